Context: an optimization exercise on an open-source flow, tuned for small area. The choices shown serve that exercise and are no tape-out recipe. Where RTL was checked, it was by simulation tests only, not by an equivalence proof against the original. The runs stand in the order in which they began. Some may have run side by side, so a run need not build on the results above it, and the first need not be the original design. The series may have gaps, and a smaller design here may also do less where the tests do not look. For runs 2, 7 and 12, only the layout was checked, not whether the RTL still works.

==> flow/design.v <==
package cordic_pkg;
   typedef enum logic {ROTATE = 1'b0, VECTOR = 1'b1} mode_e;
   localparam logic [15:0] CORDIC_GAIN = 16'hD2C9;
   localparam logic [31:0] QTR32  = 32'h4000_0000;
   localparam logic [31:0] HALF32 = 32'h8000_0000;
   localparam logic [31:0] TQTR32 = 32'hC000_0000;
   localparam logic [32*32-1:0] ATAN_TAB = {
      32'h0000_0000,   
      32'h0000_0001,   
      32'h0000_0001,   
      32'h0000_0003,   
      32'h0000_0005,   
      32'h0000_000A,   
      32'h0000_0014,   
      32'h0000_0029,   
      32'h0000_0051,   
      32'h0000_00A3,   
      32'h0000_0146,   
      32'h0000_028C,   
      32'h0000_0518,   
      32'h0000_0A30,   
      32'h0000_145F,   
      32'h0000_28BE,   
      32'h0000_517D,   
      32'h0000_A2FA,   
      32'h0001_45F3,   
      32'h0002_8BE6,   
      32'h0005_17CC,   
      32'h000A_2F98,   
      32'h0014_5F2F,   
      32'h0028_BE53,   
      32'h0051_7C55,   
      32'h00A2_F61E,   
      32'h0145_D7E1,   
      32'h028B_0D43,   
      32'h0511_11D4,   
      32'h09FB_385B,   
      32'h12E4_051E,   
      32'h2000_0000   
   };
endpackage
module cordic_stage
#(
   parameter int W     = 22,
   parameter int PW    = 32,
   parameter int SHIFT = 0
) (
   input  logic                clk,
   input  logic                rst_n,
   input  logic                vld_i,
   input  cordic_pkg::mode_e   mode_i,
   input  logic signed [W-1:0] x_i,
   input  logic signed [W-1:0] y_i,
   input  logic [PW-1:0]       z_i,
   output logic                vld_o,
   output cordic_pkg::mode_e   mode_o,
   output logic signed [W-1:0] x_o,
   output logic signed [W-1:0] y_o,
   output logic [PW-1:0]       z_o
);
   localparam logic [PW-1:0] ATAN = PW'(cordic_pkg::ATAN_TAB[32*SHIFT +: 32] >> (32 - PW));
   logic                vld_q;
   cordic_pkg::mode_e   mode_q;
   logic signed [W-1:0] x_q, y_q, x_d, y_d, xs, ys;
   logic [PW-1:0]       z_q, z_d;
   logic                cw;
   always_comb begin
      cw  = (mode_i == cordic_pkg::VECTOR) ? !y_i[W-1] : z_i[PW-1];
      xs  = x_i >>> SHIFT;
      ys  = y_i >>> SHIFT;
      x_d = x_i - ys;
      y_d = y_i + xs;
      z_d = z_i - ATAN;
      if (cw) begin
         x_d = x_i + ys;
         y_d = y_i - xs;
         z_d = z_i + ATAN;
      end
   end
   always_ff @(posedge clk or negedge rst_n) begin
      if (!rst_n) begin
         vld_q  <= 1'b0;
         mode_q <= cordic_pkg::ROTATE;
         x_q    <= '0;
         y_q    <= '0;
         z_q    <= '0;
      end else begin
         vld_q  <= vld_i;
         mode_q <= mode_i;
         x_q    <= x_d;
         y_q    <= y_d;
         z_q    <= z_d;
      end
   end
   assign vld_o  = vld_q;
   assign mode_o = mode_q;
   assign x_o    = x_q;
   assign y_o    = y_q;
   assign z_o    = z_q;
endmodule
module cordic_nco_rotator
#(
   parameter int IN_W    = 16,
   parameter int OUT_W   = 22,
   parameter int PHASE_W = 32,
   parameter int STAGES  = 16
) (
   input  logic                      clk,
   input  logic                      rst_n,
   input  logic                      in_valid,
   input  logic                      mode,
   input  logic signed [IN_W-1:0]    xin,
   input  logic signed [IN_W-1:0]    yin,
   input  logic        [PHASE_W-1:0] phase_step,
   input  logic                      phase_load,
   input  logic        [PHASE_W-1:0] phase_init,
   output logic                      out_valid,
   output logic                      out_mode,
   output logic signed [OUT_W-1:0]   xout,
   output logic signed [OUT_W-1:0]   yout,
   output logic        [PHASE_W-1:0] phase_out
);
   localparam logic [PHASE_W-1:0] QTR  = PHASE_W'(cordic_pkg::QTR32  >> (32 - PHASE_W));
   localparam logic [PHASE_W-1:0] HALF = PHASE_W'(cordic_pkg::HALF32 >> (32 - PHASE_W));
   localparam logic [PHASE_W-1:0] TQTR = PHASE_W'(cordic_pkg::TQTR32 >> (32 - PHASE_W));
   logic [PHASE_W-1:0]      acc_q, acc_d, p;
   cordic_pkg::mode_e       mode_in;
   logic signed [OUT_W-1:0] xe, ye;
   logic                    pv_q;
   cordic_pkg::mode_e       pm_q;
   logic signed [OUT_W-1:0] px_q, py_q, px_d, py_d;
   logic [PHASE_W-1:0]      pz_q, pz_d;
   assign mode_in = cordic_pkg::mode_e'(mode);
   assign p       = phase_load ? phase_init : acc_q;
   assign xe      = {{(OUT_W-IN_W){xin[IN_W-1]}}, xin};
   assign ye      = {{(OUT_W-IN_W){yin[IN_W-1]}}, yin};
   always_comb begin
      acc_d = acc_q;
      if (in_valid)
         acc_d = p + phase_step;
      else if (phase_load)
         acc_d = phase_init;
   end
   always_comb begin
      px_d = xe;
      py_d = ye;
      pz_d = p;
      if (mode_in == cordic_pkg::VECTOR) begin
         pz_d = '0;
         if (xe[OUT_W-1]) begin
            px_d = -xe;
            py_d = -ye;
            pz_d = HALF;
         end
      end else begin
         case (p[PHASE_W-1 -: 2])
            2'b01:   begin px_d = -ye; py_d = xe;  pz_d = p - QTR;  end
            2'b10:   begin px_d = -xe; py_d = -ye; pz_d = p - HALF; end
            2'b11:   begin px_d = ye;  py_d = -xe; pz_d = p - TQTR; end
            default: begin px_d = xe;  py_d = ye;  pz_d = p;        end
         endcase
      end
   end
   always_ff @(posedge clk or negedge rst_n) begin
      if (!rst_n) begin
         acc_q <= '0;
         pv_q  <= 1'b0;
         pm_q  <= cordic_pkg::ROTATE;
         px_q  <= '0;
         py_q  <= '0;
         pz_q  <= '0;
      end else begin
         acc_q <= acc_d;
         pv_q  <= in_valid;
         pm_q  <= mode_in;
         px_q  <= px_d;
         py_q  <= py_d;
         pz_q  <= pz_d;
      end
   end
   logic [STAGES:0]                    vld_c;
   logic [STAGES:0]                    mode_c;
   logic [STAGES:0][OUT_W-1:0]         x_c;
   logic [STAGES:0][OUT_W-1:0]         y_c;
   logic [STAGES:0][PHASE_W-1:0]       z_c;
   assign vld_c[0]  = pv_q;
   assign mode_c[0] = pm_q;
   assign x_c[0]    = px_q;
   assign y_c[0]    = py_q;
   assign z_c[0]    = pz_q;
   for (genvar i = 0; i < STAGES; i++) begin : g_stage
      cordic_stage #(
         .W     (OUT_W),
         .PW    (PHASE_W),
         .SHIFT (i)
      ) u_stage (
         .clk    (clk),
         .rst_n  (rst_n),
         .vld_i  (vld_c[i]),
         .mode_i (cordic_pkg::mode_e'(mode_c[i])),
         .x_i    (x_c[i]),
         .y_i    (y_c[i]),
         .z_i    (z_c[i]),
         .vld_o  (vld_c[i+1]),
         .mode_o (mode_c[i+1]),
         .x_o    (x_c[i+1]),
         .y_o    (y_c[i+1]),
         .z_o    (z_c[i+1])
      );
   end
   assign out_valid = vld_c[STAGES];
   assign out_mode  = mode_c[STAGES];
   assign xout      = x_c[STAGES];
   assign yout      = y_c[STAGES];
   assign phase_out = z_c[STAGES];
endmodule
==> flow/run.sh <==
#!/bin/bash
# synth_recipe.tcl (not shown) runs the flow's synth.tcl, then flattens the netlist and writes it again
# the make line also repeats each setting of config.mk as NAME=value (left out here)
make -C /OpenROAD-flow-scripts/flow DESIGN_CONFIG=/design/flow/config.mk WORK_HOME=/design/flow/orfs CLKGATE_MAP_FILE= SYNTH_SCRIPT=/design/flow/synth_recipe.tcl finish
==> flow/config.mk <==
export PLATFORM = sky130hd
export DESIGN_NAME = cordic_nco_rotator
export DESIGN_NICKNAME = cordic_nco_rotator
export VERILOG_FILES = /design/flow/design.v
export SDC_FILE = /design/flow/constraint.sdc
export NUM_CORES = 4
export LEC_CHECK = 0
export CAP_MARGIN = 20
export CORE_MARGIN = 2
export CORE_UTILIZATION = 40
export SLEW_MARGIN = 20
==> flow/constraint.sdc <==
create_clock -name core_clock -period 4.6 [get_ports {clk}]
set_input_delay 0.9200 -clock core_clock [delete_from_list [all_inputs] [get_ports {clk}]]
set_output_delay 0.9200 -clock core_clock [all_outputs]
set_load 0.01 [all_outputs]
==> PnR_summary.wiki, run 1 <==
{| class="wikitable"
! Metric !! Value
|-
| Status || no timing/DRC/antenna violations
|-
| Worst slew margin relative to its limit || 32.1%
|-
| Std-Cell Core Area || 0.248 mm2
|-
| Avg WL per Cell || 17.1 um
|-
| Area added between synthesis and finish || 13.3%
|-
| Synth area leader || dfrtp_1
|-
| Minimum clock period after layout || 4.40 ns
|-
| Worst R2R End || g_stage[14].u_stage.y_q[20]
|-
| First-pass iteration count of the detailed router || 6
|-
| Slew Limit Fails || 0
|-
| Most common cell after layout, fill and taps aside || dfrtp_1
|-
| Gate count after technology mapping || 10,700
|-
| Vert. Die Dim || 503 um
|-
| CTS clock-pin slew for the worst setup and hold paths || 0.06 ns
|-
| Root buffer cell || clkbuf_16
|-
| Area of the die || 0.253 mm2
|-
| Number of max-capacitance violations reported || 0
|-
| Max Clock Freq || 227 MHz
|-
| Net count of the finished layout || 12,600
|-
| Syn. warnings || 17
|-
| R2r startpoint || g_stage[13].u_stage.y_q[21]
|-
| Sequential cell area fraction in the yosys report || 34.1%
|-
| Max Clock Skew || 0.0377 ns
|-
| Routed wire length || 249,000 um
|-
| CP Max Fanout || 18
|-
| Synth top area share || 34.1%
|-
| Top library cells by usage in the layout, fill and taps aside || dfrtp_1 (1,356), ha_1 (1,288), a21oi_1 (1,048), xnor2_1 (989), nor2_1 (881)
|-
| Post-synth ARST share || 100%
|-
| Post-synthesis cell type count || 92
|-
| Post-Syn Area per Cell || 9.29 um2
|-
| Final Core Density || 45.5%
|-
| Starting Density || 40.2%
|-
| Iteration-0 DRC Markers || 4,255
|-
| Start-to-end type of the worst setup path || reg2reg
|-
| Final GP Congestion || 0.902
|-
| Die Width || 503 um
|-
| Number of flip-flops and latches in the synthesized netlist || 1,357
|-
| Clock latency on the worst-skew pair || 0.82 ns
|-
| Startpoint type of the worst setup path || register
|-
| Leading post-synthesis cells by cell area || dfrtp_1 (34%), ha_1 (16%), xnor2_1 (8.7%)
|-
| Worst reg-to-reg setup slack || 0.20 ns
|-
| R2r worst-path depth || 18
|-
| Nature of the critical path endpoint || register
|-
| Final count of hold timing violations || 0
|-
| GRT Residual Overflow || 0
|-
| Actual transition at the worst max-transition pin || 1.01 ns
|-
| Row Count || 183
|-
| Top Ports || 179
|-
| Largest net degree at the start of global routing || 135
|-
| Vias per inst || 5.36
|-
| Number of remaining DRC errors || 0
|-
| Final Setup Violations || 0
|-
| Ys flop type || dfrtp_1
|-
| Final clock period utilization by the worst path || 95.7%
|-
| Number of synthesized flops with an enable pin || 0
|-
| Initial antenna violation count || 7
|-
| Vias in the first global route || 79,100
|-
| Number of fill cells in the layout || 23,600
|-
| Post-synth design cell area || 0.0997 mm2
|-
| Type of the most critical hold path || in2async
|-
| Share of final-layout standard cells stronger than drive strength 1 || 5.83%
|-
| Largest buffer count on any clock path || 3
|-
| Buffers added on ports || 178
|-
| All-Layer GR Usage || 19.5%
|-
| Crit path to || g_stage[14].u_stage.y_q[20]
|-
| Data required time of the worst path || 5.32 ns
|-
| RSZ-0062 raised after global routing || no
|-
| Total clock buffers created by CTS || 166
|-
| Launch point of the worst path || g_stage[13].u_stage.y_q[21]
|-
| Detailed-route via count || 78,200
|-
| Data arrival time at the worst-slack endpoint || 5.12 ns
|-
| CTS tree || built
|-
| Clock tree sinks || 1,357
|-
| Count of hold buffers inserted by post-cts repair || 0
|-
| Antenna viol nets, final || 0
|-
| Post-detail-place hpwl || 198,000 um
|-
| Post-Synthesis Net Count || 12,200
|-
| Htree depth || 4
|-
| First-pass GRT wire length || 405,000 um
|}
Yosys cell counts, drive strengths merged, types with 22 or more instances:
| master | n |
|---|---|
| a211oi | 92 |
| a21o | 428 |
| o21a | 152 |
| a21boi | 40 |
| nor3 | 285 |
| o21ai | 569 |
| a211o | 23 |
| and2 | 67 |
| dfrtp | 1357 |
| nor2 | 881 |
| o22ai | 35 |
| a21oi | 1061 |
| nand2 | 622 |
| nand2b | 151 |
| nor4 | 43 |
| nand3 | 181 |
| or2 | 50 |
| or4 | 23 |
| o21bai | 132 |
| inv | 516 |
| nand4 | 45 |
| o31ai | 115 |
| a31o | 26 |
| ha | 1288 |
| buf | 22 |
| o211ai | 51 |
| mux2 | 50 |
| o41ai | 41 |
| o31a | 22 |
| fa | 50 |
| xnor2 | 989 |
| mux2i | 66 |
| xor2 | 440 |
| nor2b | 147 |
| and3 | 80 |
| a31oi | 88 |
| clkbuf | 138 |
| or3 | 96 |
flip-flops by register name (all words and copies together), names as in the netlist:
| signal | flops |
|---|---|
| g_stage.u_stage.z_q | 512 |
| g_stage.u_stage.x_q | 352 |
| g_stage.u_stage.y_q | 351 |
| acc_q | 32 |
| pz_q | 32 |
| px_q | 22 |
| py_q | 22 |
| g_stage.u_stage.mode_q | 16 |
| g_stage.u_stage.vld_q | 16 |
| pm_q | 1 |
| pv_q | 1 |
through the flow:
| stage | std cells | cell area [um2] | hold slack, ns | TNS, ns | setup WS (ns) |
|---|---|---|---|---|---|
| floorplan | 10700 | 99700 | 0.331 | 0 | 0.0448 |
| global placement | 14300 | 107000 | 0.332 | -0.386 | -0.223 |
| detailed placement | 14300 | 107000 | 0.335 | 0 | 0.000204 |
| CTS | 14600 | 113000 | 0.0464 | 0 | 0.101 |
| global route | 14600 | 113000 | 0.0684 | 0 | 0.00378 |
| finish | 14600 | 113000 | 0.0813 | 0 | 0.198 |
how the worst min path moves through the flow:
stage / to / startpoint / depth (start not counted) / slack (ns)
floorplan: g_stage[0].u_stage.vld_q / pv_q / 0 / 0.33
global route: g_stage[14].u_stage.y_q[14] / rst_n / 1 / 0.07
detailed placement: g_stage[0].u_stage.z_q[26] / pz_q[26] / 0 / 0.33
CTS: g_stage[14].u_stage.y_q[14] / rst_n / 1 / 0.05
finish: g_stage[14].u_stage.y_q[14] / rst_n / 1 / 0.08
global placement: g_stage[0].u_stage.z_q[10] / pz_q[10] / 0 / 0.33
per-layer routing:
metal / GRT usage, % / share of wire (%)
met3: 2.52 / 3.5
met1: 22.2 / 41
met5: 0 / 0.016
met2: 36.6 / 51
met4: 7.47 / 3.8
cell families after synthesis:
| group | Yosys count | share of synthesized area [%] |
|---|---|---|
| simple gates | 2736 | 13.0 |
| buf+inv | 681 | 2.57 |
| xor+xnor | 1429 | 12.6 |
| compound gates | 3069 | 19.4 |
| mux | 117 | 1.25 |
| flops | 1357 | 34.1 |
| other cells | 1 | 0.00376 |
| fa+ha+maj | 1338 | 17.2 |
layout make-up:
cell class | count | area (um2) | area share (%)
Sequential cell | 1357 | 34000 | 30.1
Timing Repair Buffer | 380 | 3550 | 3.14
Clock inverter | 82 | 1370 | 1.21
Multi-Input combinational cell | 8690 | 63300 | 56.1
Tap cell | 3330 | 4170 | 3.69
Inverter | 521 | 1960 | 1.73
Antenna cell | 2 | 5.00 | 0.00443
Clock buffer | 218 | 4600 | 4.07
what timing repair did:
| item | in CTS | in global routing |
|---|---|---|
| gates resized for setup | 0 | 24 |
| setup buffers | 0 | 3 |
| setup endpoints to repair | 0 | 23 |
worst max-delay path: stages (launching register included):
cell	delay [ns]
dfrtp_1	0.42
inv_1	0.13
mux2_2	0.29
inv_1	0.19
buf_12	0.20
mux2i_1	0.21
fa_1	0.49
a21o_1	0.17
a21oi_1	0.22
nand2b_1	0.13
a21boi_0	0.13
o22ai_1	0.29
o2111a_1	0.24
nor3_1	0.05
buf_4	0.15
a221o_1	0.35
a211o_1	0.27
a21oi_1	0.18
xnor2_1	0.18
Power of run 1 is left out: the tool's default activity adds up to more than one toggle a clock period on the data nets, which glitch-free logic cannot reach.
==> run 2: changes to the inputs <==
==> flow/design.v (replaced) <==
package cordic_pkg;
   typedef enum logic {ROTATE = 1'b0, VECTOR = 1'b1} mode_e;
   localparam logic [15:0] CORDIC_GAIN = 16'hD2C9;
   localparam logic [31:0] QTR32  = 32'h4000_0000;
   localparam logic [31:0] HALF32 = 32'h8000_0000;
   localparam logic [31:0] TQTR32 = 32'hC000_0000;
   localparam logic [32*32-1:0] ATAN_TAB = {
      32'h0000_0000,   
      32'h0000_0001,   
      32'h0000_0001,   
      32'h0000_0003,   
      32'h0000_0005,   
      32'h0000_000A,   
      32'h0000_0014,   
      32'h0000_0029,   
      32'h0000_0051,   
      32'h0000_00A3,   
      32'h0000_0146,   
      32'h0000_028C,   
      32'h0000_0518,   
      32'h0000_0A30,   
      32'h0000_145F,   
      32'h0000_28BE,   
      32'h0000_517D,   
      32'h0000_A2FA,   
      32'h0001_45F3,   
      32'h0002_8BE6,   
      32'h0005_17CC,   
      32'h000A_2F98,   
      32'h0014_5F2F,   
      32'h0028_BE53,   
      32'h0051_7C55,   
      32'h00A2_F61E,   
      32'h0145_D7E1,   
      32'h028B_0D43,   
      32'h0511_11D4,   
      32'h09FB_385B,   
      32'h12E4_051E,   
      32'h2000_0000   
   };
endpackage
module cordic_addc
#(
   parameter int W = 18,
   parameter int STYLE = 3
) (
   input  logic [W-1:0] a,
   input  logic [W-1:0] b,
   input  logic         ci,
   output logic [W-1:0] s
);
   localparam int N = W + 1;   
   localparam int L = $clog2(N);
   if (STYLE == 0) begin : g_beh
      logic [W:0] t;
      assign t = {a, 1'b1} + {b, ci};
      assign s = t[W:1];
   end else begin : g_pfx
      logic [W-1:0] hp;
      logic [N-1:0] c;
      assign hp = a ^ b;
      always_comb begin
         logic [N-1:0] g, pp, gn, pn;
         g  = {a & b, ci};
         pp = {hp, 1'b0};
         if (STYLE == 1) begin
            for (int i = 1; i < N; i++) g[i] = g[i] | (pp[i] & g[i-1]);
         end else if (STYLE == 2) begin
            for (int l = 0; l < L; l++)
               for (int i = 0; i < N; i++)
                  if (((i + 1) % (1 << (l + 1))) == 0) begin
                     g[i]  = g[i] | (pp[i] & g[i - (1 << l)]);
                     pp[i] = pp[i] & pp[i - (1 << l)];
                  end
            for (int l = L - 1; l >= 1; l--)
               for (int i = 0; i < N; i++)
                  if (((i + 1) % (1 << l)) == (1 << (l - 1)) && i >= (1 << l))
                     g[i] = g[i] | (pp[i] & g[i - (1 << (l - 1))]);
         end else if (STYLE == 3) begin
            for (int l = 0; l < L; l++) begin
               gn = g; pn = pp;
               for (int i = 0; i < N; i++)
                  if (((i >> l) & 1) == 1) begin
                     gn[i] = g[i] | (pp[i] & g[((i >> l) << l) - 1]);
                     pn[i] = pp[i] & pp[((i >> l) << l) - 1];
                  end
               g = gn; pp = pn;
            end
         end else begin
            for (int l = 0; l < L; l++) begin
               gn = g; pn = pp;
               for (int i = 0; i < N; i++)
                  if (i >= (1 << l)) begin
                     gn[i] = g[i] | (pp[i] & g[i - (1 << l)]);
                     pn[i] = pp[i] & pp[i - (1 << l)];
                  end
               g = gn; pp = pn;
            end
         end
         c = g;
      end
      assign s = hp ^ c[W-1:0];
   end
endmodule
module cordic_stage
#(
   parameter int W     = 18,
   parameter int PW    = 32,
   parameter int SHIFT = 1
) (
   input  logic                clk,
   input  logic                mode_i,
   input  logic signed [W-1:0] x_i,
   input  logic signed [W-1:0] y_i,
   input  logic [PW-1:0]       z_i,
   output logic                mode_o,
   output logic signed [W-1:0] x_o,
   output logic signed [W-1:0] y_o,
   output logic [PW-1:0]       z_o
);
   localparam logic [PW-1:0] ATAN = PW'(cordic_pkg::ATAN_TAB[32*SHIFT +: 32] >> (32 - PW));
   logic                cw;
   logic signed [W-1:0] xs, ys, x_d, y_d;
   logic [PW-1:0]       z_d;
   assign cw = mode_i ? !y_i[W-1] : z_i[PW-1];
   assign xs = x_i >>> SHIFT;
   assign ys = y_i >>> SHIFT;
   cordic_addc #(.W(W))  u_ax (.a(x_i), .b(ys ^ {W{!cw}}),    .ci(!cw), .s(x_d));
   cordic_addc #(.W(W))  u_ay (.a(y_i), .b(xs ^ {W{cw}}),     .ci(cw),  .s(y_d));
   cordic_addc #(.W(PW)) u_az (.a(z_i), .b(ATAN ^ {PW{!cw}}), .ci(!cw), .s(z_d));
   always_ff @(posedge clk) begin
      mode_o <= mode_i;
      x_o    <= x_d;
      y_o    <= y_d;
      z_o    <= z_d;
   end
endmodule
module cordic_nco_rotator
#(
   parameter int IN_W    = 16,
   parameter int OUT_W   = 22,
   parameter int PHASE_W = 32,
   parameter int STAGES  = 16
) (
   input  logic                      clk,
   input  logic                      rst_n,
   input  logic                      in_valid,
   input  logic                      mode,
   input  logic signed [IN_W-1:0]    xin,
   input  logic signed [IN_W-1:0]    yin,
   input  logic        [PHASE_W-1:0] phase_step,
   input  logic                      phase_load,
   input  logic        [PHASE_W-1:0] phase_init,
   output logic                      out_valid,
   output logic                      out_mode,
   output logic signed [OUT_W-1:0]   xout,
   output logic signed [OUT_W-1:0]   yout,
   output logic        [PHASE_W-1:0] phase_out
);
   localparam int W = IN_W + 2;
   logic [PHASE_W-1:0] acc_q, acc_d, p;
   assign p     = phase_load ? phase_init : acc_q;
   assign acc_d = p + (phase_step & {PHASE_W{in_valid}});
   always_ff @(posedge clk or negedge rst_n) begin
      if (!rst_n) acc_q <= '0;
      else        acc_q <= acc_d;
   end
   logic [STAGES:0] vld_q;
   always_ff @(posedge clk or negedge rst_n) begin
      if (!rst_n) vld_q <= '0;
      else        vld_q <= {vld_q[STAGES-1:0], in_valid};
   end
   logic                   m0_q;
   logic signed [IN_W-1:0] x0_q, y0_q;
   logic [PHASE_W-1:0]     p0_q;
   always_ff @(posedge clk) begin
      m0_q <= mode;
      x0_q <= xin;
      y0_q <= yin;
      p0_q <= p;
   end
   logic signed [W-1:0] xe, ye, s_sum, d_sum, u, v, x1, y1;
   logic                nx, yz, d0;
   logic [1:0]          q;
   logic [PHASE_W-1:0]  z1;
   assign xe = {{(W-IN_W){x0_q[IN_W-1]}}, x0_q};
   assign ye = {{(W-IN_W){y0_q[IN_W-1]}}, y0_q};
   assign nx = x0_q[IN_W-1];
   assign yz = (y0_q == '0);
   assign d0 = nx ? (y0_q[IN_W-1] | yz) : !y0_q[IN_W-1];
   assign q  = m0_q ? {nx ^ d0, d0} : p0_q[PHASE_W-1 -: 2];
   cordic_addc #(.W(W)) u_s (.a(xe), .b(ye),  .ci(1'b0), .s(s_sum));
   cordic_addc #(.W(W)) u_d (.a(xe), .b(~ye), .ci(1'b1), .s(d_sum));
   assign u = q[0] ? s_sum : d_sum;
   assign v = q[0] ? d_sum : s_sum;
   cordic_addc #(.W(W)) u_nx (.a(u ^ {W{q[1] ^ q[0]}}), .b({W{1'b0}}), .ci(q[1] ^ q[0]), .s(x1));
   cordic_addc #(.W(W)) u_ny (.a(v ^ {W{q[1]}}),        .b({W{1'b0}}), .ci(q[1]),      .s(y1));
   always_comb begin
      if (m0_q) begin
         case (q)
            2'b00:   z1 = 32'hE000_0000;
            2'b11:   z1 = 32'h2000_0000;
            2'b01:   z1 = 32'hA000_0000;
            default: z1 = 32'h6000_0000;
         endcase
      end else begin
         z1 = {{3{!p0_q[29]}}, p0_q[28:0]};
      end
   end
   logic [STAGES-1:0]             m_c;
   logic [STAGES-1:0][W-1:0]      x_c, y_c;
   logic [STAGES-1:0][PHASE_W-1:0] z_c;
   always_ff @(posedge clk) begin
      m_c[0] <= m0_q;
      x_c[0] <= x1;
      y_c[0] <= y1;
      z_c[0] <= z1;
   end
   for (genvar i = 1; i < STAGES; i++) begin : g_stage
      cordic_stage #(
         .W     (W),
         .PW    (PHASE_W),
         .SHIFT (i)
      ) u_stage (
         .clk    (clk),
         .mode_i (m_c[i-1]),
         .x_i    (x_c[i-1]),
         .y_i    (y_c[i-1]),
         .z_i    (z_c[i-1]),
         .mode_o (m_c[i]),
         .x_o    (x_c[i]),
         .y_o    (y_c[i]),
         .z_o    (z_c[i])
      );
   end
   assign out_valid = vld_q[STAGES];
   assign out_mode  = m_c[STAGES-1];
   assign xout      = OUT_W'($signed(x_c[STAGES-1]));
   assign yout      = OUT_W'($signed(y_c[STAGES-1]));
   assign phase_out = z_c[STAGES-1];
endmodule
==> run 2 against run 1 <==
Worst setup slack improved by 0.20 ns; sequential share of layout area rose by 0.45 points; final area shrank 29%; first-iteration DRC count decreased by 65%; sequential cell count decreased by 140; largest cell class unchanged; fmax increased by 4.7%; global-route usage decreased by 3.9 points; critical path depth decreased by 2; still clean on timing, DRC and antenna.
==> PnR_summary.wiki, run 2 <==
{| class="wikitable"
! Metric !! Value
|-
| Cells traversed along the worst timing path || nor2_1 -> nor2_2 -> inv_2 -> xnor2_1 -> ha_1 -> a31oi_1 -> o41ai_1 -> a2111oi_1 -> o21ai_1 -> a41o_1 -> o211ai_1 -> a21boi_1 -> o21a_1 -> nor2_1 -> fa_1 -> inv_1
|-
| Worst reg-to-reg setup slack || 0.40 ns
|-
| Minimum clock period after layout || 4.20 ns
|-
| Root buffer cell || clkbuf_16
|-
| Routed wire length || 139,000 um
|-
| Area share of fa/ha/maj cells after synthesis || 23.8%
|-
| First-pass GRT wire length || 233,000 um
|-
| Type of the most critical hold path || in2async
|-
| Slew Limit Fails || 0
|-
| Number of flip-flops and latches in the synthesized netlist || 1,217
|-
| Leading post-synthesis cells by cell area || dfxtp_1 (33%), ha_1 (18%), xnor2_1 (8.8%)
|-
| Clock tree sinks || 1,217
|-
| Registers with the most flip-flops || g_stage.u_stage.z_o: 480 flops, g_stage.u_stage.x_o: 270 flops, g_stage.u_stage.y_o: 270 flops
|-
| Initial antenna violation count || 0
|-
| Net count of the finished layout || 8,684
|-
| Parity-gate share of the synthesized area counting xor and xnor cells || 13.3%
|-
| GRT Residual Overflow || 0
|-
| Post-Syn Area per Cell || 10.0 um2
|-
| Starting Density || 40.3%
|-
| Top Ports || 179
|-
| Buffers added on ports || 178
|-
| Vert. Die Dim || 423 um
|-
| Antenna viol nets, final || 0
|-
| Total clock buffers created by CTS || 143
|-
| Number of fill cells in the layout || 16,200
|-
| Area share of and/or/nand/nor cells after synthesis || 10.8%
|-
| Syn. warnings || 18
|-
| Post-detail-place hpwl || 113,000 um
|-
| Post-synth ARST share || 4.03%
|-
| Vias per inst || 4.91
|-
| Synth top area share || 33.3%
|-
| Post-synth design cell area || 0.0702 mm2
|-
| Area fraction in compound gates after synthesis || 13.7%
|-
| Detailed-route via count || 48,100
|-
| Number of synthesized flops with an enable pin || 0
|-
| Post-CTS Setup Repair Bufs || 0
|-
| All-Layer GR Usage || 15.6%
|-
| Synth area leader || dfxtp_1
|-
| Gate count after technology mapping || 6,988
|-
| Die Width || 423 um
|-
| Largest buffer count on any clock path || 3
|-
| Number of antenna cells inserted || 0
|-
| Data arrival time at the worst-slack endpoint || 4.93 ns
|-
| Top cell types by occurrence after synthesis || dfxtp_1 (1,168), ha_1 (1,031), xnor2_1 (703)
|-
| CTS clock-pin slew for the worst setup and hold paths || 0.06 ns
|-
| Avg WL per Cell || 14.2 um
|-
| Sequential cell area fraction in the yosys report || 35.1%
|-
| Top library cells by usage in the layout, fill and taps aside || dfxtp_1 (1,168), ha_1 (1,031), xnor2_1 (700), nor2_1 (491), inv_1 (404)
|-
| Status || no timing/DRC/antenna violations
|-
| Delay of the slowest cell on the worst path || 0.55 ns
|-
| Number of remaining DRC errors || 0
|-
| Final count of hold timing violations || 0
|-
| Final sum of negative setup slack || 0 ns
|-
| Iteration-0 DRC Markers || 1,492
|-
| Mux share of post-synthesis cell area || 0.824%
|-
| Max Clock Freq || 238 MHz
|-
| Dominant combinational cell family by area after synthesis || adder cells
|-
| CTS tree || built
|-
| Data required time of the worst path || 5.32 ns
|-
| Post-Synthesis Net Count || 8,309
|-
| Area of the die || 0.179 mm2
|-
| Max Clock Skew || 0.0307 ns
|-
| Most common cell after layout, fill and taps aside || dfxtp_1
|-
| Actual transition at the worst max-transition pin || 0.873 ns
|-
| First-pass iteration count of the detailed router || 5
|-
| Nature of the critical path endpoint || register
|-
| Largest net degree at the start of global routing || 42
|-
| Start-to-end type of the worst setup path || reg2reg
|-
| Htree depth || 4
|-
| Std-Cell Core Area || 0.174 mm2
|-
| Number of flip-flops in the largest register || 480
|-
| Biggest register || g_stage.u_stage.z_o
|-
| Final clock period utilization by the worst path || 91.4%
|-
| Share of final-layout standard cells stronger than drive strength 1 || 6.79%
|-
| Final Setup Violations || 0
|-
| Cell at the slowest stage of the critical path || dfxtp_1
|-
| Row Count || 153
|-
| Area added between synthesis and finish || 14.9%
|-
| CP Max Fanout || 7
|-
| Ys flop type || dfxtp_1
|-
| Vias in the first global route || 49,500
|-
| Most common cell in the netlist || dfxtp_1
|-
| Startpoint type of the worst setup path || register
|-
| Worst slew margin relative to its limit || 41.7%
|-
| Number of max-capacitance violations reported || 0
|-
| Most repeated library cell on the critical path || nor2_1
|-
| Post-synthesis cell type count || 82
|-
| Minimum hold slack || 0.0863 ns
|-
| RSZ-0062 raised after global routing || no
|-
| Final GP Congestion || 0.887
|-
| Clock latency on the worst-skew pair || 0.77 ns
|}
-- run 2: cell type report --
type / count / area, um2 / area share [%]
well taps: 2325 / 2910 / 3.61
multi-input cells: 5296 / 43800 / 54.3
inverters: 410 / 1540 / 1.91
flip-flops and latches: 1217 / 24600 / 30.5
repair buffers: 295 / 2740 / 3.40
clock buffers: 195 / 4060 / 5.03
clock inverters: 67 / 976 / 1.21
-- run 2: per-stage QoR --
stage               setup slack, ns  utilization (%)  instance area (um2)  cells
global placement           -0.00757             43.4                75600   9543
detailed placement           0.0242             43.4                75600   9543
finish                        0.396             46.3                80600   9805
floorplan                    0.0262                -                70200   6988
global route                 0.0360             46.3                80600   9805
CTS                           0.274             46.3                80600   9805
-- run 2: cell families (layout without fill, tap and decap cells) --
| group | count (synthesis) | count (layout) |
|---|---|---|
| multiplexers | 53 | 53 |
| buffers and inverters | 475 | 967 |
| flip-flops | 1217 | 1217 |
| AND/OR/NAND/NOR | 1554 | 1554 |
| adder cells (fa/ha/maj) | 1220 | 1220 |
| XOR/XNOR | 1063 | 1063 |
| AO/OA/AOI/OAI | 1406 | 1406 |
-- run 2: path summary, 6_finish.rpt --
kind	startpoint	endpoint	cells after the start
worst max-delay path	g_stage[2].u_stage.mode_o	g_stage[3].u_stage.y_o[15]	16
worst min-delay path	rst_n	acc_q[29]	1
worst max register to register	g_stage[2].u_stage.mode_o	g_stage[3].u_stage.y_o[15]	16
worst min register to register	vld_q[8]	vld_q[9]	0
max in group asynchronous	rst_n	vld_q[6]	2
min in group core_clock	vld_q[8]	vld_q[9]	0
-- run 2: routing by layer --
metal | part of all wire [%] | wire length [um] | up-vias | global-route usage [%]
li1 | - | - | 25200 | -
met1 | 40 | 55100 | 22100 | 15.9
met2 | 54 | 74900 | 586 | 30.8
met3 | 2.7 | 3770 | 249 | 2.37
met4 | 3.8 | 5270 | 0 | 6.55
met5 | 0 | 0 | - | 0
-- run 2: what timing repair did --
action,in CTS,in global routing
endpoints found under the setup margin,0,2
resized for setup,0,2
hold buffers,0,0
-- run 2: worst max-delay path, delay by kind of cell, from the launching register on --
kind                       cells  cell delay, ns
adders and majority gates      2            0.72
AOI/OAI and AO/OA              8            2.02
buffers and inverters          2            0.14
DFF                            1            0.55
and+or+nand+nor                3            0.46
xor gates and xnor gates       1            0.26
Power of run 2 is left out for the same reason.
==> run 3: changes to the inputs <==
--- a/flow/design.v
+++ b/flow/design.v
@@ -42,6 +42,5 @@
 module cordic_addc
 #(
-   parameter int W = 18,
-   parameter int STYLE = 3
+   parameter int W = 18
 ) (
    input  logic [W-1:0] a,
@@ -50,56 +49,24 @@
    output logic [W-1:0] s
 );
-   localparam int N = W + 1;   
-   localparam int L = $clog2(N);
-   if (STYLE == 0) begin : g_beh
-      logic [W:0] t;
-      assign t = {a, 1'b1} + {b, ci};
-      assign s = t[W:1];
-   end else begin : g_pfx
-      logic [W-1:0] hp;
-      logic [N-1:0] c;
-      assign hp = a ^ b;
-      always_comb begin
-         logic [N-1:0] g, pp, gn, pn;
-         g  = {a & b, ci};
-         pp = {hp, 1'b0};
-         if (STYLE == 1) begin
-            for (int i = 1; i < N; i++) g[i] = g[i] | (pp[i] & g[i-1]);
-         end else if (STYLE == 2) begin
-            for (int l = 0; l < L; l++)
-               for (int i = 0; i < N; i++)
-                  if (((i + 1) % (1 << (l + 1))) == 0) begin
-                     g[i]  = g[i] | (pp[i] & g[i - (1 << l)]);
-                     pp[i] = pp[i] & pp[i - (1 << l)];
-                  end
-            for (int l = L - 1; l >= 1; l--)
-               for (int i = 0; i < N; i++)
-                  if (((i + 1) % (1 << l)) == (1 << (l - 1)) && i >= (1 << l))
-                     g[i] = g[i] | (pp[i] & g[i - (1 << (l - 1))]);
-         end else if (STYLE == 3) begin
-            for (int l = 0; l < L; l++) begin
-               gn = g; pn = pp;
-               for (int i = 0; i < N; i++)
-                  if (((i >> l) & 1) == 1) begin
-                     gn[i] = g[i] | (pp[i] & g[((i >> l) << l) - 1]);
-                     pn[i] = pp[i] & pp[((i >> l) << l) - 1];
-                  end
-               g = gn; pp = pn;
-            end
-         end else begin
-            for (int l = 0; l < L; l++) begin
-               gn = g; pn = pp;
-               for (int i = 0; i < N; i++)
-                  if (i >= (1 << l)) begin
-                     gn[i] = g[i] | (pp[i] & g[i - (1 << l)]);
-                     pn[i] = pp[i] & pp[i - (1 << l)];
-                  end
-               g = gn; pp = pn;
-            end
+   localparam int N = W + 1;
+   localparam int L = (N > 32) ? 6 : (N > 16) ? 5 : (N > 8) ? 4 : (N > 4) ? 3 : 2;
+   logic [W-1:0]      hp;
+   logic [L:0][N-1:0] g, p;
+   assign hp   = a ^ b;
+   assign g[0] = {a & b, ci};
+   assign p[0] = {hp, 1'b0};
+   for (genvar l = 0; l < L; l++) begin : g_lvl
+      for (genvar i = 0; i < N; i++) begin : g_bit
+         if (((i >> l) & 1) == 1) begin : g_op
+            localparam int J = ((i >> l) << l) - 1;
+            assign g[l+1][i] = g[l][i] | (p[l][i] & g[l][J]);
+            assign p[l+1][i] = p[l][i] & p[l][J];
+         end else begin : g_pass
+            assign g[l+1][i] = g[l][i];
+            assign p[l+1][i] = p[l][i];
          end
-         c = g;
       end
-      assign s = hp ^ c[W-1:0];
-   end
+   end
+   assign s = hp ^ g[L][W-1:0];
 endmodule
 module cordic_stage
@@ -236,6 +203,6 @@
    assign out_valid = vld_q[STAGES];
    assign out_mode  = m_c[STAGES-1];
-   assign xout      = OUT_W'($signed(x_c[STAGES-1]));
-   assign yout      = OUT_W'($signed(y_c[STAGES-1]));
+   assign xout      = {{(OUT_W-W){x_c[STAGES-1][W-1]}}, x_c[STAGES-1]};
+   assign yout      = {{(OUT_W-W){y_c[STAGES-1][W-1]}}, y_c[STAGES-1]};
    assign phase_out = z_c[STAGES-1];
 endmodule
==> run 3 against run 2 <==
First-iteration DRC count decreased by 1.5%; synthesized area about the same; global-route usage down 0.82 points; critical path depth down 1; routed wire length down 5.8%; core utilization about the same; via count shrank 0.47%; sequential cell count stayed put; critical endpoint is now g_stage[5].u_stage.z_o[31]; largest cell class unchanged.
==> PnR_summary.wiki, run 3 <==
{| class="wikitable"
! Metric !! Value
|-
| Final sum of negative setup slack || 0 ns
|-
| Max Clock Freq || 237 MHz
|-
| Antenna viol nets, final || 0
|-
| Max Clock Skew || 0.0260 ns
|-
| Starting Density || 40.3%
|-
| Slew Limit Fails || 0
|-
| Top cell types by occurrence after synthesis || dfxtp_1 (1,168), ha_1 (1,031), xnor2_1 (747)
|-
| Initial antenna violation count || 0
|-
| Share of final-layout standard cells stronger than drive strength 1 || 6.78%
|-
| Registers with the most flip-flops || g_stage.u_stage.z_o: 480 flops, g_stage.u_stage.x_o: 270 flops, g_stage.u_stage.y_o: 270 flops
|-
| Iteration-0 DRC Markers || 1,469
|-
| Htree depth || 4
|-
| Vias in the first global route || 49,400
|-
| Minimum clock period after layout || 4.22 ns
|-
| Total clock buffers created by CTS || 144
|-
| Startpoint type of the worst setup path || register
|-
| Sequential cell area fraction in the yosys report || 35.0%
|-
| Largest net degree at the start of global routing || 50
|-
| Number of flip-flops in the largest register || 480
|-
| Post-place instance area || 0.0759 mm2
|-
| Count of hold buffers inserted by post-cts repair || 0
|-
| Ys flop type || dfxtp_1
|-
| Number of fill cells in the layout || 16,300
|-
| Leading post-synthesis cells by cell area || dfxtp_1 (33%), ha_1 (18%), xnor2_1 (9.3%)
|-
| Post-detail-place hpwl || 106,000 um
|-
| Routed wire length || 131,000 um
|-
| Final Setup Violations || 0
|-
| All-Layer GR Usage || 14.7%
|-
| First-pass iteration count of the detailed router || 5
|-
| Nature of the critical path endpoint || register
|-
| Post-synth ARST share || 4.03%
|-
| Post-Synthesis Net Count || 8,436
|-
| Number of flip-flops and latches in the synthesized netlist || 1,217
|-
| Status || no timing/DRC/antenna violations
|-
| Synth top area share || 33.3%
|-
| Buffers added on ports || 178
|-
| Post-synthesis cell type count || 95
|-
| Final GP Congestion || 0.858
|-
| Final count of hold timing violations || 0
|-
| Type of the most critical hold path || in2async
|-
| Avg WL per Cell || 13.1 um
|-
| Die Width || 423 um
|-
| Gate count after technology mapping || 7,115
|-
| First-pass GRT wire length || 223,000 um
|-
| Clock latency on the worst-skew pair || 0.77 ns
|-
| Cell at the slowest stage of the critical path || o311ai_0
|-
| CTS tree || built
|-
| Biggest register || g_stage.u_stage.z_o
|-
| Top library cells by usage in the layout, fill and taps aside || dfxtp_1 (1,168), ha_1 (1,031), xnor2_1 (745), nor2_1 (714), inv_1 (388)
|-
| RSZ-0062 raised after global routing || no
|-
| Detailed-route via count || 47,900
|-
| CP Max Fanout || 11
|-
| Most common cell after layout, fill and taps aside || dfxtp_1
|-
| Number of antenna cells inserted || 0
|-
| Row Count || 153
|-
| Vias per inst || 4.81
|-
| Data arrival time at the worst-slack endpoint || 4.85 ns
|-
| Vert. Die Dim || 423 um
|-
| Number of max-capacitance violations reported || 0
|-
| Number of synthesized flops with an enable pin || 0
|-
| Clock tree sinks || 1,217
|-
| Worst slew margin relative to its limit || 39.6%
|-
| GRT Residual Overflow || 0
|-
| Synth area leader || dfxtp_1
|-
| Start-to-end type of the worst setup path || reg2reg
|-
| Largest buffer count on any clock path || 3
|-
| Top Ports || 179
|-
| Most common cell in the netlist || dfxtp_1
|-
| Net count of the finished layout || 8,857
|-
| Area of the die || 0.179 mm2
|-
| Syn. warnings || 16
|-
| Area added between synthesis and finish || 15.0%
|-
| Final worst slack || 0.379 ns
|-
| Data required time of the worst path || 5.23 ns
|-
| Final clock period utilization by the worst path || 91.8%
|-
| Cells traversed along the worst timing path || and2_1 -> or2_2 -> buf_4 -> ha_1 -> a21oi_1 -> a21oi_1 -> o311ai_0 -> a21boi_1 -> a21oi_1 -> buf_4 -> o21ai_1 -> o41ai_1 -> o21ba_2 -> o21bai_1 -> xor2_1
|-
| Root buffer cell || clkbuf_16
|-
| Std-Cell Core Area || 0.174 mm2
|-
| Final std cell area, no fill || 0.0807 mm2
|-
| Actual transition at the worst max-transition pin || 0.904 ns
|-
| Post-Place Worst Slack || -0.137 ns
|-
| Number of remaining DRC errors || 0
|-
| Delay of the slowest cell on the worst path || 0.57 ns
|-
| Post-Syn Area per Cell || 9.87 um2
|-
| Post-synth design cell area || 0.0702 mm2
|-
| Most repeated library cell on the critical path || a21oi_1
|-
| CTS clock-pin slew for the worst setup and hold paths || 0.05 ns
|}
run 3: cell count changes after synthesis, moves of 20 or more:
cell,delta
nor4_1,-23
o211ai_1,+40
xor2_1,-127
o21ai_0,-36
nor2_1,+222
and2_1,+53
nor3_1,+27
a41o_1,-20
nand2_1,+22
a21oi_1,-38
o31ai_1,-20
xnor2_1,+44
nand4_1,+30
run 3: what timing repair did:
action,CTS,global route
setup buffers,0,0
hold endpoints to repair,0,0
resized for setup,0,1
setup endpoints to repair,0,1
run 3: through the flow:
step                instances  hold slack (ns)  utilization (%)
finish                   9968            0.282             46.3
global route             9968            0.291             46.3
CTS                      9968            0.237             46.3
detailed placement       9715            0.336             43.6
global placement         9715            0.336             43.6
floorplan                7115            0.331                -
run 3: logic make-up after synthesis:
kind of cell	Yosys count	share of synthesized area (%)
flip-flops	1217	35.0
AND/OR/NAND/NOR	1895	13.0
XOR/XNOR	979	12.2
buffers and inverters	448	2.47
multiplexers	60	0.936
adder cells (fa/ha/maj)	1220	23.8
AO/OA/AOI/OAI	1296	12.6
run 3: metal layers:
layer	up-vias	global-route usage, %	share of wire [%]
li1	25600	-	-
met1	21400	14.9	40
met2	608	28.9	53
met3	316	2.25	2.9
met4	0	7.29	4.6
met5	-	0	0
run 3: layout make-up:
cell class	count	area [um2]	share of cell area (%)
clock buffer	216	4240	5.25
tap	2325	2910	3.60
timing repair buffer	326	2980	3.69
clock inverter	37	591	0.732
inverter	397	1490	1.85
sequential	1217	24600	30.5
multi-input combinational	5450	43900	54.4
run 3: worst paths after layout:
path                                                 from                    endpoint  slack, ns  cells past startpoint
worst max-delay path            g_stage[4].u_stage.mode_o  g_stage[5].u_stage.z_o[31]       0.38                     15
worst min-delay path                                rst_n                   acc_q[16]       0.28                      2
worst max register to register  g_stage[4].u_stage.mode_o  g_stage[5].u_stage.z_o[31]       0.38                     15
worst min register to register                   vld_q[7]                    vld_q[8]       0.34                      0
max in group asynchronous                           rst_n                   acc_q[29]       3.88                      2
min in group core_clock                          vld_q[7]                    vld_q[8]       0.34                      0
run 3: worst max-delay path: cells and delay by family, from the launching register on:
family	cells	cell delay (ns)
AOI/OAI and AO/OA	9	2.29
and+or+nand+nor	2	0.55
adders and majority gates	1	0.33
buffers and inverters	2	0.42
DFF	1	0.36
xor gates and xnor gates	1	0.14
Power of run 3 is left out for the same reason.
==> run 4: changes to the inputs <==
--- a/flow/config.mk
+++ b/flow/config.mk
@@ -8,4 +8,5 @@
 export CAP_MARGIN = 20
 export CORE_MARGIN = 2
-export CORE_UTILIZATION = 40
+export CORE_UTILIZATION = 60
+export CTS_BUF_LIST = sky130_fd_sc_hd__clkbuf_4
 export SLEW_MARGIN = 20
==> run 4 against run 3 <==
Still clean on timing, DRC and antenna; clock skew is 0.068 ns higher; worst hold slack worse by 0.12 ns; via count is 6.6% higher; final area is 1.6% lower; worst setup slack worse by 0.091 ns; die area is 33% lower; critical path depth stayed put; non-clock buffer count is 51 higher; fmax is 2.1% lower.
==> PnR_summary.wiki, run 4 <==
{| class="wikitable"
! Metric !! Value
|-
| Final GP Congestion || 0.890
|-
| Worst Hold Depth || 1
|-
| Post-Place Worst Slack || -0.183 ns
|-
| Row Count || 125
|-
| Root buffer cell || clkbuf_4
|-
| Largest net degree at the start of global routing || 50
|-
| Synth area leader || dfxtp_1
|-
| Die Width || 346 um
|-
| Leading post-synthesis cells by cell area || dfxtp_1 (33%), ha_1 (18%), xnor2_1 (9.3%)
|-
| Detailed-route via count || 51,100
|-
| Syn. warnings || 16
|-
| Registers with the most flip-flops || g_stage.u_stage.z_o: 480 flops, g_stage.u_stage.x_o: 270 flops, g_stage.u_stage.y_o: 270 flops
|-
| Number of flip-flops and latches in the synthesized netlist || 1,217
|-
| First-pass GRT wire length || 238,000 um
|-
| Biggest register || g_stage.u_stage.z_o
|-
| Data arrival time at the worst-slack endpoint || 5.50 ns
|-
| Total clock buffers created by CTS || 346
|-
| Gate count after technology mapping || 7,115
|-
| Net count of the finished layout || 9,110
|-
| First-pass iteration count of the detailed router || 7
|-
| All-Layer GR Usage || 24.0%
|-
| Data required time of the worst path || 5.79 ns
|-
| Post-synthesis cell type count || 95
|-
| Vias in the first global route || 51,900
|-
| Final Setup Violations || 0
|-
| Top library cells by usage in the layout, fill and taps aside || dfxtp_1 (1,168), ha_1 (1,031), xnor2_1 (745), nor2_1 (714), clkbuf_4 (504)
|-
| Area of the die || 0.120 mm2
|-
| Most common cell in the netlist || dfxtp_1
|-
| Multi-input combinational cell area || 0.0439 mm2
|-
| R2r startpoint || g_stage[8].u_stage.mode_o
|-
| Start-to-end type of the worst setup path || reg2reg
|-
| Final worst slack || 0.288 ns
|-
| Startpoint type of the worst setup path || register
|-
| Clock tree sinks || 1,217
|-
| Nature of the critical path endpoint || register
|-
| Starting Density || 60.4%
|-
| Vert. Die Dim || 346 um
|-
| Avg WL per Cell || 15.0 um
|-
| Post-synth ARST share || 4.03%
|-
| Max Clock Freq || 232 MHz
|-
| Minimum clock period after layout || 4.31 ns
|-
| Most common cell after layout, fill and taps aside || dfxtp_1
|-
| RSZ-0062 raised after global routing || no
|-
| Area taken by flip-flops and latches || 0.0246 mm2
|-
| Antenna viol nets, final || 0
|-
| CTS clock-pin slew for the worst setup and hold paths || 0.07 ns
|-
| Final count of hold timing violations || 0
|-
| Top cell types by occurrence after synthesis || dfxtp_1 (1,168), ha_1 (1,031), xnor2_1 (747)
|-
| Number of fill cells in the layout || 9,380
|-
| Post-synth design cell area || 0.0702 mm2
|-
| Largest buffer count on any clock path || 4
|-
| Buffers added on ports || 178
|-
| Post-CTS Setup Repair Bufs || 0
|-
| Share of final-layout standard cells stronger than drive strength 1 || 10.5%
|-
| Number of flip-flops in the largest register || 480
|-
| Vias per inst || 5.35
|-
| Clock latency on the worst-skew pair || 1.28 ns
|-
| Worst reg-to-reg setup slack || 0.29 ns
|-
| Worst Hold Launch || yin[11]
|-
| Worst slew margin relative to its limit || 44.4%
|-
| Number of max-capacitance violations reported || 0
|-
| R2r worst-path depth || 15
|-
| Post-detail-place hpwl || 114,000 um
|-
| Iteration-0 DRC Markers || 1,813
|-
| Post-Synthesis Net Count || 8,436
|-
| Number of synthesized flops with an enable pin || 0
|-
| Area added between synthesis and finish || 13.1%
|-
| Minimum hold slack || 0.165 ns
|-
| Initial antenna violation count || 4
|-
| Std-Cell Core Area || 0.116 mm2
|-
| Worst Hold Path EP || y0_q[11]
|-
| Synth top area share || 33.3%
|-
| Final clock period utilization by the worst path || 93.7%
|-
| Worst R2R End || g_stage[9].u_stage.y_o[15]
|-
| Ys flop type || dfxtp_1
|-
| CP Max Fanout || 10
|-
| Htree depth || 5
|-
| Max Clock Skew || 0.0942 ns
|-
| CTS tree || built
|-
| Top Ports || 179
|-
| Actual transition at the worst max-transition pin || 0.828 ns
|-
| Number of remaining DRC errors || 0
|-
| GRT Residual Overflow || 0
|-
| Sequential cell area fraction in the yosys report || 35.0%
|-
| Slew Limit Fails || 0
|-
| Status || no timing/DRC/antenna violations
|-
| Routed wire length || 143,000 um
|-
| Post-Syn Area per Cell || 9.87 um2
|-
| Type of the most critical hold path || in2reg
|}
## run 4: kinds of logic after synthesis
group	after synthesis	share of synthesized area (%)
AND/OR/NAND/NOR	1895	13.0
flip-flops	1217	35.0
multiplexers	60	0.936
adder cells (fa/ha/maj)	1220	23.8
buffers and inverters	448	2.47
XOR/XNOR	979	12.2
AO/OA/AOI/OAI	1296	12.6
## run 4: how the worst max path moves through the flow
stage / from / to / slack, ns / depth (start not counted)
4_1_cts: g_stage[2].u_stage.mode_o / g_stage[3].u_stage.z_o[31] / 0.30 / 16
2_1_floorplan: g_stage[12].u_stage.mode_o / g_stage[13].u_stage.y_o[15] / 0.04 / 15
5_1_grt: g_stage[2].u_stage.mode_o / g_stage[3].u_stage.y_o[15] / 0.007 / 14
6_report: g_stage[8].u_stage.mode_o / g_stage[9].u_stage.y_o[15] / 0.29 / 15
3_5_place_dp: phase_load / acc_q[30] / -0.18 / 16
3_3_place_gp: phase_load / acc_q[30] / -0.14 / 16
## run 4: metal layers
layer	global-route usage (%)	up-vias	share of wire (%)
li1	-	26400	-
met1	24.9	23500	40
met2	46.3	868	52
met3	4.66	323	3.9
met4	10.9	0	3.7
met5	0	-	0
## run 4: stage by stage
| stage | instance area [um2] | setup TNS [ns] | utilization [%] | instances |
|---|---|---|---|---|
| after global routing | 79400 | 0 | 68.4 | 9543 |
| after global placement | 75000 | -0.214 | 64.6 | 8937 |
| final | 79400 | 0 | 68.4 | 9543 |
| after detailed placement | 75000 | -0.270 | 64.6 | 8937 |
| after CTS | 79400 | 0 | 68.4 | 9537 |
| after floorplan | 70300 | 0 | - | 7115 |
## run 4: cell type report
class                      count  area share [%]
multi-input combinational   5450            55.3
sequential                  1217            31.0
clock buffer                 504            4.76
timing repair buffer         377            4.28
tap                         1524            2.40
inverter                     397            1.88
clock inverter                68           0.405
antenna                        6          0.0189
## run 4: worst max-delay path: stages (launching register included)
cell and delay [ns]:
dfxtp_1 0.42, nand2b_1 0.17, nand2_2 0.06, inv_1 0.39
xnor2_1 0.23, ha_1 0.29, and3_1 0.17, o21ai_0 0.21
a31oi_1 0.20, a211o_1 0.42, o311a_1 0.37, o21a_1 0.22
or4_1 0.49, nand2_1 0.13, fa_1 0.42, inv_1 0.06
## run 4: timing repair
action	4_1_cts	5_1_grt
resized for setup	0	1
hold buffers	28	0
setup endpoints to repair	0	1
hold endpoints to repair	76	0
Power of run 4 is left out for the same reason.
==> run 5: changes to the inputs <==
--- a/flow/config.mk
+++ b/flow/config.mk
@@ -9,4 +9,6 @@
 export CORE_MARGIN = 2
 export CORE_UTILIZATION = 60
-export CTS_BUF_LIST = sky130_fd_sc_hd__clkbuf_4
+export CTS_BUF_LIST = sky130_fd_sc_hd__clkbuf_8 sky130_fd_sc_hd__clkbuf_16
+export CTS_CLUSTER_DIAMETER = 100
+export CTS_CLUSTER_SIZE = 20
 export SLEW_MARGIN = 20
==> run 5 against run 4 <==
Still clean on timing, DRC and antenna; first-iteration DRC count rose by 3.1%; non-clock buffer count fell by 28; via count fell by 3.9%; sequential share of layout area rose by 0.99 points; final cell count fell by 5.4%; critical endpoint unchanged; largest cell class unchanged.
==> PnR_summary.wiki, run 5 <==
{| class="wikitable"
! Metric !! Value
|-
| Status || no timing/DRC/antenna violations
|-
| Most common cell after layout, fill and taps aside || dfxtp_1
|-
| Max Clock Freq || 232 MHz
|-
| Row Count || 125
|-
| Number of antenna cells inserted || 0
|-
| Std-Cell Core Area || 0.116 mm2
|-
| Vias in the first global route || 48,900
|-
| Multi-input combinational cell area || 0.0439 mm2
|-
| Minimum clock period after layout || 4.30 ns
|-
| First-pass iteration count of the detailed router || 7
|-
| First-pass GRT wire length || 231,000 um
|-
| Die Width || 346 um
|-
| Number of fill cells in the layout || 9,444
|-
| Number of synthesized flops with an enable pin || 0
|-
| Most common cell in the netlist || dfxtp_1
|-
| Biggest register || g_stage.u_stage.z_o
|-
| Avg WL per Cell || 15.5 um
|-
| CP Max Fanout || 10
|-
| CTS clock-pin slew for the worst setup and hold paths || 0.08 ns
|-
| Nature of the critical path endpoint || register
|-
| Worst slew margin relative to its limit || 43.9%
|-
| Post-Syn Area per Cell || 9.87 um2
|-
| Top cell types by occurrence after synthesis || dfxtp_1 (1,168), ha_1 (1,031), xnor2_1 (747)
|-
| Total clock buffers created by CTS || 71
|-
| Max Clock Skew || 0.0246 ns
|-
| Final Setup Violations || 0
|-
| Vert. Die Dim || 346 um
|-
| Post-synth design cell area || 0.0702 mm2
|-
| Number of flip-flops in the largest register || 480
|-
| Sequential cell area fraction in the yosys report || 35.0%
|-
| Top library cells by usage in the layout, fill and taps aside || dfxtp_1 (1,168), ha_1 (1,031), xnor2_1 (745), nor2_1 (714), inv_1 (396)
|-
| Root buffer cell || clkbuf_16
|-
| Synth area leader || dfxtp_1
|-
| Net count of the finished layout || 8,807
|-
| Startpoint type of the worst setup path || register
|-
| All-Layer GR Usage || 23.2%
|-
| Area taken by flip-flops and latches || 0.0246 mm2
|-
| Number of remaining DRC errors || 0
|-
| Post-Synthesis Net Count || 8,436
|-
| GRT Residual Overflow || 0
|-
| Leading post-synthesis cells by cell area || dfxtp_1 (33%), ha_1 (18%), xnor2_1 (9.3%)
|-
| Slew Limit Fails || 0
|-
| Type of the most critical hold path || reg2reg
|-
| Routed wire length || 140,000 um
|-
| Start-to-end type of the worst setup path || reg2reg
|-
| Clock tree sinks || 1,217
|-
| Share of final-layout standard cells stronger than drive strength 1 || 5.44%
|-
| Largest net degree at the start of global routing || 50
|-
| Count of hold buffers inserted by post-cts repair || 0
|-
| Cell count after placement || 8,937
|-
| Final clock period utilization by the worst path || 93.5%
|-
| Final count of hold timing violations || 0
|-
| Post-Place Worst Slack || -0.183 ns
|-
| Vias per inst || 5.44
|-
| RSZ-0062 raised after global routing || no
|-
| Detailed-route via count || 49,100
|-
| Gate count after technology mapping || 7,115
|-
| Htree depth || 3
|-
| Area of the die || 0.120 mm2
|-
| Antenna viol nets, final || 0
|-
| Registers with the most flip-flops || g_stage.u_stage.z_o: 480 flops, g_stage.u_stage.x_o: 270 flops, g_stage.u_stage.y_o: 270 flops
|-
| Data required time of the worst path || 5.22 ns
|-
| Ys flop type || dfxtp_1
|-
| Post-synth ARST share || 4.03%
|-
| Data arrival time at the worst-slack endpoint || 4.92 ns
|-
| CTS tree || built
|-
| Initial antenna violation count || 1
|-
| Post-cts gate resize count || 0
|-
| Area added between synthesis and finish || 9.63%
|-
| Post-CTS Setup Repair Bufs || 0
|-
| Iteration-0 DRC Markers || 1,869
|-
| Actual transition at the worst max-transition pin || 0.836 ns
|-
| Number of flip-flops and latches in the synthesized netlist || 1,217
|-
| Clock latency on the worst-skew pair || 0.67 ns
|-
| Number of standard cells in the layout, taps in and fillers out || 9,024
|-
| Starting Density || 60.4%
|-
| Synth top area share || 33.3%
|-
| Final worst slack || 0.298 ns
|-
| Post-synthesis cell type count || 95
|-
| Buffers added on ports || 178
|-
| Top Ports || 179
|-
| Syn. warnings || 16
|-
| Largest buffer count on any clock path || 3
|-
| Final GP Congestion || 0.890
|-
| Number of max-capacitance violations reported || 0
|-
| Final sum of negative setup slack || 0 ns
|-
| Post-detail-place hpwl || 114,000 um
|}
-- run 5: final timing paths --
path	slack [ns]	start	cells after the start	endpoint
min in group asynchronous	0.36	rst_n	2	acc_q[14]
max	0.30	g_stage[8].u_stage.mode_o	15	g_stage[9].u_stage.y_o[15]
min	0.35	vld_q[7]	0	vld_q[8]
min reg2reg	0.35	vld_q[7]	0	vld_q[8]
max reg2reg	0.30	g_stage[8].u_stage.mode_o	15	g_stage[9].u_stage.y_o[15]
max in group asynchronous	3.78	rst_n	2	acc_q[6]
-- run 5: cell type report --
cell class                 instances  share of cell area (%)
multi-input combinational       5450                    57.0
clock inverter                    13                   0.111
sequential                      1217                    32.0
clock buffer                      74                    2.41
timing repair buffer             349                    4.06
tap                             1524                    2.48
inverter                         397                    1.94
-- run 5: critical path: stages (launching register included) --
cell      delay, ns
dfxtp_1        0.42
nand2b_1       0.17
nand2_2        0.06
inv_1          0.39
xnor2_1        0.23
ha_1           0.29
and3_1         0.17
o21ai_0        0.21
a31oi_1        0.20
a211o_1        0.42
o311a_1        0.37
o21a_1         0.22
or4_1          0.49
nand2_1        0.13
fa_1           0.42
inv_1          0.06
-- run 5: stage by stage --
step / hold WS [ns] / instance area, um2 / utilization [%]
final: 0.353 / 77000 / 66.2
after global routing: 0.357 / 77000 / 66.2
after CTS: 0.348 / 77000 / 66.2
after detailed placement: 0.335 / 75000 / 64.6
after global placement: 0.332 / 75000 / 64.6
after floorplan: 0.331 / 70300 / -
-- run 5: logic make-up after synthesis --
family          Yosys count  synth area share (%)
simple gates           1895                  13.0
compound gates         1296                  12.6
fa+ha+maj              1220                  23.8
flops                  1217                  35.0
xor+xnor                979                  12.2
buf+inv                 448                  2.47
mux                      60                 0.936
-- run 5: routing by layer --
| layer | routed length [um] | track usage (%) | vias to the layer above |
|---|---|---|---|
| li1 | - | - | 25400 |
| met1 | 57300 | 25.6 | 22800 |
| met2 | 73600 | 45.6 | 588 |
| met3 | 3710 | 2.23 | 229 |
| met4 | 4970 | 8.66 | 0 |
| met5 | 0 | 0 | - |
Power of run 5 is left out for the same reason.
==> run 6: changes to the inputs <==
--- a/flow/config.mk
+++ b/flow/config.mk
@@ -9,6 +9,6 @@
 export CORE_MARGIN = 2
 export CORE_UTILIZATION = 60
-export CTS_BUF_LIST = sky130_fd_sc_hd__clkbuf_8 sky130_fd_sc_hd__clkbuf_16
-export CTS_CLUSTER_DIAMETER = 100
-export CTS_CLUSTER_SIZE = 20
+export CTS_BUF_LIST = sky130_fd_sc_hd__clkbuf_16
+export CTS_CLUSTER_DIAMETER = 80
+export CTS_CLUSTER_SIZE = 24
 export SLEW_MARGIN = 20
==> run 6 against run 5 <==
Sequential cell count did not move; first-iteration DRC count fell by 3.2%; worst setup slack improved by 0.011 ns; clock skew rose by 0.0034 ns; critical path type unchanged; die area did not move; global-route usage barely moved; non-clock buffer count did not move; routed wire length fell by 0.24%; clock-buffer cell count fell by 1; critical path depth did not move; fmax rose by 0.26%; highest routed layer unchanged; synthesized cell count did not move.
==> PnR_summary.wiki, run 6 <==
{| class="wikitable"
! Metric !! Value
|-
| Status || no timing/DRC/antenna violations
|-
| Synth area leader || dfxtp_1
|-
| Number of flip-flops in the largest register || 480
|-
| Avg WL per Cell || 15.4 um
|-
| Delay of the slowest cell on the worst path || 0.57 ns
|-
| Count of hold buffers inserted by post-cts repair || 0
|-
| First-pass iteration count of the detailed router || 5
|-
| Start-to-end type of the worst setup path || reg2reg
|-
| Final Core Density || 66.6%
|-
| Crit path buffers/inverters || 2
|-
| Slew Limit Fails || 0
|-
| Registers with the most flip-flops || g_stage.u_stage.z_o: 480 flops, g_stage.u_stage.x_o: 270 flops, g_stage.u_stage.y_o: 270 flops
|-
| Type of the most critical hold path || reg2reg
|-
| Top library cells by usage in the layout, fill and taps aside || dfxtp_1 (1,168), ha_1 (1,031), xnor2_1 (745), nor2_1 (714), inv_1 (393)
|-
| Antenna viol nets, final || 0
|-
| Final count of hold timing violations || 0
|-
| Gate count after technology mapping || 7,115
|-
| Final Setup Violations || 0
|-
| Net count of the finished layout || 8,806
|-
| Post-detail-place hpwl || 114,000 um
|-
| R2r startpoint || y0_q[4]
|-
| Post-Synthesis Net Count || 8,436
|-
| Detailed-route via count || 49,100
|-
| Root buffer cell || clkbuf_16
|-
| Most common cell after layout, fill and taps aside || dfxtp_1
|-
| Clock latency on the worst-skew pair || 0.68 ns
|-
| Data arrival time at the worst-slack endpoint || 4.85 ns
|-
| Number of synthesized flops with an enable pin || 0
|-
| Worst slew margin relative to its limit || 43.7%
|-
| Cell count after placement || 8,937
|-
| Number of max-capacitance violations reported || 0
|-
| Largest buffer count on any clock path || 3
|-
| Post-synthesis cell type count || 95
|-
| Actual transition at the worst max-transition pin || 0.838 ns
|-
| Data required time of the worst path || 5.16 ns
|-
| Total clock buffers created by CTS || 70
|-
| Area added between synthesis and finish || 10.2%
|-
| Starting Density || 60.4%
|-
| Synth top area share || 33.3%
|-
| RSZ-0062 raised after global routing || no
|-
| Most common cell in the netlist || dfxtp_1
|-
| Number of antenna cells inserted || 0
|-
| Post-CTS Setup Repair Bufs || 0
|-
| Launch point of the worst path || y0_q[4]
|-
| Vert. Die Dim || 346 um
|-
| Row Count || 125
|-
| Area of the die || 0.120 mm2
|-
| Biggest register || g_stage.u_stage.z_o
|-
| Worst Hold Launch || vld_q[15]
|-
| Number of remaining DRC errors || 0
|-
| Largest net degree at the start of global routing || 50
|-
| Max Clock Freq || 233 MHz
|-
| Final worst slack || 0.309 ns
|-
| Max Clock Skew || 0.0280 ns
|-
| Vias per inst || 5.42
|-
| All-Layer GR Usage || 23.2%
|-
| Ys flop type || dfxtp_1
|-
| CP Max Fanout || 8
|-
| Buffers added on ports || 178
|-
| Die Width || 346 um
|-
| Share of final-layout standard cells stronger than drive strength 1 || 5.80%
|-
| Post-Place Worst Slack || -0.183 ns
|-
| Post-synth ARST share || 4.03%
|-
| CTS tree || built
|-
| Number of standard cells in the layout, taps in and fillers out || 9,052
|-
| Minimum clock period after layout || 4.29 ns
|-
| Std-Cell Core Area || 0.116 mm2
|-
| Leading post-synthesis cells by cell area || dfxtp_1 (33%), ha_1 (18%), xnor2_1 (9.3%)
|-
| Vias in the first global route || 49,000
|-
| Initial antenna violation count || 1
|-
| Htree depth || 3
|-
| Top cell types by occurrence after synthesis || dfxtp_1 (1,168), ha_1 (1,031), xnor2_1 (747)
|-
| CTS clock-pin slew for the worst setup and hold paths || 0.08 ns
|-
| Iteration-0 DRC Markers || 1,810
|-
| GRT Residual Overflow || 0
|-
| Final sum of negative setup slack || 0 ns
|-
| Post-synth design cell area || 0.0702 mm2
|-
| Startpoint type of the worst setup path || register
|-
| Cell at the slowest stage of the critical path || a2111oi_2
|-
| Syn. warnings || 16
|-
| Cells traversed along the worst timing path || inv_1 -> ha_1 -> inv_1 -> a2111oi_2 -> a21oi_1 -> a21oi_1 -> o21ai_0 -> a31oi_1 -> o21bai_1 -> fa_1 -> nor2_1 -> a21oi_1 -> xnor2_1 -> ha_1 -> xnor2_1
|-
| Number of flip-flops and latches in the synthesized netlist || 1,217
|-
| Nature of the critical path endpoint || register
|-
| Most repeated library cell on the critical path || a21oi_1
|-
| Final GP Congestion || 0.890
|-
| First-pass GRT wire length || 231,000 um
|-
| Final clock period utilization by the worst path || 93.3%
|-
| Sequential cell area fraction in the yosys report || 35.0%
|-
| Clock tree sinks || 1,217
|-
| Top Ports || 179
|-
| Routed wire length || 139,000 um
|-
| Dominant delay contributor by cell family on the critical path || compound AO/OA/AOI/OAI gates
|-
| Post-Syn Area per Cell || 9.87 um2
|}
[run 6: cell count changes in the layout (fill, tap and decap cells not counted)]
cell / delta
a2111oi_0: +1
a2111oi_1: -1
bufinv_16: +7
clkbuf_16: -1
clkinv_1: +2
clkinv_2: +2
clkinv_4: +1
clkinv_8: +3
clkinvlp_4: +4
inv_1: -3
inv_12: +1
inv_16: +1
inv_6: +7
inv_8: +4
[run 6: area by class of cell]
type                            instances  area, um2
Fill cell                            9391      38800
Inverter                              397       1490
Clock buffer                           73       1830
Timing Repair Buffer                  349       3120
Tap cell                             1524       1910
Sequential cell                      1217      24600
Clock inverter                         42        532
Multi-Input combinational cell       5450      43900
[run 6: path summary, 6_finish.rpt]
check / end / cells after the start / slack (ns)
worst min register to register: vld_q[16] / 0 / 0.35
min in group asynchronous: acc_q[12] / 2 / 0.36
max in group asynchronous: vld_q[0] / 2 / 3.79
worst max-delay path: x_c[16] / 15 / 0.31
worst max register to register: x_c[16] / 15 / 0.31
worst min-delay path: vld_q[16] / 0 / 0.35
[run 6: cells by family (layout without fill, tap and decap cells)]
logic type / after synthesis / count (layout) / synth area share [%]
AOI/OAI and AO/OA: 1296 / 1296 / 12.6
xor gates and xnor gates: 979 / 979 / 12.2
adders and majority gates: 1220 / 1220 / 23.8
buffers and inverters: 448 / 861 / 2.47
DFF: 1217 / 1217 / 35.0
muxes: 60 / 60 / 0.936
and+or+nand+nor: 1895 / 1895 / 13.0
[run 6: per-stage QoR]
stage	hold slack (ns)	area, um2
after floorplan	0.331	70300
final	0.354	77400
after CTS	0.345	77400
after global routing	0.359	77400
after detailed placement	0.335	75000
after global placement	0.332	75000
[run 6: metal layers]
metal	global-route usage (%)	part of all wire (%)
met5	0	0
met4	8.64	3.5
met3	2.21	2.7
met2	45.7	53
met1	25.5	41
[run 6: timing repair]
item,in CTS,in global routing
setup endpoints to repair,0,1
endpoints found under the hold margin,0,0
gates resized for setup,0,1
Power of run 6 is left out for the same reason.
==> run 7: changes to the inputs <==
--- a/flow/design.v
+++ b/flow/design.v
@@ -47,5 +47,6 @@
    input  logic [W-1:0] b,
    input  logic         ci,
-   output logic [W-1:0] s
+   output logic [W-1:0] s,
+   output logic         co
 );
    localparam int N = W + 1;
@@ -68,5 +69,50 @@
       end
    end
-   assign s = hp ^ g[L][W-1:0];
+   assign s  = hp ^ g[L][W-1:0];
+   assign co = g[L][W];
+endmodule
+module cordic_addx
+#(
+   parameter int W  = 18,
+   parameter int LO = 9
+) (
+   input  logic [W-1:0]  a,
+   input  logic [LO-1:0] b,
+   input  logic          bs,
+   input  logic          ci,
+   output logic [W-1:0]  s
+);
+   logic          c;
+   logic [W-LO-1:0] ah, all1, all0;
+   logic          inc, dec;
+   cordic_addc #(.W(LO)) u_lo (.a(a[LO-1:0]), .b(b), .ci(ci), .s(s[LO-1:0]), .co(c));
+   assign ah = a[W-1:LO];
+   localparam int H  = W - LO;
+   localparam int HL = (H > 16) ? 5 : (H > 8) ? 4 : (H > 4) ? 3 : (H > 2) ? 2 : 1;
+   logic [HL:0][H-1:0] t1, t0;
+   if (H > 1) begin : g_init
+      assign t1[0] = {ah[H-2:0], 1'b1};
+      assign t0[0] = {~ah[H-2:0], 1'b1};
+   end else begin : g_init1
+      assign t1[0] = 1'b1;
+      assign t0[0] = 1'b1;
+   end
+   for (genvar l = 0; l < HL; l++) begin : g_lvl
+      for (genvar j = 0; j < H; j++) begin : g_bit
+         if (((j >> l) & 1) == 1) begin : g_op
+            localparam int J = ((j >> l) << l) - 1;
+            assign t1[l+1][j] = t1[l][j] & t1[l][J];
+            assign t0[l+1][j] = t0[l][j] & t0[l][J];
+         end else begin : g_pass
+            assign t1[l+1][j] = t1[l][j];
+            assign t0[l+1][j] = t0[l][j];
+         end
+      end
+   end
+   assign all1 = t1[HL];
+   assign all0 = t0[HL];
+   assign inc = c & !bs;
+   assign dec = !c & bs;
+   assign s[W-1:LO] = ah ^ (c ? (all1 & {(W-LO){!bs}}) : (all0 & {(W-LO){bs}}));
 endmodule
 module cordic_stage
@@ -87,13 +133,23 @@
 );
    localparam logic [PW-1:0] ATAN = PW'(cordic_pkg::ATAN_TAB[32*SHIFT +: 32] >> (32 - PW));
-   logic                cw;
-   logic signed [W-1:0] xs, ys, x_d, y_d;
-   logic [PW-1:0]       z_d;
+   localparam int ZLO = (ATAN >= 32'h1000_0000) ? 29 : (ATAN >= 32'h0800_0000) ? 28 :
+                        (ATAN >= 32'h0400_0000) ? 27 : (ATAN >= 32'h0200_0000) ? 26 :
+                        (ATAN >= 32'h0100_0000) ? 25 : (ATAN >= 32'h0080_0000) ? 24 :
+                        (ATAN >= 32'h0040_0000) ? 23 : (ATAN >= 32'h0020_0000) ? 22 :
+                        (ATAN >= 32'h0010_0000) ? 21 : (ATAN >= 32'h0008_0000) ? 20 :
+                        (ATAN >= 32'h0004_0000) ? 19 : (ATAN >= 32'h0002_0000) ? 18 :
+                        (ATAN >= 32'h0001_0000) ? 17 : (ATAN >= 32'h0000_8000) ? 16 :
+                        (ATAN >= 32'h0000_4000) ? 15 : 14;
+   localparam int XLO = W - SHIFT;
+   logic          cw;
+   logic [W-1:0]  x_d, y_d;
+   logic [PW-1:0] z_d;
    assign cw = mode_i ? !y_i[W-1] : z_i[PW-1];
-   assign xs = x_i >>> SHIFT;
-   assign ys = y_i >>> SHIFT;
-   cordic_addc #(.W(W))  u_ax (.a(x_i), .b(ys ^ {W{!cw}}),    .ci(!cw), .s(x_d));
-   cordic_addc #(.W(W))  u_ay (.a(y_i), .b(xs ^ {W{cw}}),     .ci(cw),  .s(y_d));
-   cordic_addc #(.W(PW)) u_az (.a(z_i), .b(ATAN ^ {PW{!cw}}), .ci(!cw), .s(z_d));
+   cordic_addx #(.W(W), .LO(XLO)) u_ax (
+      .a(x_i), .b(y_i[W-1:SHIFT] ^ {XLO{!cw}}), .bs(y_i[W-1] ^ !cw), .ci(!cw), .s(x_d));
+   cordic_addx #(.W(W), .LO(XLO)) u_ay (
+      .a(y_i), .b(x_i[W-1:SHIFT] ^ {XLO{cw}}),  .bs(x_i[W-1] ^ cw),  .ci(cw),  .s(y_d));
+   cordic_addx #(.W(PW), .LO(ZLO)) u_az (
+      .a(z_i), .b(ATAN[ZLO-1:0] ^ {ZLO{!cw}}), .bs(!cw), .ci(!cw), .s(z_d));
    always_ff @(posedge clk) begin
       mode_o <= mode_i;
@@ -157,10 +213,10 @@
    assign d0 = nx ? (y0_q[IN_W-1] | yz) : !y0_q[IN_W-1];
    assign q  = m0_q ? {nx ^ d0, d0} : p0_q[PHASE_W-1 -: 2];
-   cordic_addc #(.W(W)) u_s (.a(xe), .b(ye),  .ci(1'b0), .s(s_sum));
-   cordic_addc #(.W(W)) u_d (.a(xe), .b(~ye), .ci(1'b1), .s(d_sum));
+   cordic_addc #(.W(W)) u_s (.a(xe), .b(ye),  .ci(1'b0), .s(s_sum), .co());
+   cordic_addc #(.W(W)) u_d (.a(xe), .b(~ye), .ci(1'b1), .s(d_sum), .co());
    assign u = q[0] ? s_sum : d_sum;
    assign v = q[0] ? d_sum : s_sum;
-   cordic_addc #(.W(W)) u_nx (.a(u ^ {W{q[1] ^ q[0]}}), .b({W{1'b0}}), .ci(q[1] ^ q[0]), .s(x1));
-   cordic_addc #(.W(W)) u_ny (.a(v ^ {W{q[1]}}),        .b({W{1'b0}}), .ci(q[1]),      .s(y1));
+   cordic_addc #(.W(W)) u_nx (.a(u ^ {W{q[1] ^ q[0]}}), .b({W{1'b0}}), .ci(q[1] ^ q[0]), .s(x1), .co());
+   cordic_addc #(.W(W)) u_ny (.a(v ^ {W{q[1]}}),        .b({W{1'b0}}), .ci(q[1]),      .s(y1), .co());
    always_comb begin
       if (m0_q) begin
--- a/flow/config.mk
+++ b/flow/config.mk
@@ -9,6 +9,6 @@
 export CORE_MARGIN = 2
 export CORE_UTILIZATION = 60
-export CTS_BUF_LIST = sky130_fd_sc_hd__clkbuf_16
-export CTS_CLUSTER_DIAMETER = 80
-export CTS_CLUSTER_SIZE = 24
+export CTS_BUF_LIST = sky130_fd_sc_hd__clkbuf_8 sky130_fd_sc_hd__clkbuf_16
+export CTS_CLUSTER_DIAMETER = 100
+export CTS_CLUSTER_SIZE = 20
 export SLEW_MARGIN = 20
==> run 7 against run 6 <==
The layout now fails its checks (setup timing); worst setup slack got worse by 0.51 ns; clock skew shrank 0.0072 ns; first-iteration DRC count down 22%; clock-buffer cell count is 1 lower; final cell count fell by 6.8%; register-to-register slack got worse by 0.51 ns; core utilization grew 0.058 points; synthesized area decreased by 6.6%; sequential share of layout area is 2.2 points higher; via count fell by 8.5%; sequential cell count did not move; die area shrank 6.6%; largest cell class unchanged.
==> PnR_summary.wiki, run 7 <==
{| class="wikitable"
! Metric !! Value
|-
| Htree depth || 3
|-
| Most repeated library cell on the critical path || buf_4
|-
| CTS clock-pin slew for the worst setup and hold paths || 0.08 ns
|-
| Starting Density || 60.4%
|-
| Number of synthesized flops with an enable pin || 0
|-
| Synth top area share || 35.7%
|-
| Row Count || 121
|-
| Area of the die || 0.112 mm2
|-
| Data required time of the worst path || 5.12 ns
|-
| Violated layout checks || setup timing
|-
| Initial antenna violation count || 0
|-
| Sequential cell area fraction in the yosys report || 37.5%
|-
| Worst slew margin relative to its limit || 53.2%
|-
| Data arrival time at the worst-slack endpoint || 5.33 ns
|-
| Launch point of the worst path || g_stage[13].u_stage.mode_o
|-
| All-Layer GR Usage || 21.9%
|-
| Post-synth design cell area || 0.0656 mm2
|-
| Cell count after placement || 8,307
|-
| Minimum clock period after layout || 4.81 ns
|-
| Total clock buffers created by CTS || 70
|-
| Worst R2R End || g_stage[14].u_stage.z_o[10]
|-
| Vias per inst || 5.32
|-
| Ys flop type || dfxtp_1
|-
| Antenna viol nets, final || 0
|-
| Status || complete, but fails checks
|-
| Crit path buffers/inverters || 22
|-
| Routed wire length || 123,000 um
|-
| RSZ-0062 raised after global routing || yes
|-
| First-pass iteration count of the detailed router || 5
|-
| Post-synthesis cell type count || 90
|-
| Largest buffer count on any clock path || 3
|-
| Net count of the finished layout || 7,939
|-
| Clock latency on the worst-skew pair || 0.65 ns
|-
| Number of flip-flops and latches in the synthesized netlist || 1,217
|-
| Post-detail-place hpwl || 99,600 um
|-
| Type of the most critical hold path || reg2reg
|-
| Number of fill cells in the layout || 8,777
|-
| Root buffer cell || clkbuf_16
|-
| Post-synth ARST share || 4.03%
|-
| CTS tree || built
|-
| Iteration-0 DRC Markers || 1,407
|-
| Cell at the slowest stage of the critical path || dfxtp_4
|-
| Biggest register || g_stage.u_stage.z_o
|-
| GRT Residual Overflow || 0
|-
| Most common cell in the netlist || dfxtp_1
|-
| CP Max Fanout || 4
|-
| Number of remaining DRC errors || 0
|-
| R2r startpoint || g_stage[13].u_stage.mode_o
|-
| Worst path depth || 33
|-
| Final Setup Violations || 5
|-
| Area added between synthesis and finish || 10.4%
|-
| Top Ports || 179
|-
| Registers with the most flip-flops || g_stage.u_stage.z_o: 480 flops, g_stage.u_stage.x_o: 270 flops, g_stage.u_stage.y_o: 270 flops
|-
| Buffers added on ports || 178
|-
| Top cell types by occurrence after synthesis || dfxtp_1 (1,168), xnor2_1 (849), ha_1 (679)
|-
| Max Clock Freq || 208 MHz
|-
| Start-to-end type of the worst setup path || reg2reg
|-
| Count of hold buffers inserted by post-cts repair || 0
|-
| Post-Syn Area per Cell || 9.82 um2
|-
| Number of standard cells in the layout, taps in and fillers out || 8,435
|-
| Synth area leader || dfxtp_1
|-
| Post-Synthesis Net Count || 7,608
|-
| Final count of hold timing violations || 0
|-
| Syn. warnings || 16
|-
| Final sum of negative setup slack || -0.520 ns
|-
| First-pass GRT wire length || 204,000 um
|-
| Leading post-synthesis cells by cell area || dfxtp_1 (36%), ha_1 (13%), xnor2_1 (11%)
|-
| Top library cells by usage in the layout, fill and taps aside || dfxtp_1 (1,165), xnor2_1 (848), ha_1 (676), nor2_1 (471), xor2_1 (355)
|-
| Final clock period utilization by the worst path || 104%
|-
| Avg WL per Cell || 14.6 um
|-
| Share of final-layout standard cells stronger than drive strength 1 || 6.21%
|-
| Final GP Congestion || 0.883
|-
| Startpoint type of the worst setup path || register
|-
| Detailed-route via count || 44,900
|-
| Slew Limit Fails || 0
|-
| Actual transition at the worst max-transition pin || 0.685 ns
|-
| Dominant delay contributor by cell family on the critical path || buffers and inverters
|-
| Final Core Density || 66.7%
|-
| Delay of the slowest cell on the worst path || 0.39 ns
|-
| Vert. Die Dim || 335 um
|-
| Number of max-capacitance violations reported || 0
|-
| Crit path to || g_stage[14].u_stage.z_o[10]
|-
| Final worst slack || -0.206 ns
|-
| Worst reg-to-reg setup slack || -0.21 ns
|-
| Gate count after technology mapping || 6,678
|-
| Number of flip-flops in the largest register || 480
|-
| Std-Cell Core Area || 0.109 mm2
|-
| Die Width || 335 um
|-
| Nature of the critical path endpoint || register
|-
| Max Clock Skew || 0.0208 ns
|-
| R2r worst-path depth || 33
|-
| Most common cell after layout, fill and taps aside || dfxtp_1
|-
| Clock tree sinks || 1,217
|-
| Vias in the first global route || 44,400
|-
| Largest net degree at the start of global routing || 50
|}
-- run 7: area by class of cell --
type | instances | area (um2) | area share, %
Timing Repair Buffer | 383 | 3390 | 4.69
Antenna cell | 1 | 2.50 | 0.00346
Clock buffer | 72 | 1790 | 2.47
Clock inverter | 11 | 46.3 | 0.0640
Inverter | 347 | 1310 | 1.81
Sequential cell | 1217 | 24600 | 34.0
Multi-Input combinational cell | 4990 | 39400 | 54.5
Tap cell | 1414 | 1770 | 2.44
-- run 7: logic make-up (layout without fill, tap and decap cells) --
| logic type | after synthesis | after routing | share of synthesized area, % |
|---|---|---|---|
| AOI/OAI and AO/OA | 1084 | 1084 | 10.7 |
| xor gates and xnor gates | 1204 | 1204 | 16.1 |
| adders and majority gates | 829 | 829 | 17.5 |
| buffers and inverters | 471 | 813 | 2.76 |
| DFF | 1217 | 1217 | 37.5 |
| muxes | 124 | 124 | 1.96 |
| other | 0 | 1 | 0 |
| and+or+nand+nor | 1749 | 1749 | 13.4 |
-- run 7: timing repair --
action                     CTS  global route
resized for setup            9            32
setup buffers               32            12
pin swaps                   14            19
setup endpoints to repair    7            39
-- run 7: how the worst min path moves through the flow --
stage / cells past startpoint / to / startpoint / slack (ns)
4_1_cts: 2 / vld_q[16] / rst_n / 0.35
6_report: 0 / vld_q[9] / vld_q[8] / 0.35
2_1_floorplan: 0 / vld_q[10] / vld_q[9] / 0.33
3_3_place_gp: 0 / vld_q[14] / vld_q[13] / 0.33
5_1_grt: 0 / vld_q[11] / vld_q[10] / 0.36
3_5_place_dp: 0 / vld_q[16] / vld_q[15] / 0.34
-- run 7: metal layers --
metal,vias up,track usage [%],share of wire [%]
li1,23600,-,-
met1,20500,22.3,39
met2,566,44.6,55
met3,237,2.19,2.5
met4,0,9.27,4.0
met5,-,0,0
-- run 7: metrics by stage --
| step | worst slack (ns) | hold slack [ns] | instance area [um2] |
|---|---|---|---|
| floorplan | -0.228 | 0.331 | 65700 |
| global placement | -0.173 | 0.334 | 70000 |
| detailed placement | -0.208 | 0.336 | 70000 |
| CTS | -0.101 | 0.352 | 72200 |
| global route | -0.322 | 0.363 | 72400 |
| finish | -0.206 | 0.349 | 72400 |
Power of run 7 is left out for the same reason.
==> run 8: changes to the inputs <==
==> flow/design.v: back to that of run 3 <==
--- a/flow/config.mk
+++ b/flow/config.mk
@@ -9,6 +9,6 @@
 export CORE_MARGIN = 2
 export CORE_UTILIZATION = 60
-export CTS_BUF_LIST = sky130_fd_sc_hd__clkbuf_8 sky130_fd_sc_hd__clkbuf_16
-export CTS_CLUSTER_DIAMETER = 100
-export CTS_CLUSTER_SIZE = 20
+export CTS_BUF_LIST = sky130_fd_sc_hd__clkbuf_16
+export CTS_CLUSTER_DIAMETER = 90
+export CTS_CLUSTER_SIZE = 30
 export SLEW_MARGIN = 20
==> run 8 against run 7 <==
Now clean on timing, DRC and antenna; synthesized cell count up 6.5%; synthesized area up 7.1%; global-route usage increased by 1.1 points; register-to-register slack better by 0.51 ns; sequential share of layout area fell by 2.0 points; fmax up 12%; clock-buffer cell count is 17 lower; first-iteration DRC count up 35%; worst setup slack improved by 0.51 ns; non-clock buffer count down 34; final cell count increased by 7.0%; largest cell class unchanged.
==> PnR_summary.wiki, run 8 <==
{| class="wikitable"
! Metric !! Value
|-
| Status || no timing/DRC/antenna violations
|-
| Most common cell after layout, fill and taps aside || dfxtp_1
|-
| Final GP Congestion || 0.890
|-
| Antenna viol nets, final || 0
|-
| CP Max Fanout || 10
|-
| Std-Cell Core Area || 0.116 mm2
|-
| Max Clock Freq || 233 MHz
|-
| Minimum clock period after layout || 4.30 ns
|-
| Largest buffer count on any clock path || 3
|-
| Post-detail-place hpwl || 114,000 um
|-
| Vert. Die Dim || 346 um
|-
| Worst reg-to-reg setup slack || 0.30 ns
|-
| Number of synthesized flops with an enable pin || 0
|-
| Area of the die || 0.120 mm2
|-
| First-pass iteration count of the detailed router || 5
|-
| Gate count after technology mapping || 7,115
|-
| Type of the most critical hold path || in2async
|-
| Registers with the most flip-flops || g_stage.u_stage.z_o: 480 flops, g_stage.u_stage.x_o: 270 flops, g_stage.u_stage.y_o: 270 flops
|-
| Max Clock Skew || 0.0343 ns
|-
| Worst slew margin relative to its limit || 43.7%
|-
| Detailed-route via count || 49,000
|-
| First-pass GRT wire length || 230,000 um
|-
| Cell at the slowest stage of the critical path || or4_1
|-
| Parity-gate share of the synthesized area counting xor and xnor cells || 12.2%
|-
| Syn. warnings || 16
|-
| Root buffer cell || clkbuf_16
|-
| CTS tree || built
|-
| Synth area leader || dfxtp_1
|-
| RSZ-0062 raised after global routing || no
|-
| Dominant delay contributor by cell family on the critical path || compound AO/OA/AOI/OAI gates
|-
| Worst R2R End || g_stage[9].u_stage.y_o[15]
|-
| Count of hold buffers inserted by post-cts repair || 0
|-
| Die Width || 346 um
|-
| Area fraction in compound gates after synthesis || 12.6%
|-
| Cells traversed along the worst timing path || nand2b_1 -> nand2_2 -> clkinvlp_4 -> xnor2_1 -> ha_1 -> and3_1 -> o21ai_0 -> a31oi_1 -> a211o_1 -> o311a_1 -> o21a_1 -> or4_1 -> nand2_1 -> fa_1 -> inv_1
|-
| Number of flip-flops and latches in the synthesized netlist || 1,217
|-
| Post-Syn Area per Cell || 9.87 um2
|-
| Startpoint type of the worst setup path || register
|-
| Biggest register || g_stage.u_stage.z_o
|-
| Final clock period utilization by the worst path || 93.5%
|-
| Number of remaining DRC errors || 0
|-
| Net count of the finished layout || 8,789
|-
| Area share of and/or/nand/nor cells after synthesis || 13.0%
|-
| Sequential cell area fraction in the yosys report || 35.0%
|-
| Clock latency on the worst-skew pair || 0.71 ns
|-
| Leading post-synthesis cells by cell area || dfxtp_1 (33%), ha_1 (18%), xnor2_1 (9.3%)
|-
| Top Ports || 179
|-
| Post-Synthesis Net Count || 8,436
|-
| GRT Residual Overflow || 0
|-
| Post-synth design cell area || 0.0702 mm2
|-
| Synth top area share || 33.3%
|-
| Delay of the slowest cell on the worst path || 0.49 ns
|-
| R2r worst-path depth || 15
|-
| Avg WL per Cell || 15.4 um
|-
| R2r startpoint || g_stage[8].u_stage.mode_o
|-
| Total clock buffers created by CTS || 53
|-
| Nature of the critical path endpoint || register
|-
| Row Count || 125
|-
| Largest net degree at the start of global routing || 50
|-
| Data required time of the worst path || 5.26 ns
|-
| Multi-input combinational cell area || 0.0439 mm2
|-
| All-Layer GR Usage || 23.0%
|-
| Top cell types by occurrence after synthesis || dfxtp_1 (1,168), ha_1 (1,031), xnor2_1 (747)
|-
| Top library cells by usage in the layout, fill and taps aside || dfxtp_1 (1,168), ha_1 (1,031), xnor2_1 (745), nor2_1 (714), inv_1 (392)
|-
| Buffers added on ports || 178
|-
| Ys flop type || dfxtp_1
|-
| Area added between synthesis and finish || 9.32%
|-
| Post-synthesis cell type count || 95
|-
| Area share of fa/ha/maj cells after synthesis || 23.8%
|-
| Final Core Density || 66.1%
|-
| Routed wire length || 139,000 um
|-
| Share of final-layout standard cells stronger than drive strength 1 || 5.50%
|-
| CTS clock-pin slew for the worst setup and hold paths || 0.11 ns
|-
| Vias in the first global route || 48,800
|-
| Slew Limit Fails || 0
|-
| Post-synth ARST share || 4.03%
|-
| Number of flip-flops in the largest register || 480
|-
| Crit path buffers/inverters || 2
|-
| Final Setup Violations || 0
|-
| Number of antenna cells inserted || 0
|-
| Number of fill cells in the layout || 9,494
|-
| Number of max-capacitance violations reported || 0
|-
| Actual transition at the worst max-transition pin || 0.839 ns
|-
| Mux share of post-synthesis cell area || 0.936%
|-
| Iteration-0 DRC Markers || 1,895
|-
| Initial antenna violation count || 1
|-
| Post-cts gate resize count || 0
|-
| Clock tree sinks || 1,217
|-
| Post-CTS Setup Repair Bufs || 0
|-
| Minimum hold slack || 0.329 ns
|-
| Data arrival time at the worst-slack endpoint || 4.96 ns
|-
| Vias per inst || 5.42
|-
| Htree depth || 2
|-
| Area taken by flip-flops and latches || 0.0246 mm2
|-
| Most common cell in the netlist || dfxtp_1
|-
| Final count of hold timing violations || 0
|-
| Start-to-end type of the worst setup path || reg2reg
|-
| Starting Density || 60.4%
|-
| Dominant combinational cell family by area after synthesis || adder cells
|}
## run 8: how the worst max path moves through the flow
stage	from	to	cells after the start
global placement	phase_load	acc_q[30]	16
floorplan	g_stage[12].u_stage.mode_o	g_stage[13].u_stage.y_o[15]	15
detailed placement	phase_load	acc_q[30]	16
CTS	g_stage[2].u_stage.mode_o	g_stage[3].u_stage.z_o[31]	16
global route	g_stage[2].u_stage.mode_o	g_stage[3].u_stage.y_o[15]	14
finish	g_stage[8].u_stage.mode_o	g_stage[9].u_stage.y_o[15]	15
## run 8: logic make-up (layout without fill, tap and decap cells)
logic type | after synthesis | count (layout)
XOR/XNOR | 979 | 979
AO/OA/AOI/OAI | 1296 | 1296
AND/OR/NAND/NOR | 1895 | 1895
flip-flops | 1217 | 1217
adder cells (fa/ha/maj) | 1220 | 1220
buffers and inverters | 448 | 837
multiplexers | 60 | 60
## run 8: through the flow
stage | area (um2) | TNS [ns] | setup WS (ns) | instances
2_1_floorplan | 70300 | 0 | 0.0424 | 7115
3_3_place_gp | 75000 | -0.214 | -0.143 | 8937
3_5_place_dp | 75000 | -0.270 | -0.183 | 8937
4_1_cts | 76800 | 0 | 0.281 | 9028
5_1_grt | 76800 | 0 | 0.00317 | 9028
6_report | 76800 | 0 | 0.301 | 9028
## run 8: area by class of cell
type	count	area share [%]
multi-input combinational	5450	57.2
sequential	1217	32.1
timing repair buffer	349	4.07
tap	1524	2.48
inverter	397	1.95
clock buffer	55	1.79
clock inverter	36	0.445
## run 8: routing by layer
| metal | share of wire (%) | GRT usage, % |
|---|---|---|
| met5 | 0 | 0 |
| met4 | 3.8 | 8.69 |
| met3 | 2.4 | 1.93 |
| met2 | 53 | 45.3 |
| met1 | 41 | 25.4 |
Power of run 8 is left out for the same reason.
==> run 9: changes to the inputs <==
--- a/flow/design.v
+++ b/flow/design.v
@@ -47,5 +47,6 @@
    input  logic [W-1:0] b,
    input  logic         ci,
-   output logic [W-1:0] s
+   output logic [W-1:0] s,
+   output logic         co
 );
    localparam int N = W + 1;
@@ -68,5 +69,50 @@
       end
    end
-   assign s = hp ^ g[L][W-1:0];
+   assign s  = hp ^ g[L][W-1:0];
+   assign co = g[L][W];
+endmodule
+module cordic_addx
+#(
+   parameter int W  = 18,
+   parameter int LO = 9
+) (
+   input  logic [W-1:0]  a,
+   input  logic [LO-1:0] b,
+   input  logic          bs,
+   input  logic          ci,
+   output logic [W-1:0]  s
+);
+   logic          c;
+   logic [W-LO-1:0] ah, all1, all0;
+   logic          inc, dec;
+   cordic_addc #(.W(LO)) u_lo (.a(a[LO-1:0]), .b(b), .ci(ci), .s(s[LO-1:0]), .co(c));
+   assign ah = a[W-1:LO];
+   localparam int H  = W - LO;
+   localparam int HL = (H > 16) ? 5 : (H > 8) ? 4 : (H > 4) ? 3 : (H > 2) ? 2 : 1;
+   logic [HL:0][H-1:0] t1, t0;
+   if (H > 1) begin : g_init
+      assign t1[0] = {ah[H-2:0], 1'b1};
+      assign t0[0] = {~ah[H-2:0], 1'b1};
+   end else begin : g_init1
+      assign t1[0] = 1'b1;
+      assign t0[0] = 1'b1;
+   end
+   for (genvar l = 0; l < HL; l++) begin : g_lvl
+      for (genvar j = 0; j < H; j++) begin : g_bit
+         if (((j >> l) & 1) == 1) begin : g_op
+            localparam int J = ((j >> l) << l) - 1;
+            assign t1[l+1][j] = t1[l][j] & t1[l][J];
+            assign t0[l+1][j] = t0[l][j] & t0[l][J];
+         end else begin : g_pass
+            assign t1[l+1][j] = t1[l][j];
+            assign t0[l+1][j] = t0[l][j];
+         end
+      end
+   end
+   assign all1 = t1[HL];
+   assign all0 = t0[HL];
+   assign inc = c & !bs;
+   assign dec = !c & bs;
+   assign s[W-1:LO] = ah ^ (c ? (all1 & {(W-LO){!bs}}) : (all0 & {(W-LO){bs}}));
 endmodule
 module cordic_stage
@@ -87,13 +133,22 @@
 );
    localparam logic [PW-1:0] ATAN = PW'(cordic_pkg::ATAN_TAB[32*SHIFT +: 32] >> (32 - PW));
-   logic                cw;
-   logic signed [W-1:0] xs, ys, x_d, y_d;
-   logic [PW-1:0]       z_d;
+   localparam int ZLO = (ATAN >= 32'h1000_0000) ? 29 : (ATAN >= 32'h0800_0000) ? 28 :
+                        (ATAN >= 32'h0400_0000) ? 27 : (ATAN >= 32'h0200_0000) ? 26 :
+                        (ATAN >= 32'h0100_0000) ? 25 : (ATAN >= 32'h0080_0000) ? 24 :
+                        (ATAN >= 32'h0040_0000) ? 23 : (ATAN >= 32'h0020_0000) ? 22 :
+                        (ATAN >= 32'h0010_0000) ? 21 : (ATAN >= 32'h0008_0000) ? 20 :
+                        (ATAN >= 32'h0004_0000) ? 19 : (ATAN >= 32'h0002_0000) ? 18 :
+                        (ATAN >= 32'h0001_0000) ? 17 : (ATAN >= 32'h0000_8000) ? 16 :
+                        (ATAN >= 32'h0000_4000) ? 15 : 14;
+   localparam int XLO = W - SHIFT;
+   logic          cw;
+   logic [W-1:0]  x_d, y_d;
+   logic [PW-1:0] z_d;
    assign cw = mode_i ? !y_i[W-1] : z_i[PW-1];
-   assign xs = x_i >>> SHIFT;
-   assign ys = y_i >>> SHIFT;
-   cordic_addc #(.W(W))  u_ax (.a(x_i), .b(ys ^ {W{!cw}}),    .ci(!cw), .s(x_d));
-   cordic_addc #(.W(W))  u_ay (.a(y_i), .b(xs ^ {W{cw}}),     .ci(cw),  .s(y_d));
-   cordic_addc #(.W(PW)) u_az (.a(z_i), .b(ATAN ^ {PW{!cw}}), .ci(!cw), .s(z_d));
+   cordic_addx #(.W(W), .LO(XLO)) u_ax (
+      .a(x_i), .b(y_i[W-1:SHIFT] ^ {XLO{!cw}}), .bs(y_i[W-1] ^ !cw), .ci(!cw), .s(x_d));
+   cordic_addx #(.W(W), .LO(XLO)) u_ay (
+      .a(y_i), .b(x_i[W-1:SHIFT] ^ {XLO{cw}}),  .bs(x_i[W-1] ^ cw),  .ci(cw),  .s(y_d));
+   cordic_addc #(.W(PW)) u_az (.a(z_i), .b(ATAN ^ {PW{!cw}}), .ci(!cw), .s(z_d), .co());
    always_ff @(posedge clk) begin
       mode_o <= mode_i;
@@ -157,10 +212,10 @@
    assign d0 = nx ? (y0_q[IN_W-1] | yz) : !y0_q[IN_W-1];
    assign q  = m0_q ? {nx ^ d0, d0} : p0_q[PHASE_W-1 -: 2];
-   cordic_addc #(.W(W)) u_s (.a(xe), .b(ye),  .ci(1'b0), .s(s_sum));
-   cordic_addc #(.W(W)) u_d (.a(xe), .b(~ye), .ci(1'b1), .s(d_sum));
+   cordic_addc #(.W(W)) u_s (.a(xe), .b(ye),  .ci(1'b0), .s(s_sum), .co());
+   cordic_addc #(.W(W)) u_d (.a(xe), .b(~ye), .ci(1'b1), .s(d_sum), .co());
    assign u = q[0] ? s_sum : d_sum;
    assign v = q[0] ? d_sum : s_sum;
-   cordic_addc #(.W(W)) u_nx (.a(u ^ {W{q[1] ^ q[0]}}), .b({W{1'b0}}), .ci(q[1] ^ q[0]), .s(x1));
-   cordic_addc #(.W(W)) u_ny (.a(v ^ {W{q[1]}}),        .b({W{1'b0}}), .ci(q[1]),      .s(y1));
+   cordic_addc #(.W(W)) u_nx (.a(u ^ {W{q[1] ^ q[0]}}), .b({W{1'b0}}), .ci(q[1] ^ q[0]), .s(x1), .co());
+   cordic_addc #(.W(W)) u_ny (.a(v ^ {W{q[1]}}),        .b({W{1'b0}}), .ci(q[1]),      .s(y1), .co());
    always_comb begin
       if (m0_q) begin
--- a/flow/config.mk
+++ b/flow/config.mk
@@ -9,6 +9,6 @@
 export CORE_MARGIN = 2
 export CORE_UTILIZATION = 60
-export CTS_BUF_LIST = sky130_fd_sc_hd__clkbuf_16
-export CTS_CLUSTER_DIAMETER = 90
-export CTS_CLUSTER_SIZE = 30
+export CTS_BUF_LIST = sky130_fd_sc_hd__clkbuf_8 sky130_fd_sc_hd__clkbuf_16
+export CTS_CLUSTER_DIAMETER = 100
+export CTS_CLUSTER_SIZE = 20
 export SLEW_MARGIN = 20
==> run 9 against run 8 <==
Synthesized cell count down 1.3%; fmax down 0.24%; routed wire length fell by 1.4%; non-clock buffer count shrank 68; register-to-register slack barely moved; global-route usage increased by 0.17 points; final cell count decreased by 2.7%; first-iteration DRC count rose by 1.8%; worst setup slack worse by 0.010 ns; clock skew shrank 0.016 ns; critical path type unchanged; highest routed layer is now met5.
==> PnR_summary.wiki, run 9 <==
{| class="wikitable"
! Metric !! Value
|-
| Status || no timing/DRC/antenna violations
|-
| Crit path to || y_c[16]
|-
| Sequential cell area fraction in the yosys report || 35.6%
|-
| Clock tree sinks || 1,217
|-
| Cells traversed along the worst timing path || inv_1 -> ha_1 -> a21o_1 -> or3_1 -> o21ai_1 -> o21a_1 -> o211a_1 -> o21ai_0 -> a21oi_1 -> fa_1 -> nor2_1 -> a21oi_1 -> xnor2_1 -> ha_1 -> xnor2_1
|-
| GRT Residual Overflow || 0
|-
| Highest-utilization routing layer at the global route stage || met2
|-
| Delay of the slowest cell on the worst path || 0.56 ns
|-
| Post-synthesis cell type count || 106
|-
| Actual transition at the worst max-transition pin || 0.894 ns
|-
| Leading post-synthesis cells by cell area || dfxtp_1 (34%), ha_1 (15%), xnor2_1 (9.5%)
|-
| Slew Limit Fails || 0
|-
| Nature of the critical path endpoint || register
|-
| Synth area leader || dfxtp_1
|-
| Final sum of negative setup slack || 0 ns
|-
| Crit path buffers/inverters || 1
|-
| Number of fill cells in the layout || 9,431
|-
| Avg WL per Cell || 15.6 um
|-
| Largest buffer count on any clock path || 3
|-
| Post-Syn Area per Cell || 9.83 um2
|-
| Minimum hold slack || 0.169 ns
|-
| Vert. Die Dim || 343 um
|-
| Antenna viol nets, final || 0
|-
| Number of max-capacitance violations reported || 0
|-
| Met1 GRT Util || 25.7%
|-
| Largest net degree at the start of global routing || 37
|-
| Routing usage on met3 || 2.58%
|-
| Most common cell in the netlist || dfxtp_1
|-
| Number of remaining DRC errors || 0
|-
| Final count of hold timing violations || 0
|-
| Launch point of the worst path || y0_q[4]
|-
| Post-Place Worst Slack || -0.00567 ns
|-
| Number of antenna cells inserted || 0
|-
| Number of flip-flops in the largest register || 480
|-
| Vias per inst || 5.50
|-
| First-pass iteration count of the detailed router || 5
|-
| Share of final-layout standard cells stronger than drive strength 1 || 4.32%
|-
| Worst reg-to-reg setup slack || 0.29 ns
|-
| Startpoint type of the worst setup path || register
|-
| Initial antenna violation count || 2
|-
| Area added between synthesis and finish || 8.54%
|-
| Ys flop type || dfxtp_1
|-
| R2r worst-path depth || 15
|-
| Top Ports || 179
|-
| Start-to-end type of the worst setup path || reg2reg
|-
| Final Setup Violations || 0
|-
| Routed wire length || 137,000 um
|-
| Number of flip-flops and latches in the synthesized netlist || 1,217
|-
| Type of the most critical hold path || in2async
|-
| Minimum clock period after layout || 4.31 ns
|-
| Registers with the most flip-flops || g_stage.u_stage.z_o: 480 flops, g_stage.u_stage.x_o: 270 flops, g_stage.u_stage.y_o: 270 flops
|-
| Data arrival time at the worst-slack endpoint || 4.89 ns
|-
| Final GP Congestion || 0.883
|-
| Total clock buffers created by CTS || 70
|-
| Max Clock Freq || 232 MHz
|-
| Std-Cell Core Area || 0.114 mm2
|-
| Detailed-route via count || 48,300
|-
| Top library cells by usage in the layout, fill and taps aside || dfxtp_1 (1,168), ha_1 (815), xnor2_1 (748), nor2_1 (430), xor2_1 (412)
|-
| Max Clock Skew || 0.0183 ns
|-
| Synth top area share || 33.9%
|-
| Row Count || 124
|-
| Post-synth design cell area || 0.0690 mm2
|-
| Data required time of the worst path || 5.18 ns
|-
| Net count of the finished layout || 8,324
|-
| Gate count after technology mapping || 7,025
|-
| Most common cell after layout, fill and taps aside || dfxtp_1
|-
| Iteration-0 DRC Markers || 1,929
|-
| Post-Synthesis Net Count || 8,092
|-
| Clock latency on the worst-skew pair || 0.68 ns
|-
| Final worst slack || 0.291 ns
|-
| Post-synth ARST share || 4.03%
|-
| CTS clock-pin slew for the worst setup and hold paths || 0.09 ns
|-
| Count of hold buffers inserted by post-cts repair || 0
|-
| Top cell types by occurrence after synthesis || dfxtp_1 (1,168), ha_1 (815), xnor2_1 (749)
|-
| Die Width || 343 um
|-
| Biggest register || g_stage.u_stage.z_o
|-
| All-Layer GR Usage || 23.2%
|-
| CTS tree || built
|-
| Area of the die || 0.118 mm2
|-
| Number of synthesized flops with an enable pin || 0
|-
| Starting Density || 60.5%
|-
| First-pass GRT wire length || 226,000 um
|-
| Vias in the first global route || 47,800
|-
| Grt met2 use || 45.2%
|-
| Buffers added on ports || 178
|-
| R2r startpoint || y0_q[4]
|-
| Cell at the slowest stage of the critical path || a21oi_1
|-
| RSZ-0062 raised after global routing || no
|-
| Worst path depth || 15
|-
| Syn. warnings || 16
|-
| Dominant delay contributor by cell family on the critical path || compound AO/OA/AOI/OAI gates
|-
| CP Max Fanout || 8
|-
| Htree depth || 3
|-
| Post-detail-place hpwl || 112,000 um
|-
| Worst slew margin relative to its limit || 39.9%
|-
| Root buffer cell || clkbuf_16
|-
| Final clock period utilization by the worst path || 93.7%
|-
| Worst R2R End || y_c[16]
|}
-- run 9: cell count changes after synthesis, moves of 29 or more --
| cell | change |
|---|---|
| xor2_1 | +180 |
| a21oi_1 | +54 |
| or3_1 | +53 |
| nor4_1 | +30 |
| nor3_1 | -43 |
| fa_1 | -38 |
| nand3_1 | +42 |
| inv_1 | -35 |
| o21a_1 | -63 |
| nand4_1 | +29 |
| mux2i_1 | +47 |
| ha_1 | -216 |
| clkbuf_1 | +48 |
| nor2_1 | -280 |
-- run 9: layer usage --
metal  routed length, um  vias to the layer above
met5                  13                        -
met4                4760                        2
met3                4180                      227
met2               72300                      680
met1               55500                    22400
li1                    -                    25000
-- run 9: area by class of cell --
type                    instances  area (um2)  share of cell area, %
multi-input cells            5323       42600                   56.8
flip-flops and latches       1217       24600                   32.8
repair buffers                281        2560                   3.42
well taps                    1512        1890                   2.52
clock buffers                  74        1840                   2.46
inverters                     364        1370                   1.83
clock inverters                12        65.1                 0.0868
-- run 9: cells by family (layout without fill, tap and decap cells) --
logic type | count (synthesis) | in the layout | share of synthesized area [%]
buffers and inverters | 485 | 731 | 2.74
muxes | 97 | 97 | 1.47
adders and majority gates | 966 | 966 | 19.1
and+or+nand+nor | 1753 | 1753 | 13.2
AOI/OAI and AO/OA | 1345 | 1345 | 13.0
DFF | 1217 | 1217 | 35.6
xor gates and xnor gates | 1162 | 1162 | 14.8
-- run 9: worst reg2reg max path: stages (launching register included) --
cell and delay, ns:
dfxtp_1 0.38, inv_1 0.06, ha_1 0.43, a21o_1 0.24, or3_1 0.30, o21ai_1 0.34
o21a_1 0.30, o211a_1 0.24, o21ai_0 0.10, a21oi_1 0.56, fa_1 0.55, nor2_1 0.11
a21oi_1 0.06, xnor2_1 0.16, ha_1 0.22, xnor2_1 0.18
-- run 9: what timing repair did --
action / CTS / global route
setup buffers: 0 / 0
resized for setup: 0 / 4
endpoints found under the setup margin: 0 / 4
-- run 9: worst min path at each step --
stage                  start   endpoint  slack [ns]
floorplan               m0_q     m_c[0]        0.33
global placement    vld_q[0]   vld_q[1]        0.33
detailed placement  vld_q[5]   vld_q[6]        0.33
CTS                    rst_n  acc_q[21]        0.14
global route           rst_n   acc_q[8]        0.16
finish                 rst_n  acc_q[21]        0.17
-- run 9: per-stage QoR --
step,util (%),cells,area [um2]
after global placement,63.9,8697,73000
after CTS,65.6,8783,74900
final,65.6,8783,74900
after global routing,65.6,8783,74900
after detailed placement,63.9,8697,73000
after floorplan,-,7025,69100
Power of run 9 is left out for the same reason.
==> run 10: changes to the inputs <==
--- a/flow/design.v
+++ b/flow/design.v
@@ -85,5 +85,4 @@
    logic          c;
    logic [W-LO-1:0] ah, all1, all0;
-   logic          inc, dec;
    cordic_addc #(.W(LO)) u_lo (.a(a[LO-1:0]), .b(b), .ci(ci), .s(s[LO-1:0]), .co(c));
    assign ah = a[W-1:LO];
@@ -112,6 +111,4 @@
    assign all1 = t1[HL];
    assign all0 = t0[HL];
-   assign inc = c & !bs;
-   assign dec = !c & bs;
    assign s[W-1:LO] = ah ^ (c ? (all1 & {(W-LO){!bs}}) : (all0 & {(W-LO){bs}}));
 endmodule
@@ -133,12 +130,4 @@
 );
    localparam logic [PW-1:0] ATAN = PW'(cordic_pkg::ATAN_TAB[32*SHIFT +: 32] >> (32 - PW));
-   localparam int ZLO = (ATAN >= 32'h1000_0000) ? 29 : (ATAN >= 32'h0800_0000) ? 28 :
-                        (ATAN >= 32'h0400_0000) ? 27 : (ATAN >= 32'h0200_0000) ? 26 :
-                        (ATAN >= 32'h0100_0000) ? 25 : (ATAN >= 32'h0080_0000) ? 24 :
-                        (ATAN >= 32'h0040_0000) ? 23 : (ATAN >= 32'h0020_0000) ? 22 :
-                        (ATAN >= 32'h0010_0000) ? 21 : (ATAN >= 32'h0008_0000) ? 20 :
-                        (ATAN >= 32'h0004_0000) ? 19 : (ATAN >= 32'h0002_0000) ? 18 :
-                        (ATAN >= 32'h0001_0000) ? 17 : (ATAN >= 32'h0000_8000) ? 16 :
-                        (ATAN >= 32'h0000_4000) ? 15 : 14;
    localparam int XLO = W - SHIFT;
    logic          cw;
@@ -150,5 +139,8 @@
    cordic_addx #(.W(W), .LO(XLO)) u_ay (
       .a(y_i), .b(x_i[W-1:SHIFT] ^ {XLO{cw}}),  .bs(x_i[W-1] ^ cw),  .ci(cw),  .s(y_d));
-   cordic_addc #(.W(PW)) u_az (.a(z_i), .b(ATAN ^ {PW{!cw}}), .ci(!cw), .s(z_d), .co());
+   logic [PW-1:0] zp, zm;
+   cordic_addc #(.W(PW)) u_zp (.a(z_i), .b(ATAN),  .ci(1'b0), .s(zp), .co());
+   cordic_addc #(.W(PW)) u_zm (.a(z_i), .b(~ATAN), .ci(1'b1), .s(zm), .co());
+   assign z_d = cw ? zp : zm;
    always_ff @(posedge clk) begin
       mode_o <= mode_i;
==> run 10 against run 9 <==
Core utilization fell by 0.073 points; clock-buffer cell count rose by 1; first-iteration DRC count rose by 15%; sequential cell count did not move; via count fell by 7.1%; sequential share of layout area rose by 2.8 points; fmax fell by 0.13%; routed wire length fell by 2.3%; final area fell by 7.9%.
==> PnR_summary.wiki, run 10 <==
{| class="wikitable"
! Metric !! Value
|-
| Data required time of the worst path || 5.13 ns
|-
| Area of the die || 0.109 mm2
|-
| Post-synth design cell area || 0.0636 mm2
|-
| Largest buffer count on any clock path || 3
|-
| Slew Limit Fails || 0
|-
| Number of flip-flops in the largest register || 480
|-
| Iteration-0 DRC Markers || 2,209
|-
| Net count of the finished layout || 7,483
|-
| Antenna viol nets, final || 0
|-
| Number of max-capacitance violations reported || 0
|-
| Final GP Congestion || 0.913
|-
| Clock tree sinks || 1,217
|-
| Status || no timing/DRC/antenna violations
|-
| First-pass iteration count of the detailed router || 5
|-
| Actual transition at the worst max-transition pin || 0.996 ns
|-
| Top Ports || 179
|-
| Vias per inst || 5.45
|-
| GRT Residual Overflow || 0
|-
| Root buffer cell || clkbuf_16
|-
| Number of standard cells in the layout, taps in and fillers out || 8,247
|-
| Final sum of negative setup slack || 0 ns
|-
| Top library cells by usage in the layout, fill and taps aside || dfxtp_1 (1,168), xnor2_1 (838), nor2_1 (496), ha_1 (451), xor2_1 (395)
|-
| Starting Density || 60.4%
|-
| All-Layer GR Usage || 24.6%
|-
| Minimum clock period after layout || 4.32 ns
|-
| Post-place instance area || 0.0670 mm2
|-
| Syn. warnings || 16
|-
| Registers with the most flip-flops || g_stage.u_stage.z_o: 480 flops, g_stage.u_stage.x_o: 270 flops, g_stage.u_stage.y_o: 270 flops
|-
| Most common cell in the netlist || dfxtp_1
|-
| Ys flop type || dfxtp_1
|-
| RSZ-0062 raised after global routing || no
|-
| Htree depth || 3
|-
| Die Width || 330 um
|-
| CP Max Fanout || 11
|-
| Top cell types by occurrence after synthesis || dfxtp_1 (1,168), xnor2_1 (839), nor2_1 (504)
|-
| Cell count after placement || 8,158
|-
| Final std cell area, no fill || 0.0690 mm2
|-
| Routed wire length || 134,000 um
|-
| Max Clock Freq || 232 MHz
|-
| Data arrival time at the worst-slack endpoint || 4.85 ns
|-
| Leading post-synthesis cells by cell area || dfxtp_1 (37%), xnor2_1 (12%), ha_1 (8.9%)
|-
| Nature of the critical path endpoint || register
|-
| Vert. Die Dim || 330 um
|-
| Sequential cell area fraction in the yosys report || 38.7%
|-
| Post-detail-place hpwl || 108,000 um
|-
| Worst slew margin relative to its limit || 31.9%
|-
| Area added between synthesis and finish || 8.53%
|-
| Max Clock Skew || 0.0239 ns
|-
| Post-cts gate resize count || 0
|-
| Post-Syn Area per Cell || 9.50 um2
|-
| Std-Cell Core Area || 0.105 mm2
|-
| CTS clock-pin slew for the worst setup and hold paths || 0.08 ns
|-
| First-pass GRT wire length || 217,000 um
|-
| Startpoint type of the worst setup path || register
|-
| Post-CTS Setup Repair Bufs || 0
|-
| Post-Synthesis Net Count || 7,338
|-
| Total clock buffers created by CTS || 70
|-
| Avg WL per Cell || 16.2 um
|-
| Share of final-layout standard cells stronger than drive strength 1 || 4.41%
|-
| Gate count after technology mapping || 6,695
|-
| Most common cell after layout, fill and taps aside || dfxtp_1
|-
| Largest net degree at the start of global routing || 50
|-
| Number of synthesized flops with an enable pin || 0
|-
| Detailed-route via count || 44,900
|-
| Count of hold buffers inserted by post-cts repair || 0
|-
| Number of flip-flops and latches in the synthesized netlist || 1,217
|-
| Final count of hold timing violations || 0
|-
| Final clock period utilization by the worst path || 93.8%
|-
| Number of remaining DRC errors || 0
|-
| Clock latency on the worst-skew pair || 0.68 ns
|-
| Synth top area share || 36.8%
|-
| CTS tree || built
|-
| Final Setup Violations || 0
|-
| Type of the most critical hold path || in2async
|-
| Post-synthesis cell type count || 99
|-
| Row Count || 119
|-
| Start-to-end type of the worst setup path || reg2reg
|-
| Vias in the first global route || 43,100
|-
| Synth area leader || dfxtp_1
|-
| Biggest register || g_stage.u_stage.z_o
|-
| Final Core Density || 65.6%
|-
| Post-synth ARST share || 4.03%
|-
| Initial antenna violation count || 2
|-
| Buffers added on ports || 178
|}
run 10: cells by family after synthesis:
logic type / count (synthesis) / share of synthesized area, %
xor gates and xnor gates: 1234 / 17.0
adders and majority gates: 542 / 11.7
buffers and inverters: 546 / 3.28
muxes: 206 / 3.32
AOI/OAI and AO/OA: 1099 / 11.4
other: 1 / 0.00590
DFF: 1217 / 38.7
and+or+nand+nor: 1850 / 14.6
run 10: area by class of cell:
type	count	area (um2)
multi-input combinational	4932	36900
clock inverter	11	63.8
sequential	1217	24600
antenna	2	5.00
tap	1391	1740
fill	8688	36300
timing repair buffer	266	2470
clock buffer	75	1870
inverter	353	1330
run 10: critical path, cell delays in order, from the launching register on:
cell	delay, ns
dfxtp_1	0.37
inv_1	0.05
ha_1	0.45
a21oi_1	0.36
nor3b_1	0.30
a211oi_1	0.18
a2111oi_1	0.54
buf_4	0.21
o31ai_1	0.10
a21o_1	0.23
a21oi_1	0.20
fa_1	0.46
a21oi_1	0.20
xnor2_1	0.13
a21oi_2	0.39
run 10: stage by stage:
step | setup slack [ns] | hold slack, ns
after floorplan | 0.136 | 0.310
after global placement | 0.0874 | 0.312
after detailed placement | 0.122 | 0.312
after CTS | 0.123 | 0.332
after global routing | 0.0153 | 0.336
final | 0.285 | 0.331
run 10: path summary, 6_finish.rpt:
| check | slack (ns) | depth (start not counted) | startpoint | end |
|---|---|---|---|---|
| worst min-delay path | 0.33 | 2 | rst_n | acc_q[0] |
| worst max register to register | 0.28 | 14 | y0_q[4] | y_c[17] |
| worst max-delay path | 0.28 | 14 | y0_q[4] | y_c[17] |
| min in group core_clock | 0.33 | 0 | g_stage[9].u_stage.z_o[2] | g_stage[10].u_stage.z_o[2] |
| max in group asynchronous | 3.76 | 2 | rst_n | vld_q[15] |
| worst min register to register | 0.33 | 0 | g_stage[9].u_stage.z_o[2] | g_stage[10].u_stage.z_o[2] |
run 10: per-layer routing:
metal	up-vias	global-route usage (%)	part of all wire (%)
met1	20900	28.8	42
li1	23200	-	-
met5	-	0	0.0060
met4	2	7.56	3.1
met3	173	2.90	2.9
met2	577	46.7	52
Power of run 10 is not shown: the default activity estimate is doubtful for this run.
==> run 11: changes to the inputs <==
==> flow/flow/run.sh (new file) <==
#!/bin/bash
set -e
export CTS_ARGS="-sink_clustering_enable -repair_clock_nets -buf_list {sky130_fd_sc_hd__clkbuf_8 sky130_fd_sc_hd__clkbuf_16} -sink_clustering_size 20 -sink_clustering_max_diameter 100 -dont_use_dummy_load"
export BUFFER_PORTS_ARGS="-buffer_cell sky130_fd_sc_hd__buf_1"
cp standard.sh standard_sh.log
bash standard.sh finish > standard.log 2>&1
==> flow/standard.sh (new file) <==
#!/bin/bash
# synth_recipe.tcl (not shown) runs the flow's synth.tcl, then flattens the netlist and writes it again
# the make line also repeats each setting of config.mk as NAME=value (left out here)
make -C /OpenROAD-flow-scripts/flow DESIGN_CONFIG=/design/flow/config.mk WORK_HOME=/design/flow/orfs CLKGATE_MAP_FILE= SYNTH_SCRIPT=/design/flow/synth_recipe.tcl "${@:-finish}"
removed: flow/run.sh
==> run 11 against run 10 <==
Still clean on timing, DRC and antenna; fmax is 1.1% higher; final area fell by 2.1%; sequential cell count is the same; worst hold slack got worse by 0.011 ns; first-iteration DRC count decreased by 8.4%; synthesized area did not move; sequential share of layout area rose by 0.75 points; global-route usage shrank 0.078 points; critical path depth grew 1; non-clock buffer count decreased by 14; final cell count is 0.36% lower; clock-buffer cell count shrank 5; critical path type unchanged; highest routed layer is now met4.
==> PnR_summary.wiki, run 11 <==
{| class="wikitable"
! Metric !! Value
|-
| Htree depth || 3
|-
| Post-Syn Area per Cell || 9.50 um2
|-
| First-pass GRT wire length || 217,000 um
|-
| Data required time of the worst path || 5.12 ns
|-
| Actual transition at the worst max-transition pin || 1.07 ns
|-
| Worst reg-to-reg setup slack || 0.33 ns
|-
| Number of flip-flops in the largest register || 480
|-
| Type of the most critical hold path || reg2reg
|-
| Worst Hold Launch || g_stage[10].u_stage.z_o[0]
|-
| Most common cell after layout, fill and taps aside || dfxtp_1
|-
| Most common cell in the netlist || dfxtp_1
|-
| Synth top area share || 36.8%
|-
| Startpoint type of the worst setup path || register
|-
| Area fraction in compound gates after synthesis || 11.4%
|-
| Area of the die || 0.109 mm2
|-
| Worst R2R End || y_c[16]
|-
| Grt met2 use || 46.4%
|-
| Final count of hold timing violations || 0
|-
| Biggest register || g_stage.u_stage.z_o
|-
| Initial antenna violation count || 3
|-
| Syn. warnings || 16
|-
| Routing usage on met3 || 2.61%
|-
| Clock tree sinks || 1,217
|-
| Area added between synthesis and finish || 6.30%
|-
| Worst Hold Path EP || g_stage[11].u_stage.z_o[0]
|-
| Number of synthesized flops with an enable pin || 0
|-
| Post-synthesis cell type count || 99
|-
| Top Ports || 179
|-
| Ys flop type || dfxtp_1
|-
| Met1 GRT Util || 28.6%
|-
| Worst slew margin relative to its limit || 26.5%
|-
| Number of max-capacitance violations reported || 0
|-
| Sequential cell area fraction in the yosys report || 38.7%
|-
| Post-Synthesis Net Count || 7,338
|-
| Net count of the finished layout || 7,469
|-
| Row Count || 119
|-
| Minimum clock period after layout || 4.27 ns
|-
| Post-synth ARST share || 4.03%
|-
| Highest-utilization routing layer at the global route stage || met2
|-
| Slew Limit Fails || 0
|-
| Mux share of post-synthesis cell area || 3.32%
|-
| Post-CTS Setup Repair Bufs || 0
|-
| Final clock period utilization by the worst path || 92.8%
|-
| Iteration-0 DRC Markers || 2,023
|-
| Vias in the first global route || 43,500
|-
| GRT Residual Overflow || 0
|-
| CTS tree || built
|-
| Post-Place Worst Slack || 0.235 ns
|-
| Detailed-route via count || 44,800
|-
| Largest buffer count on any clock path || 3
|-
| Post-detail-place hpwl || 108,000 um
|-
| Final worst slack || 0.330 ns
|-
| Root buffer cell || clkbuf_16
|-
| Std-Cell Core Area || 0.105 mm2
|-
| Parity-gate share of the synthesized area counting xor and xnor cells || 17.0%
|-
| Total clock buffers created by CTS || 70
|-
| All-Layer GR Usage || 24.6%
|-
| Max Clock Skew || 0.0281 ns
|-
| Starting Density || 60.4%
|-
| R2r worst-path depth || 15
|-
| CP Max Fanout || 11
|-
| Largest net degree at the start of global routing || 50
|-
| Gate count after technology mapping || 6,695
|-
| Vert. Die Dim || 330 um
|-
| Synth area leader || dfxtp_1
|-
| Post-synth design cell area || 0.0636 mm2
|-
| Top cell types by occurrence after synthesis || dfxtp_1 (1,168), xnor2_1 (839), nor2_1 (504)
|-
| Count of hold buffers inserted by post-cts repair || 0
|-
| Clock latency on the worst-skew pair || 0.66 ns
|-
| Dominant combinational cell family by area after synthesis || XOR/XNOR gates
|-
| Number of remaining DRC errors || 0
|-
| Minimum hold slack || 0.320 ns
|-
| Buffers added on ports || 178
|-
| Leading post-synthesis cells by cell area || dfxtp_1 (37%), xnor2_1 (12%), ha_1 (8.9%)
|-
| First-pass iteration count of the detailed router || 5
|-
| Worst Hold Depth || 0
|-
| R2r startpoint || y0_q[4]
|-
| Final Setup Violations || 0
|-
| Top library cells by usage in the layout, fill and taps aside || dfxtp_1 (1,168), xnor2_1 (839), nor2_1 (495), ha_1 (451), xor2_1 (395)
|-
| Final GP Congestion || 0.902
|-
| Avg WL per Cell || 16.1 um
|-
| Vias per inst || 5.46
|-
| Routed wire length || 132,000 um
|-
| Nature of the critical path endpoint || register
|-
| Number of flip-flops and latches in the synthesized netlist || 1,217
|-
| Number of standard cells in the layout, taps in and fillers out || 8,217
|-
| Area share of fa/ha/maj cells after synthesis || 11.7%
|-
| Start-to-end type of the worst setup path || reg2reg
|-
| CTS clock-pin slew for the worst setup and hold paths || 0.09 ns
|-
| Data arrival time at the worst-slack endpoint || 4.79 ns
|-
| Cell count after placement || 8,144
|-
| Antenna viol nets, final || 0
|-
| Die Width || 330 um
|-
| Area share of and/or/nand/nor cells after synthesis || 14.6%
|-
| Status || no timing/DRC/antenna violations
|-
| Share of final-layout standard cells stronger than drive strength 1 || 4.12%
|-
| Max Clock Freq || 234 MHz
|-
| Registers with the most flip-flops || g_stage.u_stage.z_o: 480 flops, g_stage.u_stage.x_o: 270 flops, g_stage.u_stage.y_o: 270 flops
|}
==> run 11: kinds of logic (layout without fill, tap and decap cells) <==
group                      Yosys count  after routing
adders and majority gates          542            542
AOI/OAI and AO/OA                 1099           1099
and+or+nand+nor                   1850           1850
buffers and inverters              546            675
other                                1              3
muxes                              206            206
DFF                               1217           1217
xor gates and xnor gates          1234           1234
==> run 11: critical path, stage by stage, from the launching register on <==
cell	delay, ns
dfxtp_1	0.37
inv_1	0.06
ha_1	0.50
a21oi_1	0.20
nor3b_1	0.19
a211oi_1	0.55
a2111oi_1	0.20
buf_4	0.18
o31ai_1	0.36
a21o_1	0.22
a21oi_1	0.10
fa_1	0.49
a21oi_1	0.21
xnor2_1	0.13
ha_1	0.25
xnor2_1	0.12
==> run 11: final cells by class <==
cell class                 count  area, um2
antenna                        2       5.00
clock buffer                  70       1750
inverter                     353       1330
multi-input combinational   4932      36900
fill                        8907      37700
sequential                  1217      24600
tap                         1391       1740
timing repair buffer         252       1230
==> run 11: timing repair <==
| item | 4_1_cts | 5_1_grt |
|---|---|---|
| gates resized for setup | 0 | 3 |
| endpoints found under the hold margin | 0 | 0 |
| setup endpoints to repair | 0 | 7 |
==> run 11: how the worst max path moves through the flow <==
| stage | startpoint | end | slack [ns] | cells after the start |
|---|---|---|---|---|
| finish | y0_q[4] | y_c[16] | 0.33 | 15 |
| global route | y0_q[4] | x_c[16] | -0.03 | 15 |
| CTS | y0_q[4] | y_c[17] | 0.26 | 14 |
| detailed placement | phase_load | acc_q[31] | 0.23 | 14 |
| global placement | phase_load | acc_q[30] | 0.32 | 14 |
| floorplan | g_stage[3].u_stage.mode_o | g_stage[4].u_stage.x_o[15] | 0.14 | 16 |
==> run 11: layer usage <==
| layer | up-vias | part of all wire (%) |
|---|---|---|
| li1 | 23200 | - |
| met1 | 20800 | 42 |
| met2 | 651 | 51 |
| met3 | 201 | 2.8 |
| met4 | 0 | 3.9 |
| met5 | - | 0 |
==> run 11: through the flow <==
stage / TNS, ns / cell area [um2] / utilization (%)
4_1_cts: 0 / 67600 / 64.2
2_1_floorplan: 0 / 63600 / -
3_5_place_dp: 0 / 65800 / 62.5
6_report: 0 / 67600 / 64.2
3_3_place_gp: 0 / 65800 / 62.5
5_1_grt: -0.0507 / 67600 / 64.2
Power of run 11 is not shown: the default activity estimate is doubtful for this run.
==> run 12: changes to the inputs <==
--- a/flow/design.v
+++ b/flow/design.v
@@ -111,5 +111,5 @@
    assign all1 = t1[HL];
    assign all0 = t0[HL];
-   assign s[W-1:LO] = ah ^ (c ? (all1 & {(W-LO){!bs}}) : (all0 & {(W-LO){bs}}));
+   assign s[W-1:LO] = ah ^ ((all1 & {(W-LO){c & !bs}}) | (all0 & {(W-LO){!c & bs}}));
 endmodule
 module cordic_stage
==> run 12 against run 11 <==
Still clean on timing, DRC and antenna; synthesized cell count fell by 1.9%; worst setup slack lost 0.076 ns; core utilization grew 0.49 points; fmax is 1.7% lower; clock-buffer cell count is 1 higher; sequential share of layout area shrank 0.11 points; register-to-register slack worse by 0.08 ns; final cell count decreased by 0.75%; die area decreased by 0.68%; non-clock buffer count rose by 60; routed wire length decreased by 5.1%; worst hold slack got worse by 0.025 ns; highest routed layer unchanged.
==> PnR_summary.wiki, run 12 <==
{| class="wikitable"
! Metric !! Value
|-
| Area of the die || 0.108 mm2
|-
| Actual transition at the worst max-transition pin || 0.865 ns
|-
| Worst Hold Path EP || g_stage[3].u_stage.z_o[0]
|-
| First-pass iteration count of the detailed router || 5
|-
| Start-to-end type of the worst setup path || reg2reg
|-
| Starting Density || 60.2%
|-
| R2r worst-path depth || 15
|-
| Antenna viol nets, final || 0
|-
| Area added between synthesis and finish || 7.40%
|-
| Total clock buffers created by CTS || 71
|-
| Clock tree sinks || 1,217
|-
| Clock latency on the worst-skew pair || 0.67 ns
|-
| Syn. warnings || 16
|-
| Post-synth design cell area || 0.0631 mm2
|-
| GRT Residual Overflow || 0
|-
| Biggest register || g_stage.u_stage.z_o
|-
| Share of final-layout standard cells stronger than drive strength 1 || 5.56%
|-
| Number of flip-flops in the largest register || 480
|-
| Top library cells by usage in the layout, fill and taps aside || dfxtp_1 (1,163), xnor2_1 (823), ha_1 (506), inv_1 (416), nor2_1 (391)
|-
| Final clock period utilization by the worst path || 94.5%
|-
| Number of remaining DRC errors || 0
|-
| Worst Hold Launch || g_stage[2].u_stage.z_o[0]
|-
| Leading post-synthesis cells by cell area || dfxtp_1 (37%), xnor2_1 (12%), ha_1 (10%)
|-
| All-Layer GR Usage || 23.3%
|-
| Htree depth || 3
|-
| Routed wire length || 126,000 um
|-
| Cell at the slowest stage of the critical path || a2111oi_0
|-
| Delay of the slowest cell on the worst path || 0.49 ns
|-
| Final std cell area, no fill || 0.0678 mm2
|-
| Largest net degree at the start of global routing || 50
|-
| Data arrival time at the worst-slack endpoint || 4.94 ns
|-
| Post-synthesis cell type count || 91
|-
| Gate count after technology mapping || 6,571
|-
| Final Core Density || 64.7%
|-
| Final Setup Violations || 0
|-
| Nature of the critical path endpoint || register
|-
| Ys flop type || dfxtp_1
|-
| Data required time of the worst path || 5.19 ns
|-
| R2r startpoint || m_c[0]
|-
| Count of hold buffers inserted by post-cts repair || 0
|-
| Largest buffer count on any clock path || 3
|-
| Std-Cell Core Area || 0.105 mm2
|-
| Post-Synthesis Net Count || 7,270
|-
| Post-detail-place hpwl || 101,000 um
|-
| Detailed-route via count || 43,400
|-
| Number of standard cells in the layout, taps in and fillers out || 8,155
|-
| Vias per inst || 5.33
|-
| Post-Syn Area per Cell || 9.61 um2
|-
| First-pass GRT wire length || 206,000 um
|-
| Synth top area share || 37.0%
|-
| Number of synthesized flops with an enable pin || 0
|-
| Crit path buffers/inverters || 3
|-
| Slew Limit Fails || 0
|-
| Number of max-capacitance violations reported || 0
|-
| CTS clock-pin slew for the worst setup and hold paths || 0.08 ns
|-
| Vert. Die Dim || 328 um
|-
| Worst R2R End || g_stage[1].u_stage.y_o[15]
|-
| Max Clock Skew || 0.0470 ns
|-
| Post-place instance area || 0.0658 mm2
|-
| Final count of hold timing violations || 0
|-
| Number of fill cells in the layout || 8,882
|-
| Cells traversed along the worst timing path || and2_1 -> or2_2 -> xnor2_1 -> ha_1 -> a31oi_1 -> o41ai_1 -> a211o_1 -> and3_1 -> a2111oi_0 -> buf_4 -> o31ai_1 -> o41ai_1 -> buf_4 -> fa_1 -> inv_1
|-
| Most common cell in the netlist || dfxtp_1
|-
| Top Ports || 179
|-
| Worst Hold Depth || 0
|-
| Worst reg-to-reg setup slack || 0.25 ns
|-
| CP Max Fanout || 6
|-
| Vias in the first global route || 42,000
|-
| Buffers added on ports || 178
|-
| Final GP Congestion || 0.898
|-
| Net count of the finished layout || 7,464
|-
| Minimum clock period after layout || 4.35 ns
|-
| Minimum hold slack || 0.296 ns
|-
| Sequential cell area fraction in the yosys report || 39.0%
|-
| Root buffer cell || clkbuf_16
|-
| Status || no timing/DRC/antenna violations
|-
| Iteration-0 DRC Markers || 1,785
|-
| Launch point of the worst path || m_c[0]
|-
| Number of flip-flops and latches in the synthesized netlist || 1,217
|-
| Type of the most critical hold path || reg2reg
|-
| Cell count after placement || 8,082
|-
| Startpoint type of the worst setup path || register
|-
| Worst slew margin relative to its limit || 42.2%
|-
| Synth area leader || dfxtp_1
|-
| Row Count || 119
|-
| Die Width || 328 um
|-
| Avg WL per Cell || 15.4 um
|-
| Initial antenna violation count || 0
|-
| Max Clock Freq || 230 MHz
|-
| Registers with the most flip-flops || g_stage.u_stage.z_o: 480 flops, g_stage.u_stage.x_o: 270 flops, g_stage.u_stage.y_o: 270 flops
|-
| Most common cell after layout, fill and taps aside || dfxtp_1
|-
| CTS tree || built
|-
| Post-synth ARST share || 4.03%
|-
| Dominant delay contributor by cell family on the critical path || compound AO/OA/AOI/OAI gates
|-
| Top cell types by occurrence after synthesis || dfxtp_1 (1,168), xnor2_1 (831), ha_1 (507)
|}
-- run 12: changes by cell type in the layout (fill, tap and decap cells not counted), moves of 20 or more --
cell / change
nor2_1: -104
and2_1: -23
inv_1: +67
a21oi_1: -20
o21a_1: +20
nand4_1: -22
ha_1: +55
o21ai_1: -56
mux2i_1: -25
xor2_1: -20
o21ai_0: +82
buf_4: +60
-- run 12: cell type report --
type	count	area (um2)	share of cell area, %
Clock buffer	71	1780	2.62
Tap cell	1391	1740	2.57
Sequential cell	1217	24600	36.3
Multi-Input combinational cell	4746	36400	53.7
Antenna cell	1	2.50	0.00369
Inverter	417	1570	2.31
Timing Repair Buffer	312	1680	2.48
-- run 12: worst max-delay path by stage --
stage                                       end  slack [ns]  depth (start not counted)
detailed placement   g_stage[7].u_stage.x_o[17]        0.04                         19
floorplan           g_stage[10].u_stage.x_o[17]       -0.06                         21
CTS                  g_stage[7].u_stage.x_o[17]        0.04                         19
global placement    g_stage[10].u_stage.x_o[17]        0.11                         20
finish               g_stage[1].u_stage.y_o[15]        0.25                         15
global route        g_stage[11].u_stage.x_o[17]       -0.02                         18
-- run 12: through the flow --
stage	setup WS [ns]	setup TNS, ns
6_report	0.254	0
5_1_grt	-0.0200	-0.0356
4_1_cts	0.0410	0
3_5_place_dp	0.0357	0
3_3_place_gp	0.112	0
2_1_floorplan	-0.0603	-0.0603
-- run 12: timing repair --
action | CTS | global route
endpoints found under the setup margin | 1 | 41
pin swaps | 0 | 1
gates resized for setup | 1 | 53
setup buffers | 0 | 1
-- run 12: cell families (layout without fill, tap and decap cells) --
logic type | count (synthesis) | count (layout) | synth area share [%]
mux | 185 | 185 | 3.04
buf+inv | 608 | 800 | 3.69
other cells | 1 | 2 | 0.00594
fa+ha+maj | 598 | 598 | 12.9
simple gates | 1654 | 1654 | 13.3
xor+xnor | 1206 | 1206 | 16.7
compound gates | 1102 | 1102 | 11.4
flops | 1217 | 1217 | 39.0
-- run 12: routing by layer --
metal  up-vias  global-route usage, %  wire [um]
met3       151                   2.32       3170
met4         0                   6.87       3220
met1     20100                   27.2      54300
met2       453                   44.4      65000
li1      22700                      -          -
met5         -                      0          0
Power of run 12 is not shown: the default activity estimate is doubtful for this run.
==> run 13: changes to the inputs <==
--- a/flow/design.v
+++ b/flow/design.v
@@ -48,5 +48,6 @@
    input  logic         ci,
    output logic [W-1:0] s,
-   output logic         co
+   output logic         co,
+   output logic [W-1:0] c      
 );
    localparam int N = W + 1;
@@ -69,5 +70,6 @@
       end
    end
-   assign s  = hp ^ g[L][W-1:0];
+   assign c  = g[L][W-1:0];
+   assign s  = hp ^ c;
    assign co = g[L][W];
 endmodule
@@ -85,5 +87,5 @@
    logic          c;
    logic [W-LO-1:0] ah, all1, all0;
-   cordic_addc #(.W(LO)) u_lo (.a(a[LO-1:0]), .b(b), .ci(ci), .s(s[LO-1:0]), .co(c));
+   cordic_addc #(.W(LO)) u_lo (.a(a[LO-1:0]), .b(b), .ci(ci), .s(s[LO-1:0]), .co(c), .c());
    assign ah = a[W-1:LO];
    localparam int H  = W - LO;
@@ -111,5 +113,5 @@
    assign all1 = t1[HL];
    assign all0 = t0[HL];
-   assign s[W-1:LO] = ah ^ ((all1 & {(W-LO){c & !bs}}) | (all0 & {(W-LO){!c & bs}}));
+   assign s[W-1:LO] = ah ^ (c ? (all1 & {(W-LO){!bs}}) : (all0 & {(W-LO){bs}}));
 endmodule
 module cordic_stage
@@ -139,8 +141,8 @@
    cordic_addx #(.W(W), .LO(XLO)) u_ay (
       .a(y_i), .b(x_i[W-1:SHIFT] ^ {XLO{cw}}),  .bs(x_i[W-1] ^ cw),  .ci(cw),  .s(y_d));
-   logic [PW-1:0] zp, zm;
-   cordic_addc #(.W(PW)) u_zp (.a(z_i), .b(ATAN),  .ci(1'b0), .s(zp), .co());
-   cordic_addc #(.W(PW)) u_zm (.a(z_i), .b(~ATAN), .ci(1'b1), .s(zm), .co());
-   assign z_d = cw ? zp : zm;
+   logic [PW-1:0] cp, cm;
+   cordic_addc #(.W(PW)) u_zp (.a(z_i), .b(ATAN),  .ci(1'b0), .s(), .co(), .c(cp));
+   cordic_addc #(.W(PW)) u_zm (.a(z_i), .b(~ATAN), .ci(1'b1), .s(), .co(), .c(cm));
+   assign z_d = z_i ^ ATAN ^ (cw ? cp : ~cm);
    always_ff @(posedge clk) begin
       mode_o <= mode_i;
@@ -204,10 +206,10 @@
    assign d0 = nx ? (y0_q[IN_W-1] | yz) : !y0_q[IN_W-1];
    assign q  = m0_q ? {nx ^ d0, d0} : p0_q[PHASE_W-1 -: 2];
-   cordic_addc #(.W(W)) u_s (.a(xe), .b(ye),  .ci(1'b0), .s(s_sum), .co());
-   cordic_addc #(.W(W)) u_d (.a(xe), .b(~ye), .ci(1'b1), .s(d_sum), .co());
+   cordic_addc #(.W(W)) u_s (.a(xe), .b(ye),  .ci(1'b0), .s(s_sum), .co(), .c());
+   cordic_addc #(.W(W)) u_d (.a(xe), .b(~ye), .ci(1'b1), .s(d_sum), .co(), .c());
    assign u = q[0] ? s_sum : d_sum;
    assign v = q[0] ? d_sum : s_sum;
-   cordic_addc #(.W(W)) u_nx (.a(u ^ {W{q[1] ^ q[0]}}), .b({W{1'b0}}), .ci(q[1] ^ q[0]), .s(x1), .co());
-   cordic_addc #(.W(W)) u_ny (.a(v ^ {W{q[1]}}),        .b({W{1'b0}}), .ci(q[1]),      .s(y1), .co());
+   cordic_addc #(.W(W)) u_nx (.a(u ^ {W{q[1] ^ q[0]}}), .b({W{1'b0}}), .ci(q[1] ^ q[0]), .s(x1), .co(), .c());
+   cordic_addc #(.W(W)) u_ny (.a(v ^ {W{q[1]}}),        .b({W{1'b0}}), .ci(q[1]),      .s(y1), .co(), .c());
    always_comb begin
       if (m0_q) begin
==> flow/flow/run.sh (replaced) <==
#!/bin/bash
set -e
export CTS_ARGS="-sink_clustering_enable -repair_clock_nets -buf_list {sky130_fd_sc_hd__clkbuf_8} -sink_clustering_size 20 -sink_clustering_max_diameter 55 -dont_use_dummy_load"
export BUFFER_PORTS_ARGS="-buffer_cell sky130_fd_sc_hd__buf_1"
cp standard.sh standard_sh.log
bash standard.sh finish > standard.log 2>&1
--- a/flow/config.mk
+++ b/flow/config.mk
@@ -9,6 +9,6 @@
 export CORE_MARGIN = 2
 export CORE_UTILIZATION = 60
-export CTS_BUF_LIST = sky130_fd_sc_hd__clkbuf_8 sky130_fd_sc_hd__clkbuf_16
-export CTS_CLUSTER_DIAMETER = 100
+export CTS_BUF_LIST = sky130_fd_sc_hd__clkbuf_8
+export CTS_CLUSTER_DIAMETER = 55
 export CTS_CLUSTER_SIZE = 20
 export SLEW_MARGIN = 20
==> run 13 against run 12 <==
Core utilization is 0.47 points lower; fmax hardly changed; first-iteration DRC count is 23% higher; routed wire length is 2.1% higher; register-to-register slack hardly changed.
==> PnR_summary.wiki, run 13 <==
{| class="wikitable"
! Metric !! Value
|-
| Status || no timing/DRC/antenna violations
|-
| Vias in the first global route || 43,700
|-
| Multi-input combinational cell area || 0.0364 mm2
|-
| Root buffer cell || clkbuf_8
|-
| First-pass GRT wire length || 212,000 um
|-
| Number of remaining DRC errors || 0
|-
| Most common cell after layout, fill and taps aside || dfxtp_1
|-
| Post-CTS Setup Repair Bufs || 0
|-
| Final Setup Violations || 0
|-
| Area added between synthesis and finish || 5.94%
|-
| Biggest register || g_stage.u_stage.z_o
|-
| Worst Hold Launch || xin[13]
|-
| Routing usage on met3 || 2.77%
|-
| Post-Synthesis Net Count || 7,234
|-
| Detailed-route via count || 45,200
|-
| Final clock period utilization by the worst path || 94.5%
|-
| Htree depth || 3
|-
| Buffers added on ports || 178
|-
| Highest-utilization routing layer at the global route stage || met2
|-
| Top Ports || 179
|-
| Minimum hold slack || 0.214 ns
|-
| Actual transition at the worst max-transition pin || 0.995 ns
|-
| RSZ-0062 raised after global routing || no
|-
| Registers with the most flip-flops || g_stage.u_stage.z_o: 480 flops, g_stage.u_stage.x_o: 270 flops, g_stage.u_stage.y_o: 270 flops
|-
| Clock latency on the worst-skew pair || 0.80 ns
|-
| Worst Hold Path EP || x0_q[13]
|-
| Clock tree sinks || 1,217
|-
| Total clock buffers created by CTS || 118
|-
| All-Layer GR Usage || 23.8%
|-
| Area taken by flip-flops and latches || 0.0246 mm2
|-
| Avg WL per Cell || 15.6 um
|-
| GRT Residual Overflow || 0
|-
| Net count of the finished layout || 7,377
|-
| Share of final-layout standard cells stronger than drive strength 1 || 4.79%
|-
| Largest buffer count on any clock path || 3
|-
| Number of standard cells in the layout, taps in and fillers out || 8,229
|-
| Cell count after placement || 8,109
|-
| Routed wire length || 128,000 um
|-
| CTS tree || built
|-
| Data arrival time at the worst-slack endpoint || 5.06 ns
|-
| Synth top area share || 37.2%
|-
| Final GP Congestion || 0.906
|-
| Leading post-synthesis cells by cell area || dfxtp_1 (37%), xnor2_1 (12%), ha_1 (6.7%)
|-
| Worst slew margin relative to its limit || 33.2%
|-
| Post-synth design cell area || 0.0628 mm2
|-
| Largest net degree at the start of global routing || 50
|-
| CP Max Fanout || 8
|-
| Nature of the critical path endpoint || register
|-
| Number of synthesized flops with an enable pin || 0
|-
| Max Clock Freq || 230 MHz
|-
| Sequential cell area fraction in the yosys report || 39.2%
|-
| Gate count after technology mapping || 6,707
|-
| Minimum clock period after layout || 4.35 ns
|-
| Vert. Die Dim || 328 um
|-
| Syn. warnings || 16
|-
| Startpoint type of the worst setup path || register
|-
| First-pass iteration count of the detailed router || 6
|-
| R2r worst-path depth || 20
|-
| Iteration-0 DRC Markers || 2,200
|-
| Most common cell in the netlist || dfxtp_1
|-
| Met1 GRT Util || 28.4%
|-
| Number of flip-flops in the largest register || 480
|-
| Start-to-end type of the worst setup path || reg2reg
|-
| Top library cells by usage in the layout, fill and taps aside || dfxtp_1 (1,168), xnor2_1 (874), nor2_1 (442), xor2_1 (426), nand2_1 (396)
|-
| Worst reg-to-reg setup slack || 0.25 ns
|-
| Ys flop type || dfxtp_1
|-
| Vias per inst || 5.49
|-
| Worst R2R End || g_stage[10].u_stage.y_o[17]
|-
| Antenna viol nets, final || 0
|-
| Std-Cell Core Area || 0.104 mm2
|-
| Final count of hold timing violations || 0
|-
| Worst Hold Depth || 1
|-
| Synth area leader || dfxtp_1
|-
| R2r startpoint || g_stage[9].u_stage.mode_o
|-
| Number of flip-flops and latches in the synthesized netlist || 1,217
|-
| Type of the most critical hold path || in2reg
|-
| Initial antenna violation count || 1
|-
| Post-synthesis cell type count || 92
|-
| Starting Density || 60.6%
|-
| Max Clock Skew || 0.0951 ns
|-
| Area of the die || 0.107 mm2
|-
| CTS clock-pin slew for the worst setup and hold paths || 0.09 ns
|-
| Data required time of the worst path || 5.31 ns
|-
| Final sum of negative setup slack || 0 ns
|-
| Post-Syn Area per Cell || 9.37 um2
|-
| Die Width || 328 um
|-
| Row Count || 118
|-
| Grt met2 use || 44.2%
|-
| Top cell types by occurrence after synthesis || dfxtp_1 (1,168), xnor2_1 (876), nor2_1 (450)
|-
| Slew Limit Fails || 0
|-
| Number of max-capacitance violations reported || 0
|-
| Number of fill cells in the layout || 8,789
|-
| Post-detail-place hpwl || 102,000 um
|-
| Post-synth ARST share || 4.03%
|}
run 13: cell types whose count changed after synthesis, moves of 38 or more:
cell / previous run / this run
ha_1: 507 / 335
inv_1: 416 / 280
xor2_1: 375 / 426
nand3_1: 98 / 145
nor2_1: 405 / 450
xnor2_1: 831 / 876
clkbuf_1: 142 / 186
nand2_1: 353 / 397
mux2i_1: 142 / 104
run 13: per-stage QoR:
| stage | cell area (um2) | util (%) | setup slack, ns |
|---|---|---|---|
| 5_1_grt | 66600 | 64.2 | 0.00340 |
| 6_report | 66600 | 64.2 | 0.254 |
| 3_5_place_dp | 64900 | 62.6 | 0.0829 |
| 4_1_cts | 66500 | 64.2 | 0.214 |
| 2_1_floorplan | 62800 | - | 0.0136 |
| 3_3_place_gp | 64900 | 62.6 | 0.130 |
run 13: cells by family after synthesis:
kind of cell             count (synthesis)  share of synthesized area [%]
AND/OR/NAND/NOR                       1945                           15.7
multiplexers                           143                           2.36
flip-flops                            1217                           39.2
XOR/XNOR                              1302                           18.1
adder cells (fa/ha/maj)                426                           9.57
buffers and inverters                  507                           3.10
AO/OA/AOI/OAI                         1167                           12.0
run 13: area by class of cell:
class	instances	share of cell area (%)
antenna	1	0.00376
clock buffer	118	2.44
tap	1380	2.59
timing repair buffer	248	1.80
multi-input combinational	4983	54.6
inverter	282	1.59
sequential	1217	37.0
run 13: how the worst max path moves through the flow:
stage | from | end | slack [ns] | cells after the start
final | g_stage[9].u_stage.mode_o | g_stage[10].u_stage.y_o[17] | 0.25 | 20
after global routing | y0_q[2] | x_c[16] | 0.003 | 18
after CTS | g_stage[9].u_stage.mode_o | g_stage[10].u_stage.y_o[17] | 0.21 | 20
after detailed placement | phase_load | acc_q[30] | 0.08 | 14
after global placement | phase_load | acc_q[30] | 0.13 | 15
after floorplan | x0_q[15] | x_c[15] | 0.01 | 17
run 13: timing repair:
item	4_1_cts	5_1_grt
resized for setup	0	4
setup endpoints to repair	0	2
hold buffers	0	0
run 13: routing by layer:
metal  vias up  share of wire (%)
met5         -                  0
met4         0                3.0
met3       214                2.9
met2       660                 51
met1     20900                 44
li1      23400                  -
run 13: critical path, stage by stage, from the launching register on:
cell,delay [ns]
dfxtp_1,0.34
and2_1,0.19
or2_2,0.32
buf_4,0.20
xnor2_1,0.14
ha_1,0.31
a21o_1,0.20
a21oi_1,0.15
nor2b_1,0.08
o21a_1,0.20
o21a_1,0.20
nor2_2,0.11
fa_1,0.20
nand2b_1,0.11
or3_1,0.34
or3_1,0.38
nor3_2,0.19
nor3b_1,0.21
a41oi_1,0.10
nor2_1,0.17
xor2_1,0.15
Power of run 13 is not shown: the default activity estimate is doubtful for this run.
==> run 14: changes to the inputs <==
==> flow/flow/run.sh (replaced) <==
#!/bin/bash
set -e
export CTS_ARGS="-sink_clustering_enable -repair_clock_nets -buf_list {sky130_fd_sc_hd__clkbuf_8} -sink_clustering_size 16 -sink_clustering_max_diameter 70 -dont_use_dummy_load"
export BUFFER_PORTS_ARGS="-buffer_cell sky130_fd_sc_hd__buf_1"
cp standard.sh standard_sh.log
bash standard.sh finish > standard.log 2>&1
--- a/flow/config.mk
+++ b/flow/config.mk
@@ -10,5 +10,5 @@
 export CORE_UTILIZATION = 60
 export CTS_BUF_LIST = sky130_fd_sc_hd__clkbuf_8
-export CTS_CLUSTER_DIAMETER = 55
-export CTS_CLUSTER_SIZE = 20
+export CTS_CLUSTER_DIAMETER = 70
+export CTS_CLUSTER_SIZE = 16
 export SLEW_MARGIN = 20
==> run 14 against run 13 <==
Still clean on timing, DRC and antenna; register-to-register slack improved by 0.02 ns; die area stayed put; worst hold slack better by 0.047 ns; first-iteration DRC count up 1.5%; clock-buffer cell count down 25; critical path depth stayed put.
==> PnR_summary.wiki, run 14 <==
{| class="wikitable"
! Metric !! Value
|-
| Post-synth design cell area || 0.0628 mm2
|-
| Max Clock Skew || 0.0593 ns
|-
| All-Layer GR Usage || 23.8%
|-
| Share of final-layout standard cells stronger than drive strength 1 || 4.50%
|-
| Count of hold buffers inserted by post-cts repair || 0
|-
| Number of flip-flops and latches in the synthesized netlist || 1,217
|-
| Top library cells by usage in the layout, fill and taps aside || dfxtp_1 (1,168), xnor2_1 (874), nor2_1 (442), xor2_1 (426), nand2_1 (396)
|-
| Post-synthesis cell type count || 92
|-
| R2r startpoint || g_stage[9].u_stage.mode_o
|-
| Final clock period utilization by the worst path || 94.0%
|-
| Post-detail-place hpwl || 102,000 um
|-
| GRT Residual Overflow || 0
|-
| Final std cell area, no fill || 0.0662 mm2
|-
| Slew Limit Fails || 0
|-
| Sequential cell area fraction in the yosys report || 39.2%
|-
| Worst slew margin relative to its limit || 39.1%
|-
| Final Setup Violations || 0
|-
| Die Width || 328 um
|-
| Data required time of the worst path || 5.30 ns
|-
| Max Clock Freq || 231 MHz
|-
| Status || no timing/DRC/antenna violations
|-
| Top Ports || 179
|-
| Synth top area share || 37.2%
|-
| Type of the most critical hold path || in2async
|-
| Data arrival time at the worst-slack endpoint || 5.03 ns
|-
| Vias per inst || 5.49
|-
| Buffers added on ports || 178
|-
| Start-to-end type of the worst setup path || reg2reg
|-
| Final count of hold timing violations || 0
|-
| Worst R2R End || g_stage[10].u_stage.y_o[17]
|-
| Leading post-synthesis cells by cell area || dfxtp_1 (37%), xnor2_1 (12%), ha_1 (6.7%)
|-
| Startpoint type of the worst setup path || register
|-
| Net count of the finished layout || 7,352
|-
| Antenna viol nets, final || 0
|-
| Post-Place Worst Slack || 0.0829 ns
|-
| R2r worst-path depth || 20
|-
| Number of synthesized flops with an enable pin || 0
|-
| Nature of the critical path endpoint || register
|-
| Number of remaining DRC errors || 0
|-
| Actual transition at the worst max-transition pin || 0.910 ns
|-
| Post-Syn Area per Cell || 9.37 um2
|-
| Clock tree sinks || 1,217
|-
| Vert. Die Dim || 328 um
|-
| Htree depth || 3
|-
| Biggest register || g_stage.u_stage.z_o
|-
| Post-place instance area || 0.0649 mm2
|-
| Clock latency on the worst-skew pair || 0.79 ns
|-
| Area taken by flip-flops and latches || 0.0246 mm2
|-
| Vias in the first global route || 43,600
|-
| CTS clock-pin slew for the worst setup and hold paths || 0.09 ns
|-
| Number of max-capacitance violations reported || 0
|-
| Number of flip-flops in the largest register || 480
|-
| Multi-input combinational cell area || 0.0364 mm2
|-
| Largest buffer count on any clock path || 3
|-
| CTS tree || built
|-
| Most common cell in the netlist || dfxtp_1
|-
| Iteration-0 DRC Markers || 2,234
|-
| Total clock buffers created by CTS || 93
|-
| Post-synth ARST share || 4.03%
|-
| Syn. warnings || 16
|-
| Row Count || 118
|-
| Final worst slack || 0.274 ns
|-
| Detailed-route via count || 45,000
|-
| First-pass iteration count of the detailed router || 5
|-
| Most common cell after layout, fill and taps aside || dfxtp_1
|-
| Root buffer cell || clkbuf_8
|-
| Area of the die || 0.107 mm2
|-
| Starting Density || 60.6%
|-
| Minimum clock period after layout || 4.33 ns
|-
| Ys flop type || dfxtp_1
|-
| Largest net degree at the start of global routing || 50
|-
| Routed wire length || 128,000 um
|-
| Top cell types by occurrence after synthesis || dfxtp_1 (1,168), xnor2_1 (876), nor2_1 (450)
|-
| Synth area leader || dfxtp_1
|-
| Area added between synthesis and finish || 5.41%
|-
| CP Max Fanout || 8
|-
| Number of fill cells in the layout || 8,823
|-
| Avg WL per Cell || 15.6 um
|-
| Final GP Congestion || 0.906
|-
| First-pass GRT wire length || 212,000 um
|-
| Initial antenna violation count || 1
|-
| Std-Cell Core Area || 0.104 mm2
|-
| Gate count after technology mapping || 6,707
|-
| Post-Synthesis Net Count || 7,234
|-
| Registers with the most flip-flops || g_stage.u_stage.z_o: 480 flops, g_stage.u_stage.x_o: 270 flops, g_stage.u_stage.y_o: 270 flops
|-
| Worst reg-to-reg setup slack || 0.27 ns
|}
-- run 14: cell counts after synthesis --
Identical to the previous run, type by type.
-- run 14: logic make-up after synthesis --
group | after synthesis | synth area share (%)
buffers and inverters | 507 | 3.10
DFF | 1217 | 39.2
adders and majority gates | 426 | 9.57
xor gates and xnor gates | 1302 | 18.1
and+or+nand+nor | 1945 | 15.7
muxes | 143 | 2.36
AOI/OAI and AO/OA | 1167 | 12.0
-- run 14: critical path, stage by stage (launching register included) --
cell and delay, ns:
dfxtp_1 0.34, and2_1 0.18, or2_2 0.32, buf_4 0.20, xnor2_1 0.14, ha_1 0.31
a21o_1 0.20, a21oi_1 0.15, nor2b_1 0.08, o21a_1 0.20, o21a_1 0.20, nor2_2 0.11
fa_1 0.20, nand2b_1 0.11, or3_1 0.34, or3_1 0.36, nor3_1 0.19, nor3b_1 0.21
a41oi_1 0.09, nor2_1 0.16, xor2_1 0.14
-- run 14: layout make-up --
cell class / instances / share of cell area (%)
diodes: 1 / 0.00378
clock buffers: 93 / 1.93
inverters: 282 / 1.60
multi-input cells: 4983 / 54.9
flip-flops and latches: 1217 / 37.2
well taps: 1380 / 2.61
repair buffers: 248 / 1.81
-- run 14: repair_timing --
item	4_1_cts	5_1_grt
endpoints found under the setup margin	0	4
setup buffers	0	0
gates resized for setup	0	8
-- run 14: per-layer routing --
layer / GRT usage [%] / up-vias / part of all wire (%)
met2: 44.3 / 647 / 51
met3: 2.51 / 179 / 3.0
li1: - / 23300 / -
met1: 28.5 / 20800 / 43
met4: 7.85 / 0 / 2.8
met5: 0 / - / 0
-- run 14: how the worst max path moves through the flow --
stage | slack (ns) | cells past startpoint | start | endpoint
finish | 0.27 | 20 | g_stage[9].u_stage.mode_o | g_stage[10].u_stage.y_o[17]
global route | -0.005 | 16 | g_stage[13].u_stage.mode_o | g_stage[14].u_stage.x_o[17]
CTS | 0.24 | 20 | g_stage[9].u_stage.mode_o | g_stage[10].u_stage.y_o[17]
detailed placement | 0.08 | 14 | phase_load | acc_q[30]
global placement | 0.13 | 15 | phase_load | acc_q[30]
floorplan | 0.01 | 17 | x0_q[15] | x_c[15]
-- run 14: per-stage QoR --
stage	instances	hold slack [ns]	util [%]	setup TNS, ns
floorplan	6707	0.310	-	0
global placement	8109	0.313	62.6	0
detailed placement	8109	0.313	62.6	0
CTS	8202	0.191	63.9	0
global route	8204	0.225	63.9	-0.00488
finish	8204	0.261	63.9	0
Power of run 14 is not shown: the default activity estimate is doubtful for this run.
==> run 15: changes to the inputs <==
--- a/flow/config.mk
+++ b/flow/config.mk
@@ -8,7 +8,8 @@
 export CAP_MARGIN = 20
 export CORE_MARGIN = 2
-export CORE_UTILIZATION = 60
+export CORE_UTILIZATION = 70
 export CTS_BUF_LIST = sky130_fd_sc_hd__clkbuf_8
 export CTS_CLUSTER_DIAMETER = 70
 export CTS_CLUSTER_SIZE = 16
+export PLACE_DENSITY = 0.75
 export SLEW_MARGIN = 20
==> run 15 against run 14 <==
Final cell count fell by 2.8%; worst setup slack better by 0.046 ns; critical path depth unchanged; sequential cell count unchanged; critical path type unchanged; highest routed layer is now met5.
==> PnR_summary.wiki, run 15 <==
{| class="wikitable"
! Metric !! Value
|-
| Die Width || 304 um
|-
| Status || no timing/DRC/antenna violations
|-
| Htree depth || 3
|-
| Delay of the slowest cell on the worst path || 0.35 ns
|-
| Top cell types by occurrence after synthesis || dfxtp_1 (1,168), xnor2_1 (876), nor2_1 (450)
|-
| Most common cell in the netlist || dfxtp_1
|-
| Registers with the most flip-flops || g_stage.u_stage.z_o: 480 flops, g_stage.u_stage.x_o: 270 flops, g_stage.u_stage.y_o: 270 flops
|-
| Clock latency on the worst-skew pair || 0.76 ns
|-
| Number of flip-flops and latches in the synthesized netlist || 1,217
|-
| Synth area leader || dfxtp_1
|-
| CP Max Fanout || 5
|-
| Nature of the critical path endpoint || register
|-
| Synth top area share || 37.2%
|-
| Type of the most critical hold path || in2async
|-
| Gate count after technology mapping || 6,707
|-
| Biggest register || g_stage.u_stage.z_o
|-
| Syn. warnings || 16
|-
| Area of the die || 0.0922 mm2
|-
| First-pass iteration count of the detailed router || 5
|-
| Detailed-route via count || 45,800
|-
| Share of final-layout standard cells stronger than drive strength 1 || 4.29%
|-
| Ys flop type || dfxtp_1
|-
| Iteration-0 DRC Markers || 2,591
|-
| Vert. Die Dim || 304 um
|-
| Post-synthesis cell type count || 92
|-
| All-Layer GR Usage || 26.9%
|-
| Top library cells by usage in the layout, fill and taps aside || dfxtp_1 (1,166), xnor2_1 (875), nor2_1 (443), xor2_1 (426), nand2_1 (396)
|-
| Final clock period utilization by the worst path || 93.0%
|-
| Number of max-capacitance violations reported || 0
|-
| First-pass GRT wire length || 208,000 um
|-
| Post-synth design cell area || 0.0628 mm2
|-
| Total clock buffers created by CTS || 88
|-
| Post-Syn Area per Cell || 9.37 um2
|-
| Number of fill cells in the layout || 6,672
|-
| Vias per inst || 5.74
|-
| Number of synthesized flops with an enable pin || 0
|-
| Data arrival time at the worst-slack endpoint || 4.96 ns
|-
| Start-to-end type of the worst setup path || reg2reg
|-
| Cell at the slowest stage of the critical path || dfxtp_1
|-
| Final Setup Violations || 0
|-
| Post-Synthesis Net Count || 7,234
|-
| Largest buffer count on any clock path || 3
|-
| Max Clock Skew || 0.0635 ns
|-
| Final count of hold timing violations || 0
|-
| Avg WL per Cell || 15.8 um
|-
| Worst reg-to-reg setup slack || 0.32 ns
|-
| Buffers added on ports || 178
|-
| Vias in the first global route || 43,700
|-
| Worst slew margin relative to its limit || 24.6%
|-
| Final GP Congestion || 0.925
|-
| Net count of the finished layout || 7,338
|-
| GRT Residual Overflow || 0
|-
| Top Ports || 179
|-
| Minimum clock period after layout || 4.28 ns
|-
| RSZ-0062 raised after global routing || no
|-
| Cell count after placement || 7,884
|-
| Most common cell after layout, fill and taps aside || dfxtp_1
|-
| CTS clock-pin slew for the worst setup and hold paths || 0.10 ns
|-
| Max Clock Freq || 234 MHz
|-
| CTS tree || built
|-
| Crit path buffers/inverters || 0
|-
| Starting Density || 70.9%
|-
| Dominant delay contributor by cell family on the critical path || simple AND/OR/NAND/NOR gates
|-
| Post-detail-place hpwl || 100,000 um
|-
| Clock tree sinks || 1,217
|-
| Sequential cell area fraction in the yosys report || 39.2%
|-
| Cells traversed along the worst timing path || and2_1 -> or2_2 -> xnor2_1 -> ha_1 -> a21o_1 -> a21o_1 -> a21oi_1 -> nor2b_1 -> o21a_1 -> o21a_1 -> nor2_1 -> fa_1 -> nand2b_1 -> or3_1 -> or3_1 -> nor3_1 -> nor3b_2 -> a41oi_1 -> nor2_1 -> xor2_1
|-
| Antenna viol nets, final || 0
|-
| Startpoint type of the worst setup path || register
|-
| Row Count || 109
|-
| Initial antenna violation count || 6
|-
| R2r worst-path depth || 20
|-
| Actual transition at the worst max-transition pin || 1.13 ns
|-
| Area added between synthesis and finish || 4.77%
|-
| Data required time of the worst path || 5.28 ns
|-
| Leading post-synthesis cells by cell area || dfxtp_1 (37%), xnor2_1 (12%), ha_1 (6.7%)
|-
| Number of standard cells in the layout, taps in and fillers out || 7,977
|-
| Post-synth ARST share || 4.03%
|-
| Largest net degree at the start of global routing || 50
|-
| Final Core Density || 74.3%
|-
| Routed wire length || 126,000 um
|-
| Slew Limit Fails || 0
|-
| Worst path depth || 20
|-
| Final sum of negative setup slack || 0 ns
|-
| Number of flip-flops in the largest register || 480
|-
| Root buffer cell || clkbuf_8
|-
| Std-Cell Core Area || 0.0886 mm2
|-
| Number of remaining DRC errors || 0
|}
## run 15: cell count changes in the layout (fill, tap and decap cells not counted), moves of 2 or more
cell and change:
buf_4 -10, clkbuf_8 -5, dfxtp_1 -2, dfxtp_2 +2
diode_2 +2
## run 15: final cells by class
class	count	area, um2	area share, %
Multi-Input combinational cell	4983	36400	55.2
Clock buffer	88	1210	1.84
Inverter	282	1060	1.61
Tap cell	1165	1460	2.21
Timing Repair Buffer	239	1140	1.73
Sequential cell	1217	24600	37.4
Antenna cell	3	7.51	0.0114
## run 15: cells by family after synthesis
kind of cell             Yosys count  synth area share (%)
AO/OA/AOI/OAI                   1167                  12.0
XOR/XNOR                        1302                  18.1
adder cells (fa/ha/maj)          426                  9.57
buffers and inverters            507                  3.10
flip-flops                      1217                  39.2
multiplexers                     143                  2.36
AND/OR/NAND/NOR                 1945                  15.7
## run 15: path summary, 6_finish.rpt
check                                           from                          end
max                        g_stage[9].u_stage.mode_o  g_stage[10].u_stage.y_o[17]
min                                            rst_n                    vld_q[16]
max reg2reg                g_stage[9].u_stage.mode_o  g_stage[10].u_stage.y_o[17]
min reg2reg                                 vld_q[6]                     vld_q[7]
max in group asynchronous                      rst_n                    acc_q[28]
min in group core_clock                      yin[11]                     y0_q[11]
## run 15: metrics by stage
step                worst slack [ns]  cell area, um2  hold slack, ns
floorplan                     0.0136           62800           0.310
global placement               0.139           64600           0.312
detailed placement            0.0819           64600           0.312
CTS                            0.193           65800           0.199
global route                  0.0306           65800           0.218
finish                         0.320           65800           0.270
## run 15: what timing repair did
item,4_1_cts,5_1_grt
hold buffers,0,0
gates resized for setup,0,9
setup endpoints to repair,0,5
setup buffers,0,2
## run 15: per-layer routing
metal / GRT usage (%) / wire, um / up-vias
li1: - / - / 23300
met1: 31.6 / 53300 / 21400
met2: 50.2 / 63800 / 871
met3: 3.18 / 4510 / 273
met4: 9.83 / 4520 / 2
met5: 0 / 13 / -
Power of run 15 is not shown: the default activity estimate is doubtful for this run.
==> run 16: changes to the inputs <==
--- a/flow/config.mk
+++ b/flow/config.mk
@@ -8,8 +8,8 @@
 export CAP_MARGIN = 20
 export CORE_MARGIN = 2
-export CORE_UTILIZATION = 70
+export CORE_UTILIZATION = 80
 export CTS_BUF_LIST = sky130_fd_sc_hd__clkbuf_8
 export CTS_CLUSTER_DIAMETER = 70
 export CTS_CLUSTER_SIZE = 16
-export PLACE_DENSITY = 0.75
+export PLACE_DENSITY = 0.85
 export SLEW_MARGIN = 20
==> run 16 against run 15 <==
Sequential share of layout area increased by 0.098 points; global-route usage increased by 4.9 points; highest routed layer is now met4; register-to-register slack got worse by 0.11 ns; final area decreased by 0.27%; final cell count decreased by 1.6%; critical path type unchanged; synthesized cell count unchanged; worst setup slack got worse by 0.11 ns; still clean on timing, DRC and antenna; critical endpoint is now y_c[16]; critical path depth decreased by 2; clock-buffer cell count decreased by 2.
==> PnR_summary.wiki, run 16 <==
{| class="wikitable"
! Metric !! Value
|-
| Status || no timing/DRC/antenna violations
|-
| Htree depth || 3
|-
| Number of fill cells in the layout || 4,627
|-
| Area added between synthesis and finish || 4.49%
|-
| Max Clock Skew || 0.0592 ns
|-
| Routing usage on met3 || 3.43%
|-
| Cell count after placement || 7,764
|-
| Worst Hold Launch || xin[14]
|-
| Cell at the slowest stage of the critical path || or3b_1
|-
| Nature of the critical path endpoint || register
|-
| Minimum clock period after layout || 4.39 ns
|-
| Data arrival time at the worst-slack endpoint || 5.04 ns
|-
| Largest net degree at the start of global routing || 50
|-
| Detailed-route via count || 47,300
|-
| Most common cell after layout, fill and taps aside || dfxtp_1
|-
| Number of flip-flops in the largest register || 480
|-
| Top library cells by usage in the layout, fill and taps aside || dfxtp_1 (1,168), xnor2_1 (875), nor2_1 (443), xor2_1 (426), nand2_1 (396)
|-
| Post-Synthesis Net Count || 7,234
|-
| Startpoint type of the worst setup path || register
|-
| GRT Residual Overflow || 0
|-
| Worst Hold Depth || 1
|-
| Antenna viol nets, final || 0
|-
| Final worst slack || 0.206 ns
|-
| Avg WL per Cell || 16.8 um
|-
| Actual transition at the worst max-transition pin || 1.11 ns
|-
| Gate count after technology mapping || 6,707
|-
| Number of flip-flops and latches in the synthesized netlist || 1,217
|-
| CP Max Fanout || 8
|-
| Post-synth ARST share || 4.03%
|-
| Die Width || 284 um
|-
| Number of standard cells in the layout, taps in and fillers out || 7,851
|-
| Post-Syn Area per Cell || 9.37 um2
|-
| Total clock buffers created by CTS || 86
|-
| Clock latency on the worst-skew pair || 0.74 ns
|-
| Launch point of the worst path || y0_q[4]
|-
| Vias in the first global route || 46,700
|-
| Sequential cell area fraction in the yosys report || 39.2%
|-
| Most common cell in the netlist || dfxtp_1
|-
| Final sum of negative setup slack || 0 ns
|-
| Count of hold buffers inserted by post-cts repair || 0
|-
| Final clock period utilization by the worst path || 95.5%
|-
| Initial antenna violation count || 2
|-
| R2r worst-path depth || 18
|-
| Clock tree sinks || 1,217
|-
| Largest buffer count on any clock path || 3
|-
| CTS clock-pin slew for the worst setup and hold paths || 0.10 ns
|-
| Biggest register || g_stage.u_stage.z_o
|-
| Worst path depth || 18
|-
| First-pass GRT wire length || 216,000 um
|-
| Post-synth design cell area || 0.0628 mm2
|-
| Registers with the most flip-flops || g_stage.u_stage.z_o: 480 flops, g_stage.u_stage.x_o: 270 flops, g_stage.u_stage.y_o: 270 flops
|-
| Delay of the slowest cell on the worst path || 0.45 ns
|-
| First-pass iteration count of the detailed router || 6
|-
| R2r startpoint || y0_q[4]
|-
| Cells traversed along the worst timing path || inv_1 -> ha_1 -> buf_4 -> o211ai_1 -> a21oi_1 -> or2_2 -> a21oi_1 -> nor2_1 -> nor2_1 -> fa_1 -> nor4_1 -> nor3_2 -> mux2i_1 -> or3b_1 -> or3_1 -> nor3_1 -> ha_1 -> xnor2_1
|-
| Std-Cell Core Area || 0.0776 mm2
|-
| Starting Density || 81.0%
|-
| All-Layer GR Usage || 31.8%
|-
| Ys flop type || dfxtp_1
|-
| Synth top area share || 37.2%
|-
| Type of the most critical hold path || in2reg
|-
| Synth area leader || dfxtp_1
|-
| Leading post-synthesis cells by cell area || dfxtp_1 (37%), xnor2_1 (12%), ha_1 (6.7%)
|-
| Minimum hold slack || 0.284 ns
|-
| Grt met2 use || 60.9%
|-
| Vias per inst || 6.03
|-
| CTS tree || built
|-
| Final count of hold timing violations || 0
|-
| Routed wire length || 132,000 um
|-
| Share of final-layout standard cells stronger than drive strength 1 || 4.30%
|-
| Top cell types by occurrence after synthesis || dfxtp_1 (1,168), xnor2_1 (876), nor2_1 (450)
|-
| Vert. Die Dim || 284 um
|-
| Syn. warnings || 16
|-
| Dominant delay contributor by cell family on the critical path || simple AND/OR/NAND/NOR gates
|-
| Root buffer cell || clkbuf_8
|-
| Top Ports || 179
|-
| Max Clock Freq || 228 MHz
|-
| Met1 GRT Util || 34.9%
|-
| Crit path buffers/inverters || 2
|-
| Area of the die || 0.0808 mm2
|-
| Post-synthesis cell type count || 92
|-
| Final GP Congestion || 0.930
|-
| Post-Place Worst Slack || 0.0712 ns
|-
| Final Setup Violations || 0
|-
| Number of max-capacitance violations reported || 0
|-
| Start-to-end type of the worst setup path || reg2reg
|-
| Row Count || 102
|-
| Number of synthesized flops with an enable pin || 0
|-
| Number of remaining DRC errors || 0
|-
| Slew Limit Fails || 0
|-
| Data required time of the worst path || 5.25 ns
|-
| Net count of the finished layout || 7,339
|-
| Post-detail-place hpwl || 103,000 um
|-
| Iteration-0 DRC Markers || 2,795
|-
| Worst slew margin relative to its limit || 25.9%
|-
| Highest-utilization routing layer at the global route stage || met2
|-
| Buffers added on ports || 178
|}
-- run 16: cell count changes in the layout (fill, tap and decap cells not counted), sizes merged --
| cell | previous run | this run |
|---|---|---|
| buf | 237 | 240 |
| clkbuf | 90 | 88 |
| diode | 3 | 1 |
-- run 16: final timing paths --
path,endpoint,slack (ns)
max in group asynchronous,acc_q[27],3.83
max,y_c[16],0.21
min,x0_q[14],0.28
min in group asynchronous,vld_q[14],0.30
max reg2reg,y_c[16],0.21
min reg2reg,g_stage[10].u_stage.z_o[2],0.32
-- run 16: logic make-up (layout without fill, tap and decap cells) --
kind of cell	Yosys count	in the layout	synth area share, %
AOI/OAI and AO/OA	1167	1167	12.0
xor gates and xnor gates	1302	1302	18.1
adders and majority gates	426	426	9.57
buffers and inverters	507	610	3.10
DFF	1217	1217	39.2
muxes	143	143	2.36
other	0	1	0
and+or+nand+nor	1945	1945	15.7
-- run 16: area by class of cell --
cell class | count | area (um2) | share of cell area [%]
antenna | 1 | 2.50 | 0.00381
tap | 1040 | 1300 | 1.98
multi-input combinational | 4983 | 36400 | 55.4
sequential | 1217 | 24600 | 37.5
inverter | 282 | 1060 | 1.61
clock buffer | 86 | 1180 | 1.80
timing repair buffer | 242 | 1150 | 1.75
-- run 16: per-stage QoR --
stage          instance area, um2  utilization, %
2_1_floorplan               62800               -
3_3_place_gp                64400            83.0
3_5_place_dp                64400            83.0
4_1_cts                     65600            84.6
5_1_grt                     65700            84.6
6_report                    65700            84.6
-- run 16: per-layer routing --
| metal | up-vias | part of all wire, % |
|---|---|---|
| li1 | 23300 | - |
| met1 | 22300 | 39 |
| met2 | 1291 | 52 |
| met3 | 386 | 4.4 |
| met4 | 0 | 4.5 |
| met5 | - | 0 |
-- run 16: what timing repair did --
item / CTS / global route
hold endpoints to repair: 0 / 0
setup buffers: 0 / 0
gates resized for setup: 0 / 10
setup endpoints to repair: 0 / 8
Power of run 16 is not shown: the default activity estimate is doubtful for this run.
==> run 17: changes to the inputs <==
--- a/flow/config.mk
+++ b/flow/config.mk
@@ -8,8 +8,9 @@
 export CAP_MARGIN = 20
 export CORE_MARGIN = 2
-export CORE_UTILIZATION = 80
+export CORE_UTILIZATION = 70
 export CTS_BUF_LIST = sky130_fd_sc_hd__clkbuf_8
 export CTS_CLUSTER_DIAMETER = 70
 export CTS_CLUSTER_SIZE = 16
-export PLACE_DENSITY = 0.85
+export GPL_TIMING_DRIVEN = 0
+export PLACE_DENSITY = 0.75
 export SLEW_MARGIN = 20
==> run 17 against run 16 <==
Still clean on timing, DRC and antenna; clock-buffer cell count is the same; clock skew shrank 0.024 ns; global-route usage shrank 3.7 points; critical path type unchanged; critical endpoint is now g_stage[1].u_stage.x_o[15]; largest cell class unchanged.
==> PnR_summary.wiki, run 17 <==
{| class="wikitable"
! Metric !! Value
|-
| Sequential cell area fraction in the yosys report || 39.2%
|-
| Area taken by flip-flops and latches || 0.0246 mm2
|-
| Std-Cell Core Area || 0.0886 mm2
|-
| Slew Limit Fails || 0
|-
| Final Setup Violations || 0
|-
| Delay of the slowest cell on the worst path || 0.52 ns
|-
| GRT Residual Overflow || 0
|-
| Minimum hold slack || 0.114 ns
|-
| Post-synthesis cell type count || 92
|-
| Count of hold buffers inserted by post-cts repair || 0
|-
| CTS clock-pin slew for the worst setup and hold paths || 0.09 ns
|-
| Vias in the first global route || 45,500
|-
| Nature of the critical path endpoint || register
|-
| Largest buffer count on any clock path || 3
|-
| Start-to-end type of the worst setup path || reg2reg
|-
| Number of flip-flops and latches in the synthesized netlist || 1,217
|-
| Avg WL per Cell || 16.2 um
|-
| Post-synth design cell area || 0.0628 mm2
|-
| Data arrival time at the worst-slack endpoint || 5.12 ns
|-
| Starting Density || 70.9%
|-
| Vert. Die Dim || 304 um
|-
| Net count of the finished layout || 7,503
|-
| Area added between synthesis and finish || 6.37%
|-
| Row Count || 109
|-
| Cell count after placement || 8,051
|-
| Max Clock Skew || 0.0355 ns
|-
| First-pass GRT wire length || 214,000 um
|-
| Cells traversed along the worst timing path || or2_2 -> and2_2 -> clkbuf_2 -> buf_6 -> clkbuf_4 -> xnor2_1 -> ha_1 -> nand2_1 -> a311oi_1 -> nor3_1 -> o211ai_1 -> nand2_1 -> o211ai_1 -> nand2_1 -> fa_1 -> inv_1
|-
| Most common cell after layout, fill and taps aside || dfxtp_1
|-
| Number of flip-flops in the largest register || 480
|-
| Post-place instance area || 0.0650 mm2
|-
| Cell at the slowest stage of the critical path || fa_1
|-
| Syn. warnings || 16
|-
| Synth top area share || 37.2%
|-
| Number of remaining DRC errors || 0
|-
| Number of max-capacitance violations reported || 0
|-
| Antenna viol nets, final || 0
|-
| Final count of hold timing violations || 0
|-
| Registers with the most flip-flops || g_stage.u_stage.z_o: 480 flops, g_stage.u_stage.x_o: 270 flops, g_stage.u_stage.y_o: 270 flops
|-
| Iteration-0 DRC Markers || 2,809
|-
| Root buffer cell || clkbuf_8
|-
| Data required time of the worst path || 5.24 ns
|-
| All-Layer GR Usage || 28.1%
|-
| Post-Syn Area per Cell || 9.37 um2
|-
| Clock latency on the worst-skew pair || 0.76 ns
|-
| Number of synthesized flops with an enable pin || 0
|-
| Met1 WL || 49,400 um
|-
| Highest metal layer with signal wires || met4
|-
| Most repeated library cell on the critical path || nand2_1
|-
| Area of the die || 0.0922 mm2
|-
| Most common cell in the netlist || dfxtp_1
|-
| Multi-input combinational cell area || 0.0367 mm2
|-
| Minimum clock period after layout || 4.47 ns
|-
| Largest net degree at the start of global routing || 32
|-
| Buffers added on ports || 177
|-
| Htree depth || 3
|-
| Number of fill cells in the layout || 6,526
|-
| Final GP Congestion || 0.941
|-
| DR WL met2 || 70,000 um
|-
| Routed wire length || 132,000 um
|-
| CTS tree || built
|-
| Routed wire length on met3 || 4480 um
|-
| Detailed-route via count || 46,800
|-
| Number of standard cells in the layout, taps in and fillers out || 8,142
|-
| Synth area leader || dfxtp_1
|-
| Leading post-synthesis cells by cell area || dfxtp_1 (37%), xnor2_1 (12%), ha_1 (6.7%)
|-
| Max Clock Freq || 223 MHz
|-
| Startpoint type of the worst setup path || register
|-
| Post-detail-place hpwl || 105,000 um
|-
| Share of final-layout standard cells stronger than drive strength 1 || 5.23%
|-
| Type of the most critical hold path || in2async
|-
| Gate count after technology mapping || 6,707
|-
| Total clock buffers created by CTS || 86
|-
| Worst slew margin relative to its limit || 30.0%
|-
| Final std cell area, no fill || 0.0668 mm2
|-
| Final clock period utilization by the worst path || 97.3%
|-
| Top Ports || 179
|-
| Ys flop type || dfxtp_1
|-
| CP Max Fanout || 10
|-
| Actual transition at the worst max-transition pin || 1.02 ns
|-
| Clock tree sinks || 1,217
|-
| Post-Synthesis Net Count || 7,234
|-
| Initial antenna violation count || 2
|-
| Biggest register || g_stage.u_stage.z_o
|-
| First-pass iteration count of the detailed router || 6
|-
| Top library cells by usage in the layout, fill and taps aside || dfxtp_1 (1,158), xnor2_1 (875), nor2_1 (436), xor2_1 (426), nand2_1 (394)
|-
| Post-synth ARST share || 4.03%
|-
| Die Width || 304 um
|-
| Top cell types by occurrence after synthesis || dfxtp_1 (1,168), xnor2_1 (876), nor2_1 (450)
|-
| Status || no timing/DRC/antenna violations
|-
| Vias per inst || 5.74
|}
-- run 17: through the flow --
stage          setup WS (ns)  util (%)  setup TNS (ns)
2_1_floorplan         0.0136         -               0
3_5_place_dp           -1.54      73.3         -104.99
3_3_place_gp           -1.65      73.3          -96.24
6_report               0.126      75.4               0
4_1_cts              0.00329      75.0               0
5_1_grt              -0.0335      75.4         -0.0410
-- run 17: critical path, delay by kind of cell, from the launching register on --
family / cells / cell delay, ns
simple gates: 6 / 1.07
buf+inv: 4 / 0.94
compound gates: 3 / 0.91
fa+ha+maj: 2 / 0.81
flops: 1 / 0.51
xor+xnor: 1 / 0.14
-- run 17: final timing paths --
path / from / endpoint / slack, ns / depth (start not counted)
setup / recovery: z_c[31] / g_stage[1].u_stage.x_o[15] / 0.13 / 16
max in group asynchronous: rst_n / acc_q[31] / 3.95 / 2
setup reg to reg: z_c[31] / g_stage[1].u_stage.x_o[15] / 0.13 / 16
hold reg to reg: z_c[0] / g_stage[1].u_stage.z_o[0] / 0.33 / 0
min in group core_clock: yin[11] / y0_q[11] / 0.26 / 1
hold / removal: rst_n / vld_q[7] / 0.11 / 1
-- run 17: repair_timing --
action / CTS / global route
setup buffers: 5 / 11
pin swaps: 5 / 9
resized for setup: 135 / 81
endpoints found under the setup margin: 205 / 88
-- run 17: area by class of cell --
cell class,count,share of cell area (%)
Timing Repair Buffer,195,1.23
Clock buffer,86,1.77
Multi-Input combinational cell,4983,54.9
Sequential cell,1217,36.8
Buffer,211,1.50
Tap cell,1165,2.18
Inverter,282,1.59
Antenna cell,3,0.0112
-- run 17: kinds of logic after synthesis --
group,after synthesis,share of synthesized area [%]
flip-flops,1217,39.2
buffers and inverters,507,3.10
AND/OR/NAND/NOR,1945,15.7
AO/OA/AOI/OAI,1167,12.0
multiplexers,143,2.36
XOR/XNOR,1302,18.1
adder cells (fa/ha/maj),426,9.57
-- run 17: layer usage --
layer,global-route usage (%),vias to the layer above
met5,0,-
met4,16.3,0
met3,3.46,397
met2,55.5,1068
met1,28.0,21600
li1,-,23700
Power of run 17 is not shown: the default activity estimate is doubtful for this run.
==> run 18: changes to the inputs <==
--- a/flow/design.v
+++ b/flow/design.v
@@ -89,28 +89,10 @@
    cordic_addc #(.W(LO)) u_lo (.a(a[LO-1:0]), .b(b), .ci(ci), .s(s[LO-1:0]), .co(c), .c());
    assign ah = a[W-1:LO];
-   localparam int H  = W - LO;
-   localparam int HL = (H > 16) ? 5 : (H > 8) ? 4 : (H > 4) ? 3 : (H > 2) ? 2 : 1;
-   logic [HL:0][H-1:0] t1, t0;
-   if (H > 1) begin : g_init
-      assign t1[0] = {ah[H-2:0], 1'b1};
-      assign t0[0] = {~ah[H-2:0], 1'b1};
-   end else begin : g_init1
-      assign t1[0] = 1'b1;
-      assign t0[0] = 1'b1;
-   end
-   for (genvar l = 0; l < HL; l++) begin : g_lvl
-      for (genvar j = 0; j < H; j++) begin : g_bit
-         if (((j >> l) & 1) == 1) begin : g_op
-            localparam int J = ((j >> l) << l) - 1;
-            assign t1[l+1][j] = t1[l][j] & t1[l][J];
-            assign t0[l+1][j] = t0[l][j] & t0[l][J];
-         end else begin : g_pass
-            assign t1[l+1][j] = t1[l][j];
-            assign t0[l+1][j] = t0[l][j];
-         end
-      end
-   end
-   assign all1 = t1[HL];
-   assign all0 = t0[HL];
+   assign all1[0] = 1'b1;
+   assign all0[0] = 1'b1;
+   for (genvar j = 1; j < W - LO; j++) begin : g_chain
+      assign all1[j] = all1[j-1] & ah[j-1];
+      assign all0[j] = all0[j-1] & !ah[j-1];
+   end
    assign s[W-1:LO] = ah ^ (c ? (all1 & {(W-LO){!bs}}) : (all0 & {(W-LO){bs}}));
 endmodule
--- a/flow/config.mk
+++ b/flow/config.mk
@@ -8,9 +8,8 @@
 export CAP_MARGIN = 20
 export CORE_MARGIN = 2
-export CORE_UTILIZATION = 70
+export CORE_UTILIZATION = 80
 export CTS_BUF_LIST = sky130_fd_sc_hd__clkbuf_8
 export CTS_CLUSTER_DIAMETER = 70
 export CTS_CLUSTER_SIZE = 16
-export GPL_TIMING_DRIVEN = 0
-export PLACE_DENSITY = 0.75
+export PLACE_DENSITY = 0.85
 export SLEW_MARGIN = 20
==> run 18 against run 17 <==
Sequential cell count unchanged; register-to-register slack better by 0.25 ns; die area down 13%; sequential share of layout area up 0.69 points; clock skew up 0.028 ns; synthesized area down 0.20%; fmax up 5.9%; first-iteration DRC count down 23%; final cell count down 3.8%; final area down 1.9%; critical path depth down 2; routed wire length down 0.19%; largest cell class unchanged.
==> PnR_summary.wiki, run 18 <==
{| class="wikitable"
! Metric !! Value
|-
| Status || no timing/DRC/antenna violations
|-
| RSZ-0062 raised after global routing || no
|-
| Final clock period utilization by the worst path || 91.8%
|-
| Final GP Congestion || 0.952
|-
| Iteration-0 DRC Markers || 2,166
|-
| Number of flip-flops and latches in the synthesized netlist || 1,217
|-
| Leading post-synthesis cells by cell area || dfxtp_1 (37%), xnor2_1 (13%), ha_1 (6.7%)
|-
| Post-Syn Area per Cell || 9.40 um2
|-
| Vias in the first global route || 46,700
|-
| Slew Limit Fails || 0
|-
| Start-to-end type of the worst setup path || reg2reg
|-
| Minimum hold slack || 0.290 ns
|-
| Largest buffer count on any clock path || 3
|-
| Most common cell in the netlist || dfxtp_1
|-
| Top Ports || 179
|-
| Top library cells by usage in the layout, fill and taps aside || dfxtp_1 (1,168), xnor2_1 (912), nor2_1 (460), xor2_1 (390), nand2_1 (380)
|-
| Vert. Die Dim || 284 um
|-
| Final Core Density || 84.5%
|-
| Number of max-capacitance violations reported || 0
|-
| Registers with the most flip-flops || g_stage.u_stage.z_o: 480 flops, g_stage.u_stage.x_o: 270 flops, g_stage.u_stage.y_o: 270 flops
|-
| Initial antenna violation count || 2
|-
| Top cell types by occurrence after synthesis || dfxtp_1 (1,168), xnor2_1 (912), nor2_1 (469)
|-
| Area of the die || 0.0806 mm2
|-
| Final count of hold timing violations || 0
|-
| Starting Density || 80.8%
|-
| Post-synth design cell area || 0.0627 mm2
|-
| Area added between synthesis and finish || 4.58%
|-
| Clock latency on the worst-skew pair || 0.75 ns
|-
| Share of final-layout standard cells stronger than drive strength 1 || 4.56%
|-
| First-pass GRT wire length || 215,000 um
|-
| Data arrival time at the worst-slack endpoint || 4.85 ns
|-
| Avg WL per Cell || 16.8 um
|-
| GRT Residual Overflow || 0
|-
| Post-CTS Setup Repair Bufs || 0
|-
| Worst slew margin relative to its limit || 40.1%
|-
| Clock tree sinks || 1,217
|-
| Nature of the critical path endpoint || register
|-
| Biggest register || g_stage.u_stage.z_o
|-
| Number of flip-flops in the largest register || 480
|-
| Net count of the finished layout || 7,322
|-
| Data required time of the worst path || 5.23 ns
|-
| Most common cell after layout, fill and taps aside || dfxtp_1
|-
| Number of synthesized flops with an enable pin || 0
|-
| Root buffer cell || clkbuf_8
|-
| Syn. warnings || 16
|-
| Number of remaining DRC errors || 0
|-
| Detailed-route via count || 46,700
|-
| Final sum of negative setup slack || 0 ns
|-
| CTS tree || built
|-
| Synth top area share || 37.3%
|-
| Total clock buffers created by CTS || 86
|-
| Post-cts gate resize count || 0
|-
| First-pass iteration count of the detailed router || 5
|-
| Row Count || 102
|-
| Minimum clock period after layout || 4.22 ns
|-
| All-Layer GR Usage || 32.1%
|-
| Htree depth || 3
|-
| Vias per inst || 5.96
|-
| Std-Cell Core Area || 0.0776 mm2
|-
| Worst reg-to-reg setup slack || 0.38 ns
|-
| CP Max Fanout || 8
|-
| CTS clock-pin slew for the worst setup and hold paths || 0.10 ns
|-
| Antenna viol nets, final || 0
|-
| Post-synthesis cell type count || 103
|-
| Largest net degree at the start of global routing || 50
|-
| Count of hold buffers inserted by post-cts repair || 0
|-
| Ys flop type || dfxtp_1
|-
| Startpoint type of the worst setup path || register
|-
| Die Width || 284 um
|-
| Synth area leader || dfxtp_1
|-
| Routed wire length || 132,000 um
|-
| Post-Synthesis Net Count || 7,200
|-
| Gate count after technology mapping || 6,673
|-
| Max Clock Freq || 237 MHz
|-
| Post-detail-place hpwl || 104,000 um
|-
| Final Setup Violations || 0
|-
| Post-synth ARST share || 4.03%
|-
| Buffers added on ports || 178
|-
| Max Clock Skew || 0.0638 ns
|-
| Type of the most critical hold path || in2reg
|-
| Sequential cell area fraction in the yosys report || 39.2%
|-
| Actual transition at the worst max-transition pin || 0.876 ns
|}
## run 18: cell types whose count changed after synthesis, sizes merged, moves of 23 or more
cell	previous run	this run
a21oi	280	304
xnor2	876	912
a31oi	114	91
o21a	36	63
xor2	426	390
clkbuf	189	157
o211ai	43	19
## run 18: cell type report
cell class	count	area (um2)
multi-input cells	4957	36200
flip-flops and latches	1217	24600
fillers	4658	12000
well taps	1040	1300
repair buffers	249	1220
clock buffers	86	1180
inverters	284	1070
diodes	1	2.50
## run 18: per-layer routing
| layer | global-route usage, % | part of all wire [%] |
|---|---|---|
| met5 | 0 | 0 |
| met4 | 21.1 | 6.8 |
| met3 | 3.74 | 3.5 |
| met2 | 63.0 | 53 |
| met1 | 31.2 | 36 |
## run 18: critical path, cell delays in order (launching register included)
cell and delay [ns]:
dfxtp_1 0.39, inv_1 0.06, ha_1 0.52, o211ai_1 0.15, a21oi_1 0.26, o21ai_0 0.19
fa_1 0.41, nor3_1 0.21, a21oi_1 0.08, xnor2_1 0.27, mux2i_1 0.32, nand4_1 0.25
nor4_2 0.66, ha_1 0.28, xnor2_1 0.12
## run 18: per-stage QoR
step                      instance area [um2]  instances  worst slack [ns]
after floorplan                         62700       6673            0.0450
after global placement                  64400       7747            0.0685
after detailed placement                64400       7747            0.0598
after CTS                               65600       7833             0.408
after global routing                    65600       7834            0.0939
final                                   65600       7834             0.376
## run 18: cells by family (layout without fill, tap and decap cells)
| logic type | Yosys count | count (layout) | synth area share [%] |
|---|---|---|---|
| flops | 1217 | 1217 | 39.2 |
| simple gates | 1939 | 1939 | 15.6 |
| xor+xnor | 1302 | 1302 | 18.2 |
| compound gates | 1146 | 1146 | 11.9 |
| buf+inv | 499 | 619 | 3.08 |
| mux | 144 | 144 | 2.37 |
| fa+ha+maj | 426 | 426 | 9.59 |
| other cells | 0 | 1 | 0 |
## run 18: path summary, 6_finish.rpt
path / from / endpoint / depth (start not counted)
setup / recovery: y0_q[4] / y_c[16] / 14
hold / removal: mode / m0_q / 1
setup reg to reg: y0_q[4] / y_c[16] / 14
hold reg to reg: g_stage[5].u_stage.z_o[0] / g_stage[6].u_stage.z_o[0] / 0
max in group asynchronous: rst_n / acc_q[28] / 2
min in group asynchronous: rst_n / acc_q[17] / 2
Power of run 18 is not shown: the default activity estimate is doubtful for this run.

static timing again, ports no longer ideal:
The flow's constraints put no driver on any port. The routed layouts listed below were extracted and timed again, unchanged, in two steps.
Step 1: set_driving_cell puts a clkbuf_16 on clk and a buf_2 on each other input, an assumption about the parent block.
Step 2 adds t to the input delays and takes it off the output delays; t is the mean of the earliest and latest rising clock arrival at the registers after step 1. Input paths then give back, and output paths get back, about the clock's delay inside the block.
Slacks: no drivers / after step 1 / after step 2; pairs: no drivers / after step 1.
run | t (ns) | slack for setup (ns) | hold WS [ns] | worst register clock-pin slew, ns
run 1 | 0.907 | 0.198 / 0.198 / -0.026 | 0.081 / 0.079 / 0.341 | 0.06 / 0.06
run 2 | 0.843 | 0.396 / 0.396 / 0.048 | 0.086 / 0.027 / 0.351 | 0.06 / 0.06
run 3 | 0.833 | 0.379 / 0.379 / -0.152 | 0.282 / 0.222 / 0.342 | 0.06 / 0.06
run 4 | 1.299 | 0.288 / 0.288 / -0.185 | 0.165 / 0.132 / 0.344 | 0.07 / 0.07
run 5 | 0.738 | 0.298 / 0.298 / -0.160 | 0.353 / 0.301 / 0.353 | 0.09 / 0.09
run 6 | 0.743 | 0.309 / 0.309 / -0.166 | 0.354 / 0.302 / 0.354 | 0.09 / 0.09
run 7 | 0.708 | -0.206 / -0.206 / -0.206 | 0.349 / 0.330 / 0.349 | 0.09 / 0.09
run 8 | 0.772 | 0.301 / 0.301 / -0.163 | 0.328 / 0.269 / 0.357 | 0.12 / 0.12
run 9 | 0.738 | 0.291 / 0.291 / 0.007 | 0.169 / 0.118 / 0.352 | 0.09 / 0.09
run 10 | 0.741 | 0.285 / 0.285 / 0.105 | 0.331 / 0.284 / 0.331 | 0.09 / 0.09
run 11 | 0.724 | 0.330 / 0.330 / 0.261 | 0.320 / 0.299 / 0.320 | 0.09 / 0.09
run 12 | 0.712 | 0.254 / 0.254 / 0.075 | 0.296 / 0.296 / 0.296 | 0.09 / 0.09
run 13 | 0.825 | 0.254 / 0.254 / 0.180 | 0.214 / 0.171 / 0.318 | 0.11 / 0.11
run 14 | 0.809 | 0.274 / 0.274 / 0.148 | 0.261 / 0.216 / 0.325 | 0.10 / 0.10
run 15 | 0.793 | 0.320 / 0.320 / 0.121 | 0.270 / 0.227 / 0.323 | 0.10 / 0.10
run 16 | 0.770 | 0.206 / 0.206 / 0.057 | 0.284 / 0.246 / 0.322 | 0.11 / 0.11
run 17 | 0.805 | 0.126 / 0.126 / -0.552 | 0.114 / 0.073 / 0.333 | 0.10 / 0.10
run 18 | 0.778 | 0.376 / 0.376 / 0.023 | 0.290 / 0.246 / 0.304 | 0.11 / 0.11
Met with ideal ports but missed after step 2: setup timing in 7 of these runs. For run 17, which loses most, drivers alone change the setup slack by 0.000 ns; drivers and shift together by -0.678 ns.
